Source: an optimization exercise on an open RTL-to-GDS flow (aim: small area and a short achievable clock period). Production flows keep margins and buffers that such runs may drop. Where RTL was checked, it was by simulation tests only, not by an equivalence proof against the original. Order is by start time. A run may have started before the one above it ended, and the first run may already hold edits. The series may have gaps, and a smaller design here may also do less where the tests do not look. Only the layout flow was run in runs 12 to 14 and 24; the RTL was not checked for function there. The clock port is modelled as an ideal driver; clocking choices that lean on that would not hold on a real chip. No activity file was given, so power comes from the tool's default toggle rates.

--- design/flow/run.sh ---
#!/bin/bash
# synth_recipe.tcl (not shown) runs the flow's synth.tcl, then flattens the netlist and writes it again
# the make line also repeats each setting of config.mk as NAME=value (left out here)
make -C /OpenROAD-flow-scripts/flow DESIGN_CONFIG=/design/flow/config.mk WORK_HOME=/design/flow/orfs CLKGATE_MAP_FILE= SYNTH_SCRIPT=/design/flow/synth_recipe.tcl finish
--- design/flow/config.mk ---
export PLATFORM = sky130hd
export DESIGN_NAME = can_tx_mailbox
export DESIGN_NICKNAME = can_tx_mailbox
export VERILOG_FILES = /design/flow/design.v
export SDC_FILE = /design/flow/constraint.sdc
export NUM_CORES = 4
export LEC_CHECK = 0
export CAP_MARGIN = 20
export CORE_MARGIN = 2
export CORE_UTILIZATION = 30
export SLEW_MARGIN = 20
--- design/flow/constraint.sdc ---
create_clock -name core_clock -period 25.0 [get_ports {clk}]
set_input_delay 5.0000 -clock core_clock [delete_from_list [all_inputs] [get_ports {clk}]]
set_output_delay 5.0000 -clock core_clock [all_outputs]
set_load 0.01 [all_outputs]
--- design/flow/design.v ---
package can_tx_pkg;
    localparam int MAX_BYTES = 8;
    localparam int MAX_ID_W  = 29;
    typedef enum logic [1:0] {
        IDLE = 2'd0,
        ARB  = 2'd1,
        REQ  = 2'd2,
        WAIT = 2'd3
    } state_t;
endpackage
module can_tx_prio_sel
#(
    parameter  int NUM_MB = 10,
    parameter  int ID_W   = 11,
    localparam int MBW    = $clog2(NUM_MB)
) (
    input  logic [NUM_MB-1:0]            pending_i,
    input  logic [NUM_MB-1:0][ID_W-1:0]  ids_i,
    output logic                         vld_o,
    output logic [MBW-1:0]               idx_o
);
    localparam int CW = 1 + ID_W + MBW;    
    function automatic logic [CW-1:0] pick(input logic [CW-1:0] a, input logic [CW-1:0] b);
        if (a[CW-1] && (!b[CW-1] || a[CW-2 -: ID_W] <= b[CW-2 -: ID_W])) pick = a;
        else                                                           pick = b;
    endfunction
    localparam int NN = 2*NUM_MB + 8;
    logic [NN-1:0][CW-1:0] c;
    generate
        for (genvar i = 0; i < NUM_MB; i++) begin : g_leaf
            assign c[i] = {pending_i[i], ids_i[i], MBW'(i)};
        end
        for (genvar l = 0; l < MBW; l++) begin : g_lvl
            localparam int NIN  = (l == 0) ? NUM_MB : ((NUM_MB + (1 << l) - 1) >> l);
            localparam int NOUT = (NIN + 1) / 2;
            localparam int BIN  = (l == 0) ? 0 :
                                  (l == 1) ? NUM_MB :
                                  (l == 2) ? NUM_MB + ((NUM_MB + 1) >> 1) :
                                  (l == 3) ? NUM_MB + ((NUM_MB + 1) >> 1) + ((NUM_MB + 3) >> 2) :
                                             NUM_MB + ((NUM_MB + 1) >> 1) + ((NUM_MB + 3) >> 2) + ((NUM_MB + 7) >> 3);
            localparam int BOUT = BIN + NIN;
            for (genvar j = 0; j < NOUT; j++) begin : g_node
                if (2*j + 1 < NIN) begin : g_pair
                    assign c[BOUT + j] = pick(c[BIN + 2*j], c[BIN + 2*j + 1]);
                end else begin : g_pass
                    assign c[BOUT + j] = c[BIN + 2*j];
                end
            end
        end
    endgenerate
    localparam int ROOT = NUM_MB + ((NUM_MB + 1) >> 1) + ((NUM_MB + 3) >> 2) + ((NUM_MB + 7) >> 3);
    for (genvar u = ROOT + 1; u < NN; u++) begin : g_unused
        assign c[u] = '0;
    end
    assign vld_o = c[ROOT][CW-1];
    assign idx_o = c[ROOT][MBW-1:0];
endmodule
module can_tx_mailbox
#(
    parameter  int NUM_MB    = 10,
    parameter  int ID_W      = 11,
    parameter  int MAX_RETRY = 16,
    localparam int MBW       = $clog2(NUM_MB)
) (
    input  logic              clk,
    input  logic              g_rst,
    input  logic              hdr_ld,
    input  logic [ID_W-1:0]   hdr_id,
    input  logic              hdr_rtr,
    input  logic [3:0]        hdr_dlc,
    input  logic              wr_en,
    input  logic [MBW-1:0]    wr_mb,
    input  logic [2:0]        wr_idx,
    input  logic [7:0]        data_in,
    input  logic [NUM_MB-1:0] tx_buff_ld,
    output logic [NUM_MB-1:0] mb_pending,
    output logic              tx_buff_busy,
    output logic              tx_done,
    output logic [MBW-1:0]    tx_done_mb,
    output logic              tx_err,
    output logic              frame_gen_intl,
    input  logic              fg_ack,
    output logic [ID_W-1:0]   tx_id,
    output logic              tx_rtr,
    output logic [3:0]        tx_dlc,
    output logic [63:0]       tx_data,
    output logic [MBW-1:0]    tx_mb,
    input  logic              tx_success,
    input  logic              tx_fail
);
    if (NUM_MB < 2 || NUM_MB > 16 || ID_W < 1 || ID_W > can_tx_pkg::MAX_ID_W || MAX_RETRY < 1) begin : g_param_check
        $error("can_tx_mailbox: parameter out of range");
    end
    localparam int HW = ID_W + 1 + 4;           
    can_tx_pkg::state_t              state_q, state_d;
    logic [NUM_MB-1:0]               pending_q;
    logic [NUM_MB-1:0][ID_W-1:0]     hdr_id_q;
    logic [NUM_MB-1:0]               hdr_rtr_q;
    logic [NUM_MB-1:0][3:0]          hdr_dlc_q;
    logic [NUM_MB-1:0][63:0]         data_q;
    logic                            sel_vld;
    logic [MBW-1:0]                  sel_idx, rd_idx;
    logic [ID_W-1:0]                 tx_id_q;
    logic                            tx_rtr_q;
    logic [3:0]                      tx_dlc_q;
    logic [63:0]                     tx_data_q;
    logic [MBW-1:0]                  tx_mb_q;
    logic                            tx_done_q;
    logic                            in_arb, in_wait, tx_ok, tx_bad, drop, retire;
    logic [NUM_MB-1:0]               mb_sel;    
    can_tx_prio_sel #(.NUM_MB(NUM_MB), .ID_W(ID_W)) u_prio_sel (
        .pending_i (pending_q),
        .ids_i     (hdr_id_q),
        .vld_o     (sel_vld),
        .idx_o     (sel_idx)
    );
    assign in_arb  = (state_q == can_tx_pkg::ARB);
    assign in_wait = (state_q == can_tx_pkg::WAIT);
    assign tx_ok   = in_wait && tx_success;
    assign tx_bad  = in_wait && !tx_success && tx_fail;
    always_comb begin
        state_d = state_q;
        case (state_q)
            can_tx_pkg::IDLE: if (|pending_q) state_d = can_tx_pkg::ARB;
            can_tx_pkg::ARB:  state_d = can_tx_pkg::REQ;
            can_tx_pkg::REQ:  if (fg_ack) state_d = can_tx_pkg::WAIT;
            default:          if (tx_success || tx_fail) state_d = can_tx_pkg::IDLE;
        endcase
    end
    always_ff @(posedge clk) begin
        if (!g_rst) state_q <= can_tx_pkg::IDLE;
        else        state_q <= state_d;
    end
    always_comb begin
        for (int i = 0; i < NUM_MB; i++) mb_sel[i] = (tx_mb_q == MBW'(i));
    end
    localparam int RW = $clog2(MAX_RETRY);
    logic [NUM_MB-1:0][RW-1:0] retry_q;
    logic [RW-1:0]             retry_cur, retry_nxt;
    logic                      tx_err_q;
    assign retry_cur = retry_q[tx_mb_q];
    assign drop      = tx_bad && (retry_cur == RW'(MAX_RETRY - 1));
    assign retire    = tx_ok || drop;
    assign retry_nxt = (!g_rst || retire) ? '0 : RW'(retry_cur + 1'b1);
    always_ff @(posedge clk) begin
        for (int i = 0; i < NUM_MB; i++) begin
            if (!g_rst || (mb_sel[i] && (tx_ok || tx_bad))) retry_q[i] <= retry_nxt;
        end
    end
    always_ff @(posedge clk) begin
        if (!g_rst) tx_err_q <= 1'b0;
        else        tx_err_q <= drop;
    end
    assign tx_err = tx_err_q;
    always_ff @(posedge clk) begin
        for (int i = 0; i < NUM_MB; i++) begin
            pending_q[i] <= g_rst && (pending_q[i] || tx_buff_ld[i]) && !(retire && mb_sel[i]);
        end
    end
    always_ff @(posedge clk) begin
        if (!g_rst) tx_done_q <= 1'b0;
        else        tx_done_q <= tx_ok;
    end
    logic [7:0]      wd_data;
    logic [ID_W-1:0] wd_id;
    logic            wd_rtr;
    logic [3:0]      wd_dlc;
    assign wd_data = data_in & {8{g_rst}};
    assign wd_id   = hdr_id  & {ID_W{g_rst}};
    assign wd_rtr  = hdr_rtr & g_rst;
    assign wd_dlc  = hdr_dlc & {4{g_rst}};
    always_ff @(posedge clk) begin
        for (int i = 0; i < NUM_MB; i++) begin
            logic mb_wr;
            mb_wr = (wr_mb == MBW'(i)) && !pending_q[i];
            if (!g_rst || (mb_wr && hdr_ld)) begin
                hdr_id_q[i]  <= wd_id;
                hdr_rtr_q[i] <= wd_rtr;
                hdr_dlc_q[i] <= wd_dlc;
            end
            for (int k = 0; k < 8; k++) begin
                if (!g_rst || (mb_wr && wr_en && wr_idx == 3'(k))) data_q[i][8*k +: 8] <= wd_data;
            end
        end
    end
    assign rd_idx = in_arb ? sel_idx : tx_mb_q;
    always_ff @(posedge clk) begin
        tx_mb_q   <= rd_idx;
        tx_id_q   <= hdr_id_q[rd_idx];
        tx_rtr_q  <= hdr_rtr_q[rd_idx];
        tx_dlc_q  <= hdr_dlc_q[rd_idx];
        tx_data_q <= data_q[rd_idx];
    end
    assign mb_pending     = pending_q;
    assign tx_buff_busy   = |pending_q;
    assign tx_done        = tx_done_q;
    assign tx_done_mb     = tx_mb_q;
    assign frame_gen_intl = (state_q == can_tx_pkg::REQ);
    assign tx_id          = tx_id_q;
    assign tx_rtr         = tx_rtr_q;
    assign tx_dlc         = tx_dlc_q;
    assign tx_data        = tx_data_q;
    assign tx_mb          = tx_mb_q;
endmodule
==> results of run 1 <==
synthesized netlist by cell type (5+ instances only):
master / instances
buf_1: 17
a31o_2: 10
mux2_2: 65
and2_1: 25
a211oi_1: 6
clkbuf_1: 177
a2111oi_0: 31
nand2_1: 144
buf_2: 48
o211ai_1: 58
buf_6: 6
and3_1: 73
nand4_1: 68
o31ai_1: 23
dfxtp_1: 98
o21ai_0: 349
nor3_1: 10
a211o_1: 90
nand3_1: 224
a22oi_1: 6
nand4b_1: 54
nand3b_1: 7
mux4_2: 8
a221o_1: 31
edfxtp_1: 840
a31oi_1: 30
a21oi_1: 128
or3_1: 5
nor2_1: 54
a21o_1: 13
nor2b_1: 11
a311oi_1: 27
inv_1: 83
buf_4: 8
mux2_1: 16
nand2b_1: 8
ha_1: 105
mux2i_1: 37
a221oi_1: 25
flip-flops by register name, indices dropped and copies added (netlist names):
register / count
data_q: 640
hdr_id_q: 110
tx_data_q: 64
hdr_dlc_q: 40
retry_q: 40
tx_id_q: 11
hdr_rtr_q: 10
pending_q: 10
tx_dlc_q: 4
tx_mb_q: 4
state_q: 2
tx_done_q: 1
tx_err_q: 1
tx_rtr_q: 1
layout by cell type (no fill, tap or decap), types with 13 or more instances in the layout:
cell and count:
edfxtp_1 840, o21ai_0 326, nand3_1 223, clkdlybuf4s50_1 148, nand2_1 143, a21oi_1 128
buf_4 110, ha_1 105, dfxtp_1 98, a211o_1 90, clkbuf_16 90, inv_1 82
and3_1 73, nand4_1 68, mux2_2 65, o211ai_1 58, nand4b_1 54, nor2_1 52
mux2i_1 37, a2111oi_0 31, a31oi_1 30, a221o_1 29, a311oi_1 27, a221oi_1 25
o21ai_1 25, clkinv_2 20, clkbuf_1 20, and2_1 17, o31ai_1 16, mux2_1 16
a21o_1 13
cell families (layout without fill, tap and decap cells):
logic type / Yosys count / in the layout / synth area share, %
xor gates and xnor gates: 2 / 2 / 0.0429
and+or+nand+nor: 702 / 702 / 9.28
DFF: 938 / 938 / 66.6
adders and majority gates: 105 / 105 / 3.22
buffers and inverters: 342 / 513 / 3.48
other: 0 / 2 / 0
muxes: 126 / 126 / 3.58
AOI/OAI and AO/OA: 862 / 862 / 13.8
tightest hold or removal path: stages (launching register included):
cell and delay (ps):
dfxtp_1 350, nand2_1 70, a21oi_1 50
final timing paths:
path | cells after the start | to
max | 35 | tx_id_q[0]$_DFF_P_
min | 2 | state_q[0]$_SDFFE_PN0P_
max reg2reg | 35 | tx_id_q[0]$_DFF_P_
min reg2reg | 2 | state_q[0]$_SDFFE_PN0P_
through the flow:
step           hold WS [ps]  power [uW]  area, um2
2_1_floorplan           481        3470      40800
6_report                522        5730      47500
5_1_grt                 545        5990      47500
3_5_place_dp            511        4390      44500
4_1_cts                 520        5760      47500
3_3_place_gp            506        4360      44500
power breakdown:
part | switching, uW | internal (uW)
Clock | 611 | 772
Sequential | 102 | 1940
Combinational | 1550 | 758
Total | 2260 | 3470
layout make-up:
type / instances / area, um2
clock inverter: 47 / 539
clock buffer: 119 / 2450
antenna: 2 / 5.00
multi-input combinational: 1797 / 12400
sequential: 938 / 27200
tap: 1781 / 2230
inverter: 86 / 328
timing repair buffer: 261 / 2360
fill: 12900 / 87800
layer usage:
layer	GRT usage (%)	wire [um]	vias up	part of all wire (%)
li1	-	-	12300	-
met1	23.2	52900	14100	42
met2	29.1	60400	1126	48
met3	2.22	8260	197	6.6
met4	7.28	4400	4	3.5
met5	0	28	-	0.022
==> impl_metrics.ini, run 1 <==
[run_status]
status = complete, no violations

[clock_tree]
hold_buffers = 0
clk_pin_slew_ps = 70
cts_made_buffers = 89
cts_resized = 0
clk-insertion-delay-late_ps = 700
cts_max_level = 3
cts_tree = built
clock-sinks = 938
post_cts_buffers = 0
clockBufferDepth = 3
cts-root-buf = clkbuf_16

[power]
p_leak_uw = 0.0165
ir_worst_vdd_mv = 0.0969
powerDensity_nw_per_um2 = 121

[global_routing]
antenna_found_initial = 7
grt.total_usage_pct = 17.6
grt_pass1_vias = 27300
grt_pass1_wl_mm = 185
grt_overflow = 0
grt_start_max_net_pins = 170

[critical_path]
startpoint = hdr_id_q[48]$_DFFE_PP_
cp_num_buf_inv = 5
crit_type = flop to flop
rrSetupSlack_ps = 13520
crit_path_end_kind = flop
r2r-start = hdr_id_q[48]$_DFFE_PP_
crit_required_ps = 25510
slowest_delay_ps = 870
crit_arrival_ps = 11990
slowest_stage = buf_4
cp_max_fo = 85
cp-start-kind = flop
crit_family = compound AO/OA/AOI/OAI gates

[drt]
first_pass_iters = 6
routed_wirelength_mm = 126
routed_via_density = 5.51
remaining_drc_errors = 0
vias = 27700
postRouteAntennaNets = 0
wl_per_cell_um = 25.0
drtIter0Drc = 3126

[logic_synthesis]
synth_edf_count = 840
synth_top_cell_area_share_pct = 61.8
ys_warn_count = 2
yosysSeqAreaShare_pct = 66.6
synth.distinct_cells = 74
synth_area_per_cell_um2 = 13.3
synthCells = 3077
synth_area_leaders = edfxtp_1, dfxtp_1, o21ai_0
synthFlopType = edfxtp_1
ys_ff_latch = 938
synth_top_cell_by_area = edfxtp_1
post_synth_instance_area_um2 = 40800
async_flop_share_pct = 0

[floorplanning]
fp-row-count = 135
core-area_um2 = 135000
initial_core_util_pct = 30.2
io_pins = 150
die_y_um = 373
die_area_um2 = 139000
die_w_um = 373

[place]
dp.cells = 4861
numPortBuffers = 149
place_ws_ps = 13300
place_congestion = 0.906
dp_hpwl_mm = 74.2

[timing]
worst_pin_slew_ps = 1180
setup_viol = 0
final_hold_viol_count = 0
maxSlewViolCount = 0
skew_ps = 41.6
fin_setup_tns_ps = 0
max_slew_margin_pct = 21.3
fin_crit_ps = 11480
rsz0062_at_grt = false
fmax_mhz = 87.1
finalCritPeriodShare_pct = 45.9
worst_slack_ps = 13520

[final_layout]
finish.utilization_pct = 35.1
layout.nets = 3326
drive_gt1_share_pct = 11.9
area_growth_pct = 16.4
layout.cells.non_filler = 5031

[min_path]
worstHoldStart = state_q[0]$_SDFFE_PN0P_
hold_class = flop to flop

[job]
cap_violations = 0
==> inputs of run 2 (changes only) <==
==> design/flow/design.v (replaced) <==
package can_tx_pkg;
    localparam int MAX_BYTES = 8;
    localparam int MAX_ID_W  = 29;
    typedef enum logic [1:0] {
        IDLE = 2'd0,
        ARB  = 2'd1,
        REQ  = 2'd2,
        WAIT = 2'd3
    } state_t;
endpackage
module can_tx_prio_sel
#(
    parameter  int NUM_MB = 10,
    parameter  int ID_W   = 11
) (
    input  logic [NUM_MB-1:0]            pending_i,
    input  logic [NUM_MB-1:0][ID_W-1:0]  ids_i,
    output logic [NUM_MB-1:0]            win_o
);
    localparam int NP = (NUM_MB + 1) / 2;    
    function automatic logic id_le(input logic [ID_W-1:0] a, input logic [ID_W-1:0] b, input logic strict);
        logic r;
        r = !strict;
        for (int k = 0; k < ID_W; k++) r = (!a[k] && b[k]) || ((!a[k] || b[k]) && r);
        id_le = r;
    endfunction
    logic [NP-1:0]           pv;        
    logic [NP-1:0][ID_W-1:0] pid;       
    logic [NP-1:0]           plo;       
    logic [NP-1:0][NP-1:0]   beats;     
    logic [NP-1:0]           pwin;
    always_comb begin
        for (int p = 0; p < NP; p++) begin
            if (2*p + 1 < NUM_MB) begin
                plo[p] = pending_i[2*p] && (!pending_i[2*p+1] || id_le(ids_i[2*p], ids_i[2*p+1], 1'b0));
                pv[p]  = pending_i[2*p] || pending_i[2*p+1];
                pid[p] = plo[p] ? ids_i[2*p] : ids_i[2*p+1];
            end else begin
                plo[p] = 1'b1;
                pv[p]  = pending_i[2*p];
                pid[p] = ids_i[2*p];
            end
        end
        for (int a = 0; a < NP; a++) begin
            for (int b = 0; b < NP; b++) begin
                if (a == b)     beats[a][b] = 1'b1;
                else if (a < b) beats[a][b] = !pv[b] || id_le(pid[a], pid[b], 1'b0);
                else            beats[a][b] = !pv[b] || id_le(pid[a], pid[b], 1'b1);
            end
        end
        for (int a = 0; a < NP; a++) pwin[a] = pv[a] && (&beats[a]);
        for (int i = 0; i < NUM_MB; i++) begin
            win_o[i] = pwin[i/2] && ((i % 2 == 0) ? plo[i/2] : !plo[i/2]);
        end
    end
endmodule
module can_tx_mailbox
#(
    parameter  int NUM_MB    = 10,
    parameter  int ID_W      = 11,
    parameter  int MAX_RETRY = 16,
    localparam int MBW       = $clog2(NUM_MB)
) (
    input  logic              clk,
    input  logic              g_rst,
    input  logic              hdr_ld,
    input  logic [ID_W-1:0]   hdr_id,
    input  logic              hdr_rtr,
    input  logic [3:0]        hdr_dlc,
    input  logic              wr_en,
    input  logic [MBW-1:0]    wr_mb,
    input  logic [2:0]        wr_idx,
    input  logic [7:0]        data_in,
    input  logic [NUM_MB-1:0] tx_buff_ld,
    output logic [NUM_MB-1:0] mb_pending,
    output logic              tx_buff_busy,
    output logic              tx_done,
    output logic [MBW-1:0]    tx_done_mb,
    output logic              tx_err,
    output logic              frame_gen_intl,
    input  logic              fg_ack,
    output logic [ID_W-1:0]   tx_id,
    output logic              tx_rtr,
    output logic [3:0]        tx_dlc,
    output logic [63:0]       tx_data,
    output logic [MBW-1:0]    tx_mb,
    input  logic              tx_success,
    input  logic              tx_fail
);
    if (NUM_MB < 2 || NUM_MB > 16 || ID_W < 1 || ID_W > can_tx_pkg::MAX_ID_W || MAX_RETRY < 1) begin : g_param_check
        $error("can_tx_mailbox: parameter out of range");
    end
    localparam int HW = ID_W + 1 + 4;           
    logic [NUM_MB-1:0]               pending_q;
    logic [NUM_MB-1:0][ID_W-1:0]     hdr_id_q;
    logic [NUM_MB-1:0]               hdr_rtr_q;
    logic [NUM_MB-1:0][3:0]          hdr_dlc_q;
    logic [NUM_MB-1:0][63:0]         data_q;
    logic [NUM_MB-1:0]               win;       
    logic [NUM_MB-1:0]               rd_sel;    
    logic [MBW-1:0]                  win_idx;
    logic [ID_W-1:0]                 tx_id_q;
    logic                            tx_rtr_q;
    logic [3:0]                      tx_dlc_q;
    logic [63:0]                     tx_data_q;
    logic [MBW-1:0]                  tx_mb_q;
    logic                            tx_done_q, busy_q;
    logic                            tx_ok, tx_bad, drop, retire;
    logic [NUM_MB-1:0]               mb_sel;    
    logic [NUM_MB-1:0]               pending_d;
    can_tx_prio_sel #(.NUM_MB(NUM_MB), .ID_W(ID_W)) u_prio_sel (
        .pending_i (pending_q),
        .ids_i     (hdr_id_q),
        .win_o     (win)
    );
    logic arb_q, req_q, wait_q;
    assign tx_ok  = wait_q && tx_success;
    assign tx_bad = wait_q && !tx_success && tx_fail;
    always_ff @(posedge clk) begin
        if (!g_rst) begin
            arb_q  <= 1'b0;
            req_q  <= 1'b0;
            wait_q <= 1'b0;
        end else begin
            arb_q  <= !arb_q && !req_q && !wait_q && (|pending_q);
            req_q  <= arb_q || (req_q && !fg_ack);
            wait_q <= (req_q && fg_ack) || (wait_q && !tx_success && !tx_fail);
        end
    end
    always_comb begin
        for (int i = 0; i < NUM_MB; i++) mb_sel[i] = (tx_mb_q == MBW'(i));
    end
    localparam int RW = $clog2(MAX_RETRY);
    logic [NUM_MB-1:0][RW-1:0] retry_q;
    logic [RW-1:0]             retry_cur, retry_nxt;
    logic                      tx_err_q;
    assign retry_cur = retry_q[tx_mb_q];
    assign drop      = tx_bad && (retry_cur == RW'(MAX_RETRY - 1));
    assign retire    = tx_ok || drop;
    assign retry_nxt = (!g_rst || retire) ? '0 : RW'(retry_cur + 1'b1);
    always_ff @(posedge clk) begin
        for (int i = 0; i < NUM_MB; i++) begin
            if (!g_rst || (mb_sel[i] && (tx_ok || tx_bad))) retry_q[i] <= retry_nxt;
        end
    end
    always_ff @(posedge clk) begin
        if (!g_rst) tx_err_q <= 1'b0;
        else        tx_err_q <= drop;
    end
    assign tx_err = tx_err_q;
    always_comb begin
        for (int i = 0; i < NUM_MB; i++) begin
            pending_d[i] = g_rst && (pending_q[i] || tx_buff_ld[i]) && !(retire && mb_sel[i]);
        end
    end
    always_ff @(posedge clk) begin
        pending_q <= pending_d;
        busy_q    <= |pending_d;
    end
    always_ff @(posedge clk) begin
        if (!g_rst) tx_done_q <= 1'b0;
        else        tx_done_q <= tx_ok;
    end
    logic [7:0]      wd_data;
    logic [ID_W-1:0] wd_id;
    logic            wd_rtr;
    logic [3:0]      wd_dlc;
    assign wd_data = data_in & {8{g_rst}};
    assign wd_id   = hdr_id  & {ID_W{g_rst}};
    assign wd_rtr  = hdr_rtr & g_rst;
    assign wd_dlc  = hdr_dlc & {4{g_rst}};
    always_ff @(posedge clk) begin
        for (int i = 0; i < NUM_MB; i++) begin
            logic mb_wr;
            mb_wr = (wr_mb == MBW'(i)) && !pending_q[i];
            if (!g_rst || (mb_wr && hdr_ld)) begin
                hdr_id_q[i]  <= wd_id;
                hdr_rtr_q[i] <= wd_rtr;
                hdr_dlc_q[i] <= wd_dlc;
            end
            for (int k = 0; k < 8; k++) begin
                if (!g_rst || (mb_wr && wr_en && wr_idx == 3'(k))) data_q[i][8*k +: 8] <= wd_data;
            end
        end
    end
    assign rd_sel = arb_q ? win : mb_sel;
    always_comb begin
        win_idx = '0;
        for (int i = 0; i < NUM_MB; i++) if (win[i]) win_idx = win_idx | MBW'(i);
    end
    always_ff @(posedge clk) begin
        if (arb_q) tx_mb_q <= win_idx;
    end
    always_ff @(posedge clk) begin
        logic [ID_W-1:0] id_m;
        logic            rtr_m;
        logic [3:0]      dlc_m;
        logic [63:0]     data_m;
        id_m = '0; rtr_m = 1'b0; dlc_m = '0; data_m = '0;
        for (int i = 0; i < NUM_MB; i++) begin
            id_m   = id_m   | (hdr_id_q[i]  & {ID_W{rd_sel[i]}});
            rtr_m  = rtr_m  | (hdr_rtr_q[i] & rd_sel[i]);
            dlc_m  = dlc_m  | (hdr_dlc_q[i] & {4{rd_sel[i]}});
            data_m = data_m | (data_q[i]    & {64{rd_sel[i]}});
        end
        tx_id_q   <= id_m;
        tx_rtr_q  <= rtr_m;
        tx_dlc_q  <= dlc_m;
        tx_data_q <= data_m;
    end
    assign mb_pending     = pending_q;
    assign tx_buff_busy   = busy_q;
    assign tx_done        = tx_done_q;
    assign tx_done_mb     = tx_mb_q;
    assign frame_gen_intl = req_q;
    assign tx_id          = tx_id_q;
    assign tx_rtr         = tx_rtr_q;
    assign tx_dlc         = tx_dlc_q;
    assign tx_data        = tx_data_q;
    assign tx_mb          = tx_mb_q;
endmodule
--- a/design/flow/config.mk
+++ b/design/flow/config.mk
@@ -5,6 +5,7 @@
 export SDC_FILE = /design/flow/constraint.sdc
 export NUM_CORES = 4
 export LEC_CHECK = 0
+export ABC_AREA = 1
 export CAP_MARGIN = 20
 export CORE_MARGIN = 2
 export CORE_UTILIZATION = 30
==> impl_metrics.ini, run 2 <==
[clock_tree]
cts-root-buf = clkbuf_16
cts_resized = 0
clk_pin_slew_ps = 60
post_cts_buffers = 0
cts_made_buffers = 94
hold_buffers = 0
clockBufferDepth = 3
cts_tree = built
clk-insertion-delay-late_ps = 700
cts_max_level = 3
clock-sinks = 940

[final_layout]
area_growth_pct = 16.2
finish.utilization_pct = 35.1
reg_top3 = data_q (640), hdr_id_q (110), tx_data_q (64)
top_register = data_q
final_cell_mix = nand2_1, edfxtp_1, nor2_1
final_common_cell = nand2_1
largest_reg_flops = 640
drive_gt1_share_pct = 5.48
layout.nets = 4060

[critical_path]
crit_arrival_ps = 8030
rrSetupSlack_ps = 18930
cp-start-kind = primary input
cp_max_fo = 8
crit_path_end_kind = flop
crit_family = compound AO/OA/AOI/OAI gates
cpMostUsedCell = inv_1
slowest_delay_ps = 1120
rr_endpoint = tx_data_q[52]$_DFF_P_
r2r-start = hdr_id_q[45]$_DFFE_PP_
crit_required_ps = 25280
reg2reg_depth = 39
crit_chain = clkdlybuf4s50_1 > inv_1 > nor2_1 > inv_1 > nor3_1 > nand2_1 > o21ai_0
cp_num_buf_inv = 3
crit_type = primary input to flop
slowest_stage = o21ai_0

[global_routing]
antenna_found_initial = 17
grt_overflow = 0
grt.total_usage_pct = 16.7
grt_pass1_wl_mm = 169
grt_start_max_net_pins = 81
grt_pass1_vias = 26200

[logic_synthesis]
synth_fa_ha_area_share_pct = 0.0315
synth_top_cell_by_area = edfxtp_1
synth_area_leaders = edfxtp_1, nand2_1, nand3_1
synth_compound_area_share_pct = 4.06
synth_xor_xnor_area_share_pct = 0.0221
post-synth-top-count-cell = nand2_1
synth_top_cell_area_share_pct = 63.8
synth_area_per_cell_um2 = 10.3
synth_comb_area_leader = simple AND/OR/NAND/NOR gates
synth.distinct_cells = 37
post_synth_instance_area_um2 = 39700
ys_ff_latch = 940
async_flop_share_pct = 0
ys_warn_count = 2
synth_edf_count = 844
synthSimpleGateAreaFrac_pct = 20.6
synthTopCellsByCount = nand2_1, edfxtp_1, nor2_1
synthCells = 3872
synthFlopType = edfxtp_1
yosysSeqAreaShare_pct = 68.7
synthMuxAreaShare_pct = 0

[timing]
fin_crit_ps = 7750
skew_ps = 40.2
fin_setup_tns_ps = 0
max_slew_margin_pct = 22.5
finalCritPeriodShare_pct = 31.0
setup_viol = 0
final_hold_viol_count = 0
maxSlewViolCount = 0
worst_slack_ps = 17250
worst_pin_slew_ps = 1150
rsz0062_at_grt = false
fmax_mhz = 129

[run_status]
status = complete, no violations

[drt]
postRouteAntennaNets = 0
wl_per_cell_um = 19.8
routed_wirelength_mm = 116
routed_via_density = 4.71
drtIter0Drc = 3015
vias = 27500
remaining_drc_errors = 0
first_pass_iters = 5

[floorplanning]
die_area_um2 = 135000
initial_core_util_pct = 30.2
fp-row-count = 133
core-area_um2 = 131000
die_y_um = 368
io_pins = 150
die_w_um = 368

[min_path]
hold_class = flop to flop
min_path_cells = 2
min_to = tx_done_q$_SDFF_PN0_
worstHoldStart = wait_q$_SDFF_PN0_

[place]
numPortBuffers = 149
place_congestion = 0.940
place_ws_ps = 16580
dp_hpwl_mm = 73.6

[power]
ir_worst_vdd_mv = 0.0583
p_leak_uw = 0.0188
powerDensity_nw_per_um2 = 88.8
p_total_uw = 4100

[job]
cap_violations = 0
-- run 2: report_power, final --
group          internal (uW)  total (uW)  switching, uW
Combinational            220         661            441
Clock                    843        1460            621
Sequential              1900        1970           73.6
Total                   2960        4100           1140
-- run 2: layout make-up --
class / count / area, um2
Tap cell: 1755 / 2200
Inverter: 496 / 1860
Fill cell: 13100 / 85300
Timing Repair Buffer: 179 / 1720
Multi-Input combinational cell: 2300 / 9870
Clock buffer: 119 / 2510
Clock inverter: 56 / 714
Antenna cell: 6 / 15.0
Sequential cell: 940 / 27300
-- run 2: how the worst max path moves through the flow --
stage / startpoint / end / slack [ps] / depth (start not counted)
finish: wr_mb[2] / data_q[333]$_DFFE_PP_ / 17250 / 7
detailed placement: wr_mb[2] / data_q[381]$_DFFE_PP_ / 16580 / 7
global route: wr_mb[2] / data_q[329]$_DFFE_PP_ / 17090 / 7
floorplan: g_rst / data_q[0]$_DFFE_PP_ / 17900 / 5
CTS: wr_mb[2] / data_q[382]$_DFFE_PP_ / 17300 / 7
global placement: wr_mb[2] / data_q[381]$_DFFE_PP_ / 16610 / 7
-- run 2: metrics by stage --
stage | std cells | instance area [um2] | hold slack (ps)
after floorplan | 3872 | 39700 | 472
after global placement | 5660 | 42800 | 497
after detailed placement | 5660 | 42800 | 505
after CTS | 5835 | 46000 | 516
after global routing | 5845 | 46100 | 542
final | 5851 | 46200 | 519
-- run 2: routing by layer --
| layer | routed length [um] | vias to the layer above | global-route usage (%) |
|---|---|---|---|
| met3 | 10800 | 184 | 3.61 |
| met4 | 2560 | 10 | 4.39 |
| li1 | - | 13100 | - |
| met1 | 48800 | 13100 | 22.9 |
| met2 | 53500 | 1149 | 26.6 |
| met5 | 60 | - | 0 |
-- run 2: logic make-up after synthesis --
logic type      Yosys count
simple gates           2016
flops                   940
buf+inv                 632
fa+ha+maj                 1
xor+xnor                  1
compound gates          282
-- run 2: worst register-to-register path, delay by kind of cell (launching register included) --
kind | cells | cell delay [ps]
flip-flops | 1 | 450
AO/OA/AOI/OAI | 2 | 780
AND/OR/NAND/NOR | 32 | 3500
buffers and inverters | 5 | 1100
==> inputs of run 3 (changes only) <==
--- a/design/flow/config.mk
+++ b/design/flow/config.mk
@@ -8,5 +8,5 @@
 export ABC_AREA = 1
 export CAP_MARGIN = 20
 export CORE_MARGIN = 2
-export CORE_UTILIZATION = 30
+export CORE_UTILIZATION = 60
 export SLEW_MARGIN = 20
==> impl_metrics.ini, run 3 <==
[clock_tree]
clk_pin_slew_ps = 60
clock-sinks = 940
cts_made_buffers = 92
hold_buffers = 0
cts_tree = built
post_cts_buffers = 0
cts-root-buf = clkbuf_16
clk-insertion-delay-late_ps = 650
cts_max_level = 3
clockBufferDepth = 3
cts_resized = 0

[timing]
skew_ps = 32.4
fmax_mhz = 132
maxSlewViolCount = 0
setup_viol = 0
rsz0062_at_grt = false
holdWs_ps = 499
fin_setup_tns_ps = 0
fin_crit_ps = 7600
max_slew_margin_pct = 25.3
final_hold_viol_count = 0
finalCritPeriodShare_pct = 30.4
worst_pin_slew_ps = 1120

[min_path]
min_to = wait_q$_SDFF_PN0_
min_path_cells = 2
worstHoldStart = req_q$_SDFF_PN0_
hold_class = flop to flop

[floorplanning]
io_pins = 150
initial_core_util_pct = 60.5
die_area_um2 = 68300
die_y_um = 261
die_w_um = 261
fp-row-count = 94
core-area_um2 = 65600

[final_layout]
final_cell_mix = nand2_1, edfxtp_1, nor2_1
layout.nets = 4061
largest_reg_flops = 640
final_common_cell = nand2_1
area_growth_pct = 13.1
final_area_um2 = 44900
top_register = data_q
layout.cells.non_filler = 4956
reg_top3 = data_q (640), hdr_id_q (110), tx_data_q (64)
fill_cells = 4912
drive_gt1_share_pct = 5.48

[drt]
wl_per_cell_um = 22.0
drtIter0Drc = 3108
vias = 27900
first_pass_iters = 8
routed_via_density = 5.64
remaining_drc_errors = 0
postRouteAntennaNets = 0
routed_wirelength_mm = 109

[logic_synthesis]
synth_top_cell_by_area = edfxtp_1
synth_area_per_cell_um2 = 10.3
yosysSeqAreaShare_pct = 68.7
synthFlopType = edfxtp_1
post-synth-top-count-cell = nand2_1
ys_warn_count = 2
synth_top_cell_area_share_pct = 63.8
synth.distinct_cells = 37
async_flop_share_pct = 0
synthCells = 3872
ys_ff_latch = 940
synth_area_leaders = edfxtp_1, nand2_1, nand3_1
post_synth_instance_area_um2 = 39700
synthTopCellsByCount = nand2_1, edfxtp_1, nor2_1
synth_edf_count = 844

[critical_path]
crit_required_ps = 25250
crit_type = primary input to flop
crit_path_end_kind = flop
crit_arrival_ps = 7850
cp_max_fo = 8
rrSetupSlack_ps = 18880
rr_endpoint = tx_data_q[1]$_DFF_P_
reg2reg_depth = 38
cp-start-kind = primary input
r2r-start = hdr_id_q[23]$_DFFE_PP_

[power]
ir_worst_vdd_mv = 0.0803
p_int_uw = 2960
powerDensity_nw_per_um2 = 90.0
p_total_uw = 4040
switching_share_pct = 26.7
clkPwrFrac_pct = 35.4
combPwrFrac_pct = 16.2
power_frac_seq_pct = 48.4
p_switching_uw = 1080
p_leak_uw = 0.0188

[global_routing]
grt_start_max_net_pins = 81
grt_pass1_wl_mm = 161
grt.total_usage_pct = 32.0
grt_overflow = 0
antenna_found_initial = 5
grt_pass1_vias = 27500

[place]
dp.cells = 4772
numPortBuffers = 149
dp_hpwl_mm = 68.9
place_area_um2 = 41700
place_congestion = 1.00

[job]
cap_violations = 0

[run_status]
status = complete, no violations
-- run 3: layout make-up --
type / instances / area, um2 / share of cell area, %
Inverter: 496 / 1860 / 4.15
Multi-Input combinational cell: 2300 / 9830 / 21.9
Clock inverter: 54 / 654 / 1.46
Sequential cell: 940 / 27300 / 60.7
Clock buffer: 117 / 2500 / 5.56
Tap cell: 864 / 1080 / 2.41
Timing Repair Buffer: 182 / 1710 / 3.81
Antenna cell: 3 / 7.51 / 0.0167
-- run 3: worst max path at each step --
stage              from                     to  slack [ps]  depth (start not counted)
2_1_floorplan     g_rst    data_q[0]$_DFFE_PP_       17900                          5
3_3_place_gp   wr_mb[3]  data_q[144]$_DFFE_PP_       16850                          6
3_5_place_dp   wr_mb[2]  data_q[380]$_DFFE_PP_       16740                          7
4_1_cts        wr_mb[2]  data_q[380]$_DFFE_PP_       17380                          7
5_1_grt        wr_mb[3]   data_q[43]$_DFFE_PP_       17340                          6
6_report       wr_mb[3]   data_q[28]$_DFFE_PP_       17400                          6
-- run 3: routing by layer --
layer  vias to the layer above  GRT usage, %  wire length, um
met5                         -             0               55
met4                         8          12.6             4050
met3                       250          4.42             9110
met2                      1377          54.9            54200
met1                     13200          41.6            41500
li1                      13100             -                -
-- run 3: critical path: stages --
cell and delay, ps:
clkdlybuf4s50_1 550, nor2_1 160, inv_1 90, nor3_1 310, nand2_1 660, o21ai_0 1070
-- run 3: per-stage QoR --
step	worst slack [ps]	utilization (%)
3_3_place_gp	16850	63.5
5_1_grt	17340	68.4
2_1_floorplan	17900	-
6_report	17400	68.4
3_5_place_dp	16740	63.5
4_1_cts	17380	68.3
-- run 3: power groups by stage --
| stage | clock, uW | sequential (uW) | combinational (uW) |
|---|---|---|---|
| floorplan | 0 | 2000 | 343 |
| CTS | 1450 | 1960 | 652 |
| global route | 1500 | 1970 | 710 |
| global placement | 0 | 1990 | 642 |
| finish | 1430 | 1960 | 654 |
| detailed placement | 0 | 1990 | 649 |
-- run 3: cell families after synthesis --
family / synth area share (%)
xor+xnor: 0.0221
fa+ha+maj: 0.0315
buf+inv: 6.66
simple gates: 20.6
compound gates: 4.06
flops: 68.7
==> inputs of run 4 (changes only) <==
--- a/design/flow/config.mk
+++ b/design/flow/config.mk
@@ -9,4 +9,6 @@
 export CAP_MARGIN = 20
 export CORE_MARGIN = 2
 export CORE_UTILIZATION = 60
+export CTS_BUF_LIST = sky130_fd_sc_hd__clkbuf_4 sky130_fd_sc_hd__clkbuf_8
+export CTS_CLUSTER_SIZE = 40
 export SLEW_MARGIN = 20
==> impl_metrics.ini, run 4 <==
[timing]
fin_crit_ps = 7420
fmax_mhz = 135
skew_ps = 39.6
fin_setup_tns_ps = 0
final_hold_viol_count = 0
worst_slack_ps = 17580
maxSlewViolCount = 0
max_slew_margin_pct = 23.4
holdWs_ps = 498
worst_pin_slew_ps = 1140
rsz0062_at_grt = false
setup_viol = 0
finalCritPeriodShare_pct = 29.7

[critical_path]
cp_max_fo = 8
cp_num_buf_inv = 3
crit_chain = clkdlybuf4s50_1 > inv_1 > nor2_1 > inv_1 > nor3_1 > nand2_1 > o21ai_0
crit_path_end_kind = flop
crit_required_ps = 25420
crit_type = primary input to flop
crit_arrival_ps = 7850
cpMostUsedCell = inv_1
slowest_stage = o21ai_0
rrSetupSlack_ps = 19010
crit_family = compound AO/OA/AOI/OAI gates
cp-start-kind = primary input
slowest_delay_ps = 1140

[drt]
drtIter0Drc = 2707
postRouteAntennaNets = 0
remaining_drc_errors = 0
vias = 28300
wl_per_cell_um = 21.6
routed_via_density = 5.59
first_pass_iters = 6
routed_wirelength_mm = 109

[logic_synthesis]
synthFlopType = edfxtp_1
ys_ff_latch = 940
synthTopCellsByCount = nand2_1, edfxtp_1, nor2_1
synth_edf_count = 844
async_flop_share_pct = 0
yosysSeqAreaShare_pct = 68.7
synth_top_cell_area_share_pct = 63.8
synth.distinct_cells = 37
synthCells = 3872
post_synth_instance_area_um2 = 39700
synth_area_per_cell_um2 = 10.3
synth_area_leaders = edfxtp_1, nand2_1, nand3_1
post-synth-top-count-cell = nand2_1
ys_warn_count = 2
synth_top_cell_by_area = edfxtp_1

[floorplanning]
die_y_um = 261
fp-row-count = 94
die_w_um = 261
die_area_um2 = 68300
io_pins = 150
initial_core_util_pct = 60.5
core-area_um2 = 65600

[job]
cap_violations = 0

[clock_tree]
clockBufferDepth = 3
cts-root-buf = clkbuf_8
cts_max_level = 4
hold_buffers = 0
cts_made_buffers = 148
post_cts_buffers = 0
clock-sinks = 940
clk_pin_slew_ps = 60
cts_resized = 0
cts_tree = built
clk-insertion-delay-late_ps = 810

[power]
p_leak_uw = 0.0189
switching_share_pct = 28.2
p_int_uw = 2810
power_frac_seq_pct = 50.1
ir_worst_vdd_mv = 0.0743
combPwrFrac_pct = 16.7
powerDensity_nw_per_um2 = 87.4
clkPwrFrac_pct = 33.2
p_switching_uw = 1100
p_total_uw = 3910

[place]
place_congestion = 1.00
dp_hpwl_mm = 68.9
numPortBuffers = 149
place_ws_ps = 16740

[final_layout]
reg_top3 = data_q (640), hdr_id_q (110), tx_data_q (64)
largest_reg_flops = 640
final_cell_mix = nand2_1, edfxtp_1, nor2_1
finish.utilization_pct = 68.2
area_growth_pct = 12.7
final_common_cell = nand2_1
top_register = data_q
layout.nets = 4117
drive_gt1_share_pct = 7.66

[global_routing]
grt_pass1_wl_mm = 162
antenna_found_initial = 3
grt_pass1_vias = 28000
grt_overflow = 0
grt.total_usage_pct = 32.2
grt_start_max_net_pins = 81

[run_status]
status = complete, no violations

[min_path]
hold_class = flop to flop
[run 4: changes by cell type in the layout (fill, tap and decap cells not counted), sizes merged]
cell / delta
clkbuf: +88
clkinv: +28
bufinv: -10
clkinvlp: -4
diode: -1
inv: +1
[run 4: area by class of cell]
class,count,area (um2)
Antenna cell,2,5.00
Fill cell,4970,20900
Clock inverter,69,497
Timing Repair Buffer,182,1710
Clock buffer,205,2510
Tap cell,864,1080
Sequential cell,940,27300
Inverter,496,1860
Multi-Input combinational cell,2300,9830
[run 4: cells by family (layout without fill, tap and decap cells)]
| family | after synthesis | after routing | synth area share [%] |
|---|---|---|---|
| AOI/OAI and AO/OA | 282 | 282 | 4.06 |
| adders and majority gates | 1 | 1 | 0.0315 |
| other | 0 | 2 | 0 |
| buffers and inverters | 632 | 952 | 6.66 |
| and+or+nand+nor | 2016 | 2016 | 20.6 |
| xor gates and xnor gates | 1 | 1 | 0.0221 |
| DFF | 940 | 940 | 68.7 |
[run 4: worst paths after layout]
| path | end | depth (start not counted) | start |
|---|---|---|---|
| worst max-delay path | data_q[342]$_DFFE_PP_ | 7 | wr_mb[2] |
| worst min-delay path | wait_q$_SDFF_PN0_ | 2 | req_q$_SDFF_PN0_ |
| worst max register to register | tx_data_q[3]$_DFF_P_ | 38 | hdr_id_q[23]$_DFFE_PP_ |
| worst min register to register | wait_q$_SDFF_PN0_ | 2 | req_q$_SDFF_PN0_ |
[run 4: power by group through the flow]
stage,Sequential (uW),Combinational [uW],Clock [uW]
final,1960,654,1300
after global routing,1970,709,1380
after CTS,1960,652,1310
after detailed placement,1990,649,0
after global placement,1990,642,0
after floorplan,2000,343,0
[run 4: metrics by stage]
stage	cells	instance area [um2]
finish	5058	44800
global route	5056	44800
CTS	5046	44700
detailed placement	4772	41700
global placement	4771	41700
floorplan	3872	39700
[run 4: worst reg2reg max path, delay by kind of cell (launching register included)]
family / cells / cell delay [ps]
simple gates: 34 / 3860
compound gates: 1 / 780
buf+inv: 3 / 840
flops: 1 / 440
[run 4: per-layer routing]
layer  GRT usage [%]  up-vias  wire length [um]
met5               0        -                38
met4            14.3        6              3940
met3            5.48      235              8520
met2            54.6     1324             54200
met1            40.9    13500             42400
li1                -    13200                 -
==> inputs of run 5 (changes only) <==
==> design/flow/flow/run.sh (new file) <==
#!/bin/bash
# Layout flow: the standard ORFS flow (standard synthesis, floorplan, placement,
# CTS, routing) run unchanged except for two optimisation knobs:
#  - port buffers use buf_2 instead of the resizer's default pick,
#  - the resizer's setup repair aims for SETUP_MARGIN ns of slack at the design's
#    clock period, so the critical paths get sized and buffered.
# Each tool's output goes to its own log file in the work folder.
set -euo pipefail
MARGIN=18.5
bash standard.sh synth > synth.log 2>&1
bash standard.sh \
  SETUP_SLACK_MARGIN="$MARGIN" \
  BUFFER_PORTS_ARGS="-buffer_cell sky130_fd_sc_hd__buf_2" \
  finish > layout.log 2>&1
test -s out/final.def
==> design/flow/standard.sh (new file) <==
#!/bin/bash
# synth_recipe.tcl (not shown) runs the flow's synth.tcl, then flattens the netlist and writes it again
# the make line also repeats each setting of config.mk as NAME=value (left out here)
make -C /OpenROAD-flow-scripts/flow DESIGN_CONFIG=/design/flow/config.mk WORK_HOME=/design/flow/orfs CLKGATE_MAP_FILE= SYNTH_SCRIPT=/design/flow/synth_recipe.tcl "${@:-finish}"
--- a/design/flow/config.mk
+++ b/design/flow/config.mk
@@ -9,6 +9,4 @@
 export CAP_MARGIN = 20
 export CORE_MARGIN = 2
 export CORE_UTILIZATION = 60
-export CTS_BUF_LIST = sky130_fd_sc_hd__clkbuf_4 sky130_fd_sc_hd__clkbuf_8
-export CTS_CLUSTER_SIZE = 40
 export SLEW_MARGIN = 20
removed: design/flow/run.sh
==> impl_metrics.ini, run 5 <==
[run_status]
status = complete, no violations

[final_layout]
final_common_cell = nand2_1
final_cell_mix = nand2_1, edfxtp_1, nor2_1
final_area_um2 = 44500
largest_reg_flops = 640
final-seq-area_um2 = 27300
layout.nets = 4057
fill_cells = 4978
reg_top3 = data_q (640), hdr_id_q (110), tx_data_q (64)
area_growth_pct = 12.0
multiInputGateArea_um2 = 10200
drive_gt1_share_pct = 11.0
top_register = data_q

[timing]
worst_pin_slew_ps = 1150
fin_setup_tns_ps = 0
skew_ps = 26.5
rsz0062_at_grt = true
finalCritPeriodShare_pct = 26.6
fmax_mhz = 150
max_slew_margin_pct = 23.3
final_hold_viol_count = 0
worst_slack_ps = 18350
maxSlewViolCount = 0
setup_viol = 0
fin_crit_ps = 6650

[job]
cap_violations = 0

[logic_synthesis]
synth_top_cell_area_share_pct = 63.8
yosysSeqAreaShare_pct = 68.7
post-synth-top-count-cell = nand2_1
synthTopCellsByCount = nand2_1, edfxtp_1, nor2_1
synthFlopType = edfxtp_1
synth_area_leaders = edfxtp_1, nand2_1, nand3_1
post_synth_instance_area_um2 = 39700
ys_ff_latch = 940
synth_area_per_cell_um2 = 10.3
synth.distinct_cells = 37
synth_edf_count = 844
async_flop_share_pct = 0
synthCells = 3872
synth_top_cell_by_area = edfxtp_1
ys_warn_count = 2

[floorplanning]
fp-row-count = 94
initial_core_util_pct = 60.5
die_w_um = 261
core-area_um2 = 65600
die_area_um2 = 68300
die_y_um = 261
io_pins = 150

[power]
powerDensity_nw_per_um2 = 89.0
p_leak_uw = 0.0188
p_total_uw = 3960
ir_worst_vdd_mv = 0.0794

[place]
place_congestion = 0.959
dp_hpwl_mm = 67.4
place_area_um2 = 41000
numPortBuffers = 149
place_ws_ps = 17060

[clock_tree]
hold_buffers = 0
clock-sinks = 940
cts_made_buffers = 94
clockBufferDepth = 3
cts_max_level = 3
clk_pin_slew_ps = 60
clk-insertion-delay-late_ps = 650
cts_tree = built
cts-root-buf = clkbuf_16

[critical_path]
cp_max_fo = 8
crit_type = primary input to flop
crit_required_ps = 25270
crit_path_end_kind = flop
crit_arrival_ps = 6920
cp-start-kind = primary input

[min_path]
hold_class = flop to flop

[global_routing]
grt_overflow = 0
grt_start_max_net_pins = 81
grt_pass1_wl_mm = 161
grt_pass1_vias = 27300
antenna_found_initial = 10
grt.total_usage_pct = 31.9

[drt]
remaining_drc_errors = 0
first_pass_iters = 6
drtIter0Drc = 3053
postRouteAntennaNets = 0
wl_per_cell_um = 22.1
routed_via_density = 5.66
vias = 28100
routed_wirelength_mm = 109
run 5: cell counts after synthesis:
No cell type changed its count.
run 5: timing repair:
action / 4_1_cts / 5_1_grt
pin swaps: 0 / 0
gates cloned: 1 / 1
setup endpoints to repair: 872 / 621
gates resized for setup: 85 / 54
setup buffers: 4 / 0
run 5: cell type report:
cell class,instances,share of cell area [%]
clock buffer,127,5.82
timing repair inverter,1,0.0169
inverter,496,4.25
sequential,940,61.3
clock inverter,47,1.05
antenna,6,0.0338
multi-input combinational,2300,22.8
timing repair buffer,175,2.22
tap,864,2.43
run 5: worst paths after layout:
| check | from | to | slack, ps | cells after the start |
|---|---|---|---|---|
| setup reg to reg | hdr_id_q[23]$_DFFE_PP_ | tx_data_q[18]$_DFF_P_ | 18990 | 40 |
| hold reg to reg | req_q$_SDFF_PN0_ | wait_q$_SDFF_PN0_ | 510 | 2 |
| setup / recovery | wr_mb[2] | data_q[292]$_DFFE_PP_ | 18350 | 7 |
| hold / removal | req_q$_SDFF_PN0_ | wait_q$_SDFF_PN0_ | 510 | 2 |
run 5: stage by stage:
stage	instances	hold slack [ps]	utilization, %
CTS	4949	514	67.4
global placement	4770	478	62.5
floorplan	3872	472	-
finish	4956	514	67.8
detailed placement	4770	498	62.5
global route	4950	540	67.7
run 5: cell families (layout without fill, tap and decap cells):
kind of cell,Yosys count,in the layout,share of synthesized area (%)
and+or+nand+nor,2016,2016,20.6
DFF,940,940,68.7
buffers and inverters,632,846,6.66
AOI/OAI and AO/OA,282,282,4.06
adders and majority gates,1,1,0.0315
xor gates and xnor gates,1,1,0.0221
other,0,6,0
run 5: worst max-delay path, stage by stage:
cell,delay (ps)
buf_2,150
inv_1,70
nor2_1,130
inv_1,100
nor3_1,230
nand2_1,490
o21ai_1,740
run 5: per-layer routing:
metal	wire [um]	share of wire, %	global-route usage [%]	vias up
met5	35	0.032	0	-
met4	3660	3.3	12.1	6
met3	9310	8.5	4.84	218
met2	53700	49	54.2	1379
met1	42700	39	41.9	13400
li1	-	-	-	13100
run 5: report_power, final:
group / total [uW] / leakage [uW] / internal [uW] / switching [uW]
clock: 1400 / 0.00151 / 811 / 584
combinational: 609 / 0.00825 / 167 / 442
sequential: 1950 / 0.00908 / 1900 / 56.8
==> inputs of run 6 (changes only) <==
==> design/flow/run.sh (new file) <==
#!/bin/bash
# synth_recipe.tcl (not shown) runs the flow's synth.tcl, then flattens the netlist and writes it again
# the make line also repeats each setting of config.mk as NAME=value (left out here)
make -C /OpenROAD-flow-scripts/flow DESIGN_CONFIG=/design/flow/config.mk WORK_HOME=/design/flow/orfs CLKGATE_MAP_FILE= SYNTH_SCRIPT=/design/flow/synth_recipe.tcl finish
--- a/design/flow/config.mk
+++ b/design/flow/config.mk
@@ -6,7 +6,7 @@
 export NUM_CORES = 4
 export LEC_CHECK = 0
 export ABC_AREA = 1
-export CAP_MARGIN = 20
+export CAP_MARGIN = 50
 export CORE_MARGIN = 2
 export CORE_UTILIZATION = 60
-export SLEW_MARGIN = 20
+export SLEW_MARGIN = 80
removed: design/flow/flow/run.sh
removed: design/flow/standard.sh
==> impl_metrics.ini, run 6 <==
[floorplanning]
initial_core_util_pct = 60.5
fp-row-count = 94
core-area_um2 = 65600
io_pins = 150
die_y_um = 261
die_w_um = 261
die_area_um2 = 68300

[place]
dp.cells = 4977
dp_hpwl_mm = 82.8
place_congestion = 1.00
numPortBuffers = 149
place_area_um2 = 46400

[clock_tree]
cts_max_level = 3
clockBufferDepth = 3
cts_tree = built
cts-root-buf = clkbuf_16
cts_made_buffers = 95
hold_buffers = 0
clk-insertion-delay-late_ps = 660
clock-sinks = 940
cts_resized = 0
post_cts_buffers = 0
clk_pin_slew_ps = 60

[logic_synthesis]
post-synth-top-count-cell = nand2_1
synthTopCellsByCount = nand2_1, edfxtp_1, nor2_1
synth_area_leaders = edfxtp_1, nand2_1, nand3_1
synth_edf_count = 844
synthCells = 3872
ys_ff_latch = 940
synth_top_cell_by_area = edfxtp_1
synth.distinct_cells = 37
synth_area_per_cell_um2 = 10.3
synth_top_cell_area_share_pct = 63.8
synthFlopType = edfxtp_1
ys_warn_count = 2
async_flop_share_pct = 0
yosysSeqAreaShare_pct = 68.7
post_synth_instance_area_um2 = 39700

[run_status]
status = complete, no violations

[critical_path]
crit_type = flop to output pin
cp-start-kind = flop
crit_chain = buf_1 > clkdlybuf4s50_1
cp_num_buf_inv = 2
reg2reg_depth = 41
slowest_delay_ps = 600
crit_path_end_kind = output pin
crit_family = buffers and inverters
slowest_stage = clkdlybuf4s50_1
cp_max_fo = 4
worst-path-stages = 2
crit_required_ps = 20000
crit_arrival_ps = 1870

[final_layout]
largest_reg_flops = 640
top_register = data_q
layout.cells.non_filler = 5164
final_area_um2 = 49600
layout.nets = 4269
drive_gt1_share_pct = 15.2
final_cell_mix = nand2_1, edfxtp_1, nor2_1
final_common_cell = nand2_1
area_growth_pct = 25.0
reg_top3 = data_q (640), hdr_id_q (110), tx_data_q (64)

[timing]
fin_setup_tns_ps = 0
worst_pin_slew_ps = 313
maxSlewViolCount = 0
rsz0062_at_grt = false
skew_ps = 34.3
final_hold_viol_count = 0
fmax_mhz = 146
fin_crit_ps = 6870
max_slew_margin_pct = 79.1
finalCritPeriodShare_pct = 27.5
setup_viol = 0

[min_path]
min_path_cells = 1
hold_class = flop to flop

[job]
cap_violations = 0

[drt]
drtIter0Drc = 3000
routed_wirelength_mm = 115
vias = 29500
wl_per_cell_um = 22.3
remaining_drc_errors = 0
first_pass_iters = 6
routed_via_density = 5.71
postRouteAntennaNets = 0

[global_routing]
grt_overflow = 0
grt_start_max_net_pins = 34
grt_pass1_vias = 29100
antenna_found_initial = 6
grt.total_usage_pct = 33.8
grt_pass1_wl_mm = 171

[power]
powerDensity_nw_per_um2 = 83.5
p_leak_uw = 0.0206
ir_worst_vdd_mv = 0.0931
[run 6: cell families after synthesis]
logic type	Yosys count	share of synthesized area [%]
AO/OA/AOI/OAI	282	4.06
XOR/XNOR	1	0.0221
adder cells (fa/ha/maj)	1	0.0315
buffers and inverters	632	6.66
flip-flops	940	68.7
AND/OR/NAND/NOR	2016	20.6
[run 6: layout make-up]
type                            instances  area [um2]
Clock inverter                         47         470
Sequential cell                       940       27300
Multi-Input combinational cell       2300       11800
Clock buffer                          129        2620
Antenna cell                            1        2.50
Inverter                              496        1920
Fill cell                            4191       16000
Tap cell                              864        1080
Timing Repair Buffer                  387        4500
[run 6: metal layers]
metal	track usage, %	routed length, um
met5	0	35
met4	13.5	4260
met3	4.29	9290
met2	59.3	58500
met1	42.8	43000
[run 6: worst paths after layout]
check                           startpoint              endpoint  slack [ps]
setup reg to reg    hdr_id_q[35]$_DFFE_PP_  tx_data_q[3]$_DFF_P_       19760
setup / recovery  tx_mb_q[1]$_SDFFCE_PP1P_              tx_mb[1]       18130
hold reg to reg           req_q$_SDFF_PN0_      arb_q$_SDFF_PN0_         520
hold / removal            req_q$_SDFF_PN0_      arb_q$_SDFF_PN0_         520
[run 6: metrics by stage]
step / hold slack (ps) / power, uW / setup slack (ps) / util, %
after global placement: 487 / 2630 / 16850 / 63.5
after CTS: 510 / 4150 / 18110 / 75.5
after detailed placement: 492 / 2760 / 17570 / 70.7
after global routing: 530 / 4280 / 18070 / 75.6
final: 518 / 4150 / 18130 / 75.7
after floorplan: 472 / 2340 / 17900 / -
[run 6: report_power, final]
| part | total [uW] | switching, uW | internal, uW |
|---|---|---|---|
| clock | 1410 | 596 | 810 |
| sequential | 1960 | 64.7 | 1900 |
| combinational | 778 | 482 | 296 |
| total | 4150 | 1140 | 3000 |
[run 6: worst register-to-register path: cells and delay by family (launching register included)]
kind | cells | cell delay (ps)
flops | 1 | 470
simple gates | 34 | 3580
buf+inv | 6 | 1030
compound gates | 1 | 70
==> inputs of run 7 (changes only) <==
==> design/flow/flow/run.sh (new file) <==
#!/bin/bash
# Layout flow: the standard ORFS flow run unchanged except for:
#  - synthesis maps the logic with flow/abc_area.script (ABC's &nf area-recovery mapper)
#    in place of ORFS's abc_area.script; everything else in synthesis is the standard one,
#    so the registers are exactly the standard synthesis's;
#  - port buffers use buf_2 instead of the resizer's default pick.
# Each tool's output goes to its own log file in the work folder.
set -euo pipefail
W=$PWD
rm -rf "$W/scripts_abc"
cp -r "$FLOW_HOME/scripts" "$W/scripts_abc"
cp flow/abc_area.script "$W/scripts_abc/abc_area.script"
bash standard.sh SCRIPTS_DIR="$W/scripts_abc" synth > synth.log 2>&1
bash standard.sh \
  BUFFER_PORTS_ARGS="-buffer_cell sky130_fd_sc_hd__buf_2" \
  finish > layout.log 2>&1
test -s out/final.def
==> design/flow/flow/abc_area.script (new file) <==
strash
&get -n
&st
&dch
&nf -a
&put
topo
stime -c
buffer -c
upsize -c
dnsize -c
==> design/flow/standard.sh (new file) <==
#!/bin/bash
# synth_recipe.tcl (not shown) runs the flow's synth.tcl, then flattens the netlist and writes it again
# the make line also repeats each setting of config.mk as NAME=value (left out here)
make -C /OpenROAD-flow-scripts/flow DESIGN_CONFIG=/design/flow/config.mk WORK_HOME=/design/flow/orfs CLKGATE_MAP_FILE= SYNTH_SCRIPT=/design/flow/synth_recipe.tcl "${@:-finish}"
removed: design/flow/run.sh
==> impl_metrics.ini, run 7 <==
[drt]
vias = 24800
postRouteAntennaNets = 0
drtIter0Drc = 3145
first_pass_iters = 11
remaining_drc_errors = 0
routed_wirelength_mm = 103
wl_per_cell_um = 27.5
routed_via_density = 6.58

[logic_synthesis]
async_flop_share_pct = 0
synthTopCellsByCount = edfxtp_1, nand2_1, a222oi_1
synth_top_cell_area_share_pct = 69.6
synthCells = 2402
synth_comb_area_leader = compound AO/OA/AOI/OAI gates
yosysSeqAreaShare_pct = 74.9
synth_edf_count = 844
synth_xor_xnor_area_share_pct = 0.0241
post_synth_instance_area_um2 = 36400
post-synth-top-count-cell = edfxtp_1
synth.distinct_cells = 67
synth_area_leaders = edfxtp_1, dfxtp_1, a222oi_1
synthMuxAreaShare_pct = 1.39
synthSimpleGateAreaFrac_pct = 6.54
synth_area_per_cell_um2 = 15.2
ys_warn_count = 2
synth_fa_ha_area_share_pct = 0.0619
synth_compound_area_share_pct = 14.6
synth_top_cell_by_area = edfxtp_1
ys_ff_latch = 940
synthFlopType = edfxtp_1

[final_layout]
layout.nets = 2953
drive_gt1_share_pct = 29.5
top_register = data_q
reg_top3 = data_q (640), hdr_id_q (110), tx_data_q (64)
final_common_cell = edfxtp_1
final_area_um2 = 47100
final_cell_mix = edfxtp_1, buf_2, nand2_1
fill_cells = 3430
area_growth_pct = 29.5
layout.cells.non_filler = 3767
largest_reg_flops = 640
finish.utilization_pct = 78.4

[timing]
rsz0062_at_grt = false
fin_crit_ps = 9140
finalCritPeriodShare_pct = 36.5
maxSlewViolCount = 0
fmax_mhz = 109
skew_ps = 30.9
max_slew_margin_pct = 74.4
worst_pin_slew_ps = 384
setup_viol = 0
final_hold_viol_count = 0
fin_setup_tns_ps = 0

[floorplanning]
fp-row-count = 90
initial_core_util_pct = 60.6
die_area_um2 = 62700
io_pins = 150
die_y_um = 250
core-area_um2 = 60100
die_w_um = 250

[global_routing]
grt_overflow = 0
antenna_found_initial = 2
grt_pass1_wl_mm = 153
grt_start_max_net_pins = 33
grt.total_usage_pct = 32.9
grt_pass1_vias = 24600

[place]
numPortBuffers = 149
dp.cells = 3554
place_congestion = 0.888
dp_hpwl_mm = 71.1
place_area_um2 = 43400

[critical_path]
slowest_stage = clkdlybuf4s50_1
cp_max_fo = 28
crit_arrival_ps = 9650
reg2reg_depth = 34
crit_type = flop to flop
slowest_delay_ps = 620
crit_path_end_kind = flop
cp-start-kind = flop
crit_required_ps = 25520

[clock_tree]
cts-root-buf = clkbuf_16
cts_resized = 0
clk-insertion-delay-late_ps = 660
hold_buffers = 0
clockBufferDepth = 3
clock-sinks = 940
cts_tree = built
post_cts_buffers = 0
cts_made_buffers = 92
clk_pin_slew_ps = 60
cts_max_level = 3

[power]
p_total_uw = 4030
combPwrFrac_pct = 17.0
p_leak_uw = 0.0168
ir_worst_vdd_mv = 0.0700
powerDensity_nw_per_um2 = 85.5
switching_share_pct = 26.1
p_int_uw = 2980
power_frac_seq_pct = 48.7
clkPwrFrac_pct = 34.3
p_switching_uw = 1050

[run_status]
status = complete, no violations

[min_path]
hold_class = flop to flop
min_path_cells = 2

[job]
cap_violations = 0
==> run 7: cell types whose count changed after synthesis, sizes merged, moves of 44 or more <==
cell / change
a222oi: +164
o2111a: +80
o22ai: -44
a22oi: +108
nor2: -449
clkbuf: +55
buf: -66
inv: -386
nand3: -392
nand2: -773
==> run 7: per-layer routing <==
| layer | vias up | wire length (um) | track usage, % |
|---|---|---|---|
| met4 | 0 | 4080 | 13.4 |
| met1 | 12400 | 40300 | 45.3 |
| met3 | 243 | 8900 | 4.67 |
| met2 | 1460 | 50100 | 53.6 |
| met5 | - | 0 | 0 |
| li1 | 10700 | - | - |
==> run 7: critical path, delay by kind of cell (launching register included) <==
family / cells / cell delay, ps
flip-flops: 1 / 470
AO/OA/AOI/OAI: 18 / 3860
AND/OR/NAND/NOR: 2 / 260
buffers and inverters: 13 / 4270
multiplexers: 1 / 120
==> run 7: stage by stage <==
step / setup WS [ps] / hold WS, ps
2_1_floorplan: 18020 / 435
3_3_place_gp: 16970 / 449
3_5_place_dp: 17000 / 453
4_1_cts: 16960 / 460
5_1_grt: 15620 / 485
6_report: 15860 / 459
==> run 7: path summary, 6_finish.rpt <==
path | start | endpoint | slack [ps]
max | hdr_id_q[12]$_DFFE_PP_ | tx_data_q[11]$_DFF_P_ | 15860
min | hdr_dlc_q[36]$_DFFE_PP_ | tx_dlc_q[0]$_DFF_P_ | 460
max reg2reg | hdr_id_q[12]$_DFFE_PP_ | tx_data_q[11]$_DFF_P_ | 15860
min reg2reg | hdr_dlc_q[36]$_DFFE_PP_ | tx_dlc_q[0]$_DFF_P_ | 460
==> run 7: cells by family (layout without fill, tap and decap cells) <==
kind of cell               Yosys count  after routing
AOI/OAI and AO/OA                  653            653
adders and majority gates            2              2
xor gates and xnor gates             1              1
other                                0              2
and+or+nand+nor                    525            525
buffers and inverters              233            814
DFF                                940            940
muxes                               48             48
==> run 7: power by group through the flow <==
| stage | combinational, uW | sequential (uW) | clock (uW) |
|---|---|---|---|
| final | 684 | 1960 | 1380 |
| after global routing | 724 | 1980 | 1450 |
| after CTS | 657 | 1960 | 1400 |
| after detailed placement | 652 | 1990 | 0 |
| after global placement | 497 | 1980 | 0 |
| after floorplan | 277 | 2000 | 0 |
==> run 7: layout make-up <==
cell class	count	area, um2	share of cell area (%)
Antenna cell	2	5.00	0.0106
Inverter	108	410	0.871
Clock inverter	46	490	1.04
Sequential cell	940	27300	57.9
Clock buffer	127	2560	5.44
Tap cell	782	978	2.08
Timing Repair Buffer	533	4710	9.98
Multi-Input combinational cell	1229	10700	22.7
==> inputs of run 8 (changes only) <==
==> design/flow/flow/abc_area.script (replaced) <==
strash
&get -n
&st
&dch
&nf
&put
topo
stime -c
buffer -c
upsize -c
dnsize -c
--- a/design/flow/config.mk
+++ b/design/flow/config.mk
@@ -6,7 +6,7 @@
 export NUM_CORES = 4
 export LEC_CHECK = 0
 export ABC_AREA = 1
-export CAP_MARGIN = 50
+export CAP_MARGIN = 20
 export CORE_MARGIN = 2
 export CORE_UTILIZATION = 60
-export SLEW_MARGIN = 80
+export SLEW_MARGIN = 20
==> impl_metrics.ini, run 8 <==
[floorplanning]
io_pins = 150
die_area_um2 = 62700
die_y_um = 250
fp-row-count = 90
core-area_um2 = 60100
die_w_um = 250
initial_core_util_pct = 60.6

[power]
p_leak_uw = 0.0144
p_total_uw = 3850
ir_worst_vdd_mv = 0.0624
powerDensity_nw_per_um2 = 93.9

[critical_path]
crit_family = buffers and inverters
crit_chain = buf_4 > buf_4 > buf_4 > and2_2 > buf_4
rrSetupSlack_ps = 17840
cp-start-kind = primary input
slowest_stage = buf_4
cp_num_buf_inv = 4
cpMostUsedCell = buf_4
crit_type = primary input to flop
crit_required_ps = 25320
cp_max_fo = 72
crit_arrival_ps = 7880
slowest_delay_ps = 810
crit_path_end_kind = flop

[final_layout]
final_common_cell = edfxtp_1
fill_cells = 4154
final_cell_mix = edfxtp_1, nand2_1, a222oi_1
final-seq-area_um2 = 27300
top_register = data_q
reg_top3 = data_q (640), hdr_id_q (110), tx_data_q (64)
area_growth_pct = 12.6
layout.nets = 2598
largest_reg_flops = 640
multiInputGateArea_um2 = 8340
drive_gt1_share_pct = 14.6
antenna-diode-count = 0

[min_path]
hold_class = flop to flop

[drt]
first_pass_iters = 10
vias = 22800
routed_via_density = 6.69
routed_wirelength_mm = 94.9
postRouteAntennaNets = 0
drtIter0Drc = 2967
remaining_drc_errors = 0
wl_per_cell_um = 27.9

[logic_synthesis]
ys_ff_latch = 940
synth.distinct_cells = 67
synthTopCellsByCount = edfxtp_1, nand2_1, a222oi_1
synth_top_cell_by_area = edfxtp_1
synth_area_per_cell_um2 = 15.2
synth_edf_count = 844
synthFlopType = edfxtp_1
post_synth_instance_area_um2 = 36400
async_flop_share_pct = 0
post-synth-top-count-cell = edfxtp_1
synth_top_cell_area_share_pct = 69.6
synthCells = 2402
ys_warn_count = 2
synth_area_leaders = edfxtp_1, dfxtp_1, a222oi_1
yosysSeqAreaShare_pct = 74.9

[timing]
skew_ps = 21.1
fin_setup_tns_ps = 0
max_slew_margin_pct = 22.9
maxSlewViolCount = 0
worst_slack_ps = 17440
finalCritPeriodShare_pct = 30.2
rsz0062_at_grt = false
setup_viol = 0
fmax_mhz = 132
fin_crit_ps = 7560
worst_pin_slew_ps = 1160
final_hold_viol_count = 0

[clock_tree]
hold_buffers = 0
clock-sinks = 940
cts_made_buffers = 91
cts_tree = built
clk-insertion-delay-late_ps = 650
cts_max_level = 3
cts_resized = 0
post_cts_buffers = 0
cts-root-buf = clkbuf_16
clk_pin_slew_ps = 60
clockBufferDepth = 3

[global_routing]
grt_overflow = 0
grt_start_max_net_pins = 81
grt.total_usage_pct = 30.2
grt_pass1_wl_mm = 140
grt_pass1_vias = 22000
antenna_found_initial = 0

[place]
numPortBuffers = 149
place_ws_ps = 16910
dp_hpwl_mm = 56.2
place_congestion = 0.888

[run_status]
status = complete, no violations

[job]
cap_violations = 0
-- run 8: cell counts after synthesis --
No cell type changed its count.
-- run 8: logic make-up (layout without fill, tap and decap cells) --
group                    count (synthesis)  in the layout  share of synthesized area, %
AO/OA/AOI/OAI                          653            653                          14.6
multiplexers                            48             48                          1.39
AND/OR/NAND/NOR                        525            525                          6.54
XOR/XNOR                                 1              1                        0.0241
adder cells (fa/ha/maj)                  2              2                        0.0618
flip-flops                             940            940                          74.9
buffers and inverters                  233            456                          2.55
-- run 8: area by class of cell --
class | instances | area share [%]
Multi-Input combinational cell | 1229 | 20.3
Sequential cell | 940 | 66.5
Timing Repair Buffer | 179 | 2.35
Inverter | 108 | 0.988
Clock inverter | 46 | 1.22
Tap cell | 782 | 2.39
Clock buffer | 123 | 6.25
-- run 8: power by group --
group | leakage, uW | internal [uW] | total (uW) | switching (uW)
Clock | 0.00149 | 798 | 1390 | 589
Combinational | 0.00385 | 174 | 504 | 330
Sequential | 0.00908 | 1900 | 1960 | 61.9
Total | 0.0144 | 2870 | 3850 | 981
-- run 8: metrics by stage --
stage / util, % / area (um2) / hold WS (ps) / instances
floorplan: - / 36400 / 435 / 2402
global placement: 63.1 / 37900 / 449 / 3234
detailed placement: 63.1 / 37900 / 449 / 3234
CTS: 68.2 / 41000 / 462 / 3403
global route: 68.2 / 41000 / 489 / 3407
finish: 68.2 / 41000 / 457 / 3407
-- run 8: final timing paths --
path,startpoint,to,cells past startpoint
worst max register to register,hdr_id_q[11]$_DFFE_PP_,tx_data_q[29]$_DFF_P_,22
worst min-delay path,data_q[595]$_DFFE_PP_,tx_data_q[19]$_DFF_P_,2
worst max-delay path,g_rst,data_q[279]$_DFFE_PP_,5
worst min register to register,data_q[595]$_DFFE_PP_,tx_data_q[19]$_DFF_P_,2
-- run 8: per-layer routing --
layer / routed length, um / vias to the layer above / track usage (%) / part of all wire [%]
met5: 0 / - / 0 / 0
met4: 2840 / 0 / 9.56 / 3.0
met3: 8180 / 183 / 4.79 / 8.6
met2: 45700 / 1306 / 48.8 / 48
met1: 38200 / 11400 / 42.6 / 40
li1: - / 9957 / - / -
-- run 8: tightest hold or removal path: stages (launching register included) --
cell and delay, ps:
edfxtp_1 320, a222oi_1 60, nand2_1 50
==> inputs of run 9 (changes only) <==
==> design/flow/flow/run.sh (replaced) <==
#!/bin/bash
# Layout flow: the standard ORFS flow run unchanged except for:
#  - synthesis maps the logic with flow/abc_area.script (ABC's &nf mapper after &dch)
#    in place of ORFS's abc_area.script; the rest of synthesis is the standard one,
#    so the registers are exactly the standard synthesis's;
#  - port buffers use buf_2 instead of the resizer's default pick;
#  - after CTS, flow/post_cts.tcl runs an extra setup repair that aims below the
#    current worst path (the SDC, clock period and I/O delays stay the design's).
# Each tool's output goes to its own log file in the work folder.
set -euo pipefail
W=$PWD
rm -rf "$W/scripts_abc"
cp -r "$FLOW_HOME/scripts" "$W/scripts_abc"
cp flow/abc_area.script "$W/scripts_abc/abc_area.script"
bash standard.sh SCRIPTS_DIR="$W/scripts_abc" synth > synth.log 2>&1
bash standard.sh \
  BUFFER_PORTS_ARGS="-buffer_cell sky130_fd_sc_hd__buf_2" \
  POST_CTS_TCL="$W/flow/post_cts.tcl" \
  finish > layout.log 2>&1
test -s out/final.def
==> design/flow/flow/post_cts.tcl (new file) <==
estimate_parasitics -placement
set ws0 [worst_slack -max]
puts "extra repair: start worst slack $ws0"
for {set i 0} {$i < 8} {incr i} {
  set target [expr {$ws0 + 0.3}]
  repair_timing -setup -setup_margin $target -repair_tns 100 -verbose
  set ws1 [worst_slack -max]
  puts "extra repair: pass $i target $target worst slack $ws1"
  if {$ws1 < $ws0 + 0.02} { break }
  set ws0 $ws1
}
detailed_placement
check_placement -verbose
estimate_parasitics -placement
puts "extra repair: end worst slack [worst_slack -max]"
==> impl_metrics.ini, run 9 <==
[clock_tree]
clk-insertion-delay-late_ps = 650
clk_pin_slew_ps = 60
cts_tree = built
clock-sinks = 940

[final_layout]
reg_top3 = data_q (640), hdr_id_q (110), tx_data_q (64)
final_common_cell = edfxtp_1
area_growth_pct = 12.8
drive_gt1_share_pct = 14.7
antenna-diode-count = 0
largest_reg_flops = 640
finish.utilization_pct = 68.3
layout.nets = 2599
top_register = data_q
final_cell_mix = edfxtp_1, nand2_1, a222oi_1
fill_cells = 4150

[power]
p_leak_uw = 0.0144
powerDensity_nw_per_um2 = 93.8
ir_worst_vdd_mv = 0.0627

[drt]
route.met2.wl_mm = 46.4
remaining_drc_errors = 0
drtIter0Drc = 3024
routed_via_density = 6.69
first_pass_iters = 9
wl_met1_mm = 38.1
postRouteAntennaNets = 0
wl_per_cell_um = 28.1
routed_wirelength_mm = 95.9
top_layer = met4
vias = 22800
wl_met3_mm = 8.72

[critical_path]
crit_required_ps = 25270
cp-start-kind = primary input
crit_chain = buf_2 > nand2b_1 > nor4_1 > nand2_1 > o21ai_0
crit_path_end_kind = flop
crit_type = primary input to flop
crit_family = simple AND/OR/NAND/NOR gates
cp_num_buf_inv = 1
slowest_stage = o21ai_0
cp_max_fo = 8
crit_arrival_ps = 7480
slowest_delay_ps = 1070

[place]
dp_hpwl_mm = 56.2
place_congestion = 0.888
numPortBuffers = 149

[timing]
fin_setup_tns_ps = 0
fmax_mhz = 139
skew_ps = 22.0
worst_pin_slew_ps = 1150
finalCritPeriodShare_pct = 28.8
max_slew_margin_pct = 23.5
maxSlewViolCount = 0
rsz0062_at_grt = false
holdWs_ps = 456
setup_viol = 0
fin_crit_ps = 7210
final_hold_viol_count = 0

[global_routing]
grt_pass1_wl_mm = 141
grt_overflow = 0
grt.total_usage_pct = 30.5
grt_pass1_vias = 22100
grt_start_max_net_pins = 81
antenna_found_initial = 0

[floorplanning]
initial_core_util_pct = 60.6
die_y_um = 250
fp-row-count = 90
die_area_um2 = 62700
core-area_um2 = 60100
io_pins = 150
die_w_um = 250

[logic_synthesis]
synth.distinct_cells = 67
post_synth_instance_area_um2 = 36400
async_flop_share_pct = 0
ys_ff_latch = 940
synthCells = 2402
post-synth-top-count-cell = edfxtp_1
ys_warn_count = 2
yosysSeqAreaShare_pct = 74.9
synth_edf_count = 844
synthFlopType = edfxtp_1
synth_area_per_cell_um2 = 15.2
synth_top_cell_area_share_pct = 69.6
synthTopCellsByCount = edfxtp_1, nand2_1, a222oi_1
synth_top_cell_by_area = edfxtp_1
synth_area_leaders = edfxtp_1, dfxtp_1, a222oi_1

[job]
cap_violations = 0

[run_status]
status = complete, no violations

[min_path]
hold_class = flop to flop
[run 9: cell count changes in the layout (fill, tap and decap cells not counted), moves of 2 or more]
| cell | before | now |
|---|---|---|
| o21ai_0 | 77 | 55 |
| o21ai_1 | 58 | 80 |
| buf_4 | 27 | 22 |
| buf_6 | 0 | 4 |
| clkbuf_2 | 3 | 0 |
| nand2_1 | 286 | 284 |
| nand2_2 | 0 | 2 |
[run 9: layout make-up]
cell class              count  area, um2  area share [%]
clock inverters            46        500            1.22
flip-flops and latches    940      27300            66.4
inverters                 108        405           0.987
multi-input cells        1231       8370            20.4
clock buffers             123       2560            6.23
well taps                 782        978            2.38
repair buffers            178       1010            2.46
[run 9: through the flow]
| stage | setup slack [ps] | total power [uW] | std cells | instance area, um2 |
|---|---|---|---|---|
| after floorplan | 18020 | 2280 | 2402 | 36400 |
| after global placement | 16970 | 2480 | 3234 | 37900 |
| after detailed placement | 16910 | 2490 | 3234 | 37900 |
| after global routing | 17620 | 3980 | 3408 | 41100 |
| final | 17790 | 3860 | 3408 | 41100 |
[run 9: logic make-up (layout without fill, tap and decap cells)]
family          count (synthesis)  count (layout)  share of synthesized area, %
flops                         940             940                          74.9
mux                            48              48                          1.39
simple gates                  525             525                          6.54
compound gates                653             655                          14.6
fa+ha+maj                       2               2                        0.0618
buf+inv                       233             455                          2.55
xor+xnor                        1               1                        0.0241
[run 9: where the power goes]
group / switching, uW / internal, uW
Clock: 588 / 798
Combinational: 334 / 176
Sequential: 61.9 / 1900
Total: 984 / 2870
[run 9: per-layer routing]
| metal | track usage, % | vias up |
|---|---|---|
| met4 | 9.02 | 0 |
| met3 | 5.08 | 168 |
| met1 | 43.0 | 11400 |
| met5 | 0 | - |
| li1 | - | 9960 |
| met2 | 49.5 | 1314 |
[run 9: final timing paths]
path	startpoint	to	slack [ps]	cells after the start
worst max-delay path	wr_mb[3]	data_q[286]$_DFFE_PP_	17790	5
worst min-delay path	data_q[595]$_DFFE_PP_	tx_data_q[19]$_DFF_P_	460	2
worst max register to register	hdr_id_q[11]$_DFFE_PP_	tx_id_q[3]$_DFF_P_	18160	22
worst min register to register	data_q[595]$_DFFE_PP_	tx_data_q[19]$_DFF_P_	460	2
[run 9: worst min-delay path, stage by stage (launching register included)]
cell      delay [ps]
edfxtp_1         320
a222oi_1          60
nand2_1           50
==> inputs of run 10 (changes only) <==
==> design/flow/flow/run.sh (replaced) <==
#!/bin/bash
# Layout flow: the standard ORFS flow run unchanged except for:
#  - synthesis maps the logic with flow/abc_area.script (ABC's &nf mapper after &dch)
#    in place of ORFS's abc_area.script; the rest of synthesis is the standard one,
#    so the registers are exactly the standard synthesis's;
#  - port buffers use buf_2 instead of the resizer's default pick;
#  - the resizer's setup repair (floorplan, CTS and global-route steps) aims for
#    MARGIN ns of slack, so it also shortens paths that already meet 25 ns. The SDC,
#    clock period and I/O delays stay the design's.
# Each tool's output goes to its own log file in the work folder.
set -euo pipefail
MARGIN=18.3
W=$PWD
rm -rf "$W/scripts_abc"
cp -r "$FLOW_HOME/scripts" "$W/scripts_abc"
cp flow/abc_area.script "$W/scripts_abc/abc_area.script"
bash standard.sh SCRIPTS_DIR="$W/scripts_abc" synth > synth.log 2>&1
bash standard.sh \
  BUFFER_PORTS_ARGS="-buffer_cell sky130_fd_sc_hd__buf_2" \
  SETUP_SLACK_MARGIN="$MARGIN" \
  finish > layout.log 2>&1
test -s out/final.def
--- a/design/flow/config.mk
+++ b/design/flow/config.mk
@@ -9,4 +9,7 @@
 export CAP_MARGIN = 20
 export CORE_MARGIN = 2
 export CORE_UTILIZATION = 60
+export CTS_BUF_LIST = sky130_fd_sc_hd__clkbuf_16
+export CTS_CLUSTER_DIAMETER = 100
+export CTS_CLUSTER_SIZE = 24
 export SLEW_MARGIN = 20
removed: design/flow/flow/post_cts.tcl
==> impl_metrics.ini, run 10 <==
[global_routing]
grt.total_usage_pct = 29.4
antenna_found_initial = 1
use_met2_pct = 46.8
use_met3_pct = 3.50
grt_overflow = 0
grt_pass1_wl_mm = 137
grt_pass1_vias = 21600
busiest_layer = met2
grt_start_max_net_pins = 81
grt_use_met1_pct = 43.2

[logic_synthesis]
synthMuxAreaShare_pct = 1.39
synth_area_leaders = edfxtp_1, dfxtp_1, a222oi_1
synthFlopType = edfxtp_1
async_flop_share_pct = 0
synth_top_cell_area_share_pct = 69.6
yosysSeqAreaShare_pct = 74.9
synth_compound_area_share_pct = 14.6
synth_top_cell_by_area = edfxtp_1
synthCells = 2402
ys_ff_latch = 940
synthTopCellsByCount = edfxtp_1, nand2_1, a222oi_1
ys_warn_count = 2
synth_edf_count = 844
synth_fa_ha_area_share_pct = 0.0619
synthSimpleGateAreaFrac_pct = 6.54
synth_comb_area_leader = compound AO/OA/AOI/OAI gates
post_synth_instance_area_um2 = 36400
post-synth-top-count-cell = edfxtp_1
synth.distinct_cells = 67
synth_xor_xnor_area_share_pct = 0.0241
synth_area_per_cell_um2 = 15.2

[clock_tree]
cts_max_level = 2
cts_made_buffers = 45
clk-insertion-delay-late_ps = 620
cts-root-buf = clkbuf_16
clk_pin_slew_ps = 80
clock-sinks = 940
cts_tree = built
clockBufferDepth = 3

[place]
place_congestion = 0.925
numPortBuffers = 149
dp.cells = 3235
dp_hpwl_mm = 55.9
place_ws_ps = 17130

[floorplanning]
io_pins = 150
core-area_um2 = 60100
die_y_um = 250
die_w_um = 250
fp-row-count = 90
initial_core_util_pct = 60.6
die_area_um2 = 62700

[critical_path]
cp-start-kind = primary input
cp_max_fo = 8
crit_required_ps = 25250
crit_type = primary input to flop
crit_arrival_ps = 7080
crit_path_end_kind = flop

[timing]
fin_setup_tns_ps = 0
maxSlewViolCount = 0
worst_pin_slew_ps = 1090
fin_crit_ps = 6830
max_slew_margin_pct = 27.2
setup_viol = 0
final_hold_viol_count = 0
fmax_mhz = 146
holdWs_ps = 465
worst_slack_ps = 18170
finalCritPeriodShare_pct = 27.3
skew_ps = 16.9
rsz0062_at_grt = true

[final_layout]
top_register = data_q
final_common_cell = edfxtp_1
layout.cells.non_filler = 3322
area_growth_pct = 8.95
reg_top3 = data_q (640), hdr_id_q (110), tx_data_q (64)
layout.nets = 2552
largest_reg_flops = 640
finish.utilization_pct = 66.0
drive_gt1_share_pct = 14.8
final_cell_mix = edfxtp_1, nand2_1, a222oi_1

[drt]
vias = 22400
first_pass_iters = 10
drtIter0Drc = 2961
remaining_drc_errors = 0
routed_wirelength_mm = 93.0
postRouteAntennaNets = 0
routed_via_density = 6.75
wl_per_cell_um = 28.0

[power]
p_leak_uw = 0.0138
ir_worst_vdd_mv = 0.0699
powerDensity_nw_per_um2 = 82.7

[job]
cap_violations = 0

[min_path]
hold_class = flop to flop

[run_status]
status = complete, no violations
## run 10: cell families after synthesis
group                      count (synthesis)
muxes                                     48
DFF                                      940
buffers and inverters                    233
AOI/OAI and AO/OA                        653
adders and majority gates                  2
and+or+nand+nor                          525
xor gates and xnor gates                   1
## run 10: area by class of cell
class / instances / area, um2
Clock buffer: 47 / 1180
Sequential cell: 940 / 27300
Timing Repair Buffer: 178 / 1040
Inverter: 108 / 405
Fill cell: 4333 / 20500
Clock inverter: 35 / 151
Multi-Input combinational cell: 1230 / 8650
Antenna cell: 2 / 5.00
Tap cell: 782 / 978
## run 10: metrics by stage
stage / total power (uW) / cell area, um2
floorplan: 2280 / 36400
global placement: 2480 / 37900
detailed placement: 2490 / 37900
CTS: 3290 / 39400
global route: 3400 / 39700
finish: 3280 / 39700
## run 10: layer usage
metal,part of all wire (%),vias up
li1,-,9847
met1,40,11200
met2,48,1217
met3,8.9,154
met4,3.0,0
met5,0,-
## run 10: timing repair
action	in CTS	in global routing
cloned	0	1
pin swaps	0	3
hold buffers	0	0
setup buffers	0	2
endpoints found under the setup margin	712	915
resized for setup	81	70
## run 10: where the power goes
part           internal [uW]  switching (uW)  leakage (uW)
clock network            345             469      0.000763
registers               1890            62.0       0.00908
logic                    178             333       0.00393
## run 10: worst max-delay path, stage by stage
cell and delay [ps]:
buf_2 130, nand2b_1 180, nor3_1 260, nand2_1 650, o21ai_1 840
## run 10: worst paths after layout
| kind | depth (start not counted) | from | slack, ps | endpoint |
|---|---|---|---|---|
| worst max register to register | 22 | hdr_id_q[88]$_DFFE_PP_ | 18520 | tx_data_q[26]$_DFF_P_ |
| worst max-delay path | 5 | wr_mb[1] | 18170 | data_q[589]$_DFFE_PP_ |
| worst min-delay path | 2 | data_q[597]$_DFFE_PP_ | 470 | tx_data_q[21]$_DFF_P_ |
| worst min register to register | 2 | data_q[597]$_DFFE_PP_ | 470 | tx_data_q[21]$_DFF_P_ |
==> inputs of run 11 (changes only) <==
--- a/design/flow/flow/run.sh
+++ b/design/flow/flow/run.sh
@@ -9,7 +9,7 @@
 #    clock period and I/O delays stay the design's.
 # Each tool's output goes to its own log file in the work folder.
 set -euo pipefail
-MARGIN=18.3
+MARGIN=18.8
 W=$PWD
 rm -rf "$W/scripts_abc"
 cp -r "$FLOW_HOME/scripts" "$W/scripts_abc"
==> impl_metrics.ini, run 11 <==
[timing]
rsz0062_at_grt = true
maxSlewViolCount = 0
max_slew_margin_pct = 26.3
setup_viol = 0
final_hold_viol_count = 0
fmax_mhz = 159
fin_crit_ps = 6290
skew_ps = 28.9
fin_setup_tns_ps = 0
finalCritPeriodShare_pct = 25.2
worst_pin_slew_ps = 1100

[global_routing]
grt_overflow = 0
grt_pass1_wl_mm = 140
grt_use_met1_pct = 42.2
grt_pass1_vias = 22000
use_met2_pct = 49.1
use_met3_pct = 6.04
busiest_layer = met2
grt.total_usage_pct = 30.4
grt_start_max_net_pins = 81
antenna_found_initial = 5

[logic_synthesis]
post_synth_instance_area_um2 = 36400
synth_area_leaders = edfxtp_1, dfxtp_1, a222oi_1
synthCells = 2402
synth_top_cell_area_share_pct = 69.6
ys_warn_count = 2
synthFlopType = edfxtp_1
synth.distinct_cells = 67
synthTopCellsByCount = edfxtp_1, nand2_1, a222oi_1
yosysSeqAreaShare_pct = 74.9
ys_ff_latch = 940
post-synth-top-count-cell = edfxtp_1
synth_edf_count = 844
synth_top_cell_by_area = edfxtp_1
synth_area_per_cell_um2 = 15.2
async_flop_share_pct = 0

[floorplanning]
fp-row-count = 90
die_w_um = 250
die_area_um2 = 62700
core-area_um2 = 60100
io_pins = 150
die_y_um = 250
initial_core_util_pct = 60.6

[power]
ir_worst_vdd_mv = 0.0876
powerDensity_nw_per_um2 = 80.9
p_total_uw = 3340
p_leak_uw = 0.0143

[drt]
routed_via_density = 6.71
drtIter0Drc = 3181
wl_per_cell_um = 29.3
vias = 22600
routed_wirelength_mm = 98.9
postRouteAntennaNets = 0
remaining_drc_errors = 0
first_pass_iters = 10

[critical_path]
crit_arrival_ps = 6550
crit_family = simple AND/OR/NAND/NOR gates
slowest_delay_ps = 480
crit_path_end_kind = flop
crit_type = primary input to flop
cp_max_fo = 8
cp_num_buf_inv = 1
slowest_stage = o21ai_2
crit_required_ps = 25260
crit_chain = buf_2 > nand2b_1 > nor4_2 > nand2_4 > o21ai_2
cp-start-kind = primary input

[place]
dp_hpwl_mm = 56.5
place_congestion = 0.919
numPortBuffers = 149

[clock_tree]
cts_max_level = 2
clock-sinks = 940
cts_made_buffers = 46
clk_pin_slew_ps = 90
cts-root-buf = clkbuf_16
clockBufferDepth = 3
hold_buffers = 0
clk-insertion-delay-late_ps = 620
cts_tree = built

[final_layout]
largest_reg_flops = 640
final-seq-area_um2 = 27300
top_register = data_q
final_cell_mix = edfxtp_1, nand2_1, a222oi_1
final_common_cell = edfxtp_1
area_growth_pct = 13.5
multiInputGateArea_um2 = 9590
layout.nets = 2599
reg_top3 = data_q (640), hdr_id_q (110), tx_data_q (64)
drive_gt1_share_pct = 18.9
fill_cells = 4137

[run_status]
status = complete, no violations

[min_path]
hold_class = flop to flop

[job]
cap_violations = 0
==> run 11: report_power, final <==
| part | internal [uW] | total, uW | leakage [uW] | switching, uW |
|---|---|---|---|---|
| combinational | 203 | 572 | 0.00447 | 369 |
| clock | 348 | 819 | 0.000777 | 471 |
| sequential | 1890 | 1950 | 0.00908 | 58.9 |
==> run 11: cells by family (layout without fill, tap and decap cells) <==
kind of cell,count (synthesis),count (layout),share of synthesized area (%)
XOR/XNOR,1,1,0.0241
AO/OA/AOI/OAI,653,654,14.6
buffers and inverters,233,415,2.55
adder cells (fa/ha/maj),2,2,0.0618
flip-flops,940,940,74.9
multiplexers,48,48,1.39
other,0,4,0
AND/OR/NAND/NOR,525,526,6.54
==> run 11: cell type report <==
type,count,share of cell area [%]
multi-input cells,1231,23.2
flip-flops and latches,940,66.1
well taps,782,2.37
inverters,108,0.981
repair buffers,223,4.08
diodes,4,0.0242
clock buffers,47,2.85
clock inverters,37,0.439
==> run 11: stage by stage <==
step	hold slack, ps	cell area (um2)	utilization, %	std cells	worst slack, ps
detailed placement	447	38600	64.1	3232	17460
finish	454	41300	68.7	3372	18710
global placement	448	38600	64.1	3232	17470
global route	482	41300	68.7	3368	18670
CTS	461	40800	67.9	3347	18710
floorplan	435	37200	-	2402	18470
==> run 11: what timing repair did <==
action	4_1_cts	5_1_grt
pin swaps	12	21
resized for setup	128	62
setup endpoints to repair	921	960
setup buffers	28	14
gates cloned	3	7
==> run 11: worst paths after layout <==
path                            slack [ps]                   start  cells after the start                     to
worst min register to register         450   data_q[626]$_DFFE_PP_                      2  tx_data_q[50]$_DFF_P_
worst max register to register       18900  hdr_id_q[34]$_DFFE_PP_                     24    tx_dlc_q[1]$_DFF_P_
worst min-delay path                   450   data_q[626]$_DFFE_PP_                      2  tx_data_q[50]$_DFF_P_
worst max-delay path                 18710                wr_mb[3]                      5  data_q[314]$_DFFE_PP_
==> run 11: metal layers <==
metal	share of wire, %	vias up
met4	3.0	6
met2	47	1134
met1	40	11400
met5	0.042	-
li1	-	9928
met3	9.3	165
==> run 11: worst reg2reg max path, stage by stage (launching register included) <==
cell	delay, ps
edfxtp_1	440
nand2b_1	180
a221oi_2	250
o311ai_1	160
a31oi_1	220
o221ai_1	210
a2bb2oi_1	190
a221oi_1	80
o21ai_2	160
buf_6	240
mux2_2	470
a22oi_1	220
o21ai_1	130
a221oi_1	310
o311ai_1	200
a311o_1	370
a31o_1	250
a222oi_1	480
nand4b_1	280
o21ai_4	340
buf_4	200
buf_8	230
a222oi_1	110
o2111a_1	150
nand2_1	170
==> inputs of run 12 (changes only) <==
--- a/design/flow/design.v
+++ b/design/flow/design.v
@@ -157,6 +157,12 @@
         pending_q <= pending_d;
         busy_q    <= |pending_d;
     end
+    logic [NUM_MB-1:0] pend_o_q;
+    always_ff @(posedge clk) begin
+        for (int i = 0; i < NUM_MB; i++) begin
+            pend_o_q[i] <= g_rst && (pend_o_q[i] || tx_buff_ld[i]) && !(retire && mb_sel[i]);
+        end
+    end
     always_ff @(posedge clk) begin
         if (!g_rst) tx_done_q <= 1'b0;
         else        tx_done_q <= tx_ok;
@@ -191,6 +197,12 @@
     always_ff @(posedge clk) begin
         if (arb_q) tx_mb_q <= win_idx;
     end
+    logic [MBW-1:0] tx_mb_o_q, rd_enc;
+    always_comb begin
+        rd_enc = '0;
+        for (int i = 0; i < NUM_MB; i++) if (rd_sel[i]) rd_enc = rd_enc | MBW'(i);
+    end
+    always_ff @(posedge clk) tx_mb_o_q <= rd_enc;
     always_ff @(posedge clk) begin
         logic [ID_W-1:0] id_m;
         logic            rtr_m;
@@ -208,14 +220,14 @@
         tx_dlc_q  <= dlc_m;
         tx_data_q <= data_m;
     end
-    assign mb_pending     = pending_q;
+    assign mb_pending     = pend_o_q;
     assign tx_buff_busy   = busy_q;
     assign tx_done        = tx_done_q;
-    assign tx_done_mb     = tx_mb_q;
+    assign tx_done_mb     = tx_mb_o_q;
     assign frame_gen_intl = req_q;
     assign tx_id          = tx_id_q;
     assign tx_rtr         = tx_rtr_q;
     assign tx_dlc         = tx_dlc_q;
     assign tx_data        = tx_data_q;
-    assign tx_mb          = tx_mb_q;
+    assign tx_mb          = tx_mb_o_q;
 endmodule
--- a/design/flow/config.mk
+++ b/design/flow/config.mk
@@ -8,7 +8,7 @@
 export ABC_AREA = 1
 export CAP_MARGIN = 20
 export CORE_MARGIN = 2
-export CORE_UTILIZATION = 60
+export CORE_UTILIZATION = 70
 export CTS_BUF_LIST = sky130_fd_sc_hd__clkbuf_16
 export CTS_CLUSTER_DIAMETER = 100
 export CTS_CLUSTER_SIZE = 24
==> impl_metrics.ini, run 12 <==
[floorplanning]
die_y_um = 233
core-area_um2 = 51500
initial_core_util_pct = 71.1
io_pins = 150
die_area_um2 = 54200
die_w_um = 233
fp-row-count = 83

[logic_synthesis]
async_flop_share_pct = 0
synthTopCellsByCount = edfxtp_1, nand2_1, a222oi_1
post-synth-top-count-cell = edfxtp_1
ys_ff_latch = 954
synthFlopType = edfxtp_1
synth_top_cell_by_area = edfxtp_1
yosysSeqAreaShare_pct = 75.2
synth_area_leaders = edfxtp_1, a222oi_1, dfxtp_1
ys_warn_count = 2
post_synth_instance_area_um2 = 36600
synthCells = 2471
synth_top_cell_area_share_pct = 69.2
synth.distinct_cells = 65
synth_edf_count = 844
synth_area_per_cell_um2 = 14.8

[drt]
routed_wirelength_mm = 100
remaining_drc_errors = 0
routed_via_density = 7.32
drtIter0Drc = 4710
first_pass_iters = 11
wl_per_cell_um = 30.2
postRouteAntennaNets = 0
vias = 24300

[final_layout]
final_area_um2 = 41300
reg_top3 = data_q (640), hdr_id_q (110), tx_data_q (64)
top_register = data_q
fill_cells = 2812
area_growth_pct = 12.6
final_common_cell = edfxtp_1
final_cell_mix = edfxtp_1, nand2_1, a222oi_1
drive_gt1_share_pct = 16.7
largest_reg_flops = 640
layout.nets = 2645

[timing]
finalCritPeriodShare_pct = 25.2
fmax_mhz = 159
worst_pin_slew_ps = 1090
skew_ps = 27.4
setup_viol = 0
max_slew_margin_pct = 27.5
rsz0062_at_grt = true
fin_setup_tns_ps = 0
worst_slack_ps = 18700
final_hold_viol_count = 0
maxSlewViolCount = 0
fin_crit_ps = 6300

[min_path]
min_path_cells = 2
hold_class = flop to flop

[power]
powerDensity_nw_per_um2 = 85.8
ir_worst_vdd_mv = 0.0929
p_leak_uw = 0.0144
p_total_uw = 3540

[clock_tree]
clock-sinks = 954
cts_max_level = 2
cts-root-buf = clkbuf_16
hold_buffers = 0
clk-insertion-delay-late_ps = 630
clockBufferDepth = 3
cts_made_buffers = 46
clk_pin_slew_ps = 90
cts_tree = built

[global_routing]
grt_start_max_net_pins = 83
grt.total_usage_pct = 36.3
grt_pass1_wl_mm = 143
grt_pass1_vias = 22500
grt_overflow = 0
antenna_found_initial = 7

[place]
numPortBuffers = 149
place_ws_ps = 17560
dp_hpwl_mm = 59.1
place_area_um2 = 38600
place_congestion = 0.985

[critical_path]
crit_arrival_ps = 6580
crit_required_ps = 25280
cp-start-kind = primary input
crit_path_end_kind = flop
crit_type = primary input to flop
crit_chain = buf_2 > nand2_1 > nor3_1 > nand2_4 > o21ai_4
slowest_stage = nor3_1
slowest_delay_ps = 460
cp_max_fo = 8
reg2reg_depth = 22

[run_status]
status = complete, no violations

[job]
cap_violations = 0
## run 12: cell count changes in the layout (fill, tap and decap cells not counted), moves of 21 or more
| cell | change |
|---|---|
| a21oi_1 | +21 |
| a222oi_1 | +76 |
| a22oi_1 | -94 |
| and3_1 | +76 |
| inv_1 | -54 |
| nor2_1 | +71 |
| o2111a_1 | -79 |
## run 12: worst paths after layout
path / slack (ps) / end / startpoint
max: 18700 / data_q[461]$_DFFE_PP_ / wr_mb[1]
min reg2reg: 470 / tx_data_q[58]$_DFF_P_ / data_q[122]$_DFFE_PP_
min: 470 / tx_data_q[58]$_DFF_P_ / data_q[122]$_DFFE_PP_
max reg2reg: 18900 / tx_data_q[44]$_DFF_P_ / hdr_id_q[78]$_DFFE_PP_
## run 12: cell type report
cell class	count	area (um2)	share of cell area, %
Antenna cell	5	12.5	0.0303
Clock buffer	47	1180	2.85
Clock inverter	38	199	0.482
Inverter	51	191	0.464
Multi-Input combinational cell	1340	9680	23.5
Sequential cell	954	27600	66.8
Tap cell	680	851	2.06
Timing Repair Buffer	203	1600	3.87
## run 12: power by group
part           internal, uW  switching [uW]  total, uW  leakage [uW]
sequential             1940            87.9       2030       0.00919
combinational           239             443        682       0.00443
clock                   349             482        831      0.000790
## run 12: cells by family (layout without fill, tap and decap cells)
| kind of cell | after synthesis | in the layout | synth area share, % |
|---|---|---|---|
| and+or+nand+nor | 678 | 679 | 8.42 |
| other | 0 | 5 | 0 |
| buffers and inverters | 179 | 339 | 1.95 |
| AOI/OAI and AO/OA | 625 | 626 | 13.4 |
| adders and majority gates | 1 | 1 | 0.0341 |
| muxes | 34 | 34 | 0.990 |
| DFF | 954 | 954 | 75.2 |
## run 12: through the flow
step | utilization, % | cells | hold WS [ps]
finish | 80.1 | 3318 | 465
global placement | 74.9 | 3195 | 445
global route | 80.1 | 3315 | 485
detailed placement | 74.9 | 3195 | 446
floorplan | - | 2471 | 431
CTS | 79.1 | 3295 | 466
## run 12: critical path, delay by kind of cell
family / cells / cell delay, ps
buffers and inverters: 1 / 170
and+or+nand+nor: 3 / 920
AOI/OAI and AO/OA: 1 / 460
## run 12: timing repair
| action | in CTS | in global routing |
|---|---|---|
| gates resized for setup | 115 | 52 |
| pin swaps | 6 | 19 |
| endpoints found under the hold margin | 0 | 0 |
| endpoints found under the setup margin | 639 | 548 |
| gates cloned | 1 | 3 |
| setup buffers | 14 | 15 |
## run 12: layer usage
| layer | wire length, um | part of all wire, % | GRT usage, % |
|---|---|---|---|
| met3 | 12200 | 12 | 6.37 |
| met5 | 29 | 0.029 | 0 |
| met4 | 3530 | 3.5 | 12.3 |
| met2 | 48500 | 48 | 58.1 |
| met1 | 36000 | 36 | 51.4 |
==> inputs of run 13 (changes only) <==
--- a/design/flow/design.v
+++ b/design/flow/design.v
@@ -137,7 +137,7 @@
     assign retry_cur = retry_q[tx_mb_q];
     assign drop      = tx_bad && (retry_cur == RW'(MAX_RETRY - 1));
     assign retire    = tx_ok || drop;
-    assign retry_nxt = (!g_rst || retire) ? '0 : RW'(retry_cur + 1'b1);
+    assign retry_nxt = (!g_rst || tx_success) ? '0 : RW'(retry_cur + 1'b1);
     always_ff @(posedge clk) begin
         for (int i = 0; i < NUM_MB; i++) begin
             if (!g_rst || (mb_sel[i] && (tx_ok || tx_bad))) retry_q[i] <= retry_nxt;
--- a/design/flow/flow/run.sh
+++ b/design/flow/flow/run.sh
@@ -1,6 +1,6 @@
 #!/bin/bash
 # Layout flow: the standard ORFS flow run unchanged except for:
-#  - synthesis maps the logic with flow/abc_area.script (ABC's &nf mapper after &dch)
+#  - synthesis maps the logic with flow/abc_area.script (ABC dc2 and dch choices, then the &nf mapper, twice)
 #    in place of ORFS's abc_area.script; the rest of synthesis is the standard one,
 #    so the registers are exactly the standard synthesis's;
 #  - port buffers use buf_2 instead of the resizer's default pick;
==> design/flow/flow/abc_area.script (replaced) <==
strash
dc2
dch -f
&get -n
&nf
&put
strash
dch -f
&get -n
&nf
&put
topo
stime -c
buffer -c
upsize -c
dnsize -c
--- a/design/flow/config.mk
+++ b/design/flow/config.mk
@@ -8,8 +8,8 @@
 export ABC_AREA = 1
 export CAP_MARGIN = 20
 export CORE_MARGIN = 2
-export CORE_UTILIZATION = 70
+export CORE_UTILIZATION = 60
 export CTS_BUF_LIST = sky130_fd_sc_hd__clkbuf_16
 export CTS_CLUSTER_DIAMETER = 100
-export CTS_CLUSTER_SIZE = 24
+export CTS_CLUSTER_SIZE = 28
 export SLEW_MARGIN = 20
==> impl_metrics.ini, run 13 <==
[global_routing]
grt_pass1_vias = 22800
busiest_layer = met2
grt_use_met1_pct = 44.6
grt_pass1_wl_mm = 148
antenna_found_initial = 3
grt_start_max_net_pins = 83
grt.total_usage_pct = 31.5
grt_overflow = 0
use_met2_pct = 51.9
use_met3_pct = 4.28

[critical_path]
cp-start-kind = primary input
crit_required_ps = 25270
crit_path_end_kind = flop
rrSetupSlack_ps = 18920
crit_arrival_ps = 6550
rr_endpoint = tx_id_q[7]$_DFF_P_
reg2reg_depth = 24
r2r-start = hdr_id_q[56]$_DFFE_PP_
cp_max_fo = 8
crit_type = primary input to flop

[power]
powerDensity_nw_per_um2 = 79.4
ir_worst_vdd_mv = 0.0897
p_leak_uw = 0.0150

[floorplanning]
core-area_um2 = 60500
die_y_um = 252
io_pins = 150
initial_core_util_pct = 60.9
die_area_um2 = 63300
die_w_um = 252
fp-row-count = 90

[logic_synthesis]
async_flop_share_pct = 0
synthTopCellsByCount = edfxtp_1, inv_1, o22ai_1
post_synth_instance_area_um2 = 36800
synth_area_leaders = edfxtp_1, dfxtp_1, a222oi_1
synth_area_per_cell_um2 = 14.6
synthFlopType = edfxtp_1
synth_top_cell_area_share_pct = 68.9
synth.distinct_cells = 67
post-synth-top-count-cell = edfxtp_1
synth_edf_count = 844
synthCells = 2517
ys_warn_count = 2
synth_top_cell_by_area = edfxtp_1
ys_ff_latch = 954
yosysSeqAreaShare_pct = 74.8

[final_layout]
top_register = data_q
reg_top3 = data_q (640), hdr_id_q (110), tx_data_q (64)
largest_reg_flops = 640
multiInputGateArea_um2 = 9470
fill_cells = 4042
final-seq-area_um2 = 27600
drive_gt1_share_pct = 19.2
area_growth_pct = 14.9
layout.nets = 2725
final_cell_mix = edfxtp_1, inv_1, buf_2
final_common_cell = edfxtp_1
final_area_um2 = 42300

[drt]
wl_per_cell_um = 30.0
vias = 24200
remaining_drc_errors = 0
postRouteAntennaNets = 0
drtIter0Drc = 3577
routed_via_density = 6.93
routed_wirelength_mm = 104
first_pass_iters = 9

[clock_tree]
cts_tree = built
clk-insertion-delay-late_ps = 620
cts_made_buffers = 41
cts-root-buf = clkbuf_16
clock-sinks = 954
clockBufferDepth = 3
cts_max_level = 2
clk_pin_slew_ps = 100

[timing]
maxSlewViolCount = 0
skew_ps = 35.0
max_slew_margin_pct = 40.3
fin_crit_ps = 6280
fmax_mhz = 159
final_hold_viol_count = 0
holdWs_ps = 472
finalCritPeriodShare_pct = 25.1
worst_pin_slew_ps = 893
fin_setup_tns_ps = 0
setup_viol = 0
rsz0062_at_grt = true

[place]
dp_hpwl_mm = 60.2
place_congestion = 0.906
place_area_um2 = 39300
numPortBuffers = 149

[min_path]
hold_class = flop to flop
min_to = tx_data_q[43]$_DFF_P_
worstHoldStart = data_q[43]$_DFFE_PP_
min_path_cells = 2

[run_status]
status = complete, no violations

[job]
cap_violations = 0
[run 13: cell count changes after synthesis, sizes merged, moves of 22 or more]
cell / change
nor2: -52
a221oi: +72
and3: -77
a222oi: -143
inv: +164
o22ai: +105
buf: +28
a22oi: +94
nand4: +71
clkbuf: -22
nand2: -213
nand3: +62
[run 13: kinds of logic after synthesis]
kind of cell / synth area share [%]
adder cells (fa/ha/maj): 0.0340
buffers and inverters: 3.78
AND/OR/NAND/NOR: 6.26
AO/OA/AOI/OAI: 14.5
multiplexers: 0.578
flip-flops: 74.8
[run 13: stage by stage]
step | utilization (%) | cells | setup slack, ps | power [uW]
floorplan | - | 2517 | 18390 | 2310
global route | 70.0 | 3485 | 18660 | 3470
global placement | 65.0 | 3345 | 17520 | 2540
CTS | 68.0 | 3430 | 18680 | 3320
detailed placement | 65.0 | 3346 | 17500 | 2550
finish | 70.0 | 3485 | 18720 | 3360
[run 13: worst max-delay path by stage]
| stage | from | end | cells past startpoint |
|---|---|---|---|
| after global routing | wr_mb[0] | data_q[363]$_DFFE_PP_ | 5 |
| after CTS | tx_success | busy_q$_DFF_P_ | 8 |
| after global placement | wr_mb[0] | data_q[478]$_DFFE_PP_ | 5 |
| after floorplan | tx_success | busy_q$_DFF_P_ | 7 |
| after detailed placement | wr_mb[1] | data_q[478]$_DFFE_PP_ | 5 |
| final | wr_mb[0] | data_q[368]$_DFFE_PP_ | 5 |
[run 13: layout make-up]
cell class / count / area share (%)
Antenna cell: 1 / 0.00592
Clock buffer: 41 / 2.43
Clock inverter: 28 / 0.405
Inverter: 215 / 1.93
Multi-Input combinational cell: 1217 / 22.4
Sequential cell: 954 / 65.1
Tap cell: 782 / 2.31
Timing Repair Buffer: 247 / 5.40
[run 13: worst max-delay path, cell delays in order]
cell,delay [ps]
buf_2,250
nand2b_1,200
nor3_2,290
nand2_4,280
o21ai_2,510
[run 13: timing repair]
| item | in CTS | in global routing |
|---|---|---|
| hold buffers | 0 | 0 |
| gates cloned | 2 | 9 |
| endpoints found under the setup margin | 929 | 680 |
| resized for setup | 88 | 80 |
| setup buffers | 13 | 45 |
| pin swaps | 16 | 57 |
[run 13: routing by layer]
layer,part of all wire (%),vias up
met4,3.3,0
met1,39,12100
met5,0,-
met3,9.2,202
li1,-,10400
met2,48,1487
[run 13: where the power goes]
part	internal [uW]	leakage (uW)	switching (uW)
registers	1910	0.00920	70.0
clock network	309	0.000661	474
logic	205	0.00511	389
==> inputs of run 14 (changes only) <==
--- a/design/flow/flow/run.sh
+++ b/design/flow/flow/run.sh
@@ -9,7 +9,7 @@
 #    clock period and I/O delays stay the design's.
 # Each tool's output goes to its own log file in the work folder.
 set -euo pipefail
-MARGIN=18.8
+MARGIN=19.1
 W=$PWD
 rm -rf "$W/scripts_abc"
 cp -r "$FLOW_HOME/scripts" "$W/scripts_abc"
==> impl_metrics.ini, run 14 <==
[place]
place_congestion = 0.955
place_area_um2 = 39500
dp_hpwl_mm = 60.3
numPortBuffers = 149

[floorplanning]
io_pins = 150
die_w_um = 252
core-area_um2 = 60500
initial_core_util_pct = 60.9
fp-row-count = 90
die_area_um2 = 63300
die_y_um = 252

[logic_synthesis]
synth_edf_count = 844
synth_top_cell_by_area = edfxtp_1
yosysSeqAreaShare_pct = 74.8
synthCells = 2517
synth_area_leaders = edfxtp_1, dfxtp_1, a222oi_1
post_synth_instance_area_um2 = 36800
synthTopCellsByCount = edfxtp_1, inv_1, o22ai_1
synth_area_per_cell_um2 = 14.6
async_flop_share_pct = 0
ys_warn_count = 2
post-synth-top-count-cell = edfxtp_1
synth.distinct_cells = 67
synthFlopType = edfxtp_1
synth_top_cell_area_share_pct = 68.9
ys_ff_latch = 954

[clock_tree]
cts_made_buffers = 42
clk_pin_slew_ps = 120
cts-root-buf = clkbuf_16
clock-sinks = 954
cts_max_level = 2
hold_buffers = 0
clk-insertion-delay-late_ps = 640
cts_tree = built
clockBufferDepth = 3

[drt]
wl_per_cell_um = 32.7
first_pass_iters = 8
routed_via_density = 7.08
routed_wirelength_mm = 118
postRouteAntennaNets = 0
remaining_drc_errors = 0
vias = 25400
drtIter0Drc = 4202

[critical_path]
slowest_stage = or4_1
crit_required_ps = 25510
startpoint = tx_success
r2r-start = hdr_id_q[67]$_DFFE_PP_
cp-start-kind = primary input
crit_path_end_kind = flop
cp_max_fo = 5
crit_chain = buf_12 > nor2b_4 > and4_4 > a21oi_4 > o21ai_2 > nor2_1 > or4_1 > or4_1
rrSetupSlack_ps = 19130
crit_arrival_ps = 6740
crit_type = primary input to flop
slowest_delay_ps = 510
crit_family = simple AND/OR/NAND/NOR gates
cp_num_buf_inv = 1
cpMostUsedCell = or4_1

[global_routing]
grt.total_usage_pct = 33.8
grt_overflow = 0
antenna_found_initial = 3
grt_start_max_net_pins = 82
grt_pass1_wl_mm = 156
grt_pass1_vias = 23600

[timing]
maxSlewViolCount = 0
fin_crit_ps = 6220
setup_viol = 0
skew_ps = 36.1
rsz0062_at_grt = true
finalCritPeriodShare_pct = 24.9
worst_pin_slew_ps = 1100
final_hold_viol_count = 0
fin_setup_tns_ps = 0
fmax_mhz = 161
max_slew_margin_pct = 26.5

[final_layout]
final_area_um2 = 45000
area_growth_pct = 22.4
final_cell_mix = edfxtp_1, inv_1, o22ai_1
largest_reg_flops = 640
drive_gt1_share_pct = 26.4
final_common_cell = edfxtp_1
reg_top3 = data_q (640), hdr_id_q (110), tx_data_q (64)
top_register = data_q
layout.nets = 2821

[power]
p_leak_uw = 0.0160
p_total_uw = 3570
ir_worst_vdd_mv = 0.0653
powerDensity_nw_per_um2 = 79.3

[job]
cap_violations = 0

[min_path]
worstHoldStart = data_q[360]$_DFFE_PP_
hold_class = flop to flop

[run_status]
status = complete, no violations
-- run 14: cell counts after synthesis --
No cell type changed its count.
-- run 14: repair_timing --
item / 4_1_cts / 5_1_grt
setup buffers: 87 / 44
endpoints found under the setup margin: 1629 / 940
gates cloned: 11 / 24
resized for setup: 293 / 145
pin swaps: 87 / 121
-- run 14: where the power goes --
| group | switching (uW) | internal, uW | leakage, uW |
|---|---|---|---|
| logic | 437 | 298 | 0.00608 |
| registers | 86.0 | 1920 | 0.00921 |
| clock network | 493 | 334 | 0.000740 |
| total | 1020 | 2550 | 0.0160 |
-- run 14: worst paths after layout --
kind / to / cells past startpoint
setup / recovery: busy_q$_DFF_P_ / 8
hold reg to reg: tx_data_q[40]$_DFF_P_ / 2
setup reg to reg: tx_data_q[14]$_DFF_P_ / 23
hold / removal: tx_data_q[40]$_DFF_P_ / 2
-- run 14: cell type report --
type                    count  area (um2)
flip-flops and latches    954       27700
fillers                  3653       15400
multi-input cells        1220       10100
repair buffers            339        4210
clock buffers              44        1100
well taps                 782         978
inverters                 215         813
clock inverters            34         215
diodes                      2        5.00
-- run 14: worst register-to-register path, cell delays in order, from the launching register on --
cell and delay [ps]:
edfxtp_1 410, nand2b_1 190, a221oi_2 300, o21bai_1 120, a222oi_1 380, o21bai_1 180, a222oi_1 310, o21ai_1 110
buf_4 230, mux2_4 380, nor3_1 190, o221ai_1 160, a222oi_1 370, o22ai_1 170, a221oi_2 270, o22ai_1 120
a21o_1 210, a21boi_0 180, a2111o_1 210, o22ai_4 120, buf_12 200, buf_12 160, a222oi_1 490, nand4_1 260
-- run 14: layer usage --
layer / part of all wire (%) / track usage [%] / wire (um) / vias up
met5: 0.011 / 0 / 13 / -
met4: 4.0 / 10.5 / 4690 / 2
met3: 13 / 5.17 / 14700 / 275
met2: 47 / 54.2 / 54800 / 1847
met1: 37 / 48.3 / 43300 / 12700
li1: - / - / - / 10600
-- run 14: cell families after synthesis --
family,Yosys count,share of synthesized area (%)
AOI/OAI and AO/OA,735,14.5
DFF,954,74.8
adders and majority gates,1,0.0340
and+or+nand+nor,458,6.26
muxes,20,0.578
buffers and inverters,349,3.78
-- run 14: per-stage QoR --
step	util [%]	setup WS (ps)	hold slack [ps]	instances
after floorplan	-	18390	443	2517
after global placement	65.3	17810	443	3343
after detailed placement	65.3	17720	453	3344
after CTS	71.7	18790	470	3520
after global routing	74.5	18750	498	3589
final	74.5	18780	458	3590
==> inputs of run 15 (changes only) <==
--- a/design/flow/design.v
+++ b/design/flow/design.v
@@ -137,7 +137,7 @@
     assign retry_cur = retry_q[tx_mb_q];
     assign drop      = tx_bad && (retry_cur == RW'(MAX_RETRY - 1));
     assign retire    = tx_ok || drop;
-    assign retry_nxt = (!g_rst || tx_success) ? '0 : RW'(retry_cur + 1'b1);
+    assign retry_nxt = (!g_rst || retire) ? '0 : RW'(retry_cur + 1'b1);
     always_ff @(posedge clk) begin
         for (int i = 0; i < NUM_MB; i++) begin
             if (!g_rst || (mb_sel[i] && (tx_ok || tx_bad))) retry_q[i] <= retry_nxt;
@@ -156,12 +156,6 @@
     always_ff @(posedge clk) begin
         pending_q <= pending_d;
         busy_q    <= |pending_d;
-    end
-    logic [NUM_MB-1:0] pend_o_q;
-    always_ff @(posedge clk) begin
-        for (int i = 0; i < NUM_MB; i++) begin
-            pend_o_q[i] <= g_rst && (pend_o_q[i] || tx_buff_ld[i]) && !(retire && mb_sel[i]);
-        end
     end
     always_ff @(posedge clk) begin
         if (!g_rst) tx_done_q <= 1'b0;
@@ -197,12 +191,6 @@
     always_ff @(posedge clk) begin
         if (arb_q) tx_mb_q <= win_idx;
     end
-    logic [MBW-1:0] tx_mb_o_q, rd_enc;
-    always_comb begin
-        rd_enc = '0;
-        for (int i = 0; i < NUM_MB; i++) if (rd_sel[i]) rd_enc = rd_enc | MBW'(i);
-    end
-    always_ff @(posedge clk) tx_mb_o_q <= rd_enc;
     always_ff @(posedge clk) begin
         logic [ID_W-1:0] id_m;
         logic            rtr_m;
@@ -220,14 +208,14 @@
         tx_dlc_q  <= dlc_m;
         tx_data_q <= data_m;
     end
-    assign mb_pending     = pend_o_q;
+    assign mb_pending     = pending_q;
     assign tx_buff_busy   = busy_q;
     assign tx_done        = tx_done_q;
-    assign tx_done_mb     = tx_mb_o_q;
+    assign tx_done_mb     = tx_mb_q;
     assign frame_gen_intl = req_q;
     assign tx_id          = tx_id_q;
     assign tx_rtr         = tx_rtr_q;
     assign tx_dlc         = tx_dlc_q;
     assign tx_data        = tx_data_q;
-    assign tx_mb          = tx_mb_o_q;
+    assign tx_mb          = tx_mb_q;
 endmodule
--- a/design/flow/flow/run.sh
+++ b/design/flow/flow/run.sh
@@ -9,7 +9,7 @@
 #    clock period and I/O delays stay the design's.
 # Each tool's output goes to its own log file in the work folder.
 set -euo pipefail
-MARGIN=19.1
+MARGIN=18.8
 W=$PWD
 rm -rf "$W/scripts_abc"
 cp -r "$FLOW_HOME/scripts" "$W/scripts_abc"
--- a/design/flow/config.mk
+++ b/design/flow/config.mk
@@ -11,5 +11,6 @@
 export CORE_UTILIZATION = 60
 export CTS_BUF_LIST = sky130_fd_sc_hd__clkbuf_16
 export CTS_CLUSTER_DIAMETER = 100
-export CTS_CLUSTER_SIZE = 28
+export CTS_CLUSTER_SIZE = 24
+export PLACE_DENSITY = 0.75
 export SLEW_MARGIN = 20
==> impl_metrics.ini, run 15 <==
[global_routing]
antenna_found_initial = 5
grt_pass1_wl_mm = 140
grt.total_usage_pct = 31.2
grt_pass1_vias = 21700
grt_overflow = 0
grt_start_max_net_pins = 81

[critical_path]
cp_num_buf_inv = 1
slowest_delay_ps = 500
slowest_stage = edfxtp_1
crit_path_end_kind = output pin
cp-start-kind = flop
cp_max_fo = 5
crit_family = flip-flops
worst-path-stages = 1
crit_chain = buf_2
crit_arrival_ps = 1300
reg2reg_depth = 23
crit_type = flop to output pin
crit_required_ps = 20000

[logic_synthesis]
synth_top_cell_area_share_pct = 71.0
synth.distinct_cells = 66
synthCells = 2191
post_synth_instance_area_um2 = 35700
synth_edf_count = 844
synth_top_cell_by_area = edfxtp_1
ys_ff_latch = 940
synth_area_per_cell_um2 = 16.3
async_flop_share_pct = 0
yosysSeqAreaShare_pct = 76.4
ys_warn_count = 2
post-synth-top-count-cell = edfxtp_1
synthTopCellsByCount = edfxtp_1, a22oi_1, a222oi_1
synthFlopType = edfxtp_1
synth_area_leaders = edfxtp_1, dfxtp_1, a222oi_1

[place]
place_congestion = 0.918
dp_hpwl_mm = 55.0
numPortBuffers = 149
dp.cells = 3012

[timing]
fin_crit_ps = 6300
max_slew_margin_pct = 36.4
worst_pin_slew_ps = 953
setup_viol = 0
finalCritPeriodShare_pct = 25.2
rsz0062_at_grt = true
final_hold_viol_count = 0
skew_ps = 24.8
fmax_mhz = 159
fin_setup_tns_ps = 0
maxSlewViolCount = 0

[min_path]
hold_class = flop to flop
min_path_cells = 2

[clock_tree]
clock-sinks = 940
clk_pin_slew_ps = 100
cts_max_level = 2
clk-insertion-delay-late_ps = 630
hold_buffers = 0
cts_made_buffers = 45
clockBufferDepth = 3
cts-root-buf = clkbuf_16
cts_tree = built

[floorplanning]
fp-row-count = 89
die_y_um = 248
io_pins = 150
die_w_um = 248
initial_core_util_pct = 60.6
core-area_um2 = 58900
die_area_um2 = 61400

[final_layout]
final_common_cell = edfxtp_1
largest_reg_flops = 640
top_register = data_q
layout.nets = 2423
drive_gt1_share_pct = 22.2
final_cell_mix = edfxtp_1, a22oi_1, a222oi_1
area_growth_pct = 14.6
layout.cells.non_filler = 3184
reg_top3 = data_q (640), hdr_id_q (110), tx_data_q (64)

[power]
switching_share_pct = 27.8
powerDensity_nw_per_um2 = 82.6
combPwrFrac_pct = 18.1
p_leak_uw = 0.0138
power_frac_seq_pct = 58.0
p_switching_uw = 938
p_int_uw = 2440
ir_worst_vdd_mv = 0.0753
clkPwrFrac_pct = 23.9

[job]
cap_violations = 0

[drt]
routed_via_density = 7.38
remaining_drc_errors = 0
postRouteAntennaNets = 0
drtIter0Drc = 4804
vias = 23500
routed_wirelength_mm = 103
wl_per_cell_um = 32.4
first_pass_iters = 11

[run_status]
status = complete, no violations
[run 15: cell type report]
class	instances	area, um2
inverters	52	195
clock buffers	45	1130
flip-flops and latches	940	27300
clock inverters	37	163
multi-input cells	1084	9100
diodes	2	5.00
well taps	773	967
repair buffers	251	2030
fillers	3724	18000
[run 15: what timing repair did]
| action | in CTS | in global routing |
|---|---|---|
| endpoints found under the setup margin | 1508 | 894 |
| gates resized for setup | 191 | 122 |
| setup buffers | 26 | 34 |
| pin swaps | 20 | 136 |
| cloned | 7 | 21 |
[run 15: layer usage]
layer	vias up	part of all wire [%]	global-route usage [%]
met5	-	0.055	0
met4	6	4.2	10.3
met3	311	14	5.30
met2	2112	48	51.2
met1	11500	34	43.0
li1	9579	-	-
[run 15: through the flow]
step                utilization (%)  total power [uW]  instance area, um2  hold slack, ps  worst slack, ps
finish                         69.4              3380               40900             485            18700
global route                   69.4              3470               40900             517            18520
global placement               63.5              2490               37400             461            17300
CTS                            67.5              3300               39700             491            18680
detailed placement             63.5              2490               37400             477            17060
floorplan                         -              2280               36100             443            18370
[run 15: final timing paths]
kind | start | to | slack, ps
setup / recovery | tx_mb_q[3]$_SDFFCE_PP1P_ | tx_mb[3] | 18700
hold / removal | data_q[321]$_DFFE_PP_ | tx_data_q[1]$_DFF_P_ | 490
setup reg to reg | hdr_id_q[69]$_DFFE_PP_ | tx_data_q[15]$_DFF_P_ | 18720
hold reg to reg | data_q[321]$_DFFE_PP_ | tx_data_q[1]$_DFF_P_ | 490
[run 15: kinds of logic (layout without fill, tap and decap cells)]
kind of cell / count (synthesis) / after routing / synth area share [%]
AO/OA/AOI/OAI: 680 / 686 / 14.8
XOR/XNOR: 1 / 1 / 0.0246
adder cells (fa/ha/maj): 1 / 1 / 0.0351
buffers and inverters: 177 / 385 / 2.23
flip-flops: 940 / 940 / 76.4
multiplexers: 47 / 47 / 1.44
other: 0 / 2 / 0
AND/OR/NAND/NOR: 345 / 349 / 5.06
[run 15: power groups by stage]
stage               Clock [uW]  Combinational, uW  Sequential (uW)
floorplan                    0                281             2000
global placement             0                496             1990
detailed placement           0                502             1990
CTS                        807                533             1960
global route               864                639             1970
finish                     806                613             1960
==> inputs of run 16 (changes only) <==
--- a/design/flow/config.mk
+++ b/design/flow/config.mk
@@ -12,5 +12,5 @@
 export CTS_BUF_LIST = sky130_fd_sc_hd__clkbuf_16
 export CTS_CLUSTER_DIAMETER = 100
 export CTS_CLUSTER_SIZE = 24
-export PLACE_DENSITY = 0.75
 export SLEW_MARGIN = 20
+export TNS_END_PERCENT = 10
==> impl_metrics.ini, run 16 <==
[run_status]
status = complete, no violations

[final_layout]
drive_gt1_share_pct = 21.8
top_register = data_q
largest_reg_flops = 640
layout.cells.non_filler = 3171
finish.utilization_pct = 69.1
reg_top3 = data_q (640), hdr_id_q (110), tx_data_q (64)
layout.nets = 2408
final_common_cell = edfxtp_1
final_cell_mix = edfxtp_1, a22oi_1, a222oi_1
area_growth_pct = 14.1

[clock_tree]
cts_tree = built
clock-sinks = 940
clk-insertion-delay-late_ps = 630
clk_pin_slew_ps = 90
clockBufferDepth = 3
cts_max_level = 2
cts-root-buf = clkbuf_16
cts_made_buffers = 45

[logic_synthesis]
ys_ff_latch = 940
synth_area_leaders = edfxtp_1, dfxtp_1, a222oi_1
yosysSeqAreaShare_pct = 76.4
async_flop_share_pct = 0
post_synth_instance_area_um2 = 35700
synth_edf_count = 844
ys_warn_count = 2
synthFlopType = edfxtp_1
synth_top_cell_area_share_pct = 71.0
post-synth-top-count-cell = edfxtp_1
synth.distinct_cells = 66
synth_top_cell_by_area = edfxtp_1
synthCells = 2191
synth_area_per_cell_um2 = 16.3
synthTopCellsByCount = edfxtp_1, a22oi_1, a222oi_1

[timing]
fin_setup_tns_ps = 0
final_hold_viol_count = 0
worst_pin_slew_ps = 1010
max_slew_margin_pct = 32.6
setup_viol = 0
fin_crit_ps = 6390
skew_ps = 28.1
rsz0062_at_grt = true
maxSlewViolCount = 0
finalCritPeriodShare_pct = 25.6
fmax_mhz = 157

[drt]
routed_wirelength_mm = 103
drtIter0Drc = 4040
routed_via_density = 7.18
postRouteAntennaNets = 0
first_pass_iters = 13
wl_per_cell_um = 32.4
vias = 22800
remaining_drc_errors = 0

[critical_path]
cp_max_fo = 78
crit_path_end_kind = flop
cpMostUsedCell = buf_16
cp-start-kind = primary input
cp_num_buf_inv = 3
slowest_delay_ps = 420
crit_type = primary input to flop
slowest_stage = and2_4
crit_required_ps = 25390
crit_family = buffers and inverters
crit_chain = buf_16 > buf_16 > and2_4 > buf_8
crit_arrival_ps = 6780

[power]
p_switching_uw = 927
p_leak_uw = 0.0138
powerDensity_nw_per_um2 = 82.7
combPwrFrac_pct = 17.6
switching_share_pct = 27.5
ir_worst_vdd_mv = 0.0793
power_frac_seq_pct = 58.1
p_int_uw = 2440
clkPwrFrac_pct = 24.3

[place]
dp_hpwl_mm = 57.6
numPortBuffers = 149
dp.cells = 3020
place_congestion = 0.926

[floorplanning]
io_pins = 150
fp-row-count = 89
initial_core_util_pct = 60.6
core-area_um2 = 58900
die_area_um2 = 61400
die_y_um = 248
die_w_um = 248

[global_routing]
antenna_found_initial = 7
grt.total_usage_pct = 31.8
grt_pass1_vias = 20900
grt_start_max_net_pins = 81
grt_overflow = 0
grt_pass1_wl_mm = 142

[job]
cap_violations = 0

[min_path]
hold_class = flop to flop
==> run 16: cell types whose count changed in the layout (fill, tap and decap cells not counted), sizes merged <==
| cell | before | now |
|---|---|---|
| o21ai | 144 | 143 |
| and2 | 34 | 31 |
| diode | 2 | 3 |
| clkinvlp | 1 | 0 |
| inv | 87 | 88 |
| buf | 240 | 231 |
| o21a | 15 | 14 |
==> run 16: kinds of logic (layout without fill, tap and decap cells) <==
group | Yosys count | after routing | share of synthesized area [%]
flip-flops | 940 | 940 | 76.4
AO/OA/AOI/OAI | 680 | 684 | 14.8
AND/OR/NAND/NOR | 345 | 346 | 5.06
buffers and inverters | 177 | 376 | 2.23
multiplexers | 47 | 47 | 1.44
adder cells (fa/ha/maj) | 1 | 1 | 0.0351
XOR/XNOR | 1 | 1 | 0.0246
other | 0 | 3 | 0
==> run 16: path summary, 6_finish.rpt <==
path	slack, ps	from	cells after the start	end
min reg2reg	490	data_q[322]$_DFFE_PP_	2	tx_data_q[2]$_DFF_P_
max	18610	g_rst	4	data_q[130]$_DFFE_PP_
min	490	data_q[322]$_DFFE_PP_	2	tx_data_q[2]$_DFF_P_
max reg2reg	18860	hdr_id_q[23]$_DFFE_PP_	25	tx_data_q[59]$_DFF_P_
==> run 16: metal layers <==
| metal | wire length [um] | track usage, % | vias to the layer above |
|---|---|---|---|
| met1 | 40000 | 47.2 | 11300 |
| met3 | 11600 | 4.37 | 213 |
| li1 | - | - | 9561 |
| met2 | 47900 | 49.9 | 1685 |
| met4 | 3100 | 9.39 | 6 |
| met5 | 30 | 0 | - |
==> run 16: power by group through the flow <==
stage	combinational (uW)	clock [uW]	sequential [uW]
after floorplan	275	0	2000
after global placement	503	0	1990
after detailed placement	506	0	1990
after CTS	528	823	1960
after global routing	626	876	1970
final	593	817	1960
==> run 16: cell type report <==
cell class	instances	area (um2)
sequential	940	27300
tap	773	967
antenna	3	7.51
clock buffer	46	1150
multi-input combinational	1079	8990
inverter	52	195
fill	3923	18200
timing repair buffer	241	1950
clock inverter	37	183
==> run 16: what timing repair did <==
item                        CTS  global route
resized for setup           196           176
hold buffers                  0             0
pin swaps                     9            55
setup endpoints to repair  1710          1154
gates cloned                  4            13
setup buffers                 2            46
==> run 16: per-stage QoR <==
| step | power [uW] | hold slack (ps) | setup WS (ps) | area [um2] |
|---|---|---|---|---|
| after floorplan | 2270 | 443 | 18350 | 35700 |
| after global placement | 2490 | 456 | 17110 | 37100 |
| after detailed placement | 2500 | 484 | 17060 | 37100 |
| after CTS | 3310 | 498 | 18580 | 39300 |
| after global routing | 3470 | 522 | 18600 | 40700 |
| final | 3370 | 491 | 18610 | 40700 |
==> run 16: tightest hold or removal path, delay by kind of cell (launching register included) <==
| family | cells | cell delay [ps] |
|---|---|---|
| flip-flops | 1 | 340 |
| AND/OR/NAND/NOR | 1 | 70 |
| AO/OA/AOI/OAI | 1 | 60 |
==> inputs of run 17 (changes only) <==
--- a/design/flow/flow/run.sh
+++ b/design/flow/flow/run.sh
@@ -9,7 +9,7 @@
 #    clock period and I/O delays stay the design's.
 # Each tool's output goes to its own log file in the work folder.
 set -euo pipefail
-MARGIN=18.8
+MARGIN=18.6
 W=$PWD
 rm -rf "$W/scripts_abc"
 cp -r "$FLOW_HOME/scripts" "$W/scripts_abc"
--- a/design/flow/config.mk
+++ b/design/flow/config.mk
@@ -13,4 +13,3 @@
 export CTS_CLUSTER_DIAMETER = 100
 export CTS_CLUSTER_SIZE = 24
 export SLEW_MARGIN = 20
-export TNS_END_PERCENT = 10
==> impl_metrics.ini, run 17 <==
[drt]
vias = 22300
wl_per_cell_um = 31.7
drtIter0Drc = 4312
routed_via_density = 7.11
postRouteAntennaNets = 0
first_pass_iters = 10
remaining_drc_errors = 0
routed_wirelength_mm = 99.4

[timing]
worst_pin_slew_ps = 1030
setup_viol = 0
rsz0062_at_grt = true
finalCritPeriodShare_pct = 26.1
fmax_mhz = 153
final_hold_viol_count = 0
fin_crit_ps = 6540
holdWs_ps = 497
maxSlewViolCount = 0
skew_ps = 32.8
max_slew_margin_pct = 30.8
fin_setup_tns_ps = 0

[global_routing]
grt_start_max_net_pins = 81
grt.total_usage_pct = 31.8
antenna_found_initial = 3
grt_overflow = 0
grt_pass1_vias = 21100
grt_pass1_wl_mm = 141

[final_layout]
layout.nets = 2374
fill_cells = 4057
reg_top3 = data_q (640), hdr_id_q (110), tx_data_q (64)
multiInputGateArea_um2 = 8600
top_register = data_q
final-seq-area_um2 = 27300
finish.utilization_pct = 67.5
drive_gt1_share_pct = 19.2
largest_reg_flops = 640
area_growth_pct = 11.4
final_cell_mix = edfxtp_1, a22oi_1, a222oi_1
final_common_cell = edfxtp_1

[logic_synthesis]
synth_top_cell_by_area = edfxtp_1
synthTopCellsByCount = edfxtp_1, a22oi_1, a222oi_1
synth_edf_count = 844
synth.distinct_cells = 66
synthFlopType = edfxtp_1
post_synth_instance_area_um2 = 35700
synth_top_cell_area_share_pct = 71.0
synthCells = 2191
async_flop_share_pct = 0
ys_warn_count = 2
post-synth-top-count-cell = edfxtp_1
yosysSeqAreaShare_pct = 76.4
ys_ff_latch = 940
synth_area_leaders = edfxtp_1, dfxtp_1, a222oi_1
synth_area_per_cell_um2 = 16.3

[min_path]
hold_class = flop to flop

[critical_path]
slowest_delay_ps = 480
rrSetupSlack_ps = 18600
r2r-start = hdr_id_q[67]$_DFFE_PP_
crit_arrival_ps = 6800
cp_num_buf_inv = 1
cp-start-kind = primary input
crit_path_end_kind = flop
worst-path-stages = 5
cp_max_fo = 8
rr_endpoint = tx_data_q[56]$_DFF_P_
endpoint = data_q[87]$_DFFE_PP_
slowest_stage = nor3_1
crit_chain = buf_2 > or2_2 > nor3_1 > nand2_4 > o21ai_2
crit_family = simple AND/OR/NAND/NOR gates
reg2reg_depth = 23
crit_type = primary input to flop
crit_required_ps = 25260
startpoint = wr_mb[3]

[floorplanning]
die_area_um2 = 61400
die_w_um = 248
fp-row-count = 89
io_pins = 150
die_y_um = 248
initial_core_util_pct = 60.6
core-area_um2 = 58900

[clock_tree]
clk_pin_slew_ps = 90
cts_made_buffers = 45
cts-root-buf = clkbuf_16
clk-insertion-delay-late_ps = 620
clock-sinks = 940
cts_max_level = 2
cts_tree = built
clockBufferDepth = 3
hold_buffers = 0

[job]
cap_violations = 0

[place]
dp_hpwl_mm = 56.6
numPortBuffers = 149
place_congestion = 0.919

[power]
p_leak_uw = 0.0134
powerDensity_nw_per_um2 = 83.5
ir_worst_vdd_mv = 0.0747

[run_status]
status = complete, no violations
[run 17: cell counts after synthesis]
Identical to the previous run, type by type.
[run 17: logic make-up (layout without fill, tap and decap cells)]
kind of cell	after synthesis	in the layout	share of synthesized area, %
adders and majority gates	1	1	0.0351
muxes	47	47	1.44
AOI/OAI and AO/OA	680	686	14.8
and+or+nand+nor	345	345	5.06
buffers and inverters	177	341	2.23
other	0	2	0
xor gates and xnor gates	1	1	0.0246
DFF	940	940	76.4
[run 17: repair_timing]
item / in CTS / in global routing
gates cloned: 5 / 5
setup endpoints to repair: 1475 / 613
gates resized for setup: 160 / 68
setup buffers: 12 / 10
pin swaps: 10 / 26
[run 17: through the flow]
stage	worst slack [ps]	total power [uW]	cell area, um2	instances
after floorplan	18360	2270	35900	2191
after global placement	17100	2490	37300	3019
after detailed placement	17010	2490	37300	3019
after global routing	18430	3430	39700	3134
final	18460	3320	39800	3136
after CTS	18490	3300	39300	3119
[run 17: worst min-delay path by stage]
stage / slack (ps) / cells past startpoint / startpoint / to
after floorplan: 440 / 2 / data_q[576]$_DFFE_PP_ / tx_data_q[0]$_DFF_P_
after global placement: 480 / 2 / data_q[82]$_DFFE_PP_ / tx_data_q[18]$_DFF_P_
after detailed placement: 480 / 2 / data_q[82]$_DFFE_PP_ / tx_data_q[18]$_DFF_P_
after CTS: 500 / 2 / hdr_rtr_q[5]$_DFFE_PP_ / tx_rtr_q$_DFF_P_
after global routing: 520 / 2 / data_q[258]$_DFFE_PP_ / tx_data_q[2]$_DFF_P_
final: 500 / 2 / data_q[78]$_DFFE_PP_ / tx_data_q[14]$_DFF_P_
[run 17: power by group]
group	internal [uW]	total, uW	leakage, uW	switching (uW)
sequential	1890	1960	0.00908	64.4
clock	334	803	0.000756	469
combinational	185	558	0.00356	374
total	2410	3320	0.0134	907
[run 17: worst min-delay path, stage by stage (launching register included)]
cell and delay (ps):
edfxtp_1 330, a22oi_1 60, nand4_1 80
[run 17: area by class of cell]
| class | instances | share of cell area, % |
|---|---|---|
| antenna | 2 | 0.0126 |
| clock buffer | 45 | 2.83 |
| clock inverter | 38 | 0.425 |
| inverter | 52 | 0.491 |
| multi-input combinational | 1080 | 21.6 |
| sequential | 940 | 68.6 |
| tap | 773 | 2.43 |
| timing repair buffer | 206 | 3.57 |
[run 17: routing by layer]
layer	track usage [%]	wire, um	vias to the layer above	share of wire [%]
li1	-	-	9486	-
met1	46.9	39500	11100	40
met2	50.3	46700	1516	47
met3	4.60	10400	185	10
met4	8.74	2810	4	2.8
met5	0	23	-	0.023
==> inputs of run 18 (changes only) <==
--- a/design/flow/flow/run.sh
+++ b/design/flow/flow/run.sh
@@ -9,7 +9,7 @@
 #    clock period and I/O delays stay the design's.
 # Each tool's output goes to its own log file in the work folder.
 set -euo pipefail
-MARGIN=18.6
+MARGIN=18.8
 W=$PWD
 rm -rf "$W/scripts_abc"
 cp -r "$FLOW_HOME/scripts" "$W/scripts_abc"
==> impl_metrics.ini, run 18 <==
[power]
powerDensity_nw_per_um2 = 82.9
p_int_uw = 2430
ir_worst_vdd_mv = 0.0724
switching_share_pct = 27.3
power_frac_seq_pct = 58.5
p_switching_uw = 911
clkPwrFrac_pct = 24.5
combPwrFrac_pct = 17.0
p_leak_uw = 0.0136

[critical_path]
cp_num_buf_inv = 1
crit_family = flip-flops
cp_max_fo = 6
slowest_delay_ps = 520
crit_arrival_ps = 1330
crit_type = flop to output pin
crit_chain = buf_2
r2r-start = hdr_id_q[90]$_DFFE_PP_
cp-start-kind = flop
crit_path_end_kind = output pin
slowest_stage = edfxtp_1
rr_endpoint = tx_data_q[57]$_DFF_P_
rrSetupSlack_ps = 18960
crit_required_ps = 20000
reg2reg_depth = 24

[logic_synthesis]
async_flop_share_pct = 0
synthCells = 2191
synth_area_leaders = edfxtp_1, dfxtp_1, a222oi_1
ys_warn_count = 2
synthFlopType = edfxtp_1
synth_area_per_cell_um2 = 16.3
synthTopCellsByCount = edfxtp_1, a22oi_1, a222oi_1
post_synth_instance_area_um2 = 35700
post-synth-top-count-cell = edfxtp_1
synth_top_cell_by_area = edfxtp_1
synth_edf_count = 844
synth.distinct_cells = 66
synth_top_cell_area_share_pct = 71.0
yosysSeqAreaShare_pct = 76.4
ys_ff_latch = 940

[floorplanning]
io_pins = 150
die_y_um = 248
die_area_um2 = 61400
fp-row-count = 89
initial_core_util_pct = 60.6
core-area_um2 = 58900
die_w_um = 248

[final_layout]
drive_gt1_share_pct = 21.1
area_growth_pct = 13.0
reg_top3 = data_q (640), hdr_id_q (110), tx_data_q (64)
final_cell_mix = edfxtp_1, a22oi_1, a222oi_1
final_common_cell = edfxtp_1
layout.nets = 2400
top_register = data_q
largest_reg_flops = 640
fill_cells = 3978
finish.utilization_pct = 68.4

[clock_tree]
cts_made_buffers = 45
cts-root-buf = clkbuf_16
hold_buffers = 0
clk-insertion-delay-late_ps = 620
clk_pin_slew_ps = 100
clock-sinks = 940
cts_max_level = 2
clockBufferDepth = 3
cts_tree = built

[drt]
postRouteAntennaNets = 0
wl_per_cell_um = 31.4
routed_wirelength_mm = 99.2
drtIter0Drc = 3631
wl_met3_mm = 10.5
wl_met1_mm = 38.2
remaining_drc_errors = 0
top_layer = met4
first_pass_iters = 7
route.met2.wl_mm = 47.2
vias = 22400
routed_via_density = 7.09

[timing]
fin_crit_ps = 6330
fmax_mhz = 158
worst_slack_ps = 18670
fin_setup_tns_ps = 0
max_slew_margin_pct = 23.5
rsz0062_at_grt = true
worst_pin_slew_ps = 1150
skew_ps = 20.7
maxSlewViolCount = 0
setup_viol = 0
finalCritPeriodShare_pct = 25.3
final_hold_viol_count = 0

[min_path]
hold_class = flop to flop
min_path_cells = 2
worstHoldStart = hdr_dlc_q[14]$_DFFE_PP_
min_to = tx_dlc_q[2]$_DFF_P_

[run_status]
status = complete, no violations

[place]
numPortBuffers = 149
place_congestion = 0.904
place_ws_ps = 17190
dp_hpwl_mm = 56.8

[global_routing]
grt.total_usage_pct = 31.8
antenna_found_initial = 2
grt_pass1_wl_mm = 142
grt_pass1_vias = 21700
grt_overflow = 0
grt_start_max_net_pins = 81

[job]
cap_violations = 0
-- run 18: cell count changes in the layout (fill, tap and decap cells not counted), moves of 7 or more --
cell and delta:
buf_4 +24, o21ai_4 +24, o21ai_2 -16, dfxtp_4 +10
buf_12 +7, buf_6 +7, buf_8 -7
-- run 18: stage by stage --
step	hold WS [ps]	std cells	area (um2)	total power [uW]
after floorplan	443	2191	36100	2280
after global placement	468	3021	37500	2490
after detailed placement	475	3021	37500	2500
after CTS	497	3134	39700	3320
after global routing	529	3160	40300	3450
final	495	3160	40300	3340
-- run 18: worst max path at each step --
stage,end,slack (ps),from,depth (start not counted)
6_report,tx_mb[3],18670,tx_mb_q[3]$_SDFFCE_PP1P_,1
5_1_grt,tx_mb[3],18640,tx_mb_q[3]$_SDFFCE_PP1P_,1
3_5_place_dp,data_q[308]$_DFFE_PP_,17190,wr_mb[3],5
2_1_floorplan,data_q[272]$_DFFE_PP_,18370,wr_mb[3],4
4_1_cts,data_q[6]$_DFFE_PP_,18560,wr_idx[2],3
3_3_place_gp,data_q[307]$_DFFE_PP_,17260,wr_mb[3],5
-- run 18: power by group through the flow --
| stage | clock, uW | sequential, uW | combinational, uW |
|---|---|---|---|
| after floorplan | 0 | 2000 | 281 |
| after global placement | 0 | 1990 | 506 |
| after detailed placement | 0 | 1990 | 509 |
| after CTS | 827 | 1950 | 537 |
| after global routing | 880 | 1970 | 599 |
| final | 819 | 1950 | 568 |
-- run 18: cell type report --
| class | instances | area (um2) | area share [%] |
|---|---|---|---|
| multi-input cells | 1079 | 8840 | 21.9 |
| repair buffers | 233 | 1660 | 4.13 |
| flip-flops and latches | 940 | 27300 | 67.7 |
| clock buffers | 47 | 1180 | 2.92 |
| diodes | 1 | 2.50 | 0.00621 |
| inverters | 52 | 195 | 0.484 |
| well taps | 773 | 967 | 2.40 |
| clock inverters | 35 | 153 | 0.379 |
-- run 18: metal layers --
layer  vias up  GRT usage [%]
met3       160           5.14
met1     11200           44.6
li1       9533              -
met5         -              0
met4         0           11.4
met2      1467           50.9
-- run 18: logic make-up after synthesis --
| family | count (synthesis) | share of synthesized area (%) |
|---|---|---|
| AND/OR/NAND/NOR | 345 | 5.06 |
| multiplexers | 47 | 1.44 |
| flip-flops | 940 | 76.4 |
| adder cells (fa/ha/maj) | 1 | 0.0351 |
| XOR/XNOR | 1 | 0.0246 |
| buffers and inverters | 177 | 2.23 |
| AO/OA/AOI/OAI | 680 | 14.8 |
-- run 18: tightest hold or removal path, cell delays in order (launching register included) --
cell and delay, ps:
edfxtp_1 330, a222oi_1 60, nand4_1 70
-- run 18: repair_timing --
action	4_1_cts	5_1_grt
resized for setup	171	83
cloned	3	4
pin swaps	11	31
setup buffers	28	21
setup endpoints to repair	950	916
==> inputs of run 19 (changes only) <==
--- a/design/flow/config.mk
+++ b/design/flow/config.mk
@@ -9,7 +9,7 @@
 export CAP_MARGIN = 20
 export CORE_MARGIN = 2
 export CORE_UTILIZATION = 60
-export CTS_BUF_LIST = sky130_fd_sc_hd__clkbuf_16
-export CTS_CLUSTER_DIAMETER = 100
-export CTS_CLUSTER_SIZE = 24
+export CTS_BUF_LIST = sky130_fd_sc_hd__clkbuf_8
+export CTS_CLUSTER_DIAMETER = 60
+export CTS_CLUSTER_SIZE = 16
 export SLEW_MARGIN = 20
==> impl_metrics.ini, run 19 <==
[logic_synthesis]
post_synth_instance_area_um2 = 35700
synthTopCellsByCount = edfxtp_1, a22oi_1, a222oi_1
synthCells = 2191
synth_area_per_cell_um2 = 16.3
async_flop_share_pct = 0
synthSimpleGateAreaFrac_pct = 5.06
synthMuxAreaShare_pct = 1.44
synth_area_leaders = edfxtp_1, dfxtp_1, a222oi_1
yosysSeqAreaShare_pct = 76.4
synth_xor_xnor_area_share_pct = 0.0245
ys_ff_latch = 940
post-synth-top-count-cell = edfxtp_1
synth_comb_area_leader = compound AO/OA/AOI/OAI gates
synth.distinct_cells = 66
ys_warn_count = 2
synthFlopType = edfxtp_1
synth_top_cell_by_area = edfxtp_1
synth_top_cell_area_share_pct = 71.0
synth_fa_ha_area_share_pct = 0.0351
synth_compound_area_share_pct = 14.8
synth_edf_count = 844

[final_layout]
final_common_cell = edfxtp_1
area_growth_pct = 13.2
fill_cells = 4010
largest_reg_flops = 640
final_cell_mix = edfxtp_1, a22oi_1, a222oi_1
drive_gt1_share_pct = 22.4
finish.utilization_pct = 68.6
reg_top3 = data_q (640), hdr_id_q (110), tx_data_q (64)
top_register = data_q
layout.nets = 2426
final_area_um2 = 40400

[floorplanning]
die_area_um2 = 61400
die_y_um = 248
io_pins = 150
initial_core_util_pct = 60.6
core-area_um2 = 58900
fp-row-count = 89
die_w_um = 248

[critical_path]
crit_family = flip-flops
slowest_delay_ps = 520
rr_endpoint = tx_data_q[26]$_DFF_P_
cp-start-kind = flop
crit_path_end_kind = output pin
cp_num_buf_inv = 1
endpoint = tx_done_mb[3]
reg2reg_depth = 22
startpoint = tx_mb_q[3]$_SDFFCE_PP1P_
crit_arrival_ps = 1390
crit_type = flop to output pin
r2r-start = hdr_id_q[46]$_DFFE_PP_
rrSetupSlack_ps = 18920
crit_chain = buf_2
slowest_stage = edfxtp_1
worst-path-stages = 1
cp_max_fo = 6
crit_required_ps = 20000

[timing]
final_hold_viol_count = 0
finalCritPeriodShare_pct = 25.6
fin_crit_ps = 6390
rsz0062_at_grt = true
maxSlewViolCount = 0
skew_ps = 30.5
max_slew_margin_pct = 24.8
worst_pin_slew_ps = 1130
fmax_mhz = 157
setup_viol = 0
fin_setup_tns_ps = 0

[global_routing]
grt_pass1_wl_mm = 141
grt_pass1_vias = 21700
grt_overflow = 0
antenna_found_initial = 4
grt_start_max_net_pins = 81
grt.total_usage_pct = 31.6

[clock_tree]
clk_pin_slew_ps = 110
clock-sinks = 940
cts-root-buf = clkbuf_8
clockBufferDepth = 3
cts_tree = built
cts_made_buffers = 71
cts_max_level = 3
clk-insertion-delay-late_ps = 690

[drt]
routed_wirelength_mm = 99.5
vias = 22600
wl_per_cell_um = 31.0
remaining_drc_errors = 0
drtIter0Drc = 3545
first_pass_iters = 9
postRouteAntennaNets = 0
routed_via_density = 7.04

[power]
switching_share_pct = 28.0
power_frac_seq_pct = 58.8
p_int_uw = 2390
powerDensity_nw_per_um2 = 82.3
combPwrFrac_pct = 17.2
ir_worst_vdd_mv = 0.0633
p_switching_uw = 932
clkPwrFrac_pct = 24.0
p_leak_uw = 0.0137

[place]
dp_hpwl_mm = 56.8
place_congestion = 0.904
numPortBuffers = 149
place_area_um2 = 37500

[min_path]
hold_class = flop to flop

[run_status]
status = complete, no violations

[job]
cap_violations = 0
==> run 19: cell count changes in the layout (fill, tap and decap cells not counted), sizes merged <==
cell and delta:
inv +16, buf +1, clkbuf +29, clkinvlp +2, diode +1, bufinv +1
==> run 19: worst register-to-register path: cells and delay by family, from the launching register on <==
kind | cells | cell delay (ps)
compound gates | 17 | 4170
buf+inv | 2 | 320
flops | 1 | 480
mux | 1 | 260
simple gates | 2 | 670
==> run 19: per-stage QoR <==
step                instances  setup slack, ps  power [uW]  hold WS [ps]
floorplan                2191            18370        2280           443
global placement         3021            17260        2490           468
detailed placement       3021            17190        2500           475
CTS                      3172            18570        3300           497
global route             3210            18560        3440           532
finish                   3210            18610        3320           496
==> run 19: layout make-up <==
cell class	instances	area, um2	share of cell area (%)
diodes	2	5.00	0.0124
multi-input cells	1079	8870	21.9
inverters	52	195	0.483
well taps	773	967	2.39
repair buffers	233	1710	4.22
clock buffers	77	1060	2.62
flip-flops and latches	940	27300	67.6
clock inverters	54	292	0.721
==> run 19: metal layers <==
| metal | GRT usage (%) | routed length (um) | vias to the layer above |
|---|---|---|---|
| li1 | - | - | 9594 |
| met1 | 44.4 | 38800 | 11300 |
| met2 | 50.7 | 46900 | 1531 |
| met3 | 5.16 | 10600 | 193 |
| met4 | 11.2 | 3290 | 0 |
| met5 | 0 | 0 | - |
==> run 19: power by group through the flow <==
stage          registers [uW]  clock network (uW)  logic [uW]
2_1_floorplan            2000                   0         281
3_3_place_gp             1990                   0         506
3_5_place_dp             1990                   0         509
4_1_cts                  1950                 809         534
5_1_grt                  1970                 866         604
6_report                 1950                 797         572
==> run 19: kinds of logic after synthesis <==
group	Yosys count
xor gates and xnor gates	1
buffers and inverters	177
and+or+nand+nor	345
adders and majority gates	1
DFF	940
muxes	47
AOI/OAI and AO/OA	680
==> run 19: worst min-delay path by stage <==
stage / startpoint / endpoint / slack (ps) / cells after the start
global route: data_q[81]$_DFFE_PP_ / tx_data_q[17]$_DFF_P_ / 530 / 2
finish: hdr_dlc_q[14]$_DFFE_PP_ / tx_dlc_q[2]$_DFF_P_ / 500 / 2
detailed placement: hdr_dlc_q[14]$_DFFE_PP_ / tx_dlc_q[2]$_DFF_P_ / 480 / 2
CTS: hdr_dlc_q[14]$_DFFE_PP_ / tx_dlc_q[2]$_DFF_P_ / 500 / 2
global placement: hdr_dlc_q[34]$_DFFE_PP_ / tx_dlc_q[2]$_DFF_P_ / 470 / 2
floorplan: data_q[576]$_DFFE_PP_ / tx_data_q[0]$_DFF_P_ / 440 / 2
==> run 19: what timing repair did <==
action,in CTS,in global routing
resized for setup,162,108
setup buffers,19,30
endpoints found under the setup margin,790,660
hold buffers,0,0
gates cloned,1,6
pin swaps,7,37
==> inputs of run 20 (changes only) <==
--- a/design/flow/flow/run.sh
+++ b/design/flow/flow/run.sh
@@ -1,6 +1,6 @@
 #!/bin/bash
 # Layout flow: the standard ORFS flow run unchanged except for:
-#  - synthesis maps the logic with flow/abc_area.script (ABC dc2 and dch choices, then the &nf mapper, twice)
+#  - synthesis maps the logic with flow/abc_area.script (ABC dc2 and dch choices, then the &nf mapper, twice; no gate sizing in ABC, the resizer sizes)
 #    in place of ORFS's abc_area.script; the rest of synthesis is the standard one,
 #    so the registers are exactly the standard synthesis's;
 #  - port buffers use buf_2 instead of the resizer's default pick;
==> design/flow/flow/abc_area.script (replaced) <==
strash
dc2
dch -f
&get -n
&nf
&put
strash
dch -f
&get -n
&nf
&put
topo
--- a/design/flow/config.mk
+++ b/design/flow/config.mk
@@ -9,7 +9,7 @@
 export CAP_MARGIN = 20
 export CORE_MARGIN = 2
 export CORE_UTILIZATION = 60
-export CTS_BUF_LIST = sky130_fd_sc_hd__clkbuf_8
-export CTS_CLUSTER_DIAMETER = 60
-export CTS_CLUSTER_SIZE = 16
+export CTS_BUF_LIST = sky130_fd_sc_hd__clkbuf_16
+export CTS_CLUSTER_DIAMETER = 100
+export CTS_CLUSTER_SIZE = 24
 export SLEW_MARGIN = 20
==> impl_metrics.ini, run 20 <==
[place]
dp_hpwl_mm = 56.7
place_congestion = 0.957
numPortBuffers = 149
place_ws_ps = 17410

[final_layout]
final_common_cell = edfxtp_1
fill_cells = 3745
layout.nets = 2395
largest_reg_flops = 640
area_growth_pct = 15.9
final_cell_mix = edfxtp_1, a22oi_1, a222oi_1
drive_gt1_share_pct = 20.2
top_register = data_q
reg_top3 = data_q (640), hdr_id_q (110), tx_data_q (64)

[clock_tree]
clk-insertion-delay-late_ps = 630
cts_made_buffers = 46
hold_buffers = 0
clockBufferDepth = 3
cts_max_level = 2
cts-root-buf = clkbuf_16
clk_pin_slew_ps = 100
cts_tree = built
clock-sinks = 940

[critical_path]
crit_required_ps = 20000
endpoint = tx_mb[2]
crit_type = flop to output pin
crit_family = flip-flops
rr_endpoint = tx_data_q[40]$_DFF_P_
cp_num_buf_inv = 1
slowest_delay_ps = 480
startpoint = tx_mb_q[2]$_SDFFCE_PP1P_
crit_arrival_ps = 1300
crit_path_end_kind = output pin
rrSetupSlack_ps = 18970
worst-path-stages = 1
crit_chain = buf_2
r2r-start = hdr_id_q[2]$_DFFE_PP_
reg2reg_depth = 23
cp-start-kind = flop
slowest_stage = edfxtp_1
cp_max_fo = 5

[timing]
maxSlewViolCount = 0
final_hold_viol_count = 0
worst_slack_ps = 18700
fmax_mhz = 159
max_slew_margin_pct = 25.5
rsz0062_at_grt = true
holdWs_ps = 494
fin_crit_ps = 6300
worst_pin_slew_ps = 1110
skew_ps = 24.5
finalCritPeriodShare_pct = 25.2
setup_viol = 0
fin_setup_tns_ps = 0

[logic_synthesis]
synth_top_cell_area_share_pct = 72.4
synthTopCellsByCount = edfxtp_1, a22oi_1, a222oi_1
async_flop_share_pct = 0
synth_top_cell_by_area = edfxtp_1
synth_edf_count = 844
yosysSeqAreaShare_pct = 77.8
synthFlopType = edfxtp_1
synth_area_leaders = edfxtp_1, dfxtp_1, a222oi_1
synth_area_per_cell_um2 = 16.9
post_synth_instance_area_um2 = 35000
synthCells = 2070
ys_ff_latch = 940
ys_warn_count = 2
synth.distinct_cells = 52
post-synth-top-count-cell = edfxtp_1

[drt]
vias = 22700
wl_per_cell_um = 31.5
routed_via_density = 7.20
routed_wirelength_mm = 99.4
first_pass_iters = 9
remaining_drc_errors = 0
postRouteAntennaNets = 0
drtIter0Drc = 4337

[power]
p_total_uw = 3360
powerDensity_nw_per_um2 = 82.7
p_leak_uw = 0.0135
ir_worst_vdd_mv = 0.0915

[global_routing]
grt.total_usage_pct = 31.8
grt_start_max_net_pins = 81
grt_pass1_vias = 21600
antenna_found_initial = 4
grt_pass1_wl_mm = 140
grt_overflow = 0

[min_path]
hold_class = flop to flop
min_path_cells = 2

[floorplanning]
die_area_um2 = 60300
die_w_um = 246
die_y_um = 246
fp-row-count = 88
io_pins = 150
core-area_um2 = 57700
initial_core_util_pct = 60.7

[job]
cap_violations = 0

[run_status]
status = complete, no violations
[run 20: metal layers]
layer | track usage [%] | wire length [um] | part of all wire (%) | vias to the layer above
li1 | - | - | - | 9541
met1 | 45.7 | 37700 | 38 | 11300
met2 | 51.3 | 47400 | 48 | 1601
met3 | 4.58 | 11100 | 11 | 205
met4 | 9.11 | 3140 | 3.2 | 2
met5 | 0 | 13 | 0.013 | -
[run 20: logic make-up (layout without fill, tap and decap cells)]
group | count (synthesis) | count (layout) | share of synthesized area [%]
flip-flops | 940 | 940 | 77.8
adder cells (fa/ha/maj) | 1 | 1 | 0.0357
other | 0 | 2 | 0
multiplexers | 47 | 47 | 1.42
XOR/XNOR | 1 | 1 | 0.0250
AND/OR/NAND/NOR | 345 | 345 | 5.15
AO/OA/AOI/OAI | 680 | 682 | 14.9
buffers and inverters | 56 | 367 | 0.643
[run 20: final cells by class]
type / instances / area [um2] / area share [%]
tap: 765 / 957 / 2.36
sequential: 940 / 27300 / 67.3
multi-input combinational: 1076 / 9010 / 22.2
inverter: 52 / 195 / 0.481
clock inverter: 38 / 209 / 0.515
antenna: 2 / 5.00 / 0.0123
timing repair buffer: 230 / 1740 / 4.28
clock buffer: 47 / 1180 / 2.90
[run 20: how the worst min path moves through the flow]
| stage | from | to |
|---|---|---|
| floorplan | data_q[576]$_DFFE_PP_ | tx_data_q[0]$_DFF_P_ |
| global placement | data_q[86]$_DFFE_PP_ | tx_data_q[22]$_DFF_P_ |
| detailed placement | data_q[311]$_DFFE_PP_ | tx_data_q[55]$_DFF_P_ |
| CTS | data_q[290]$_DFFE_PP_ | tx_data_q[34]$_DFF_P_ |
| global route | data_q[418]$_DFFE_PP_ | tx_data_q[34]$_DFF_P_ |
| finish | data_q[290]$_DFFE_PP_ | tx_data_q[34]$_DFF_P_ |
[run 20: repair_timing]
item | 4_1_cts | 5_1_grt
pin swaps | 9 | 55
cloned | 2 | 8
endpoints found under the setup margin | 1370 | 1195
setup buffers | 22 | 19
gates resized for setup | 201 | 97
[run 20: worst reg2reg max path: stages, from the launching register on]
cell and delay [ps]:
edfxtp_1 520, clkinv_1 100, o221ai_1 140, a222oi_1 280, o2bb2ai_1 140, a221oi_2 280, o2bb2ai_2 130, a221oi_2 250
o21ai_2 110, buf_12 170, mux2_4 370, a22o_1 240, a21oi_1 170, o22ai_1 120, a221o_1 330, a222oi_1 360
o221ai_1 210, a22oi_1 210, nor2_1 100, a41o_1 350, a21boi_4 200, buf_12 220, a222oi_1 620, nand4_1 260
[run 20: stage by stage]
step | util [%] | instance area [um2] | cells
3_3_place_gp | 64.9 | 37400 | 3012
2_1_floorplan | - | 35500 | 2070
3_5_place_dp | 64.9 | 37400 | 3012
5_1_grt | 70.4 | 40600 | 3150
4_1_cts | 69.2 | 39900 | 3121
6_report | 70.4 | 40600 | 3150
[run 20: power breakdown]
part	switching (uW)	total, uW	internal [uW]	leakage (uW)
sequential	65.7	1960	1890	0.00909
combinational	376	569	193	0.00364
clock	481	831	350	0.000792
total	923	3360	2440	0.0135
==> inputs of run 21 (changes only) <==
==> design/flow/run.sh (new file) <==
#!/bin/bash
# synth_recipe.tcl (not shown) runs the flow's synth.tcl, then flattens the netlist and writes it again
# the make line also repeats each setting of config.mk as NAME=value (left out here)
make -C /OpenROAD-flow-scripts/flow DESIGN_CONFIG=/design/flow/config.mk WORK_HOME=/design/flow/orfs CLKGATE_MAP_FILE= SYNTH_SCRIPT=/design/flow/synth_recipe.tcl finish
removed: design/flow/flow/run.sh
removed: design/flow/flow/abc_area.script
removed: design/flow/standard.sh
==> impl_metrics.ini, run 21 <==
[run_status]
status = complete, no violations

[global_routing]
grt_start_max_net_pins = 81
grt_pass1_wl_mm = 159
grt_overflow = 0
grt.total_usage_pct = 31.4
grt_pass1_vias = 26900
antenna_found_initial = 5

[final_layout]
layout.cells.non_filler = 4869
top_register = data_q
area_growth_pct = 8.61
final_common_cell = nand2_1
largest_reg_flops = 640
reg_top3 = data_q (640), hdr_id_q (110), tx_data_q (64)
drive_gt1_share_pct = 3.30
final_cell_mix = nand2_1, edfxtp_1, nor2_1
layout.nets = 4014

[place]
dp_hpwl_mm = 68.9
numPortBuffers = 149
place_congestion = 1.00
dp.cells = 4772
place_ws_ps = 16740

[timing]
maxSlewViolCount = 0
worst_pin_slew_ps = 1150
worst_slack_ps = 17420
max_slew_margin_pct = 23.4
holdWs_ps = 505
fmax_mhz = 132
finalCritPeriodShare_pct = 30.3
skew_ps = 30.0
fin_crit_ps = 7580
final_hold_viol_count = 0
fin_setup_tns_ps = 0
setup_viol = 0
rsz0062_at_grt = false

[clock_tree]
clk-insertion-delay-late_ps = 630
cts_made_buffers = 46
clock-sinks = 940
post_cts_buffers = 0
cts_resized = 0
clockBufferDepth = 3
cts-root-buf = clkbuf_16
clk_pin_slew_ps = 90
cts_max_level = 2
cts_tree = built
hold_buffers = 0

[floorplanning]
die_y_um = 261
initial_core_util_pct = 60.5
fp-row-count = 94
io_pins = 150
die_area_um2 = 68300
core-area_um2 = 65600
die_w_um = 261

[logic_synthesis]
synth.distinct_cells = 37
async_flop_share_pct = 0
synthCells = 3872
synth_area_per_cell_um2 = 10.3
yosysSeqAreaShare_pct = 68.7
synthTopCellsByCount = nand2_1, edfxtp_1, nor2_1
post-synth-top-count-cell = nand2_1
ys_warn_count = 2
post_synth_instance_area_um2 = 39700
ys_ff_latch = 940
synth_top_cell_by_area = edfxtp_1
synthFlopType = edfxtp_1
synth_top_cell_area_share_pct = 63.8
synth_edf_count = 844
synth_area_leaders = edfxtp_1, nand2_1, nand3_1

[min_path]
hold_class = flop to flop
min_path_cells = 2

[drt]
first_pass_iters = 6
routed_wirelength_mm = 107
wl_per_cell_um = 22.0
postRouteAntennaNets = 0
drtIter0Drc = 2882
vias = 27500
remaining_drc_errors = 0
routed_via_density = 5.64

[critical_path]
crit_required_ps = 25250
crit_type = primary input to flop
reg2reg_depth = 40
crit_path_end_kind = flop
crit_arrival_ps = 7830
cp-start-kind = primary input
cp_max_fo = 8

[job]
cap_violations = 0

[power]
powerDensity_nw_per_um2 = 79.8
p_total_uw = 3440
p_leak_uw = 0.0181
ir_worst_vdd_mv = 0.0630
-- run 21: changes by cell type after synthesis, moves of 30 or more --
cell      previous run  this run
nand3_1             13       407
clkbuf_1             0        39
and2_0              30         0
a222oi_1           180         0
nor2_1              45       519
a22oi_1            198         8
inv_1                0       479
clkinv_1            52         3
buf_4                4        42
nand4_1             81         6
buf_2                0        44
nand2_1             93      1049
-- run 21: per-layer routing --
layer | GRT usage, % | vias up | wire, um
met3 | 3.75 | 208 | 8290
li1 | - | 12900 | -
met4 | 11.4 | 8 | 3780
met5 | 0 | - | 51
met2 | 53.9 | 1196 | 53100
met1 | 41.6 | 13100 | 42000
-- run 21: worst max-delay path: stages --
cell             delay (ps)
clkdlybuf4s50_1         600
inv_1                    90
nor2_1                   90
inv_1                    90
nor3_1                  240
nand2_1                 590
o21ai_0                1100
-- run 21: kinds of logic after synthesis --
kind of cell | share of synthesized area, %
and+or+nand+nor | 20.6
DFF | 68.7
buffers and inverters | 6.66
AOI/OAI and AO/OA | 4.06
xor gates and xnor gates | 0.0221
adders and majority gates | 0.0315
-- run 21: final timing paths --
| check | start | end | slack [ps] |
|---|---|---|---|
| max | wr_mb[2] | data_q[340]$_DFFE_PP_ | 17420 |
| min reg2reg | req_q$_SDFF_PN0_ | wait_q$_SDFF_PN0_ | 500 |
| min | req_q$_SDFF_PN0_ | wait_q$_SDFF_PN0_ | 500 |
| max reg2reg | hdr_id_q[23]$_DFFE_PP_ | tx_data_q[3]$_DFF_P_ | 19000 |
-- run 21: final cells by class --
type                    count  area, um2
flip-flops and latches    940      27300
clock buffers              47       1180
multi-input cells        2300       9830
repair buffers            181       1700
clock inverters            39        205
fillers                  5120      22500
well taps                 864       1080
diodes                      2       5.00
inverters                 496       1860
-- run 21: report_power, final --
part	internal (uW)	total (uW)	switching, uW
clock	351	834	483
sequential	1890	1960	61.3
combinational	220	653	433
-- run 21: per-stage QoR --
| step | cell area, um2 | utilization [%] |
|---|---|---|
| 2_1_floorplan | 39700 | - |
| 3_3_place_gp | 41700 | 63.5 |
| 3_5_place_dp | 41700 | 63.5 |
| 4_1_cts | 43100 | 65.6 |
| 5_1_grt | 43100 | 65.7 |
| 6_report | 43100 | 65.7 |
==> inputs of run 22 (changes only) <==
==> design/flow/flow/run.sh (new file) <==
#!/bin/bash
# Layout flow: the standard ORFS flow run unchanged except for:
#  - synthesis maps the logic with flow/abc_area.script (ABC dc2 and dch choices, then the &nf mapper, twice; no gate sizing in ABC, the resizer sizes)
#    in place of ORFS's abc_area.script; the rest of synthesis is the standard one,
#    so the registers are exactly the standard synthesis's;
#  - port buffers use buf_2 instead of the resizer's default pick;
#  - the resizer's setup repair (floorplan, CTS and global-route steps) aims for
#    MARGIN ns of slack, so it also shortens paths that already meet 25 ns. The SDC,
#    clock period and I/O delays stay the design's.
# Each tool's output goes to its own log file in the work folder.
set -euo pipefail
MARGIN=18.95
W=$PWD
rm -rf "$W/scripts_abc"
cp -r "$FLOW_HOME/scripts" "$W/scripts_abc"
cp flow/abc_area.script "$W/scripts_abc/abc_area.script"
bash standard.sh SCRIPTS_DIR="$W/scripts_abc" synth > synth.log 2>&1
bash standard.sh \
  BUFFER_PORTS_ARGS="-buffer_cell sky130_fd_sc_hd__buf_2" \
  SETUP_SLACK_MARGIN="$MARGIN" \
  finish > layout.log 2>&1
test -s out/final.def
==> design/flow/flow/abc_area.script (new file) <==
strash
dc2
dch -f
&get -n
&nf
&put
strash
dch -f
&get -n
&nf
&put
topo
==> design/flow/standard.sh (new file) <==
#!/bin/bash
# synth_recipe.tcl (not shown) runs the flow's synth.tcl, then flattens the netlist and writes it again
# the make line also repeats each setting of config.mk as NAME=value (left out here)
make -C /OpenROAD-flow-scripts/flow DESIGN_CONFIG=/design/flow/config.mk WORK_HOME=/design/flow/orfs CLKGATE_MAP_FILE= SYNTH_SCRIPT=/design/flow/synth_recipe.tcl "${@:-finish}"
removed: design/flow/run.sh
==> impl_metrics.ini, run 22 <==
[logic_synthesis]
synthMuxAreaShare_pct = 1.42
async_flop_share_pct = 0
post-synth-top-count-cell = edfxtp_1
synth_fa_ha_area_share_pct = 0.0357
synth_xor_xnor_area_share_pct = 0.0250
synth_top_cell_by_area = edfxtp_1
ys_ff_latch = 940
yosysSeqAreaShare_pct = 77.8
post_synth_instance_area_um2 = 35000
synth_edf_count = 844
synthSimpleGateAreaFrac_pct = 5.15
ys_warn_count = 2
synth_top_cell_area_share_pct = 72.4
synth_compound_area_share_pct = 14.9
synth_area_per_cell_um2 = 16.9
synthCells = 2070
synth_area_leaders = edfxtp_1, dfxtp_1, a222oi_1
synthTopCellsByCount = edfxtp_1, a22oi_1, a222oi_1
synthFlopType = edfxtp_1
synth.distinct_cells = 52
synth_comb_area_leader = compound AO/OA/AOI/OAI gates

[min_path]
min_path_cells = 2
hold_class = flop to flop
min_to = tx_data_q[22]$_DFF_P_
worstHoldStart = data_q[86]$_DFFE_PP_

[timing]
skew_ps = 24.8
fin_crit_ps = 6270
max_slew_margin_pct = 26.3
fmax_mhz = 159
rsz0062_at_grt = true
maxSlewViolCount = 0
finalCritPeriodShare_pct = 25.1
holdWs_ps = 479
worst_pin_slew_ps = 1090
setup_viol = 0
final_hold_viol_count = 0
fin_setup_tns_ps = 0
worst_slack_ps = 18730

[drt]
routed_wirelength_mm = 110
postRouteAntennaNets = 0
first_pass_iters = 14
drtIter0Drc = 4234
routed_via_density = 7.28
remaining_drc_errors = 0
wl_per_cell_um = 33.5
vias = 23800

[final_layout]
drive_gt1_share_pct = 26.4
final_cell_mix = edfxtp_1, a22oi_1, a222oi_1
area_growth_pct = 23.4
final_common_cell = edfxtp_1
reg_top3 = data_q (640), hdr_id_q (110), tx_data_q (64)
top_register = data_q
final_area_um2 = 43200
largest_reg_flops = 640
layout.nets = 2511

[critical_path]
crit_chain = buf_2
rrSetupSlack_ps = 18870
cp_num_buf_inv = 1
cp_max_fo = 5
cp-start-kind = flop
crit_path_end_kind = output pin
rr_endpoint = tx_id_q[8]$_DFF_P_
crit_required_ps = 20000
slowest_delay_ps = 460
r2r-start = hdr_id_q[1]$_DFFE_PP_
slowest_stage = edfxtp_1
crit_family = flip-flops
crit_type = flop to output pin
crit_arrival_ps = 1270
reg2reg_depth = 25

[clock_tree]
cts-root-buf = clkbuf_16
clk_pin_slew_ps = 100
cts_tree = built
clk-insertion-delay-late_ps = 640
cts_made_buffers = 45
cts_max_level = 2
clockBufferDepth = 3
clock-sinks = 940

[power]
clkPwrFrac_pct = 23.2
combPwrFrac_pct = 20.6
p_int_uw = 2520
ir_worst_vdd_mv = 0.0733
p_leak_uw = 0.0146
switching_share_pct = 28.0
p_switching_uw = 983
power_frac_seq_pct = 56.1
powerDensity_nw_per_um2 = 81.1

[floorplanning]
die_y_um = 246
die_area_um2 = 60300
initial_core_util_pct = 60.7
core-area_um2 = 57700
io_pins = 150
fp-row-count = 88
die_w_um = 246

[place]
place_area_um2 = 37800
place_ws_ps = 17210
place_congestion = 0.917
numPortBuffers = 149
dp_hpwl_mm = 55.8

[global_routing]
grt_pass1_wl_mm = 145
antenna_found_initial = 4
grt_overflow = 0
grt_start_max_net_pins = 81
grt.total_usage_pct = 33.0
grt_pass1_vias = 21900

[job]
cap_violations = 0

[run_status]
status = complete, no violations
run 22: cell count changes after synthesis, moves of 39 or more:
cell / change
clkbuf_1: -39
nor2_1: -474
nand3_1: -394
a222oi_1: +180
nand2_1: -956
buf_2: -44
a22oi_1: +190
inv_1: -479
clkinv_1: +49
nand4_1: +75
run 22: area by class of cell:
type	count	area, um2
sequential	940	27400
antenna	5	12.5
fill	3452	14500
inverter	52	195
clock inverter	37	184
timing repair buffer	343	4030
multi-input combinational	1080	9360
tap	765	957
clock buffer	45	1130
run 22: cells by family after synthesis:
group	after synthesis
XOR/XNOR	1
multiplexers	47
adder cells (fa/ha/maj)	1
AO/OA/AOI/OAI	680
buffers and inverters	56
flip-flops	940
AND/OR/NAND/NOR	345
run 22: worst max path at each step:
stage,end,slack (ps),start,cells past startpoint
final,tx_done_mb[2],18730,tx_mb_q[2]$_SDFFCE_PP1P_,1
after floorplan,data_q[296]$_DFFE_PP_,18590,wr_mb[3],4
after global routing,tx_done_mb[2],18690,tx_mb_q[2]$_SDFFCE_PP1P_,1
after detailed placement,data_q[297]$_DFFE_PP_,17210,g_rst,4
after global placement,data_q[161]$_DFFE_PP_,17370,g_rst,4
after CTS,tx_done_mb[0],18670,tx_mb_q[0]$_SDFFCE_PP1P_,1
run 22: layer usage:
| metal | track usage, % | wire [um] |
|---|---|---|
| met5 | 0 | 0 |
| met4 | 9.43 | 3490 |
| met3 | 4.68 | 13500 |
| met2 | 52.7 | 52100 |
| met1 | 48.0 | 40400 |
run 22: stage by stage:
| step | std cells | total power [uW] | utilization (%) |
|---|---|---|---|
| after floorplan | 2070 | 2260 | - |
| after global placement | 3009 | 2490 | 65.5 |
| after detailed placement | 3009 | 2500 | 65.5 |
| after CTS | 3172 | 3380 | 71.5 |
| after global routing | 3263 | 3600 | 74.9 |
| final | 3267 | 3510 | 74.9 |
run 22: power groups by stage:
stage / logic [uW] / registers [uW] / clock network [uW]
after detailed placement: 511 / 1990 / 0
after global routing: 750 / 1980 / 872
after floorplan: 262 / 2000 / 0
final: 724 / 1970 / 815
after global placement: 510 / 1980 / 0
after CTS: 594 / 1960 / 820
run 22: timing repair:
item / CTS / global route
endpoints found under the setup margin: 1640 / 958
hold buffers: 0 / 0
resized for setup: 252 / 161
gates cloned: 10 / 27
setup buffers: 71 / 63
pin swaps: 56 / 186
==> inputs of run 23 (changes only) <==
--- a/design/flow/flow/run.sh
+++ b/design/flow/flow/run.sh
@@ -1,6 +1,6 @@
 #!/bin/bash
 # Layout flow: the standard ORFS flow run unchanged except for:
-#  - synthesis maps the logic with flow/abc_area.script (ABC dc2 and dch choices, then the &nf mapper, twice; no gate sizing in ABC, the resizer sizes)
+#  - synthesis maps the logic with flow/abc_area.script (ABC dc2 and dch choices, then the &nf mapper, twice)
 #    in place of ORFS's abc_area.script; the rest of synthesis is the standard one,
 #    so the registers are exactly the standard synthesis's;
 #  - port buffers use buf_2 instead of the resizer's default pick;
@@ -9,7 +9,7 @@
 #    clock period and I/O delays stay the design's.
 # Each tool's output goes to its own log file in the work folder.
 set -euo pipefail
-MARGIN=18.95
+MARGIN=18.7
 W=$PWD
 rm -rf "$W/scripts_abc"
 cp -r "$FLOW_HOME/scripts" "$W/scripts_abc"
==> design/flow/flow/abc_area.script (replaced) <==
strash
dc2
dch -f
&get -n
&nf
&put
strash
dch -f
&get -n
&nf
&put
topo
stime -c
buffer -c
upsize -c
dnsize -c
==> impl_metrics.ini, run 23 <==
[power]
ir_worst_vdd_mv = 0.0695
powerDensity_nw_per_um2 = 83.0
p_int_uw = 2430
switching_share_pct = 27.7
clkPwrFrac_pct = 23.9
combPwrFrac_pct = 17.9
p_leak_uw = 0.0137
power_frac_seq_pct = 58.1
p_switching_uw = 932

[drt]
wl_per_cell_um = 33.0
routed_wirelength_mm = 104
vias = 22900
routed_via_density = 7.23
postRouteAntennaNets = 0
drtIter0Drc = 3911
remaining_drc_errors = 0
first_pass_iters = 10

[global_routing]
grt_start_max_net_pins = 81
grt_overflow = 0
grt.total_usage_pct = 31.8
grt_pass1_wl_mm = 141
grt_pass1_vias = 21200
antenna_found_initial = 4

[clock_tree]
clockBufferDepth = 3
cts_tree = built
cts_made_buffers = 45
cts_max_level = 2
cts-root-buf = clkbuf_16
clk_pin_slew_ps = 90
hold_buffers = 0
clock-sinks = 940
clk-insertion-delay-late_ps = 620

[final_layout]
final_cell_mix = edfxtp_1, a22oi_1, a222oi_1
multiInputGateArea_um2 = 8890
final_common_cell = edfxtp_1
final_area_um2 = 40500
final-seq-area_um2 = 27300
fill_cells = 3977
top_register = data_q
reg_top3 = data_q (640), hdr_id_q (110), tx_data_q (64)
layout.nets = 2401
drive_gt1_share_pct = 21.3
largest_reg_flops = 640
area_growth_pct = 13.6

[critical_path]
reg2reg_depth = 23
rr_endpoint = tx_data_q[56]$_DFF_P_
rrSetupSlack_ps = 18620
crit_type = flop to flop
cp-start-kind = flop
crit_required_ps = 25400
crit_path_end_kind = flop
cp_max_fo = 12
r2r-start = hdr_id_q[1]$_DFFE_PP_
crit_arrival_ps = 6780

[place]
place_area_um2 = 37400
numPortBuffers = 149
place_congestion = 0.922
dp_hpwl_mm = 57.1

[logic_synthesis]
synth.distinct_cells = 66
synthCells = 2191
post-synth-top-count-cell = edfxtp_1
synthTopCellsByCount = edfxtp_1, a22oi_1, a222oi_1
post_synth_instance_area_um2 = 35700
synth_top_cell_area_share_pct = 71.0
yosysSeqAreaShare_pct = 76.4
synth_area_per_cell_um2 = 16.3
synth_top_cell_by_area = edfxtp_1
synth_area_leaders = edfxtp_1, dfxtp_1, a222oi_1
ys_warn_count = 2
ys_ff_latch = 940
async_flop_share_pct = 0
synth_edf_count = 844
synthFlopType = edfxtp_1

[min_path]
hold_class = flop to flop
worstHoldStart = data_q[78]$_DFFE_PP_
min_to = tx_data_q[14]$_DFF_P_
min_path_cells = 2

[floorplanning]
die_area_um2 = 61400
die_w_um = 248
initial_core_util_pct = 60.6
die_y_um = 248
core-area_um2 = 58900
fp-row-count = 89
io_pins = 150

[timing]
fmax_mhz = 157
holdWs_ps = 490
worst_pin_slew_ps = 1120
skew_ps = 24.5
max_slew_margin_pct = 25.2
final_hold_viol_count = 0
finalCritPeriodShare_pct = 25.5
maxSlewViolCount = 0
fin_setup_tns_ps = 0
fin_crit_ps = 6380
setup_viol = 0
rsz0062_at_grt = true

[run_status]
status = complete, no violations

[job]
cap_violations = 0
## run 23: critical path: stages, from the launching register on
cell and delay [ps]:
edfxtp_1 480, nor2b_1 150, o221ai_1 110, a222oi_1 380
o2bb2ai_1 180, a221oi_2 270, o2bb2ai_2 140, a221oi_2 270
o21ai_2 110, buf_12 170, mux2i_4 200, a22oi_1 90
a222oi_1 490, o22ai_1 230, a221oi_2 310, o22ai_1 150
a222oi_1 490, o221ai_2 250, o2111ai_4 170, o31a_1 220
a21oi_4 110, clkbuf_16 260, a222oi_1 590, nand4_1 330
## run 23: what timing repair did
| action | in CTS | in global routing |
|---|---|---|
| setup buffers | 12 | 25 |
| endpoints found under the setup margin | 972 | 525 |
| cloned | 5 | 17 |
| pin swaps | 26 | 71 |
| gates resized for setup | 188 | 86 |
## run 23: power groups by stage
| stage | clock, uW | sequential, uW | combinational (uW) |
|---|---|---|---|
| 6_report | 806 | 1960 | 604 |
| 5_1_grt | 865 | 1970 | 634 |
| 4_1_cts | 811 | 1960 | 543 |
| 3_5_place_dp | 0 | 1990 | 508 |
| 3_3_place_gp | 0 | 1990 | 506 |
| 2_1_floorplan | 0 | 2000 | 279 |
## run 23: cells by family (layout without fill, tap and decap cells)
group           Yosys count  count (layout)  synth area share, %
flops                   940             940                 76.4
compound gates          680             684                 14.8
simple gates            345             345                 5.06
buf+inv                 177             369                 2.23
mux                      47              47                 1.44
fa+ha+maj                 1               1               0.0351
xor+xnor                  1               1               0.0246
other cells               0               3                    0
## run 23: layer usage
layer / track usage (%) / wire [um] / vias to the layer above
met5: 0 / 31 / -
met4: 9.69 / 3460 / 6
met3: 5.29 / 12500 / 212
met2: 50.1 / 48500 / 1664
met1: 46.2 / 39800 / 11500
li1: - / - / 9536
## run 23: worst max path at each step
stage	end	start
6_report	tx_data_q[56]$_DFF_P_	hdr_id_q[1]$_DFFE_PP_
5_1_grt	tx_data_q[63]$_DFF_P_	hdr_id_q[1]$_DFFE_PP_
4_1_cts	data_q[636]$_DFFE_PP_	wr_idx[0]
3_5_place_dp	data_q[375]$_DFFE_PP_	g_rst
3_3_place_gp	data_q[375]$_DFFE_PP_	g_rst
2_1_floorplan	data_q[272]$_DFFE_PP_	wr_mb[3]
## run 23: area by class of cell
type | count | area share [%]
well taps | 773 | 2.39
clock buffers | 45 | 2.78
clock inverters | 37 | 0.407
multi-input cells | 1078 | 21.9
flip-flops and latches | 940 | 67.3
inverters | 52 | 0.481
repair buffers | 235 | 4.71
diodes | 3 | 0.0185
## run 23: through the flow
step | cells | util [%] | power, uW | setup slack (ps)
global placement | 3019 | 63.5 | 2490 | 16830
detailed placement | 3019 | 63.5 | 2500 | 16760
floorplan | 2191 | - | 2270 | 18370
finish | 3163 | 68.8 | 3370 | 18620
global route | 3161 | 68.8 | 3470 | 18500
CTS | 3118 | 67.3 | 3310 | 18490
==> inputs of run 24 (changes only) <==
--- a/design/flow/design.v
+++ b/design/flow/design.v
@@ -169,17 +169,21 @@
     assign wd_id   = hdr_id  & {ID_W{g_rst}};
     assign wd_rtr  = hdr_rtr & g_rst;
     assign wd_dlc  = hdr_dlc & {4{g_rst}};
-    always_ff @(posedge clk) begin
-        for (int i = 0; i < NUM_MB; i++) begin
-            logic mb_wr;
-            mb_wr = (wr_mb == MBW'(i)) && !pending_q[i];
-            if (!g_rst || (mb_wr && hdr_ld)) begin
+    logic [NUM_MB-1:0] mb_ok;
+    logic [7:0]        by_en;
+    always_comb begin
+        for (int i = 0; i < NUM_MB; i++) mb_ok[i] = (wr_mb == MBW'(i)) && !pending_q[i];
+        for (int k = 0; k < 8; k++)      by_en[k] = wr_en && (wr_idx == 3'(k));
+    end
+    always_ff @(posedge clk) begin
+        for (int i = 0; i < NUM_MB; i++) begin
+            if (!g_rst || (mb_ok[i] && hdr_ld)) begin
                 hdr_id_q[i]  <= wd_id;
                 hdr_rtr_q[i] <= wd_rtr;
                 hdr_dlc_q[i] <= wd_dlc;
             end
             for (int k = 0; k < 8; k++) begin
-                if (!g_rst || (mb_wr && wr_en && wr_idx == 3'(k))) data_q[i][8*k +: 8] <= wd_data;
+                if (!g_rst || (mb_ok[i] && by_en[k])) data_q[i][8*k +: 8] <= wd_data;
             end
         end
     end
@@ -191,6 +195,12 @@
     always_ff @(posedge clk) begin
         if (arb_q) tx_mb_q <= win_idx;
     end
+    logic [MBW-1:0] tx_mb_o_q, rd_enc;
+    always_comb begin
+        rd_enc = '0;
+        for (int i = 0; i < NUM_MB; i++) if (rd_sel[i]) rd_enc = rd_enc | MBW'(i);
+    end
+    always_ff @(posedge clk) tx_mb_o_q <= rd_enc;
     always_ff @(posedge clk) begin
         logic [ID_W-1:0] id_m;
         logic            rtr_m;
@@ -211,11 +221,11 @@
     assign mb_pending     = pending_q;
     assign tx_buff_busy   = busy_q;
     assign tx_done        = tx_done_q;
-    assign tx_done_mb     = tx_mb_q;
+    assign tx_done_mb     = tx_mb_o_q;
     assign frame_gen_intl = req_q;
     assign tx_id          = tx_id_q;
     assign tx_rtr         = tx_rtr_q;
     assign tx_dlc         = tx_dlc_q;
     assign tx_data        = tx_data_q;
-    assign tx_mb          = tx_mb_q;
+    assign tx_mb          = tx_mb_o_q;
 endmodule
--- a/design/flow/flow/run.sh
+++ b/design/flow/flow/run.sh
@@ -9,7 +9,7 @@
 #    clock period and I/O delays stay the design's.
 # Each tool's output goes to its own log file in the work folder.
 set -euo pipefail
-MARGIN=18.7
+MARGIN=18.8
 W=$PWD
 rm -rf "$W/scripts_abc"
 cp -r "$FLOW_HOME/scripts" "$W/scripts_abc"
==> impl_metrics.ini, run 24 <==
[run_status]
status = complete, no violations

[final_layout]
fill_cells = 3959
multiInputGateArea_um2 = 8920
drive_gt1_share_pct = 22.0
area_growth_pct = 14.2
final_common_cell = edfxtp_1
reg_top3 = data_q (640), hdr_id_q (110), tx_data_q (64)
layout.nets = 2417
final_cell_mix = edfxtp_1, a22oi_1, a222oi_1
top_register = data_q
largest_reg_flops = 640
final-seq-area_um2 = 27400

[drt]
routed_wirelength_mm = 98.4
routed_via_density = 7.04
wl_met3_mm = 10.2
wl_per_cell_um = 31.0
remaining_drc_errors = 0
vias = 22400
route.met2.wl_mm = 46.4
first_pass_iters = 7
postRouteAntennaNets = 0
wl_met1_mm = 39.5
top_layer = met4
drtIter0Drc = 3746

[logic_synthesis]
ys_ff_latch = 944
async_flop_share_pct = 0
synth_top_cell_area_share_pct = 70.9
synthCells = 2193
synth_area_per_cell_um2 = 16.3
synthFlopType = edfxtp_1
synth_edf_count = 844
post_synth_instance_area_um2 = 35800
synth_area_leaders = edfxtp_1, dfxtp_1, a222oi_1
synthTopCellsByCount = edfxtp_1, a22oi_1, a222oi_1
ys_warn_count = 2
synth.distinct_cells = 67
synth_top_cell_by_area = edfxtp_1
yosysSeqAreaShare_pct = 76.5
post-synth-top-count-cell = edfxtp_1

[global_routing]
grt_pass1_wl_mm = 140
grt.total_usage_pct = 31.3
antenna_found_initial = 0
grt_overflow = 0
grt_pass1_vias = 20900
grt_start_max_net_pins = 82

[floorplanning]
die_area_um2 = 61600
io_pins = 150
core-area_um2 = 59000
die_w_um = 248
die_y_um = 248
initial_core_util_pct = 60.6
fp-row-count = 89

[critical_path]
crit_arrival_ps = 6530
crit_type = primary input to flop
cp_max_fo = 10
crit_required_ps = 25260
crit_path_end_kind = flop
cp-start-kind = primary input

[timing]
worst_pin_slew_ps = 1090
fmax_mhz = 159
max_slew_margin_pct = 27.3
finalCritPeriodShare_pct = 25.1
skew_ps = 23.4
maxSlewViolCount = 0
holdWs_ps = 471
fin_crit_ps = 6270
setup_viol = 0
final_hold_viol_count = 0
fin_setup_tns_ps = 0
rsz0062_at_grt = true

[clock_tree]
clk-insertion-delay-late_ps = 610
cts-root-buf = clkbuf_16
clockBufferDepth = 3
cts_max_level = 2
clk_pin_slew_ps = 90
hold_buffers = 0
cts_tree = built
cts_made_buffers = 45
clock-sinks = 944

[power]
powerDensity_nw_per_um2 = 81.7
ir_worst_vdd_mv = 0.0695
p_leak_uw = 0.0138

[place]
dp_hpwl_mm = 57.9
numPortBuffers = 149
place_congestion = 0.931

[min_path]
hold_class = flop to flop

[job]
cap_violations = 0
run 24: repair_timing:
item,4_1_cts,5_1_grt
gates cloned,2,4
pin swaps,16,29
setup buffers,30,29
gates resized for setup,156,72
setup endpoints to repair,1383,694
run 24: final timing paths:
check	cells past startpoint	slack [ps]	from	endpoint
max	4	18730	wr_idx[0]	data_q[621]$_DFFE_PP_
min	2	470	data_q[480]$_DFFE_PP_	tx_data_q[32]$_DFF_P_
max reg2reg	23	18870	hdr_id_q[34]$_DFFE_PP_	tx_data_q[22]$_DFF_P_
min reg2reg	2	470	data_q[480]$_DFFE_PP_	tx_data_q[32]$_DFF_P_
run 24: area by class of cell:
type | count | share of cell area [%]
sequential | 944 | 67.1
multi-input combinational | 1068 | 21.8
tap | 773 | 2.37
clock buffer | 45 | 2.76
clock inverter | 36 | 0.450
antenna | 3 | 0.0184
inverter | 55 | 0.506
timing repair buffer | 254 | 4.98
run 24: metrics by stage:
stage | utilization, % | instances | setup WS (ps) | area [um2] | total power [uW]
3_5_place_dp | 64.2 | 3029 | 17420 | 37900 | 2510
3_3_place_gp | 64.1 | 3027 | 17520 | 37900 | 2500
4_1_cts | 68.0 | 3142 | 18700 | 40200 | 3320
2_1_floorplan | - | 2193 | 18340 | 36400 | 2280
5_1_grt | 69.2 | 3175 | 18710 | 40800 | 3450
6_report | 69.2 | 3178 | 18730 | 40800 | 3340
run 24: cells by family after synthesis:
family          synth area share (%)
flops                           76.5
compound gates                  15.1
simple gates                    4.80
buf+inv                         2.13
mux                             1.41
xor+xnor                      0.0245
fa+ha+maj                     0.0350
run 24: critical path, cell delays in order:
cell and delay, ps:
buf_2 120, nor2b_1 250, nand3_2 540, o21ai_2 600
run 24: metal layers:
layer	vias up	track usage, %
li1	9586	-
met5	-	0
met3	135	4.22
met4	0	7.95
met2	1391	49.3
met1	11300	46.9
run 24: report_power, final:
group,internal [uW],switching (uW)
Combinational,199,363
Sequential,1900,65.9
Clock,343,463
==> inputs of run 25 (changes only) <==
--- a/design/flow/design.v
+++ b/design/flow/design.v
@@ -169,21 +169,17 @@
     assign wd_id   = hdr_id  & {ID_W{g_rst}};
     assign wd_rtr  = hdr_rtr & g_rst;
     assign wd_dlc  = hdr_dlc & {4{g_rst}};
-    logic [NUM_MB-1:0] mb_ok;
-    logic [7:0]        by_en;
-    always_comb begin
-        for (int i = 0; i < NUM_MB; i++) mb_ok[i] = (wr_mb == MBW'(i)) && !pending_q[i];
-        for (int k = 0; k < 8; k++)      by_en[k] = wr_en && (wr_idx == 3'(k));
-    end
-    always_ff @(posedge clk) begin
-        for (int i = 0; i < NUM_MB; i++) begin
-            if (!g_rst || (mb_ok[i] && hdr_ld)) begin
+    always_ff @(posedge clk) begin
+        for (int i = 0; i < NUM_MB; i++) begin
+            logic mb_wr;
+            mb_wr = (wr_mb == MBW'(i)) && !pending_q[i];
+            if (!g_rst || (mb_wr && hdr_ld)) begin
                 hdr_id_q[i]  <= wd_id;
                 hdr_rtr_q[i] <= wd_rtr;
                 hdr_dlc_q[i] <= wd_dlc;
             end
             for (int k = 0; k < 8; k++) begin
-                if (!g_rst || (mb_ok[i] && by_en[k])) data_q[i][8*k +: 8] <= wd_data;
+                if (!g_rst || (mb_wr && wr_en && wr_idx == 3'(k))) data_q[i][8*k +: 8] <= wd_data;
             end
         end
     end
@@ -195,12 +191,6 @@
     always_ff @(posedge clk) begin
         if (arb_q) tx_mb_q <= win_idx;
     end
-    logic [MBW-1:0] tx_mb_o_q, rd_enc;
-    always_comb begin
-        rd_enc = '0;
-        for (int i = 0; i < NUM_MB; i++) if (rd_sel[i]) rd_enc = rd_enc | MBW'(i);
-    end
-    always_ff @(posedge clk) tx_mb_o_q <= rd_enc;
     always_ff @(posedge clk) begin
         logic [ID_W-1:0] id_m;
         logic            rtr_m;
@@ -221,11 +211,11 @@
     assign mb_pending     = pending_q;
     assign tx_buff_busy   = busy_q;
     assign tx_done        = tx_done_q;
-    assign tx_done_mb     = tx_mb_o_q;
+    assign tx_done_mb     = tx_mb_q;
     assign frame_gen_intl = req_q;
     assign tx_id          = tx_id_q;
     assign tx_rtr         = tx_rtr_q;
     assign tx_dlc         = tx_dlc_q;
     assign tx_data        = tx_data_q;
-    assign tx_mb          = tx_mb_o_q;
+    assign tx_mb          = tx_mb_q;
 endmodule
--- a/design/flow/flow/run.sh
+++ b/design/flow/flow/run.sh
@@ -6,7 +6,9 @@
 #  - port buffers use buf_2 instead of the resizer's default pick;
 #  - the resizer's setup repair (floorplan, CTS and global-route steps) aims for
 #    MARGIN ns of slack, so it also shortens paths that already meet 25 ns. The SDC,
-#    clock period and I/O delays stay the design's.
+#    clock period and I/O delays stay the design's;
+#  - the floorplan step removes ABC's buffers instead of repairing timing before
+#    placement (REMOVE_ABC_BUFFERS=1), leaving sizing to the placed-design repairs.
 # Each tool's output goes to its own log file in the work folder.
 set -euo pipefail
 MARGIN=18.8
@@ -18,5 +20,6 @@
 bash standard.sh \
   BUFFER_PORTS_ARGS="-buffer_cell sky130_fd_sc_hd__buf_2" \
   SETUP_SLACK_MARGIN="$MARGIN" \
+  REMOVE_ABC_BUFFERS=1 \
   finish > layout.log 2>&1
 test -s out/final.def
==> impl_metrics.ini, run 25 <==
[logic_synthesis]
synth_area_leaders = edfxtp_1, dfxtp_1, a222oi_1
synth_top_cell_area_share_pct = 71.0
post_synth_instance_area_um2 = 35700
synthCells = 2191
synthMuxAreaShare_pct = 1.44
synthFlopType = edfxtp_1
synth_top_cell_by_area = edfxtp_1
ys_warn_count = 2
synth_xor_xnor_area_share_pct = 0.0245
synth.distinct_cells = 66
yosysSeqAreaShare_pct = 76.4
synthSimpleGateAreaFrac_pct = 5.06
synthTopCellsByCount = edfxtp_1, a22oi_1, a222oi_1
async_flop_share_pct = 0
post-synth-top-count-cell = edfxtp_1
ys_ff_latch = 940
synth_edf_count = 844
synth_fa_ha_area_share_pct = 0.0351
synth_area_per_cell_um2 = 16.3
synth_comb_area_leader = compound AO/OA/AOI/OAI gates
synth_compound_area_share_pct = 14.8

[floorplanning]
fp-row-count = 89
die_area_um2 = 61400
core-area_um2 = 58900
die_y_um = 248
die_w_um = 248
io_pins = 150
initial_core_util_pct = 60.6

[job]
cap_violations = 0

[power]
ir_worst_vdd_mv = 0.0886
p_leak_uw = 0.0138
powerDensity_nw_per_um2 = 82.6

[critical_path]
slowest_stage = nor3_1
cp-start-kind = primary input
slowest_delay_ps = 490
crit_type = primary input to flop
crit_required_ps = 25280
cp_max_fo = 8
crit_arrival_ps = 6590
crit_path_end_kind = flop
cp_num_buf_inv = 1
crit_family = simple AND/OR/NAND/NOR gates
crit_chain = buf_2 > nand2b_1 > nor3_1 > nand2_4 > o21ai_4

[place]
place_congestion = 0.889
place_area_um2 = 37100
numPortBuffers = 149
dp_hpwl_mm = 56.4

[final_layout]
final_common_cell = edfxtp_1
reg_top3 = data_q (640), hdr_id_q (110), tx_data_q (64)
final_area_um2 = 40700
final_cell_mix = edfxtp_1, a22oi_1, a222oi_1
layout.nets = 2404
area_growth_pct = 14.2
fill_cells = 3864
top_register = data_q
largest_reg_flops = 640
drive_gt1_share_pct = 22.2

[global_routing]
grt_pass1_vias = 21300
use_met3_pct = 4.88
grt_pass1_wl_mm = 142
busiest_layer = met2
grt_start_max_net_pins = 81
grt.total_usage_pct = 31.9
use_met2_pct = 50.5
antenna_found_initial = 4
grt_overflow = 0
grt_use_met1_pct = 46.3

[timing]
max_slew_margin_pct = 24.5
fin_crit_ps = 6310
fmax_mhz = 159
maxSlewViolCount = 0
setup_viol = 0
rsz0062_at_grt = true
worst_pin_slew_ps = 1120
final_hold_viol_count = 0
fin_setup_tns_ps = 0
skew_ps = 33.8
finalCritPeriodShare_pct = 25.2

[clock_tree]
clockBufferDepth = 3
clk-insertion-delay-late_ps = 630
hold_buffers = 0
cts-root-buf = clkbuf_16
clk_pin_slew_ps = 100
cts_tree = built
cts_max_level = 2
clock-sinks = 940
cts_made_buffers = 45

[drt]
routed_via_density = 7.17
wl_per_cell_um = 32.3
remaining_drc_errors = 0
drtIter0Drc = 3980
first_pass_iters = 7
vias = 22700
routed_wirelength_mm = 102
postRouteAntennaNets = 0

[run_status]
status = complete, no violations

[min_path]
hold_class = flop to flop
## run 25: cell count changes after synthesis, sizes merged, moves of 5 or more
cell    delta
nand2     +30
clkbuf    -13
o22ai     -13
buf       +11
a21oi     -10
o21ai     -10
or3        -8
nor3       +7
a22oi      +6
o221ai     +6
or4        -5
## run 25: cell families (layout without fill, tap and decap cells)
family,count (synthesis),after routing
fa+ha+maj,1,1
xor+xnor,1,1
mux,47,47
simple gates,345,345
compound gates,680,682
flops,940,940
buf+inv,177,376
other cells,0,2
## run 25: final timing paths
path | start | endpoint | slack, ps | depth (start not counted)
worst max-delay path | wr_mb[1] | data_q[374]$_DFFE_PP_ | 18690 | 5
worst min-delay path | data_q[370]$_DFFE_PP_ | tx_data_q[50]$_DFF_P_ | 490 | 2
worst max register to register | hdr_id_q[23]$_DFFE_PP_ | tx_data_q[19]$_DFF_P_ | 18950 | 23
worst min register to register | data_q[370]$_DFFE_PP_ | tx_data_q[50]$_DFF_P_ | 490 | 2
## run 25: worst min-delay path: stages, from the launching register on
cell and delay [ps]:
edfxtp_1 340, a222oi_1 60, nand4_1 60
## run 25: report_power, final
group	leakage (uW)	switching, uW	internal [uW]	total (uW)
Combinational	0.00389	382	198	581
Clock	0.000770	476	345	822
Sequential	0.00909	68.1	1890	1960
Total	0.0138	927	2440	3360
## run 25: area by class of cell
type / instances / area [um2] / share of cell area (%)
flip-flops and latches: 940 / 27300 / 67.1
multi-input cells: 1076 / 8920 / 21.9
repair buffers: 240 / 1990 / 4.89
clock buffers: 45 / 1130 / 2.76
well taps: 773 / 967 / 2.37
clock inverters: 39 / 215 / 0.528
inverters: 52 / 195 / 0.479
diodes: 2 / 5.00 / 0.0123
## run 25: repair_timing
item | in CTS | in global routing
setup endpoints to repair | 1574 | 1251
setup buffers | 28 | 22
pin swaps | 24 | 51
gates resized for setup | 334 | 91
cloned | 3 | 11
## run 25: stage by stage
step	power [uW]	cells	hold slack (ps)	setup WS (ps)	util (%)
3_5_place_dp	2500	3017	465	16960	63.0
6_report	3360	3167	486	18690	69.1
5_1_grt	3470	3166	508	18700	69.1
3_3_place_gp	2490	3016	462	16950	63.0
2_1_floorplan	2250	2066	443	17310	-
4_1_cts	3320	3132	484	18700	67.8
## run 25: routing by layer
metal / vias to the layer above / routed length, um
met1: 11300 / 39700
met3: 202 / 11300
met4: 6 / 3140
met5: - / 40
li1: 9538 / -
met2: 1619 / 48200
==> inputs of run 26 (changes only) <==
--- a/design/flow/flow/run.sh
+++ b/design/flow/flow/run.sh
@@ -6,9 +6,7 @@
 #  - port buffers use buf_2 instead of the resizer's default pick;
 #  - the resizer's setup repair (floorplan, CTS and global-route steps) aims for
 #    MARGIN ns of slack, so it also shortens paths that already meet 25 ns. The SDC,
-#    clock period and I/O delays stay the design's;
-#  - the floorplan step removes ABC's buffers instead of repairing timing before
-#    placement (REMOVE_ABC_BUFFERS=1), leaving sizing to the placed-design repairs.
+#    clock period and I/O delays stay the design's.
 # Each tool's output goes to its own log file in the work folder.
 set -euo pipefail
 MARGIN=18.8
@@ -20,6 +18,5 @@
 bash standard.sh \
   BUFFER_PORTS_ARGS="-buffer_cell sky130_fd_sc_hd__buf_2" \
   SETUP_SLACK_MARGIN="$MARGIN" \
-  REMOVE_ABC_BUFFERS=1 \
   finish > layout.log 2>&1
 test -s out/final.def
--- a/design/flow/config.mk
+++ b/design/flow/config.mk
@@ -8,7 +8,7 @@
 export ABC_AREA = 1
 export CAP_MARGIN = 20
 export CORE_MARGIN = 2
-export CORE_UTILIZATION = 60
+export CORE_UTILIZATION = 50
 export CTS_BUF_LIST = sky130_fd_sc_hd__clkbuf_16
 export CTS_CLUSTER_DIAMETER = 100
 export CTS_CLUSTER_SIZE = 24
==> impl_metrics.ini, run 26 <==
[final_layout]
final_cell_mix = edfxtp_1, a22oi_1, a222oi_1
final-seq-area_um2 = 27300
top_register = data_q
reg_top3 = data_q (640), hdr_id_q (110), tx_data_q (64)
finish.utilization_pct = 58.1
final_common_cell = edfxtp_1
fill_cells = 5404
multiInputGateArea_um2 = 8850
largest_reg_flops = 640
area_growth_pct = 14.7
layout.nets = 2419
drive_gt1_share_pct = 22.1

[logic_synthesis]
yosysSeqAreaShare_pct = 76.4
synth_edf_count = 844
synth_area_leaders = edfxtp_1, dfxtp_1, a222oi_1
ys_ff_latch = 940
post_synth_instance_area_um2 = 35700
ys_warn_count = 2
synthTopCellsByCount = edfxtp_1, a22oi_1, a222oi_1
synth_top_cell_area_share_pct = 71.0
synthCells = 2191
synthFlopType = edfxtp_1
synth_area_per_cell_um2 = 16.3
async_flop_share_pct = 0
post-synth-top-count-cell = edfxtp_1
synth.distinct_cells = 66
synth_top_cell_by_area = edfxtp_1

[clock_tree]
clockBufferDepth = 3
cts_made_buffers = 45
cts_max_level = 2
cts_tree = built
clock-sinks = 940
hold_buffers = 0
clk_pin_slew_ps = 100
cts-root-buf = clkbuf_16
clk-insertion-delay-late_ps = 620

[power]
switching_share_pct = 27.9
clkPwrFrac_pct = 24.1
power_frac_seq_pct = 58.0
p_total_uw = 3370
p_switching_uw = 941
p_leak_uw = 0.0138
ir_worst_vdd_mv = 0.0624
p_int_uw = 2430
powerDensity_nw_per_um2 = 82.4
combPwrFrac_pct = 17.9

[place]
numPortBuffers = 149
dp_hpwl_mm = 61.4
place_ws_ps = 17100
place_congestion = 0.874

[critical_path]
crit_arrival_ps = 6520
cp-start-kind = primary input
crit_required_ps = 25260
rrSetupSlack_ps = 18790
crit_chain = buf_2 > nor2_1 > nand2_1 > o21ai_2
reg2reg_depth = 24
cp_max_fo = 10
crit_type = primary input to flop
crit_path_end_kind = flop
rr_endpoint = tx_data_q[49]$_DFF_P_
slowest_delay_ps = 670
slowest_stage = o21ai_2
r2r-start = hdr_id_q[3]$_DFFE_PP_

[floorplanning]
fp-row-count = 97
core-area_um2 = 70400
die_area_um2 = 73500
initial_core_util_pct = 50.7
die_w_um = 271
die_y_um = 271
io_pins = 150

[timing]
final_hold_viol_count = 0
max_slew_margin_pct = 25.8
finalCritPeriodShare_pct = 25.0
worst_pin_slew_ps = 1100
rsz0062_at_grt = true
setup_viol = 0
fin_crit_ps = 6260
fin_setup_tns_ps = 0
fmax_mhz = 160
holdWs_ps = 491
maxSlewViolCount = 0
worst_slack_ps = 18740
skew_ps = 24.8

[drt]
routed_via_density = 6.86
postRouteAntennaNets = 0
wl_per_cell_um = 32.7
routed_wirelength_mm = 109
first_pass_iters = 10
drtIter0Drc = 4316
vias = 23000
remaining_drc_errors = 0

[min_path]
min_to = tx_dlc_q[0]$_DFF_P_
hold_class = flop to flop
worstHoldStart = hdr_dlc_q[28]$_DFFE_PP_
min_path_cells = 2

[run_status]
status = complete, no violations

[global_routing]
grt_pass1_wl_mm = 151
antenna_found_initial = 2
grt_start_max_net_pins = 81
grt_overflow = 0
grt.total_usage_pct = 27.7
grt_pass1_vias = 21400

[job]
cap_violations = 0
## run 26: cell types whose count changed in the layout (fill, tap and decap cells not counted), moves of 5 or more
cell,delta
buf_4,+13
and2_4,+8
o21ai_2,+7
dfxtp_1,+6
dfxtp_2,-6
o21ai_4,-6
buf_6,-5
## run 26: logic make-up (layout without fill, tap and decap cells)
logic type                 count (synthesis)  count (layout)  synth area share (%)
xor gates and xnor gates                   1               1                0.0246
and+or+nand+nor                          345             350                  5.06
buffers and inverters                    177             387                  2.23
DFF                                      940             940                  76.4
other                                      0               2                     0
adders and majority gates                  1               1                0.0351
muxes                                     47              47                  1.44
AOI/OAI and AO/OA                        680             680                  14.8
## run 26: timing repair
item | CTS | global route
endpoints found under the setup margin | 1175 | 1004
gates resized for setup | 207 | 81
setup buffers | 20 | 35
pin swaps | 20 | 59
cloned | 6 | 11
## run 26: how the worst max path moves through the flow
stage | to | start | slack, ps
final | data_q[275]$_DFFE_PP_ | wr_idx[2] | 18740
after global routing | data_q[403]$_DFFE_PP_ | wr_idx[2] | 18680
after CTS | data_q[49]$_DFFE_PP_ | wr_idx[0] | 18610
after detailed placement | data_q[539]$_DFFE_PP_ | g_rst | 17100
after global placement | data_q[300]$_DFFE_PP_ | g_rst | 17140
after floorplan | data_q[272]$_DFFE_PP_ | wr_mb[3] | 18370
## run 26: power groups by stage
stage	logic, uW	clock network [uW]	registers (uW)
detailed placement	520	0	2000
floorplan	281	0	2000
global placement	519	0	2000
CTS	553	820	1960
global route	633	875	1970
finish	603	812	1960
## run 26: layer usage
metal	part of all wire (%)	up-vias	track usage (%)
met3	9.2	226	3.48
met5	0	-	0
li1	-	9577	-
met1	39	11700	39.2
met2	48	1438	45.8
met4	3.4	0	7.62
## run 26: final cells by class
cell class | instances | share of cell area, %
clock inverter | 38 | 0.416
sequential | 940 | 66.7
multi-input combinational | 1079 | 21.6
antenna | 2 | 0.0122
inverter | 52 | 0.477
timing repair buffer | 252 | 5.13
clock buffer | 45 | 2.75
tap | 940 | 2.87
## run 26: worst max-delay path: cells and delay by family
family                 cells  cell delay (ps)
AO/OA/AOI/OAI              1              670
buffers and inverters      1              180
AND/OR/NAND/NOR            2              660
## run 26: metrics by stage
stage	cells	cell area, um2
4_1_cts	3300	40000
6_report	3348	40900
3_5_place_dp	3191	37700
3_3_place_gp	3190	37700
2_1_floorplan	2191	36100
5_1_grt	3347	40900
==> inputs of run 27 (changes only) <==
--- a/design/flow/config.mk
+++ b/design/flow/config.mk
@@ -8,7 +8,7 @@
 export ABC_AREA = 1
 export CAP_MARGIN = 20
 export CORE_MARGIN = 2
-export CORE_UTILIZATION = 50
+export CORE_UTILIZATION = 72
 export CTS_BUF_LIST = sky130_fd_sc_hd__clkbuf_16
 export CTS_CLUSTER_DIAMETER = 100
 export CTS_CLUSTER_SIZE = 24
==> impl_metrics.ini, run 27 <==
[run_status]
status = complete, no violations

[timing]
fin_setup_tns_ps = 0
fin_crit_ps = 6420
fmax_mhz = 156
maxSlewViolCount = 0
skew_ps = 36.9
final_hold_viol_count = 0
setup_viol = 0
worst_pin_slew_ps = 1180
max_slew_margin_pct = 21.1
finalCritPeriodShare_pct = 25.7
rsz0062_at_grt = true

[global_routing]
grt_pass1_vias = 21900
grt_start_max_net_pins = 81
grt.total_usage_pct = 37.8
antenna_found_initial = 1
grt_pass1_wl_mm = 140
grt_overflow = 0

[logic_synthesis]
ys_ff_latch = 940
synthCells = 2191
ys_warn_count = 2
synth_area_leaders = edfxtp_1, dfxtp_1, a222oi_1
yosysSeqAreaShare_pct = 76.4
synthSimpleGateAreaFrac_pct = 5.06
post_synth_instance_area_um2 = 35700
synth_fa_ha_area_share_pct = 0.0351
synth_comb_area_leader = compound AO/OA/AOI/OAI gates
synth_edf_count = 844
synthFlopType = edfxtp_1
synth_top_cell_area_share_pct = 71.0
synth_compound_area_share_pct = 14.8
synth_area_per_cell_um2 = 16.3
synth.distinct_cells = 66
synthTopCellsByCount = edfxtp_1, a22oi_1, a222oi_1
post-synth-top-count-cell = edfxtp_1
synth_top_cell_by_area = edfxtp_1
async_flop_share_pct = 0
synthMuxAreaShare_pct = 1.44
synth_xor_xnor_area_share_pct = 0.0245

[final_layout]
finish.utilization_pct = 82.1
drive_gt1_share_pct = 21.1
reg_top3 = data_q (640), hdr_id_q (110), tx_data_q (64)
final_cell_mix = edfxtp_1, a22oi_1, a222oi_1
largest_reg_flops = 640
layout.nets = 2392
final_common_cell = edfxtp_1
top_register = data_q
area_growth_pct = 12.6

[critical_path]
crit_path_end_kind = flop
crit_chain = buf_6 > buf_8 > and2_4
slowest_delay_ps = 660
slowest_stage = buf_8
crit_type = primary input to flop
cp-start-kind = primary input
reg2reg_depth = 22
cp_max_fo = 50
crit_arrival_ps = 6750
crit_required_ps = 25330

[clock_tree]
cts_tree = built
cts_made_buffers = 45
cts-root-buf = clkbuf_16
clockBufferDepth = 3
clk-insertion-delay-late_ps = 630
cts_max_level = 2
hold_buffers = 0
clk_pin_slew_ps = 90
clock-sinks = 940

[floorplanning]
fp-row-count = 81
io_pins = 150
die_area_um2 = 51400
die_y_um = 227
initial_core_util_pct = 72.9
die_w_um = 227
core-area_um2 = 49000

[drt]
remaining_drc_errors = 0
first_pass_iters = 12
routed_via_density = 7.75
routed_wirelength_mm = 102
drtIter0Drc = 5513
postRouteAntennaNets = 0
wl_per_cell_um = 33.5
vias = 23600

[place]
numPortBuffers = 149
dp_hpwl_mm = 54.6
place_congestion = 0.969

[power]
ir_worst_vdd_mv = 0.0765
p_leak_uw = 0.0136
powerDensity_nw_per_um2 = 83.4

[job]
cap_violations = 0

[min_path]
hold_class = flop to flop
min_path_cells = 2
-- run 27: cell count changes in the layout (fill, tap and decap cells not counted), moves of 5 or more --
cell and change:
and2_2 -5, o21ai_2 -8, buf_16 -6, buf_4 -10, buf_6 +8, buf_12 -7, o21ai_4 +8
-- run 27: repair_timing --
| action | 4_1_cts | 5_1_grt |
|---|---|---|
| gates cloned | 1 | 9 |
| resized for setup | 174 | 96 |
| setup endpoints to repair | 1048 | 837 |
| setup buffers | 23 | 25 |
| pin swaps | 17 | 34 |
-- run 27: worst max-delay path: cells and delay by family --
family	cells	cell delay [ps]
and+or+nand+nor	1	660
buffers and inverters	2	970
-- run 27: kinds of logic after synthesis --
| kind of cell | Yosys count |
|---|---|
| DFF | 940 |
| xor gates and xnor gates | 1 |
| muxes | 47 |
| adders and majority gates | 1 |
| AOI/OAI and AO/OA | 680 |
| buffers and inverters | 177 |
| and+or+nand+nor | 345 |
-- run 27: report_power, final --
group	leakage, uW	internal [uW]	switching (uW)
logic	0.00376	193	389
clock network	0.000756	334	473
registers	0.00909	1890	67.9
-- run 27: per-layer routing --
metal,vias to the layer above,track usage [%],share of wire [%]
met1,11500,53.5,34
met3,317,5.95,13
met5,-,0,0
met2,2254,60.1,47
li1,9502,-,-
met4,0,15.2,4.8
-- run 27: path summary, 6_finish.rpt --
kind	slack (ps)	from	endpoint
setup reg to reg	18870	hdr_id_q[55]$_DFFE_PP_	tx_data_q[61]$_DFF_P_
setup / recovery	18580	g_rst	data_q[538]$_DFFE_PP_
hold / removal	510	data_q[78]$_DFFE_PP_	tx_data_q[14]$_DFF_P_
hold reg to reg	510	data_q[78]$_DFFE_PP_	tx_data_q[14]$_DFF_P_
-- run 27: final cells by class --
cell class | count | area, um2
antenna | 3 | 7.51
clock buffer | 45 | 1130
clock inverter | 38 | 170
fill | 2450 | 8760
inverter | 52 | 195
multi-input combinational | 1075 | 8890
sequential | 940 | 27300
tap | 664 | 831
timing repair buffer | 229 | 1670
-- run 27: through the flow --
stage | hold slack, ps | worst slack [ps] | instance area [um2] | total power [uW] | std cells
finish | 507 | 18580 | 40200 | 3350 | 3046
global route | 525 | 18600 | 40200 | 3430 | 3043
CTS | 501 | 18500 | 39400 | 3280 | 3009
detailed placement | 483 | 17260 | 37300 | 2490 | 2902
global placement | 475 | 17390 | 37300 | 2480 | 2902
floorplan | 443 | 18370 | 36100 | 2280 | 2191

port drivers added, routing unchanged:
The flow's constraints put no driver on any port. The routed layouts listed below were extracted and timed again, unchanged, in two steps.
Step 1: set_driving_cell puts a clkbuf_16 on clk and a buf_2 on each other input, an assumption about the parent block.
Step 2, shift: input delay + t, output delay - t, t = (earliest + latest rising clock arrival at the registers) / 2. This alone moves slack from input paths to output paths.
Three values: ideal, step 1, step 2; two values: the first two.
| run | t (ns) | slack for setup (ns) | hold WS [ns] | slew at the worst register clock pin (ns) | worst data-port slew with drivers (ns) |
|---|---|---|---|---|---|
| run 1 | 0.749 | 13.521 / 13.521 / 13.521 | 0.522 / 0.522 / 0.522 | 0.07 / 0.07 | 0.15 |
| run 2 | 0.743 | 17.252 / 17.294 / 16.551 | 0.519 / 0.519 / 0.519 | 0.07 / 0.07 | 0.18 |
| run 3 | 0.695 | 17.397 / 17.439 / 16.744 | 0.499 / 0.499 / 0.499 | 0.07 / 0.07 | 0.14 |
| run 4 | 0.849 | 17.576 / 17.599 / 16.750 | 0.498 / 0.498 / 0.498 | 0.07 / 0.07 | 0.15 |
| run 5 | 0.701 | 18.348 / 18.381 / 17.680 | 0.514 / 0.514 / 0.514 | 0.07 / 0.07 | 0.14 |
| run 6 | 0.706 | 18.132 / 18.066 / 17.522 | 0.518 / 0.518 / 0.518 | 0.07 / 0.07 | 0.13 |
| run 7 | 0.706 | 15.863 / 15.863 / 15.863 | 0.459 / 0.459 / 0.459 | 0.07 / 0.07 | 0.10 |
| run 8 | 0.708 | 17.441 / 17.482 / 16.774 | 0.457 / 0.457 / 0.457 | 0.07 / 0.07 | 0.08 |
| run 9 | 0.708 | 17.793 / 17.834 / 17.126 | 0.456 / 0.456 / 0.456 | 0.07 / 0.07 | 0.08 |
| run 10 | 0.675 | 18.168 / 18.164 / 17.489 | 0.465 / 0.465 / 0.465 | 0.10 / 0.10 | 0.09 |
| run 11 | 0.663 | 18.706 / 18.679 / 18.040 | 0.454 / 0.454 / 0.454 | 0.10 / 0.10 | 0.12 |
| run 12 | 0.680 | 18.698 / 18.665 / 17.985 | 0.465 / 0.465 / 0.465 | 0.10 / 0.10 | 0.10 |
| run 13 | 0.676 | 18.720 / 18.740 / 18.064 | 0.472 / 0.472 / 0.472 | 0.11 / 0.11 | 0.10 |
| run 14 | 0.689 | 18.779 / 18.789 / 18.100 | 0.458 / 0.458 / 0.458 | 0.12 / 0.12 | 0.26 |
| run 15 | 0.675 | 18.698 / 18.640 / 18.073 | 0.485 / 0.485 / 0.485 | 0.10 / 0.10 | 0.11 |
| run 16 | 0.680 | 18.612 / 18.582 / 17.902 | 0.491 / 0.491 / 0.491 | 0.10 / 0.10 | 0.12 |
| run 17 | 0.663 | 18.465 / 18.505 / 17.842 | 0.497 / 0.497 / 0.497 | 0.11 / 0.11 | 0.11 |
| run 18 | 0.671 | 18.666 / 18.606 / 18.049 | 0.495 / 0.495 / 0.495 | 0.11 / 0.11 | 0.10 |
| run 19 | 0.738 | 18.611 / 18.548 / 18.029 | 0.496 / 0.496 / 0.496 | 0.11 / 0.11 | 0.09 |
| run 20 | 0.686 | 18.698 / 18.633 / 18.129 | 0.494 / 0.494 / 0.494 | 0.10 / 0.10 | 0.09 |
| run 21 | 0.683 | 17.422 / 17.438 / 16.754 | 0.505 / 0.505 / 0.505 | 0.10 / 0.10 | 0.14 |
| run 22 | 0.697 | 18.728 / 18.663 / 18.209 | 0.479 / 0.479 / 0.479 | 0.10 / 0.10 | 0.16 |
| run 23 | 0.674 | 18.624 / 18.622 / 17.996 | 0.490 / 0.490 / 0.490 | 0.11 / 0.11 | 0.11 |
| run 24 | 0.660 | 18.727 / 18.717 / 18.057 | 0.471 / 0.471 / 0.471 | 0.10 / 0.10 | 0.11 |
| run 25 | 0.679 | 18.692 / 18.690 / 18.021 | 0.486 / 0.486 / 0.486 | 0.11 / 0.11 | 0.08 |
| run 26 | 0.673 | 18.743 / 18.690 / 18.112 | 0.491 / 0.491 / 0.491 | 0.11 / 0.11 | 0.08 |
| run 27 | 0.675 | 18.581 / 18.600 / 17.924 | 0.507 / 0.507 / 0.507 | 0.11 / 0.11 | 0.12 |
After both steps setup and hold are still met in every run listed. The setup slack of run 4, which loses most, moves by +0.023 ns with the drivers and by -0.826 ns with both steps.
